This is an optimization exercise on Yosys and OpenROAD, whose aim is small area, a short achievable clock period and few clock cycles per item, not a production implementation. RTL that was checked went through simulation tests only; none was proved equivalent to the original. Runs are listed by start time; runs that overlapped did not see each other's results, and the first one shown may already differ from the original design. The series may have gaps, and a smaller design here may also do less where the tests do not look. Only the layout flow was run in run 11; the RTL was not checked for function there. No activity file was given, so power comes from the tool's default toggle rates.

==> flow/design.v <==
package cafl_pkg;
    localparam int unsigned DATA_W   = 16;
    localparam int unsigned CMD_W    = 5;
    localparam int unsigned DIV_STEPS = DATA_W;
    localparam int unsigned S_TDATA_W = 40;
    localparam int unsigned M_TDATA_W = 24;
    localparam int unsigned RES_W     = 21;
    typedef enum logic [CMD_W-1:0] {
        OP_MOV  = 5'd0,
        OP_ADD  = 5'd1,
        OP_SUB  = 5'd2,
        OP_UMUL = 5'd3,
        OP_SMUL = 5'd4,
        OP_UDIV = 5'd5,
        OP_SDIV = 5'd6,
        OP_UMOD = 5'd7,
        OP_SMOD = 5'd8,
        OP_AND  = 5'd9,
        OP_OR   = 5'd10,
        OP_XOR  = 5'd11,
        OP_NOT  = 5'd12,
        OP_NEG  = 5'd13,
        OP_INC  = 5'd14,
        OP_DEC  = 5'd15,
        OP_SHL  = 5'd16,
        OP_SHR  = 5'd17,
        OP_SAR  = 5'd18,
        OP_ROL  = 5'd19,
        OP_ROR  = 5'd20,
        OP_BTST = 5'd21,
        OP_ADC  = 5'd22,
        OP_SBC  = 5'd23,
        OP_MULC = 5'd24,
        OP_UCMP = 5'd30,
        OP_SCMP = 5'd31
    } opcode_t;
    typedef struct packed {
        opcode_t             op;
        logic [DATA_W-1:0]   dval;
        logic [DATA_W-1:0]   sval;
        logic [DATA_W-1:0]   res;
        logic [2*DATA_W-1:0] prod;
        logic                cy;
        logic                zf;
        logic                wr;
        logic                ill;
        logic                dz;
        logic                ci;
        logic                neg_q;
        logic                neg_r;
    } pkt_t;
    localparam int unsigned PKT_W = 93;   
    typedef struct packed {
        logic [DATA_W-1:0] n_q;
        logic [DATA_W-1:0] rem;
        logic [DATA_W-1:0] den;
    } div_t;
    localparam int unsigned DIV_W = 48;   
endpackage
module cafl_prep (
    input  logic                            aclk,
    input  logic                            aresetn,
    input  logic                            s_tvalid,
    output logic                            s_tready,
    input  logic [cafl_pkg::S_TDATA_W-1:0]  s_tdata,
    output logic                            valid_o,
    input  logic                            ready_i,
    output cafl_pkg::pkt_t                  pkt_o,
    output cafl_pkg::div_t                  div_o
);
    logic              valid_reg;
    cafl_pkg::pkt_t              pkt_reg;
    cafl_pkg::pkt_t              pkt_next;
    cafl_pkg::div_t              div_reg;
    cafl_pkg::div_t              div_next;
    logic [cafl_pkg::DATA_W-1:0] d, s;
    logic              ci;
    logic [cafl_pkg::DATA_W:0]   sum17, dif17;
    logic [2*cafl_pkg::DATA_W-1:0] dd;
    logic [3:0]        rot;
    logic              big;
    assign d   = s_tdata[20:5];
    assign s   = s_tdata[36:21];
    assign ci  = s_tdata[37];
    assign rot = s[3:0];
    assign big = |s[cafl_pkg::DATA_W-1:4];
    assign dd  = {d, d};
    always_comb begin
        pkt_next       = '0;
        pkt_next.op    = cafl_pkg::opcode_t'(s_tdata[4:0]);
        pkt_next.dval  = d;
        pkt_next.sval  = s;
        pkt_next.res   = d;
        pkt_next.wr    = 1'b1;
        pkt_next.ci    = ci;
        pkt_next.prod  = {16'h0, d} * {16'h0, s};
        pkt_next.neg_q = d[15] ^ s[15];
        pkt_next.neg_r = d[15];
        sum17 = {1'b0, d} + {1'b0, s} + {16'h0, ci & (pkt_next.op == cafl_pkg::OP_ADC)};
        dif17 = {1'b0, d} - {1'b0, s} - {16'h0, ci & (pkt_next.op == cafl_pkg::OP_SBC)};
        case (pkt_next.op)
            cafl_pkg::OP_MOV: pkt_next.res = s;
            cafl_pkg::OP_ADD, cafl_pkg::OP_ADC: begin
                pkt_next.res = sum17[15:0];
                pkt_next.cy  = sum17[16];
            end
            cafl_pkg::OP_SUB, cafl_pkg::OP_SBC: begin
                pkt_next.res = dif17[15:0];
                pkt_next.cy  = dif17[16];
            end
            cafl_pkg::OP_UMUL, cafl_pkg::OP_SMUL, cafl_pkg::OP_MULC: pkt_next.res = d;
            cafl_pkg::OP_UDIV, cafl_pkg::OP_SDIV, cafl_pkg::OP_UMOD, cafl_pkg::OP_SMOD: begin
                pkt_next.dz = (s == '0);
                pkt_next.wr = (s != '0);
            end
            cafl_pkg::OP_AND: pkt_next.res = d & s;
            cafl_pkg::OP_OR:  pkt_next.res = d | s;
            cafl_pkg::OP_XOR: pkt_next.res = d ^ s;
            cafl_pkg::OP_NOT: pkt_next.res = ~d;
            cafl_pkg::OP_NEG: pkt_next.res = -d;
            cafl_pkg::OP_INC: begin
                pkt_next.res = d + 16'd1;
                pkt_next.cy  = (d == 16'hFFFF);
            end
            cafl_pkg::OP_DEC: begin
                pkt_next.res = d - 16'd1;
                pkt_next.cy  = (d == '0);
            end
            cafl_pkg::OP_SHL: begin
                pkt_next.res = big ? '0 : (d << rot);
                pkt_next.cy  = d[15];
            end
            cafl_pkg::OP_SHR: pkt_next.res = big ? '0 : (d >> rot);
            cafl_pkg::OP_SAR: pkt_next.res = big ? {cafl_pkg::DATA_W{d[15]}} : 16'($signed(d) >>> rot);
            cafl_pkg::OP_ROL: pkt_next.res = dd[(5'd16 - {1'b0, rot}) +: cafl_pkg::DATA_W];
            cafl_pkg::OP_ROR: pkt_next.res = dd[{1'b0, rot} +: cafl_pkg::DATA_W];
            cafl_pkg::OP_BTST: begin
                pkt_next.wr = 1'b0;
                pkt_next.zf = ~d[rot];
            end
            cafl_pkg::OP_UCMP: begin
                pkt_next.wr = 1'b0;
                pkt_next.cy = (d < s);
                pkt_next.zf = (d == s);
            end
            cafl_pkg::OP_SCMP: begin
                pkt_next.wr = 1'b0;
                pkt_next.cy = ($signed(d) < $signed(s));
                pkt_next.zf = (d == s);
            end
            default: begin
                pkt_next.ill = 1'b1;
                pkt_next.wr  = 1'b0;
            end
        endcase
        div_next.rem = '0;
        div_next.den = (pkt_next.op == cafl_pkg::OP_SDIV && s[15]) ? -s : s;
        div_next.n_q = ((pkt_next.op == cafl_pkg::OP_SDIV || pkt_next.op == cafl_pkg::OP_SMOD) && d[15]) ? -d : d;
    end
    assign s_tready = !valid_reg || ready_i;
    always_ff @(posedge aclk) begin
        if (!aresetn) begin
            valid_reg <= 1'b0;
        end else if (s_tready) begin
            valid_reg <= s_tvalid;
        end
    end
    always_ff @(posedge aclk) begin
        if (s_tready && s_tvalid) begin
            pkt_reg <= pkt_next;
            div_reg <= div_next;
        end
    end
    assign valid_o = valid_reg;
    assign pkt_o   = pkt_reg;
    assign div_o   = div_reg;
endmodule
module cafl_div_stage (
    input  logic           aclk,
    input  logic           aresetn,
    input  logic           valid_i,
    output logic           ready_o,
    input  cafl_pkg::pkt_t pkt_i,
    input  cafl_pkg::div_t div_i,
    output logic           valid_o,
    input  logic           ready_i,
    output cafl_pkg::pkt_t pkt_o,
    output cafl_pkg::div_t div_o
);
    logic            valid_reg;
    cafl_pkg::pkt_t            pkt_reg;
    cafl_pkg::div_t            div_reg;
    cafl_pkg::div_t            div_next;
    logic [cafl_pkg::DATA_W:0] trial, diff;
    always_comb begin
        trial = {div_i.rem, div_i.n_q[cafl_pkg::DATA_W-1]};
        diff  = trial - {1'b0, div_i.den};
        div_next.den = div_i.den;
        if (!diff[cafl_pkg::DATA_W]) begin
            div_next.rem = diff[cafl_pkg::DATA_W-1:0];
            div_next.n_q = {div_i.n_q[cafl_pkg::DATA_W-2:0], 1'b1};
        end else begin
            div_next.rem = trial[cafl_pkg::DATA_W-1:0];
            div_next.n_q = {div_i.n_q[cafl_pkg::DATA_W-2:0], 1'b0};
        end
    end
    assign ready_o = !valid_reg || ready_i;
    always_ff @(posedge aclk) begin
        if (!aresetn) begin
            valid_reg <= 1'b0;
        end else if (ready_o) begin
            valid_reg <= valid_i;
        end
    end
    always_ff @(posedge aclk) begin
        if (ready_o && valid_i) begin
            pkt_reg <= pkt_i;
            div_reg <= div_next;
        end
    end
    assign valid_o = valid_reg;
    assign pkt_o   = pkt_reg;
    assign div_o   = div_reg;
endmodule
module cafl_post (
    input  logic                            aclk,
    input  logic                            aresetn,
    input  logic                            valid_i,
    output logic                            ready_o,
    input  cafl_pkg::pkt_t                  pkt_i,
    input  cafl_pkg::div_t                  div_i,
    output logic                            m_tvalid,
    input  logic                            m_tready,
    output logic [cafl_pkg::M_TDATA_W-1:0]  m_tdata
);
    logic              valid_reg;
    logic [cafl_pkg::RES_W-1:0]  out_reg, out_next;
    logic [cafl_pkg::DATA_W-1:0] res, lo, hi, hi_s;
    logic              cy;
    logic              zf;
    logic [cafl_pkg::DATA_W:0]   mc17;
    assign lo   = pkt_i.prod[cafl_pkg::DATA_W-1:0];
    assign hi   = pkt_i.prod[2*cafl_pkg::DATA_W-1:cafl_pkg::DATA_W];
    assign hi_s = hi - (pkt_i.dval[15] ? pkt_i.sval : '0)
                     - (pkt_i.sval[15] ? pkt_i.dval : '0);
    assign mc17 = {1'b0, lo} + {16'h0, pkt_i.ci};
    always_comb begin
        res = pkt_i.res;
        cy  = pkt_i.cy;
        case (pkt_i.op)
            cafl_pkg::OP_UMUL: begin
                res = lo;
                cy  = (hi != '0);
            end
            cafl_pkg::OP_SMUL: begin
                res = lo;
                cy  = !hi_s[15] && ((hi_s != '0) || lo[15]);
            end
            cafl_pkg::OP_MULC: begin
                res = mc17[cafl_pkg::DATA_W-1:0];
                cy  = (hi != '0) || mc17[cafl_pkg::DATA_W];
            end
            cafl_pkg::OP_UDIV: if (!pkt_i.dz) res = div_i.n_q;
            cafl_pkg::OP_SDIV: if (!pkt_i.dz) res = pkt_i.neg_q ? -div_i.n_q : div_i.n_q;
            cafl_pkg::OP_UMOD: if (!pkt_i.dz) res = div_i.rem;
            cafl_pkg::OP_SMOD: begin
                if (!pkt_i.dz) begin
                    res = (pkt_i.neg_r && div_i.rem != '0) ? div_i.den - div_i.rem
                                                           : div_i.rem;
                end
            end
            default: res = pkt_i.res;
        endcase
        zf = pkt_i.zf
             || (pkt_i.op != cafl_pkg::OP_UCMP && pkt_i.op != cafl_pkg::OP_SCMP && res == '0);
        out_next = {pkt_i.dz, pkt_i.ill, pkt_i.wr, zf, cy, res};
    end
    assign ready_o = !valid_reg || m_tready;
    always_ff @(posedge aclk) begin
        if (!aresetn) begin
            valid_reg <= 1'b0;
        end else if (ready_o) begin
            valid_reg <= valid_i;
        end
    end
    always_ff @(posedge aclk) begin
        if (ready_o && valid_i) begin
            out_reg <= out_next;
        end
    end
    assign m_tvalid = valid_reg;
    assign m_tdata  = {{(cafl_pkg::M_TDATA_W-cafl_pkg::RES_W){1'b0}}, out_reg};
endmodule
module cpu_alu_with_flags (
    input  logic                            aclk,
    input  logic                            aresetn,
    input  logic                            s_tvalid,
    output logic                            s_tready,
    input  logic [cafl_pkg::S_TDATA_W-1:0]  s_tdata,
    output logic                            m_tvalid,
    input  logic                            m_tready,
    output logic [cafl_pkg::M_TDATA_W-1:0]  m_tdata
);
    logic [cafl_pkg::DIV_STEPS:0]                     vld;
    logic [cafl_pkg::DIV_STEPS:0]                     rdy;
    logic [(cafl_pkg::DIV_STEPS+1)*cafl_pkg::PKT_W-1:0] pkt;
    logic [(cafl_pkg::DIV_STEPS+1)*cafl_pkg::DIV_W-1:0] dvs;
    cafl_prep u_prep (
        .aclk     (aclk),
        .aresetn  (aresetn),
        .s_tvalid (s_tvalid),
        .s_tready (s_tready),
        .s_tdata  (s_tdata),
        .valid_o  (vld[0]),
        .ready_i  (rdy[0]),
        .pkt_o    (pkt[(0)*cafl_pkg::PKT_W +: cafl_pkg::PKT_W]),
        .div_o    (dvs[(0)*cafl_pkg::DIV_W +: cafl_pkg::DIV_W])
    );
    for (genvar i = 0; i < cafl_pkg::DIV_STEPS; i++) begin : g_div
        cafl_div_stage u_stage (
            .aclk    (aclk),
            .aresetn (aresetn),
            .valid_i (vld[i]),
            .ready_o (rdy[i]),
            .pkt_i   (pkt[(i)*cafl_pkg::PKT_W +: cafl_pkg::PKT_W]),
            .div_i   (dvs[(i)*cafl_pkg::DIV_W +: cafl_pkg::DIV_W]),
            .valid_o (vld[i+1]),
            .ready_i (rdy[i+1]),
            .pkt_o   (pkt[(i+1)*cafl_pkg::PKT_W +: cafl_pkg::PKT_W]),
            .div_o   (dvs[(i+1)*cafl_pkg::DIV_W +: cafl_pkg::DIV_W])
        );
    end
    cafl_post u_post (
        .aclk     (aclk),
        .aresetn  (aresetn),
        .valid_i  (vld[cafl_pkg::DIV_STEPS]),
        .ready_o  (rdy[cafl_pkg::DIV_STEPS]),
        .pkt_i    (pkt[(cafl_pkg::DIV_STEPS)*cafl_pkg::PKT_W +: cafl_pkg::PKT_W]),
        .div_i    (dvs[(cafl_pkg::DIV_STEPS)*cafl_pkg::DIV_W +: cafl_pkg::DIV_W]),
        .m_tvalid (m_tvalid),
        .m_tready (m_tready),
        .m_tdata  (m_tdata)
    );
endmodule
==> flow/run.sh <==
#!/bin/bash
# synth_recipe.tcl (not shown) runs the flow's synth.tcl, then flattens the netlist and writes it again
# the make line also repeats each setting of config.mk as NAME=value (left out here)
make -C /OpenROAD-flow-scripts/flow DESIGN_CONFIG=/design/flow/config.mk WORK_HOME=/design/flow/orfs CLKGATE_MAP_FILE= SYNTH_SCRIPT=/design/flow/synth_recipe.tcl finish
==> flow/config.mk <==
export PLATFORM = sky130hd
export DESIGN_NAME = cpu_alu_with_flags
export DESIGN_NICKNAME = cpu_alu_with_flags
export VERILOG_FILES = /design/flow/design.v
export SDC_FILE = /design/flow/constraint.sdc
export NUM_CORES = 4
export LEC_CHECK = 0
export CAP_MARGIN = 20
export CORE_MARGIN = 2
export CORE_UTILIZATION = 40
export SLEW_MARGIN = 20
==> flow/constraint.sdc <==
create_clock -name core_clock -period 9.0 [get_ports {aclk}]
set_input_delay 1.8000 -clock core_clock [delete_from_list [all_inputs] [get_ports {aclk}]]
set_output_delay 1.8000 -clock core_clock [all_outputs]
set_load 0.01 [all_outputs]
==> results of run 1 <==
layer usage:
layer	vias to the layer above	GRT usage, %	part of all wire, %
met1	28200	23.2	41
met3	384	2.30	3.1
met4	0	8.39	4.7
met2	998	33.0	51
met5	-	0	0
li1	26800	-	-
worst max-delay path by stage:
stage,start,end,slack [ns],cells after the start
global placement,s_tdata[5],u_prep.pkt_reg[39],-0.07,27
CTS,s_tdata[26],u_prep.pkt_reg[39],0.92,26
floorplan,m_tready,g_div[6].u_stage.div_reg[0],-0.63,9
detailed placement,s_tdata[26],u_prep.pkt_reg[39],-0.05,26
finish,s_tdata[26],u_prep.pkt_reg[39],0.90,26
global route,s_tdata[26],u_prep.pkt_reg[39],0.59,27
power by group through the flow:
stage / logic (mW) / registers, mW / clock network (mW)
2_1_floorplan: 3.31 / 12.7 / 0
3_3_place_gp: 6.55 / 12.7 / 0
3_5_place_dp: 6.55 / 12.7 / 0
4_1_cts: 6.60 / 12.5 / 9.82
5_1_grt: 6.95 / 12.5 / 10.3
6_report: 6.41 / 12.5 / 9.51
cell usage after synthesis (all sizes together), types with 29 or more instances:
master / count
a211oi: 30
a21boi: 49
a21o: 53
a21oi: 283
a31oi: 36
and2: 29
and3: 42
buf: 32
clkbuf: 150
edfxtp: 2352
fa: 230
ha: 477
inv: 663
mux2: 218
mux2i: 76
nand2: 396
nand2b: 36
nand3: 125
nor2: 457
nor2b: 61
nor3: 124
o2111ai: 35
o21a: 53
o21ai: 198
o21bai: 42
o41ai: 40
or3: 33
xnor2: 266
xor2: 61
cells by family after synthesis:
kind of cell	after synthesis	synth area share, %
xor+xnor	327	2.73
fa+ha+maj	707	10.1
buf+inv	853	3.07
compound gates	1053	6.68
flops	2370	67.7
mux	304	3.28
simple gates	1444	6.43
other cells	1	0.00358
cell type report:
cell class	instances	share of cell area (%)
timing repair buffer	292	2.19
antenna	9	0.0189
tap	3496	3.67
clock inverter	139	1.32
multi-input combinational	3845	26.1
inverter	671	2.11
clock buffer	293	5.11
sequential	2370	59.5
==> results.txt, run 1 <==
* Share of post-route cells with drive strength above 1 at 11.3%
* Critical Path End Type: flip-flop
* Register area share after synthesis at 67.7%
* Part of the power in registers at 43.9%
* Resized Gates After CTS at 0
* Hold Startpoint: u_prep.pkt_reg[70]
* Final-report setup violation count at 0
* Tot GR Track Use at 18.8%
* Max FFs per register at 1446
* GRT overflow at 0
* Final nets at 8164
* Setup WS pre-CTS at -0.0538 ns
* Peak VDD IR at 0.000898 V
* Area taken by flip-flops and latches at 71000 um^2
* Fmax at 0.124 GHz
* Reg2Reg Depth at 10
* Pre-antenna DRT Iters at 5
* Initial detailed-routing violation count at 3464
* YS warnings at 3
* Hold Slack at 0.370 ns
* Chip height at 516 um
* First-pass GRT wire length at 374000 um
* Min-Delay Path Class: reg -> reg
* Critical-path top delay cell: clkdlybuf4s50_1
* Final worst slack at 0.905 ns
* Synthesized cell area at 105000 um^2
* Design Power at 28.4 mW
* # DRC at 0
* Fillers at 22600
* Clock share of power at 33.5%
* Measured slew at the worst slew-check pin at 1.33 ns
* Cell taking the most area after synthesis: edfxtp_1
* Hold path cells at 0
* Skew-Pair Late Insertion Delay at 0.89 ns
* Max_cap viols at 0
* Via count at 56400
* H-tree depth at 4
* FFs w/ async S/R, synth at 0%
* Final WL at 246000 um
* Post-DR vias/cell at 5.07
* Commonest non-fill, non-tap cells in the layout: edfxtp_1 (2352), inv_1 (662), ha_1 (477), nor2_1 (454), nand2_1 (396)
* Pwr dens at 238 nW/um^2
* Syn-to-layout area delta at 13.8%
* Top FF cell, synth: edfxtp_1
* DP HPWL at 179000 um
* Reg2reg start: g_div[15].u_stage.div_reg[26]
* Worst path required time at 9.62 ns
* Die width at 516 um
* Status: finished clean
* Most common cell after layout, fill and taps aside: edfxtp_1
* Placed Cells at 10700
* Post-Syn Instances at 7059
* Tcrit/Tclk final at 89.9%
* Max transition margin at 11.4%
* Clock buffer depth at 3
* LEAKAGE at 42.8 nW
* ANT nets after route at 0
* Most frequent cell on the critical path: fa_1
* Worst path arrival time at 8.71 ns
* Final Cell Area at 119000 um^2
* Synth area leaders: edfxtp_1 (67%), ha_1 (5.7%), fa_1 (4.4%)
* Delay-heaviest family, CP: adder cells
* Clock transition at the registers of the reported paths at 0.06 ns
* WP buf/inv at 9
* Core box area at 260000 um^2
* Row count at 187
* Worst Setup Start Kind: input port
* Area occupied by multi-input gates at 31100 um^2
* Netlist cell types at 90
* Synthesized area per cell at 14.9 um^2
* Buffers on Ports at 64
* Setup repair after global routing missed its margin: no
* DIE AREA at 266000 um^2
* CP max FO at 7
* RD Place Congestion at 0.923
* Hold Vio Cnt, Final at 0
* Starting Density at 40.3%
* Antenna violations before repair at 6
* Final core utilization at 45.9%
* Largest net degree at the start of global routing at 139
* EDFF count, synth at 2352
* CP Class: in -> reg
* Final Skew at 0.106 ns
* Hold Buf Count CTS at 0
* Flop2flop setup slack at 4.21 ns
* Post-Layout Cell Count at 11100
* Minimum clock period at 8.10 ns
* Slew Limit Fails at 0
* I/O pins at 70
* CP max stage delay at 0.65 ns
* CTS Sinks at 2370
* CTS Root Cell: clkbuf_16
* Switching Share at 28.0%
* Switching pwr at 7.96 mW
* Num CTS Buffers at 233
* TritonCTS clock tree: built
* Vias in the first global route at 58700
* WHS Endpoint: g_div[0].u_stage.pkt_reg[70]
* Wire length per cell at 22.2 um
* FF+latch count, synth at 2370
* Combinational power share at 22.6%
* Setup_tns at 0 ns
* Pint at 20.4 mW
* Yosys top cell area share at 67.4%
* Crit Reg-Reg Endpoint: u_post.out_reg[17]
* Area after DPL at 111000 um^2
* # Post-CTS Setup Buffers at 0
Testbench counts, summed over its fixed seeds: cycles 16,144, items 16,000.
==> inputs of run 2 (changes only) <==
==> flow/design.v (replaced) <==
package cafl_pkg;
    localparam int unsigned DATA_W    = 16;
    localparam int unsigned S_TDATA_W = 40;
    localparam int unsigned M_TDATA_W = 24;
    localparam logic [4:0] OP_MOV  = 5'd0;
    localparam logic [4:0] OP_ADD  = 5'd1;
    localparam logic [4:0] OP_SUB  = 5'd2;
    localparam logic [4:0] OP_UMUL = 5'd3;
    localparam logic [4:0] OP_SMUL = 5'd4;
    localparam logic [4:0] OP_UDIV = 5'd5;
    localparam logic [4:0] OP_SDIV = 5'd6;
    localparam logic [4:0] OP_UMOD = 5'd7;
    localparam logic [4:0] OP_SMOD = 5'd8;
    localparam logic [4:0] OP_AND  = 5'd9;
    localparam logic [4:0] OP_OR   = 5'd10;
    localparam logic [4:0] OP_XOR  = 5'd11;
    localparam logic [4:0] OP_NOT  = 5'd12;
    localparam logic [4:0] OP_NEG  = 5'd13;
    localparam logic [4:0] OP_INC  = 5'd14;
    localparam logic [4:0] OP_DEC  = 5'd15;
    localparam logic [4:0] OP_SHL  = 5'd16;
    localparam logic [4:0] OP_SHR  = 5'd17;
    localparam logic [4:0] OP_SAR  = 5'd18;
    localparam logic [4:0] OP_ROL  = 5'd19;
    localparam logic [4:0] OP_ROR  = 5'd20;
    localparam logic [4:0] OP_BTST = 5'd21;
    localparam logic [4:0] OP_ADC  = 5'd22;
    localparam logic [4:0] OP_SBC  = 5'd23;
    localparam logic [4:0] OP_MULC = 5'd24;
    localparam logic [4:0] OP_UCMP = 5'd30;
    localparam logic [4:0] OP_SCMP = 5'd31;
    localparam logic [2:0] K_NORM = 3'd0;   
    localparam logic [2:0] K_BTST = 3'd1;   
    localparam logic [2:0] K_CMP  = 3'd2;   
    localparam logic [2:0] K_ILL  = 3'd3;   
    localparam logic [2:0] K_DZ   = 3'd4;   
    localparam logic [2:0] K_MUL  = 3'd5;   
    localparam logic [2:0] K_DIV  = 3'd6;   
endpackage
module cafl_prep #(
    parameter int W = 4
) (
    input  logic        aclk,
    input  logic        aresetn,
    input  logic        load,
    input  logic [15:0] a,          
    input  logic [15:0] b,          
    input  logic        sgn,        
    input  logic        cin,        
    input  logic        release_i,
    output logic        busy,
    output logic [15:0] res,
    output logic        cy
);
    localparam int STEPS = 16 / W;
    logic signed [16:0] a_q, h_q;
    logic [15:0] l_q;
    logic        sgn_q;
    logic [3:0] cnt_q;
    logic        last;
    logic signed [W:0] dig;
    logic signed [17+W:0] sum;
    assign last = (cnt_q == STEPS[3:0] - 1'b1);
    assign dig  = {last & sgn_q & l_q[W-1], l_q[W-1:0]};
    assign sum  = h_q + a_q * dig;
    always_ff @(posedge aclk) begin
        if (!aresetn) busy <= 1'b0;
        else if (load) busy <= 1'b1;
        else if (release_i) busy <= 1'b0;
    end
    always_ff @(posedge aclk) begin
        if (load) begin
            a_q   <= {sgn & a[15], a};
            h_q   <= {16'd0, cin};
            l_q   <= b;
            sgn_q <= sgn;
            cnt_q <= '0;
        end else if (cnt_q != STEPS[3:0]) begin
            l_q   <= {sum[W-1:0], l_q[15:W]};
            h_q   <= sum[W+16:W];
            cnt_q <= cnt_q + 1'b1;
        end
    end
    assign res = l_q;
    assign cy  = sgn_q ? (!h_q[15] && (h_q[14:0] != '0 || l_q[15])) : (h_q[15:0] != '0);
endmodule
module cafl_div_stage #(
    parameter int RPI = 2
) (
    input  logic        aclk,
    input  logic        aresetn,
    input  logic        load,       
    input  logic [15:0] num,        
    input  logic [15:0] den,        
    input  logic        sel_r,      
    input  logic        neg_q,      
    input  logic        neg_r,      
    input  logic        release_i,  
    output logic        busy,
    output logic [15:0] res
);
    localparam int STEPS = 16 / RPI;
    logic [15:0] rem_q, nq_q, den_q;
    logic [3:0] cnt_q;
    logic sel_r_q, neg_q_q, neg_r_q;
    logic [15:0] rem_n, nq_n;
    logic [16:0] trial, diff;
    always_comb begin
        rem_n = rem_q;
        nq_n  = nq_q;
        for (int i = 0; i < RPI; i++) begin
            trial = {rem_n, nq_n[15]};
            diff  = trial - {1'b0, den_q};
            rem_n = diff[16] ? trial[15:0] : diff[15:0];
            nq_n  = {nq_n[14:0], ~diff[16]};
        end
    end
    always_ff @(posedge aclk) begin
        if (!aresetn) busy <= 1'b0;
        else if (load) busy <= 1'b1;
        else if (release_i) busy <= 1'b0;
    end
    always_ff @(posedge aclk) begin
        if (load) begin
            rem_q   <= '0;
            nq_q    <= num;
            den_q   <= den;
            cnt_q   <= '0;
            sel_r_q <= sel_r;
            neg_q_q <= neg_q;
            neg_r_q <= neg_r;
        end else if (cnt_q != STEPS[3:0]) begin
            rem_q <= rem_n;
            nq_q  <= nq_n;
            cnt_q <= cnt_q + 1'b1;
        end
    end
    always_comb begin
        if (sel_r_q) res = (neg_r_q && rem_q != '0) ? den_q - rem_q : rem_q;
        else         res = neg_q_q ? -nq_q : nq_q;
    end
endmodule
module cafl_post (
    input  logic        aclk,
    input  logic        aresetn,
    input  logic        push,       
    input  logic [20:0] din,
    output logic        full,       
    output logic        m_tvalid,
    input  logic        m_tready,
    output logic [23:0] m_tdata
);
    logic        hv, sv;
    logic [20:0] head, skid;
    logic        take;
    assign take = hv && m_tready;
    assign full = sv;
    always_ff @(posedge aclk) begin
        if (!aresetn) begin
            hv <= 1'b0;
            sv <= 1'b0;
        end else if (sv) begin
            if (take) sv <= 1'b0;
        end else if (push) begin
            if (hv && !take) sv <= 1'b1;
            else hv <= 1'b1;
        end else if (take) begin
            hv <= 1'b0;
        end
    end
    always_ff @(posedge aclk) begin
        if (sv) begin
            if (take) head <= skid;
        end else if (push) begin
            if (hv && !take) skid <= din;
            else head <= din;
        end
    end
    assign m_tvalid = hv;
    assign m_tdata  = {3'b000, head};
endmodule
module cpu_alu_with_flags (
    input  logic                            aclk,
    input  logic                            aresetn,
    input  logic                            s_tvalid,
    output logic                            s_tready,
    input  logic [cafl_pkg::S_TDATA_W-1:0]  s_tdata,
    output logic                            m_tvalid,
    input  logic                            m_tready,
    output logic [cafl_pkg::M_TDATA_W-1:0]  m_tdata
);
    localparam int RPI   = 2;             
    localparam int MW    = 4;             
    localparam int NDIV  = 2;             
    localparam int ND    = 16 / RPI + 1;  
    localparam int MXFER = 16 / MW + 2;   
    logic        r1_v;
    logic [4:0]  r1_op;
    logic [15:0] d, s;
    logic        ci;
    logic [ND:1]       dl_v;
    logic [ND:1][2:0]  dl_k;
    logic [ND:1][15:0] dl_res;
    logic [ND:1]       dl_cy;
    logic [ND:1]       dl_zx;
    logic adv, full, can_issue, issue, r1_take;
    assign adv = !full;
    logic        is_mul, is_div, dz;
    logic [15:0] res;
    logic        cy, zx;
    logic [2:0]  kind;
    logic        sub;
    logic        cin;
    logic [16:0] sum;
    logic [3:0]  n, ramt;
    logic        big, left;
    logic [15:0] rot, tlo, thi;
    logic [31:0] dd;
    always_comb begin
        is_mul = (r1_op == cafl_pkg::OP_UMUL) || (r1_op == cafl_pkg::OP_SMUL)
              || (r1_op == cafl_pkg::OP_MULC);
        is_div = (r1_op == cafl_pkg::OP_UDIV) || (r1_op == cafl_pkg::OP_SDIV)
              || (r1_op == cafl_pkg::OP_UMOD) || (r1_op == cafl_pkg::OP_SMOD);
        dz     = (s == '0);
        sub = (r1_op == cafl_pkg::OP_SUB) || (r1_op == cafl_pkg::OP_SBC)
           || (r1_op == cafl_pkg::OP_UCMP) || (r1_op == cafl_pkg::OP_SCMP);
        case (r1_op)
            cafl_pkg::OP_ADC: cin = ci;
            cafl_pkg::OP_SBC: cin = !ci;
            cafl_pkg::OP_SUB, cafl_pkg::OP_UCMP, cafl_pkg::OP_SCMP: cin = 1'b1;
            default: cin = 1'b0;
        endcase
        sum = {1'b0, d} + {1'b0, sub ? ~s : s} + {16'd0, cin};
        n    = s[3:0];
        big  = |s[15:4];
        left = (r1_op == cafl_pkg::OP_SHL) || (r1_op == cafl_pkg::OP_ROL);
        ramt = left ? 4'd0 - n : n;
        dd   = {d, d};
        rot  = dd[ramt +: 16];
        for (int i = 0; i < 16; i++) begin
            tlo[i] = (i < n);
            thi[i] = ((15 - i) < n);
        end
        res  = d;
        cy   = 1'b0;
        zx   = 1'b0;
        kind = cafl_pkg::K_NORM;
        case (r1_op)
            cafl_pkg::OP_MOV: res = s;
            cafl_pkg::OP_ADD, cafl_pkg::OP_ADC: begin res = sum[15:0]; cy = sum[16]; end
            cafl_pkg::OP_SUB, cafl_pkg::OP_SBC: begin res = sum[15:0]; cy = !sum[16]; end
            cafl_pkg::OP_UMUL, cafl_pkg::OP_SMUL, cafl_pkg::OP_MULC: kind = cafl_pkg::K_MUL;
            cafl_pkg::OP_UDIV, cafl_pkg::OP_SDIV, cafl_pkg::OP_UMOD, cafl_pkg::OP_SMOD:
                kind = dz ? cafl_pkg::K_DZ : cafl_pkg::K_DIV;
            cafl_pkg::OP_AND: res = d & s;
            cafl_pkg::OP_OR:  res = d | s;
            cafl_pkg::OP_XOR: res = d ^ s;
            cafl_pkg::OP_NOT: res = ~d;
            cafl_pkg::OP_NEG: res = -d;
            cafl_pkg::OP_INC: begin res = d + 16'd1; cy = (d == 16'hFFFF); end
            cafl_pkg::OP_DEC: begin res = d - 16'd1; cy = (d == 16'h0000); end
            cafl_pkg::OP_SHL: begin res = big ? 16'd0 : (rot & ~tlo); cy = d[15]; end
            cafl_pkg::OP_SHR: res = big ? 16'd0 : (rot & ~thi);
            cafl_pkg::OP_SAR: res = big ? {16{d[15]}} : ((rot & ~thi) | ({16{d[15]}} & thi));
            cafl_pkg::OP_ROL, cafl_pkg::OP_ROR: res = rot;
            cafl_pkg::OP_BTST: begin kind = cafl_pkg::K_BTST; zx = !d[n]; end
            cafl_pkg::OP_UCMP: begin kind = cafl_pkg::K_CMP; cy = !sum[16]; zx = (d == s); end
            cafl_pkg::OP_SCMP: begin
                kind = cafl_pkg::K_CMP;
                cy   = (d[15] ^ s[15]) ? d[15] : !sum[16];
                zx   = (d == s);
            end
            default: kind = cafl_pkg::K_ILL;
        endcase
    end
    logic        m_busy, m_cy, m_rel;
    logic [15:0] m_res;
    assign m_rel = adv && dl_v[MXFER-1] && (dl_k[MXFER-1] == cafl_pkg::K_MUL);
    cafl_prep #(.W(MW)) u_mul (
        .aclk      (aclk),
        .aresetn   (aresetn),
        .load      (issue && is_mul),
        .a         (d),
        .b         (s),
        .sgn       (r1_op == cafl_pkg::OP_SMUL),
        .cin       (ci && (r1_op == cafl_pkg::OP_MULC)),
        .release_i (m_rel),
        .busy      (m_busy),
        .res       (m_res),
        .cy        (m_cy)
    );
    logic [NDIV-1:0] dv_busy, dv_load, dv_rel;
    logic [NDIV-1:0][15:0] dv_res;
    logic [1:0] wp, rp;
    logic        rd_div;
    logic [15:0] num, den;
    logic        sdiv, smod;
    assign sdiv = (r1_op == cafl_pkg::OP_SDIV);
    assign smod = (r1_op == cafl_pkg::OP_SMOD);
    assign num  = ((sdiv || smod) && d[15]) ? -d : d;
    assign den  = (sdiv && s[15]) ? -s : s;
    assign rd_div = adv && dl_v[ND] && (dl_k[ND] == cafl_pkg::K_DIV);
    for (genvar j = 0; j < NDIV; j++) begin : g_div
        assign dv_load[j] = issue && is_div && !dz && (wp == j);
        assign dv_rel[j]  = rd_div && (rp == j);
        cafl_div_stage #(.RPI(RPI)) u_div (
            .aclk      (aclk),
            .aresetn   (aresetn),
            .load      (dv_load[j]),
            .num       (num),
            .den       (den),
            .sel_r     ((r1_op == cafl_pkg::OP_UMOD) || smod),
            .neg_q     (sdiv && (d[15] ^ s[15])),
            .neg_r     (smod && d[15]),
            .release_i (dv_rel[j]),
            .busy      (dv_busy[j]),
            .res       (dv_res[j])
        );
    end
    always_ff @(posedge aclk) begin
        if (!aresetn) begin
            wp <= '0;
            rp <= '0;
        end else begin
            if (issue && is_div && !dz) wp <= (wp == NDIV - 1) ? '0 : wp + 1'b1;
            if (rd_div) rp <= (rp == NDIV - 1) ? '0 : rp + 1'b1;
        end
    end
    always_comb begin
        can_issue = 1'b1;
        if (is_mul && m_busy && !m_rel) can_issue = 1'b0;
        if (is_div && !dz && dv_busy[wp] && !dv_rel[wp]) can_issue = 1'b0;
    end
    assign issue   = adv && r1_v && can_issue;
    assign r1_take = !r1_v || issue;
    assign s_tready = r1_take;
    always_ff @(posedge aclk) begin
        if (!aresetn) r1_v <= 1'b0;
        else if (r1_take) r1_v <= s_tvalid;
    end
    always_ff @(posedge aclk) begin
        if (r1_take && s_tvalid) begin
            r1_op <= s_tdata[4:0];
            d     <= s_tdata[20:5];
            s     <= s_tdata[36:21];
            ci    <= s_tdata[37];
        end
    end
    always_ff @(posedge aclk) begin
        if (!aresetn) dl_v <= '0;
        else if (adv) dl_v <= {dl_v[ND-1:1], issue};
    end
    always_ff @(posedge aclk) begin
        if (adv) begin
            dl_k[1]   <= kind;
            dl_res[1] <= res;
            dl_cy[1]  <= cy;
            dl_zx[1]  <= zx;
            for (int i = 2; i <= ND; i++) begin
                if (i == MXFER && dl_k[i-1] == cafl_pkg::K_MUL) begin
                    dl_k[i]   <= cafl_pkg::K_NORM;
                    dl_res[i] <= m_res;
                    dl_cy[i]  <= m_cy;
                    dl_zx[i]  <= 1'b0;
                end else begin
                    dl_k[i]   <= dl_k[i-1];
                    dl_res[i] <= dl_res[i-1];
                    dl_cy[i]  <= dl_cy[i-1];
                    dl_zx[i]  <= dl_zx[i-1];
                end
            end
        end
    end
    logic [15:0] o_res;
    logic        o_cy, o_zf, o_wr, o_ill, o_dz;
    logic [2:0]  ok;
    always_comb begin
        ok    = dl_k[ND];
        o_res = (ok == cafl_pkg::K_DIV) ? dv_res[rp] : dl_res[ND];
        o_cy  = dl_cy[ND];
        o_zf  = dl_zx[ND] || ((ok != cafl_pkg::K_CMP) && (o_res == '0));
        o_wr  = (ok == cafl_pkg::K_NORM) || (ok == cafl_pkg::K_DIV);
        o_ill = (ok == cafl_pkg::K_ILL);
        o_dz  = (ok == cafl_pkg::K_DZ);
    end
    cafl_post u_out (
        .aclk     (aclk),
        .aresetn  (aresetn),
        .push     (adv && dl_v[ND]),
        .din      ({o_dz, o_ill, o_wr, o_zf, o_cy, o_res}),
        .full     (full),
        .m_tvalid (m_tvalid),
        .m_tready (m_tready),
        .m_tdata  (m_tdata)
    );
endmodule
==> results.txt, run 2 <==
* Synth area leaders: edfxtp_1 (37%), ha_1 (8.5%), dfxtp_1 (5.2%)
* Hold Buf Count CTS at 0
* Crit Reg-Reg Endpoint: g_div[0].u_div.rem_q[1]
* Vias in the first global route at 21900
* RD Place Congestion at 0.989
* Synthesized area per cell at 10.0 um^2
* DIE AREA at 78500 um^2
* Row count at 101
* Skew-Pair Late Insertion Delay at 0.62 ns
* Fmax at 0.140 GHz
* Share of post-route cells with drive strength above 1 at 7.42%
* Initial detailed-routing violation count at 2268
* Setup repair after global routing missed its margin: no
* EDFF count, synth at 374
* Synthesized cell area at 30500 um^2
* Post-Syn Instances at 3038
* Post-synth top cells: edfxtp_1 (374), nand2_1 (272), inv_1 (247), nor2_1 (218), ha_1 (207)
* Buffers on Ports at 64
* Largest net degree at the start of global routing at 105
* Reg2Reg Depth at 25
* Min-Delay Path Class: reg -> reg
* Antenna violations before repair at 5
* Pwr dens at 394 nW/um^2
* Post-DR vias/cell at 5.68
* Die width at 280 um
* Measured slew at the worst slew-check pin at 1.17 ns
* Register area share after synthesis at 42.0%
* Minimum clock period at 7.16 ns
* CTS Root Cell: clkbuf_16
* Cell taking the most area after synthesis: edfxtp_1
* Status: finished clean
* Chip height at 280 um
* # Post-CTS Setup Buffers at 0
* Netlist cell types at 89
* Tcrit/Tclk final at 79.6%
* DP HPWL at 65000 um
* FFs w/ async S/R, synth at 0%
* YS warnings at 4
* Via count at 23200
* Max FFs per register at 144
* Top FF cell, synth: edfxtp_1
* Most common cell in the netlist: edfxtp_1
* Worst Setup Start Kind: flip-flop
* Final-report setup violation count at 0
* Hold Vio Cnt, Final at 0
* Wire length per cell at 21.3 um
* Max transition margin at 21.6%
* Commonest non-fill, non-tap cells in the layout: edfxtp_1 (374), nand2_1 (272), inv_1 (245), nor2_1 (218), ha_1 (207)
* Resized Gates After CTS at 0
* Area after DPL at 32300 um^2
* Num CTS Buffers at 52
* First-pass GRT wire length at 133000 um
* Setup_tns at 0 ns
* Critical Path End Type: flip-flop
* GRT overflow at 0
* Core box area at 75700 um^2
* CP Class: reg -> reg
* Tot GR Track Use at 22.2%
* I/O pins at 70
* Syn-to-layout area delta at 11.3%
* Reg2reg start: g_div[0].u_div.nq_q[15]
* Most common cell after layout, fill and taps aside: edfxtp_1
* CTS Sinks at 453
* Worst path required time at 9.52 ns
* Fillers at 7152
* Final Skew at 0.0404 ns
* Clock transition at the registers of the reported paths at 0.07 ns
* Ant diodes at 0
* Final nets at 3403
* H-tree depth at 2
* Max_cap viols at 0
* LEAKAGE at 13.7 nW
* Hold Slack at 0.409 ns
* # DRC at 0
* TritonCTS clock tree: built
* Final WL at 87100 um
* Starting Density at 40.3%
* Yosys top cell area share at 36.8%
* Crit. Startpoint: g_div[0].u_div.nq_q[15]
* ANT nets after route at 0
* CP max FO at 17
* Final Cell Area at 34000 um^2
* Clock buffer depth at 3
* Slew Limit Fails at 0
* Peak VDD IR at 0.000360 V
* Pre-antenna DRT Iters at 6
* Worst path arrival time at 7.68 ns
* Flop2flop setup slack at 1.84 ns
* FF+latch count, synth at 453
* Worst setup endpoint: g_div[0].u_div.rem_q[1]
## run 2: how the worst min path moves through the flow
| stage | start | end | slack, ns | cells past startpoint |
|---|---|---|---|---|
| global route | dl_res[102] | dl_res[118] | 0.42 | 0 |
| CTS | dl_res[24] | dl_res[40] | 0.41 | 0 |
| floorplan | dl_cy[1] | dl_cy[2] | 0.40 | 0 |
| detailed placement | dl_k[3] | dl_k[6] | 0.40 | 0 |
| global placement | dl_res[120] | dl_res[136] | 0.40 | 0 |
| finish | dl_res[24] | dl_res[40] | 0.41 | 0 |
## run 2: critical path, stage by stage, from the launching register on
cell and delay [ns]:
edfxtp_1 0.47, inv_1 0.11, ha_1 0.17, inv_1 0.06
fa_1 0.48, a211oi_1 0.33, o21ai_1 0.17, nand4_1 0.12
nand3b_1 0.14, o311a_1 0.35, o211a_1 0.26, a211oi_4 0.57
o21ai_0 0.35, fa_1 0.53, nand2_1 0.10, a21oi_1 0.10
o41a_1 0.36, a211o_1 0.32, a21oi_1 0.20, o21bai_1 0.12
a31oi_1 0.26, o21ai_0 0.28, xor2_4 0.62, buf_4 0.26
mux2i_1 0.07, a211oi_1 0.26
## run 2: per-layer routing
metal	global-route usage, %	share of wire (%)	vias to the layer above
li1	-	-	11100
met1	31.3	45	11200
met2	34.2	44	775
met3	3.10	6.3	172
met4	8.90	4.0	4
met5	0	0.040	-
## run 2: stage by stage
stage	std cells	utilization (%)	power, mW	setup WS (ns)
after floorplan	3040	-	9.63	1.94
after global placement	3998	42.7	11.2	1.69
after detailed placement	3998	42.7	11.3	1.66
after CTS	4091	44.8	13.5	1.59
after global routing	4092	44.9	14.7	1.34
final	4092	44.9	13.4	1.84
## run 2: final cells by class
class / instances / area, um^2 / share of cell area (%)
clock buffers: 65 / 1380 / 4.07
multi-input cells: 2202 / 16300 / 48.0
well taps: 978 / 1220 / 3.60
inverters: 252 / 953 / 2.81
flip-flops and latches: 453 / 12800 / 37.7
repair buffers: 114 / 1020 / 3.00
clock inverters: 28 / 263 / 0.774
## run 2: logic make-up after synthesis
kind of cell | after synthesis | share of synthesized area, %
XOR/XNOR | 204 | 5.88
flip-flops | 453 | 42.0
multiplexers | 134 | 4.66
other | 1 | 0.0123
AND/OR/NAND/NOR | 855 | 13.3
AO/OA/AOI/OAI | 722 | 15.7
adder cells (fa/ha/maj) | 284 | 13.5
buffers and inverters | 385 | 4.84
## run 2: power breakdown
| group | switching (mW) | internal (mW) |
|---|---|---|
| clock | 0.889 | 1.18 |
| sequential | 0.464 | 2.93 |
| combinational | 4.29 | 3.64 |
Testbench counts for the RTL of run 2, summed over its fixed seeds: cycles 18,572, items 16,000.
==> inputs of run 3 (changes only) <==
--- a/flow/design.v
+++ b/flow/design.v
@@ -37,6 +37,18 @@
     localparam logic [2:0] K_MUL  = 3'd5;   
     localparam logic [2:0] K_DIV  = 3'd6;   
 endpackage
+module cafl_csa #(
+    parameter int N = 22
+) (
+    input  logic [N-1:0] x,
+    input  logic [N-1:0] y,
+    input  logic [N-1:0] z,
+    output logic [N-1:0] s,
+    output logic [N-1:0] c
+);
+    assign s = x ^ y ^ z;
+    assign c = ((x & y) | (x & z) | (y & z)) << 1;
+endmodule
 module cafl_prep #(
     parameter int W = 4
 ) (
@@ -56,13 +68,40 @@
     logic signed [16:0] a_q, h_q;
     logic [15:0] l_q;
     logic        sgn_q;
-    logic [3:0] cnt_q;
+    logic [3:0]  cnt_q;
+    localparam int SW = 17 + W + 1;   
     logic        last;
-    logic signed [W:0] dig;
-    logic signed [17+W:0] sum;
+    logic [SW-1:0] sum, sum0;
+    logic [16:0]   a0;
+    logic [SW-1:0] op [0:W];
+    logic [SW-1:0] op0 [0:W];
+    logic          negt, negt0;
     assign last = (cnt_q == STEPS[3:0] - 1'b1);
-    assign dig  = {last & sgn_q & l_q[W-1], l_q[W-1:0]};
-    assign sum  = h_q + a_q * dig;
+    always_comb begin
+        negt = last & sgn_q & l_q[W-1];
+        op[0] = {{(SW-17){h_q[16]}}, h_q};
+        for (int j = 0; j < W; j++) begin
+            op[j+1] = ({{(SW-17){a_q[16]}}, a_q} & {SW{l_q[j]}}) << j;
+        end
+        if (negt) op[W] = ~op[W];
+        a0 = {sgn & a[15], a};
+        op0[0] = {{(SW-1){1'b0}}, cin};
+        for (int j = 0; j < W; j++) begin
+            op0[j+1] = ({{(SW-17){a0[16]}}, a0} & {SW{b[j]}}) << j;
+        end
+        negt0 = 1'b0;
+    end
+    logic [SW-1:0] t1s, t1c, t2s, t2c, t3s, t3c;
+    logic [SW-1:0] u1s, u1c, u2s, u2c, u3s, u3c;
+    logic          unused_c0, unused_c1;
+    cafl_csa #(.N(SW)) u_t1 (.x(op[0]), .y(op[1]), .z(op[2]), .s(t1s), .c(t1c));
+    cafl_csa #(.N(SW)) u_t2 (.x(op[3]), .y(op[4]), .z(t1s),   .s(t2s), .c(t2c));
+    cafl_csa #(.N(SW)) u_t3 (.x(t1c),   .y(t2c),   .z(t2s),   .s(t3s), .c(t3c));
+    cafl_add #(.N(SW)) u_sum (.a(t3s), .b(t3c), .ci(negt), .y(sum), .co(unused_c0));
+    cafl_csa #(.N(SW)) u_u1 (.x(op0[0]), .y(op0[1]), .z(op0[2]), .s(u1s), .c(u1c));
+    cafl_csa #(.N(SW)) u_u2 (.x(op0[3]), .y(op0[4]), .z(u1s),    .s(u2s), .c(u2c));
+    cafl_csa #(.N(SW)) u_u3 (.x(u1c),    .y(u2c),    .z(u2s),    .s(u3s), .c(u3c));
+    cafl_add #(.N(SW)) u_sum0 (.a(u3s), .b(u3c), .ci(negt0), .y(sum0), .co(unused_c1));
     always_ff @(posedge aclk) begin
         if (!aresetn) busy <= 1'b0;
         else if (load) busy <= 1'b1;
@@ -70,11 +109,11 @@
     end
     always_ff @(posedge aclk) begin
         if (load) begin
-            a_q   <= {sgn & a[15], a};
-            h_q   <= {16'd0, cin};
-            l_q   <= b;
+            a_q   <= a0;
+            h_q   <= sum0[W+16:W];
+            l_q   <= {sum0[W-1:0], b[15:W]};
             sgn_q <= sgn;
-            cnt_q <= '0;
+            cnt_q <= 4'd1;
         end else if (cnt_q != STEPS[3:0]) begin
             l_q   <= {sum[W-1:0], l_q[15:W]};
             h_q   <= sum[W+16:W];
@@ -84,14 +123,58 @@
     assign res = l_q;
     assign cy  = sgn_q ? (!h_q[15] && (h_q[14:0] != '0 || l_q[15])) : (h_q[15:0] != '0);
 endmodule
-module cafl_div_stage #(
-    parameter int RPI = 2
+module cafl_add #(
+    parameter int N = 16
+) (
+    input  logic [N-1:0] a,
+    input  logic [N-1:0] b,
+    input  logic         ci,
+    output logic [N-1:0] y,
+    output logic         co
+);
+    logic [N-1:0] x, g, p;
+    logic [N-1:0] gl [0:5];
+    logic [N-1:0] pl [0:5];
+    always_comb begin
+        x = a ^ b;
+        g = a & b;
+        p = x;
+        g[0] = g[0] | (p[0] & ci);
+        p[0] = 1'b0;
+        gl[0] = g;
+        pl[0] = p;
+        for (int l = 0; l < 5; l++) begin
+            gl[l+1] = gl[l];
+            pl[l+1] = pl[l];
+            for (int i = 0; i < N; i++) begin
+                if (((i >> l) & 1) == 1) begin
+                    gl[l+1][i] = gl[l][i] | (pl[l][i] & gl[l][((i >> l) << l) - 1]);
+                    pl[l+1][i] = pl[l][i] & pl[l][((i >> l) << l) - 1];
+                end
+            end
+        end
+        y[0] = x[0] ^ ci;
+        for (int i = 1; i < N; i++) y[i] = x[i] ^ gl[5][i-1];
+        co = gl[5][N-1];
+    end
+endmodule
+module cafl_sub #(
+    parameter int N = 18
 ) (
+    input  logic [N-1:0] a,
+    input  logic [N-1:0] b,
+    output logic [N-1:0] d,
+    output logic         ge
+);
+    cafl_add #(.N(N)) u_add (.a(a), .b(~b), .ci(1'b1), .y(d), .co(ge));
+endmodule
+module cafl_div_stage (
     input  logic        aclk,
     input  logic        aresetn,
     input  logic        load,       
     input  logic [15:0] num,        
     input  logic [15:0] den,        
+    input  logic [17:0] den3,       
     input  logic        sel_r,      
     input  logic        neg_q,      
     input  logic        neg_r,      
@@ -99,21 +182,23 @@
     output logic        busy,
     output logic [15:0] res
 );
-    localparam int STEPS = 16 / RPI;
     logic [15:0] rem_q, nq_q, den_q;
-    logic [3:0] cnt_q;
+    logic [17:0] den3_q;
+    logic [3:0]  cnt_q;
     logic sel_r_q, neg_q_q, neg_r_q;
-    logic [15:0] rem_n, nq_n;
-    logic [16:0] trial, diff;
+    logic [17:0] t, r1, r2, r3;
+    logic        c1, c2, c3;
+    logic [15:0] rem_n;
+    logic [1:0]  qd;
+    assign t = {rem_q, nq_q[15:14]};
+    cafl_sub #(.N(18)) u_s1 (.a(t), .b({2'b00, den_q}),        .d(r1), .ge(c1));
+    cafl_sub #(.N(18)) u_s2 (.a(t), .b({1'b0, den_q, 1'b0}),   .d(r2), .ge(c2));
+    cafl_sub #(.N(18)) u_s3 (.a(t), .b(den3_q),                .d(r3), .ge(c3));
     always_comb begin
-        rem_n = rem_q;
-        nq_n  = nq_q;
-        for (int i = 0; i < RPI; i++) begin
-            trial = {rem_n, nq_n[15]};
-            diff  = trial - {1'b0, den_q};
-            rem_n = diff[16] ? trial[15:0] : diff[15:0];
-            nq_n  = {nq_n[14:0], ~diff[16]};
-        end
+        if (c3)      begin rem_n = r3[15:0]; qd = 2'd3; end
+        else if (c2) begin rem_n = r2[15:0]; qd = 2'd2; end
+        else if (c1) begin rem_n = r1[15:0]; qd = 2'd1; end
+        else         begin rem_n = t[15:0];  qd = 2'd0; end
     end
     always_ff @(posedge aclk) begin
         if (!aresetn) busy <= 1'b0;
@@ -125,19 +210,24 @@
             rem_q   <= '0;
             nq_q    <= num;
             den_q   <= den;
+            den3_q  <= den3;
             cnt_q   <= '0;
             sel_r_q <= sel_r;
             neg_q_q <= neg_q;
             neg_r_q <= neg_r;
-        end else if (cnt_q != STEPS[3:0]) begin
+        end else if (cnt_q != 4'd8) begin
             rem_q <= rem_n;
-            nq_q  <= nq_n;
+            nq_q  <= {nq_q[13:0], qd};
             cnt_q <= cnt_q + 1'b1;
         end
     end
+    logic [15:0] dmr, negq;
+    logic        unused_ge, unused_co;
+    cafl_sub #(.N(16)) u_dmr (.a(den_q), .b(rem_q), .d(dmr), .ge(unused_ge));
+    cafl_add #(.N(16)) u_neg (.a(~nq_q), .b(16'd0), .ci(1'b1), .y(negq), .co(unused_co));
     always_comb begin
-        if (sel_r_q) res = (neg_r_q && rem_q != '0) ? den_q - rem_q : rem_q;
-        else         res = neg_q_q ? -nq_q : nq_q;
+        if (sel_r_q) res = (neg_r_q && rem_q != '0) ? dmr : rem_q;
+        else         res = neg_q_q ? negq : nq_q;
     end
 endmodule
 module cafl_post (
@@ -189,11 +279,11 @@
     input  logic                            m_tready,
     output logic [cafl_pkg::M_TDATA_W-1:0]  m_tdata
 );
-    localparam int RPI   = 2;             
     localparam int MW    = 4;             
     localparam int NDIV  = 2;             
-    localparam int ND    = 16 / RPI + 1;  
-    localparam int MXFER = 16 / MW + 2;   
+    localparam int DXFER = 10;            
+    localparam int ND    = DXFER;         
+    localparam int MXFER = 16 / MW + 1;   
     logic        r1_v;
     logic [4:0]  r1_op;
     logic [15:0] d, s;
@@ -209,28 +299,37 @@
     logic [15:0] res;
     logic        cy, zx;
     logic [2:0]  kind;
-    logic        sub;
-    logic        cin;
-    logic [16:0] sum;
+    logic        cin, nega, cout;
+    logic [15:0] aa, bb, sum;
     logic [3:0]  n, ramt;
     logic        big, left;
     logic [15:0] rot, tlo, thi;
     logic [31:0] dd;
     always_comb begin
-        is_mul = (r1_op == cafl_pkg::OP_UMUL) || (r1_op == cafl_pkg::OP_SMUL)
-              || (r1_op == cafl_pkg::OP_MULC);
-        is_div = (r1_op == cafl_pkg::OP_UDIV) || (r1_op == cafl_pkg::OP_SDIV)
-              || (r1_op == cafl_pkg::OP_UMOD) || (r1_op == cafl_pkg::OP_SMOD);
-        dz     = (s == '0);
-        sub = (r1_op == cafl_pkg::OP_SUB) || (r1_op == cafl_pkg::OP_SBC)
-           || (r1_op == cafl_pkg::OP_UCMP) || (r1_op == cafl_pkg::OP_SCMP);
+        nega = (r1_op == cafl_pkg::OP_NEG);
+        aa   = nega ? ~d : d;
+        case (r1_op)
+            cafl_pkg::OP_ADD, cafl_pkg::OP_ADC: bb = s;
+            cafl_pkg::OP_SUB, cafl_pkg::OP_SBC,
+            cafl_pkg::OP_UCMP, cafl_pkg::OP_SCMP: bb = ~s;
+            cafl_pkg::OP_DEC: bb = 16'hFFFF;
+            default: bb = 16'h0000;
+        endcase
         case (r1_op)
             cafl_pkg::OP_ADC: cin = ci;
             cafl_pkg::OP_SBC: cin = !ci;
-            cafl_pkg::OP_SUB, cafl_pkg::OP_UCMP, cafl_pkg::OP_SCMP: cin = 1'b1;
+            cafl_pkg::OP_SUB, cafl_pkg::OP_UCMP, cafl_pkg::OP_SCMP,
+            cafl_pkg::OP_INC, cafl_pkg::OP_NEG: cin = 1'b1;
             default: cin = 1'b0;
         endcase
-        sum = {1'b0, d} + {1'b0, sub ? ~s : s} + {16'd0, cin};
+    end
+    cafl_add #(.N(16)) u_alu_add (.a(aa), .b(bb), .ci(cin), .y(sum), .co(cout));
+    always_comb begin
+        is_mul = (r1_op == cafl_pkg::OP_UMUL) || (r1_op == cafl_pkg::OP_SMUL)
+              || (r1_op == cafl_pkg::OP_MULC);
+        is_div = (r1_op == cafl_pkg::OP_UDIV) || (r1_op == cafl_pkg::OP_SDIV)
+              || (r1_op == cafl_pkg::OP_UMOD) || (r1_op == cafl_pkg::OP_SMOD);
+        dz     = (s == '0);
         n    = s[3:0];
         big  = |s[15:4];
         left = (r1_op == cafl_pkg::OP_SHL) || (r1_op == cafl_pkg::OP_ROL);
@@ -247,8 +346,8 @@
         kind = cafl_pkg::K_NORM;
         case (r1_op)
             cafl_pkg::OP_MOV: res = s;
-            cafl_pkg::OP_ADD, cafl_pkg::OP_ADC: begin res = sum[15:0]; cy = sum[16]; end
-            cafl_pkg::OP_SUB, cafl_pkg::OP_SBC: begin res = sum[15:0]; cy = !sum[16]; end
+            cafl_pkg::OP_ADD, cafl_pkg::OP_ADC: begin res = sum; cy = cout; end
+            cafl_pkg::OP_SUB, cafl_pkg::OP_SBC: begin res = sum; cy = !cout; end
             cafl_pkg::OP_UMUL, cafl_pkg::OP_SMUL, cafl_pkg::OP_MULC: kind = cafl_pkg::K_MUL;
             cafl_pkg::OP_UDIV, cafl_pkg::OP_SDIV, cafl_pkg::OP_UMOD, cafl_pkg::OP_SMOD:
                 kind = dz ? cafl_pkg::K_DZ : cafl_pkg::K_DIV;
@@ -256,18 +355,18 @@
             cafl_pkg::OP_OR:  res = d | s;
             cafl_pkg::OP_XOR: res = d ^ s;
             cafl_pkg::OP_NOT: res = ~d;
-            cafl_pkg::OP_NEG: res = -d;
-            cafl_pkg::OP_INC: begin res = d + 16'd1; cy = (d == 16'hFFFF); end
-            cafl_pkg::OP_DEC: begin res = d - 16'd1; cy = (d == 16'h0000); end
+            cafl_pkg::OP_NEG: res = sum;
+            cafl_pkg::OP_INC: begin res = sum; cy = cout; end
+            cafl_pkg::OP_DEC: begin res = sum; cy = !cout; end
             cafl_pkg::OP_SHL: begin res = big ? 16'd0 : (rot & ~tlo); cy = d[15]; end
             cafl_pkg::OP_SHR: res = big ? 16'd0 : (rot & ~thi);
             cafl_pkg::OP_SAR: res = big ? {16{d[15]}} : ((rot & ~thi) | ({16{d[15]}} & thi));
             cafl_pkg::OP_ROL, cafl_pkg::OP_ROR: res = rot;
             cafl_pkg::OP_BTST: begin kind = cafl_pkg::K_BTST; zx = !d[n]; end
-            cafl_pkg::OP_UCMP: begin kind = cafl_pkg::K_CMP; cy = !sum[16]; zx = (d == s); end
+            cafl_pkg::OP_UCMP: begin kind = cafl_pkg::K_CMP; cy = !cout; zx = (d == s); end
             cafl_pkg::OP_SCMP: begin
                 kind = cafl_pkg::K_CMP;
-                cy   = (d[15] ^ s[15]) ? d[15] : !sum[16];
+                cy   = (d[15] ^ s[15]) ? d[15] : !cout;
                 zx   = (d == s);
             end
             default: kind = cafl_pkg::K_ILL;
@@ -291,24 +390,35 @@
     );
     logic [NDIV-1:0] dv_busy, dv_load, dv_rel;
     logic [NDIV-1:0][15:0] dv_res;
-    logic [1:0] wp, rp;
+    logic [0:0] wp, rp;
     logic        rd_div;
-    logic [15:0] num, den;
-    logic        sdiv, smod;
+    logic [15:0] num, den, sx;
+    logic [17:0] den3;
+    logic        sdiv, smod, sneg;
     assign sdiv = (r1_op == cafl_pkg::OP_SDIV);
     assign smod = (r1_op == cafl_pkg::OP_SMOD);
-    assign num  = ((sdiv || smod) && d[15]) ? -d : d;
-    assign den  = (sdiv && s[15]) ? -s : s;
-    assign rd_div = adv && dl_v[ND] && (dl_k[ND] == cafl_pkg::K_DIV);
+    logic        dneg, unused_c0, unused_c1, unused_c2;
+    logic [17:0] cs_s, cs_c;
+    assign dneg = (sdiv || smod) && d[15];
+    assign sneg = sdiv && s[15];
+    assign sx   = s ^ {16{sneg}};
+    cafl_add #(.N(16)) u_num (.a(d ^ {16{dneg}}), .b(16'd0), .ci(dneg), .y(num), .co(unused_c0));
+    cafl_add #(.N(16)) u_den (.a(sx), .b(16'd0), .ci(sneg), .y(den), .co(unused_c1));
+    assign cs_s = {2'b00, sx} ^ {1'b0, sx, 1'b0} ^ {16'd0, sneg, 1'b0};
+    assign cs_c = {({2'b00, sx} & {1'b0, sx, 1'b0}) | ({2'b00, sx} & {16'd0, sneg, 1'b0})
+                   | ({1'b0, sx, 1'b0} & {16'd0, sneg, 1'b0})} << 1;
+    cafl_add #(.N(18)) u_den3 (.a(cs_s), .b(cs_c), .ci(sneg), .y(den3), .co(unused_c2));
+    assign rd_div = adv && dl_v[DXFER-1] && (dl_k[DXFER-1] == cafl_pkg::K_DIV);
     for (genvar j = 0; j < NDIV; j++) begin : g_div
         assign dv_load[j] = issue && is_div && !dz && (wp == j);
         assign dv_rel[j]  = rd_div && (rp == j);
-        cafl_div_stage #(.RPI(RPI)) u_div (
+        cafl_div_stage u_div (
             .aclk      (aclk),
             .aresetn   (aresetn),
             .load      (dv_load[j]),
             .num       (num),
             .den       (den),
+            .den3      (den3),
             .sel_r     ((r1_op == cafl_pkg::OP_UMOD) || smod),
             .neg_q     (sdiv && (d[15] ^ s[15])),
             .neg_r     (smod && d[15]),
@@ -322,8 +432,8 @@
             wp <= '0;
             rp <= '0;
         end else begin
-            if (issue && is_div && !dz) wp <= (wp == NDIV - 1) ? '0 : wp + 1'b1;
-            if (rd_div) rp <= (rp == NDIV - 1) ? '0 : rp + 1'b1;
+            if (issue && is_div && !dz) wp <= ~wp;
+            if (rd_div) rp <= ~rp;
         end
     end
     always_comb begin
@@ -362,6 +472,11 @@
                     dl_res[i] <= m_res;
                     dl_cy[i]  <= m_cy;
                     dl_zx[i]  <= 1'b0;
+                end else if (i == DXFER && dl_k[i-1] == cafl_pkg::K_DIV) begin
+                    dl_k[i]   <= cafl_pkg::K_NORM;
+                    dl_res[i] <= dv_res[rp];
+                    dl_cy[i]  <= 1'b0;
+                    dl_zx[i]  <= 1'b0;
                 end else begin
                     dl_k[i]   <= dl_k[i-1];
                     dl_res[i] <= dl_res[i-1];
@@ -376,10 +491,10 @@
     logic [2:0]  ok;
     always_comb begin
         ok    = dl_k[ND];
-        o_res = (ok == cafl_pkg::K_DIV) ? dv_res[rp] : dl_res[ND];
+        o_res = dl_res[ND];
         o_cy  = dl_cy[ND];
         o_zf  = dl_zx[ND] || ((ok != cafl_pkg::K_CMP) && (o_res == '0));
-        o_wr  = (ok == cafl_pkg::K_NORM) || (ok == cafl_pkg::K_DIV);
+        o_wr  = (ok == cafl_pkg::K_NORM);
         o_ill = (ok == cafl_pkg::K_ILL);
         o_dz  = (ok == cafl_pkg::K_DZ);
     end
==> results.txt, run 3 <==
* Status: finished clean
* Hold Vio Cnt, Final at 0
* Fmax at 0.158 GHz
* Worst path required time at 9.39 ns
* YS warnings at 17
* Max transition margin at 25.9%
* Peak VDD IR at 0.000361 V
* Share of post-route cells with drive strength above 1 at 7.42%
* Worst Setup Start Kind: flip-flop
* FFs w/ async S/R, synth at 0%
* Yosys top cell area share at 37.9%
* Worst path arrival time at 6.70 ns
* Skew-Pair Late Insertion Delay at 0.65 ns
* Measured slew at the worst slew-check pin at 1.10 ns
* Most common cell after layout, fill and taps aside: edfxtp_1
* DP HPWL at 72700 um
* Final WL at 96800 um
* Core box area at 87000 um^2
* Ant diodes at 0
* First-pass GRT wire length at 148000 um
* Pwr dens at 311 nW/um^2
* Netlist cell types at 95
* Die width at 301 um
* Final Cell Area at 39100 um^2
* EDFF count, synth at 445
* CP max stage delay at 0.75 ns
* TritonCTS clock tree: built
* Tot GR Track Use at 21.4%
* Antenna violations before repair at 2
* Pre-antenna DRT Iters at 7
* Delay-heaviest family, CP: adder cells
* CTS Sinks at 507
* Minimum clock period at 6.31 ns
* WP buf/inv at 2
* Vias in the first global route at 24300
* Top FF cell, synth: edfxtp_1
* ANT nets after route at 0
* Max_cap viols at 0
* Synthesized area per cell at 10.4 um^2
* H-tree depth at 2
* Clock buffer depth at 3
* Most common cell in the netlist: edfxtp_1
* Chip height at 301 um
* Post-synth top cells: edfxtp_1 (445), inv_1 (335), nand2_1 (309), ha_1 (282), nor2_1 (197)
* Starting Density at 40.5%
* CTS Root Cell: clkbuf_16
* I/O pins at 70
* RD Place Congestion at 0.937
* Num CTS Buffers at 56
* DIE AREA at 90500 um^2
* Placed Cells at 4523
* Slew Limit Fails at 0
* Tcrit/Tclk final at 70.1%
* Clock transition at the registers of the reported paths at 0.06 ns
* Most frequent cell on the critical path: fa_1
* Syn-to-layout area delta at 11.0%
* Max FFs per register at 160
* # DRC at 0
* Post-Layout Cell Count at 4630
* Final Skew at 0.0387 ns
* Critical-path top delay cell: nand4_1
* Register area share after synthesis at 41.4%
* Setup repair after global routing missed its margin: no
* Synth area leaders: edfxtp_1 (38%), ha_1 (10%), fa_1 (7.7%)
* Critical Path End Type: flip-flop
* Hold Buf Count CTS at 0
* Synthesized cell area at 35200 um^2
* Final nets at 3889
* Resized Gates After CTS at 0
* Post-DR vias/cell at 5.48
* Cell taking the most area after synthesis: edfxtp_1
* Buffers on Ports at 64
* CP Class: reg -> reg
* Final core utilization at 44.9%
* Post-Syn Instances at 3394
* CP max FO at 21
* Initial detailed-routing violation count at 2154
* Min-Delay Path Class: reg -> reg
* Area after DPL at 37200 um^2
* FF+latch count, synth at 507
* Row count at 108
* Largest net degree at the start of global routing at 78
* Wire length per cell at 20.9 um
* Via count at 25400
* LEAKAGE at 16.2 nW
* Final-report setup violation count at 0
* Setup_tns at 0 ns
* Commonest non-fill, non-tap cells in the layout: edfxtp_1 (445), inv_1 (334), nand2_1 (309), ha_1 (282), nor2_1 (197)
* GRT overflow at 0
* Critical-path cell list: ha_1 > nand4_1 > and2_1 > nand2_1 > o21ai_0 > fa_1 > inv_1 > fa_1 > inv_1 > ha_1 > o21ai_1 > o21ai_1 > a311o_1 > o211a_1 > o31a_1 > or2_2 > fa_1 > mux2_2
* # Post-CTS Setup Buffers at 0
-- run 3: cell count changes in the layout (fill, tap and decap cells not counted), moves of 21 or more --
cell      change
inv_1        +89
nor2_1       -21
nand2_1      +37
edfxtp_1     +71
a21o_1       +21
fa_1         +59
o21ai_0      +35
o211ai_1     +31
ha_1         +75
-- run 3: final cells by class --
class | instances | area, um^2
clock inverters | 32 | 400
inverters | 345 | 1300
repair buffers | 119 | 1060
clock buffers | 74 | 1500
well taps | 1155 | 1450
fillers | 8271 | 47900
flip-flops and latches | 507 | 14600
multi-input cells | 2398 | 18800
-- run 3: layer usage --
| layer | vias up | part of all wire (%) | GRT usage [%] |
|---|---|---|---|
| met5 | - | 0.010 | 0 |
| met4 | 2 | 3.0 | 6.44 |
| met3 | 145 | 5.5 | 2.42 |
| met2 | 739 | 46 | 34.4 |
| met1 | 12400 | 46 | 30.3 |
| li1 | 12100 | - | - |
-- run 3: cell families (layout without fill, tap and decap cells) --
logic type	Yosys count	in the layout	synth area share, %
simple gates	883	883	12.0
fa+ha+maj	418	418	17.7
other cells	1	3	0.0106
xor+xnor	224	224	5.59
compound gates	740	740	13.7
flops	507	507	41.4
mux	130	130	4.09
buf+inv	491	570	5.40
-- run 3: report_power, final --
part | switching [mW] | internal (mW) | leakage, nW | total (mW)
sequential | 0.537 | 3.32 | 5.11 | 3.86
combinational | 3.29 | 2.66 | 10.2 | 5.95
clock | 0.988 | 1.36 | 0.916 | 2.35
total | 4.82 | 7.34 | 16.2 | 12.2
-- run 3: per-stage QoR --
| step | total power [mW] | hold slack [ns] | setup WS [ns] |
|---|---|---|---|
| 2_1_floorplan | 8.36 | 0.400 | 2.42 |
| 4_1_cts | 12.3 | 0.395 | 2.66 |
| 3_5_place_dp | 9.84 | 0.405 | 2.70 |
| 3_3_place_gp | 9.74 | 0.401 | 2.79 |
| 6_report | 12.2 | 0.402 | 2.69 |
| 5_1_grt | 13.2 | 0.401 | 2.31 |
-- run 3: final timing paths --
check	start	end	slack (ns)	depth (start not counted)
max	u_mul.cnt_q[0]	u_mul.h_q[12]	2.69	18
min	dl_res[19]	dl_res[35]	0.40	0
max reg2reg	u_mul.cnt_q[0]	u_mul.h_q[12]	2.69	18
min reg2reg	dl_res[19]	dl_res[35]	0.40	0
Testbench counts for the RTL of run 3, summed over its fixed seeds: cycles 18,144, items 16,000.
==> inputs of run 4 (changes only) <==
--- a/flow/config.mk
+++ b/flow/config.mk
@@ -8,4 +8,5 @@
 export CAP_MARGIN = 20
 export CORE_MARGIN = 2
 export CORE_UTILIZATION = 40
+export SETUP_SLACK_MARGIN = 5
 export SLEW_MARGIN = 20
==> results.txt, run 4 <==
* Worst path required time at 9.38 ns
* Combinational power share at 51.8%
* Part of the power in registers at 30.0%
* Switching Share at 39.9%
* Share of post-route cells with drive strength above 1 at 14.2%
* Setup_tns at 0 ns
* Skew-Pair Late Insertion Delay at 0.66 ns
* Minimum clock period at 5.01 ns
* CP max FO at 7
* Clock buffer depth at 3
* Min-Delay Path Class: reg -> reg
* Max_cap viols at 0
* GRT overflow at 0
* Buffers on Ports at 64
* Setup WS pre-CTS at 2.79 ns
* ANT nets after route at 0
* Post-Syn Instances at 3394
* Pwr dens at 312 nW/um^2
* Measured slew at the worst slew-check pin at 1.03 ns
* Commonest non-fill, non-tap cells in the layout: edfxtp_1 (445), inv_1 (320), nand2_1 (300), ha_1 (268), nor2_1 (187)
* Most common cell in the netlist: edfxtp_1
* Status: finished clean
* Setup repair after global routing missed its margin: yes
* Final worst slack at 3.99 ns
* Cell taking the most area after synthesis: edfxtp_1
* Worst path arrival time at 5.39 ns
* Clock transition at the registers of the reported paths at 0.07 ns
* Switching pwr at 5.13 mW
* Most common cell after layout, fill and taps aside: edfxtp_1
* Register area share after synthesis at 41.4%
* Final WL at 102000 um
* Pint at 7.73 mW
* Netlist cell types at 95
* Vias in the first global route at 24900
* Tcrit/Tclk final at 55.7%
* CP max stage delay at 0.59 ns
* Critical-path cell list: and2_4 > fa_1 > fa_1 > fa_2 > ha_4 > a211oi_4 > o21ai_2 > a311o_1 > o211a_1 > o31a_1 > o41a_4 > a21oi_2 > xor2_1 > mux2i_1
* Num CTS Buffers at 55
* Critical Path End Type: flip-flop
* Row count at 108
* CTS Root Cell: clkbuf_16
* Post-synth top cells: edfxtp_1 (445), inv_1 (335), nand2_1 (309), ha_1 (282), nor2_1 (197)
* Max FFs per register at 160
* Post-Layout Cell Count at 4746
* CP Class: reg -> reg
* Peak VDD IR at 0.000377 V
* Synth area leaders: edfxtp_1 (38%), ha_1 (10%), fa_1 (7.7%)
* I/O pins at 70
* DIE AREA at 90500 um^2
* H-tree depth at 2
* Die width at 301 um
* Ant diodes at 0
* RD Place Congestion at 0.954
* Final Skew at 0.0703 ns
* Slew Limit Fails at 0
* LEAKAGE at 17.1 nW
* Top FF cell, synth: edfxtp_1
* Hold Vio Cnt, Final at 0
* Max transition margin at 29.3%
* TritonCTS clock tree: built
* EDFF count, synth at 445
* Starting Density at 40.5%
* Tot GR Track Use at 22.3%
* Largest net degree at the start of global routing at 138
* Final nets at 4006
* Design Power at 12.9 mW
* Antenna violations before repair at 6
* Most frequent cell on the critical path: fa_1
* Yosys top cell area share at 37.9%
* CTS Sinks at 507
* Area taken by flip-flops and latches at 14600 um^2
* Area occupied by multi-input gates at 19600 um^2
* Placed Cells at 4509
* Clock share of power at 18.2%
* # DRC at 0
* DP HPWL at 72500 um
* Synthesized area per cell at 10.4 um^2
* Chip height at 301 um
* Worst Setup Start Kind: flip-flop
* Syn-to-layout area delta at 17.0%
* Critical-path top delay cell: fa_2
* Initial detailed-routing violation count at 2353
* YS warnings at 17
* Post-DR vias/cell at 5.55
* First-pass GRT wire length at 154000 um
* Core box area at 87000 um^2
* Synthesized cell area at 35200 um^2
* FF+latch count, synth at 507
* Pre-antenna DRT Iters at 6
* Fmax at 0.200 GHz
* FFs w/ async S/R, synth at 0%
* Final-report setup violation count at 0
* Via count at 26300
* Wire length per cell at 21.5 um
* Fillers at 8033
[run 4: cell types whose count changed in the layout (fill, tap and decap cells not counted), moves of 9 or more]
cell        change
buf_4          +70
buf_6          +26
ha_1           -14
inv_1          -14
buf_12         +11
clkinvlp_4     +11
ha_4           +11
and2_1         -10
and2_4         +10
nor2_1         -10
a21oi_1         -9
nand2_1         -9
o21ai_0         -9
[run 4: metal layers]
metal | up-vias | global-route usage (%) | wire [um]
met3 | 197 | 3.75 | 7450
met5 | - | 0 | 59
met2 | 879 | 33.4 | 44300
li1 | 12400 | - | -
met1 | 12900 | 32.5 | 46500
met4 | 8 | 7.62 | 3570
[run 4: final timing paths]
| path | end | slack [ns] | depth (start not counted) | startpoint |
|---|---|---|---|---|
| setup reg to reg | u_mul.h_q[15] | 3.99 | 14 | u_mul.l_q[0] |
| hold / removal | dl_res[123] | 0.41 | 0 | dl_res[107] |
| hold reg to reg | dl_res[123] | 0.41 | 0 | dl_res[107] |
| setup / recovery | u_mul.h_q[15] | 3.99 | 14 | u_mul.l_q[0] |
[run 4: cell type report]
cell class              count  area share, %
multi-input cells        2399           47.5
repair buffers            235           5.64
repair inverters            1         0.0212
clock buffers              67           3.50
inverters                 345           3.30
well taps                1155           3.51
flip-flops and latches    507           35.4
clock inverters            37           1.06
[run 4: worst max-delay path: cells and delay by family (launching register included)]
family	cells	cell delay [ns]
AND/OR/NAND/NOR	1	0.21
XOR/XNOR	1	0.15
flip-flops	1	0.54
adder cells (fa/ha/maj)	4	1.81
AO/OA/AOI/OAI	7	1.94
multiplexers	1	0.08
[run 4: timing repair]
action,in CTS,in global routing
gates cloned,6,2
hold buffers,0,0
endpoints found under the setup margin,207,61
pin swaps,46,48
setup buffers,95,30
gates resized for setup,141,77
[run 4: power groups by stage]
stage / combinational [mW] / clock (mW) / sequential, mW
floorplan: 4.82 / 0 / 3.63
global placement: 5.89 / 0 / 3.93
detailed placement: 5.99 / 0 / 3.94
CTS: 6.33 / 2.39 / 3.85
global route: 7.49 / 2.47 / 3.92
finish: 6.67 / 2.34 / 3.86
[run 4: kinds of logic after synthesis]
| group | after synthesis | synth area share [%] |
|---|---|---|
| AND/OR/NAND/NOR | 883 | 12.0 |
| AO/OA/AOI/OAI | 740 | 13.7 |
| flip-flops | 507 | 41.4 |
| buffers and inverters | 491 | 5.40 |
| adder cells (fa/ha/maj) | 418 | 17.7 |
| XOR/XNOR | 224 | 5.59 |
| multiplexers | 130 | 4.09 |
| other | 1 | 0.0106 |
[run 4: metrics by stage]
step | util, % | instance area (um^2) | hold WS (ns)
finish | 47.4 | 41200 | 0.406
global route | 47.4 | 41200 | 0.422
CTS | 46.6 | 40600 | 0.406
detailed placement | 42.8 | 37200 | 0.405
global placement | 42.8 | 37200 | 0.400
floorplan | - | 35500 | 0.400
==> inputs of run 5 (changes only) <==
--- a/flow/design.v
+++ b/flow/design.v
@@ -71,37 +71,27 @@
     logic [3:0]  cnt_q;
     localparam int SW = 17 + W + 1;   
     logic        last;
-    logic [SW-1:0] sum, sum0;
+    logic [SW-1:0] sum;
     logic [16:0]   a0;
     logic [SW-1:0] op [0:W];
-    logic [SW-1:0] op0 [0:W];
-    logic          negt, negt0;
-    assign last = (cnt_q == STEPS[3:0] - 1'b1);
+    logic          negt;
+    logic          last_q, negt_q;
+    assign last = last_q;
     always_comb begin
-        negt = last & sgn_q & l_q[W-1];
+        negt = negt_q;
         op[0] = {{(SW-17){h_q[16]}}, h_q};
         for (int j = 0; j < W; j++) begin
             op[j+1] = ({{(SW-17){a_q[16]}}, a_q} & {SW{l_q[j]}}) << j;
         end
         if (negt) op[W] = ~op[W];
         a0 = {sgn & a[15], a};
-        op0[0] = {{(SW-1){1'b0}}, cin};
-        for (int j = 0; j < W; j++) begin
-            op0[j+1] = ({{(SW-17){a0[16]}}, a0} & {SW{b[j]}}) << j;
-        end
-        negt0 = 1'b0;
     end
     logic [SW-1:0] t1s, t1c, t2s, t2c, t3s, t3c;
-    logic [SW-1:0] u1s, u1c, u2s, u2c, u3s, u3c;
-    logic          unused_c0, unused_c1;
+    logic          unused_c0;
     cafl_csa #(.N(SW)) u_t1 (.x(op[0]), .y(op[1]), .z(op[2]), .s(t1s), .c(t1c));
     cafl_csa #(.N(SW)) u_t2 (.x(op[3]), .y(op[4]), .z(t1s),   .s(t2s), .c(t2c));
     cafl_csa #(.N(SW)) u_t3 (.x(t1c),   .y(t2c),   .z(t2s),   .s(t3s), .c(t3c));
     cafl_add #(.N(SW)) u_sum (.a(t3s), .b(t3c), .ci(negt), .y(sum), .co(unused_c0));
-    cafl_csa #(.N(SW)) u_u1 (.x(op0[0]), .y(op0[1]), .z(op0[2]), .s(u1s), .c(u1c));
-    cafl_csa #(.N(SW)) u_u2 (.x(op0[3]), .y(op0[4]), .z(u1s),    .s(u2s), .c(u2c));
-    cafl_csa #(.N(SW)) u_u3 (.x(u1c),    .y(u2c),    .z(u2s),    .s(u3s), .c(u3c));
-    cafl_add #(.N(SW)) u_sum0 (.a(u3s), .b(u3c), .ci(negt0), .y(sum0), .co(unused_c1));
     always_ff @(posedge aclk) begin
         if (!aresetn) busy <= 1'b0;
         else if (load) busy <= 1'b1;
@@ -109,15 +99,19 @@
     end
     always_ff @(posedge aclk) begin
         if (load) begin
-            a_q   <= a0;
-            h_q   <= sum0[W+16:W];
-            l_q   <= {sum0[W-1:0], b[15:W]};
-            sgn_q <= sgn;
-            cnt_q <= 4'd1;
+            a_q    <= a0;
+            h_q    <= {16'd0, cin};
+            l_q    <= b;
+            sgn_q  <= sgn;
+            cnt_q  <= 4'd0;
+            last_q <= 1'b0;
+            negt_q <= 1'b0;
         end else if (cnt_q != STEPS[3:0]) begin
-            l_q   <= {sum[W-1:0], l_q[15:W]};
-            h_q   <= sum[W+16:W];
-            cnt_q <= cnt_q + 1'b1;
+            l_q    <= {sum[W-1:0], l_q[15:W]};
+            h_q    <= sum[W+16:W];
+            cnt_q  <= cnt_q + 1'b1;
+            last_q <= (cnt_q == STEPS[3:0] - 4'd2);
+            negt_q <= (cnt_q == STEPS[3:0] - 4'd2) && sgn_q && l_q[2*W-1];
         end
     end
     assign res = l_q;
@@ -190,6 +184,10 @@
     logic        c1, c2, c3;
     logic [15:0] rem_n;
     logic [1:0]  qd;
+    logic [17:0] den3_full;
+    logic        unused_c3;
+    cafl_add #(.N(18)) u_d3 (.a({2'b00, den_q}), .b({1'b0, den_q, 1'b0}), .ci(1'b0),
+                             .y(den3_full), .co(unused_c3));
     assign t = {rem_q, nq_q[15:14]};
     cafl_sub #(.N(18)) u_s1 (.a(t), .b({2'b00, den_q}),        .d(r1), .ge(c1));
     cafl_sub #(.N(18)) u_s2 (.a(t), .b({1'b0, den_q, 1'b0}),   .d(r2), .ge(c2));
@@ -216,6 +214,7 @@
             neg_q_q <= neg_q;
             neg_r_q <= neg_r;
         end else if (cnt_q != 4'd8) begin
+            if (cnt_q == 4'd0) den3_q <= den3_full;
             rem_q <= rem_n;
             nq_q  <= {nq_q[13:0], qd};
             cnt_q <= cnt_q + 1'b1;
@@ -283,94 +282,165 @@
     localparam int NDIV  = 2;             
     localparam int DXFER = 10;            
     localparam int ND    = DXFER;         
-    localparam int MXFER = 16 / MW + 1;   
+    localparam int MXFER = 16 / MW + 2;   
+    localparam int R_S   = 0;    
+    localparam int R_SUM = 1;    
+    localparam int R_AND = 2;
+    localparam int R_OR  = 3;
+    localparam int R_XOR = 4;
+    localparam int R_NOT = 5;
+    localparam int R_SH  = 6;    
+    localparam int R_D   = 7;    
+    localparam int C_CO  = 0;    
+    localparam int C_NCO = 1;    
+    localparam int C_SC  = 2;    
+    localparam int C_D15 = 3;    
+    typedef struct packed {
+        logic [2:0] kind;
+        logic [7:0] rsel;
+        logic [3:0] csel;
+        logic       zx_bt;    
+        logic       zx_eq;    
+        logic       nega;     
+        logic       b_s;      
+        logic       b_ns;     
+        logic       b_one;    
+        logic       cin;
+        logic       left;     
+        logic       mlo;      
+        logic       mhi;      
+        logic       fill;     
+        logic       big;      
+        logic       dneg;     
+        logic       sneg;     
+        logic       den1;     
+        logic       sel_r;    
+        logic       negq;
+        logic       negr;
+        logic       msgn;     
+        logic       mcin;     
+    } ctl_t;
+    function automatic ctl_t decode(input logic [4:0] op, input logic [15:0] dv,
+                                    input logic [15:0] sv, input logic c);
+        ctl_t k;
+        logic bigs, sz;
+        k = '0;
+        bigs = |sv[15:4];
+        sz   = (sv == 16'd0);
+        k.kind = cafl_pkg::K_NORM;
+        k.b_s  = 1'b1;
+        k.rsel[R_D] = 1'b1;
+        case (op)
+            cafl_pkg::OP_MOV: k.rsel = 8'd1 << R_S;
+            cafl_pkg::OP_ADD: begin k.rsel = 8'd1 << R_SUM; k.csel[C_CO] = 1'b1; k.b_s = 1'b1; end
+            cafl_pkg::OP_ADC: begin
+                k.rsel = 8'd1 << R_SUM; k.csel[C_CO] = 1'b1; k.b_s = 1'b1; k.cin = c;
+            end
+            cafl_pkg::OP_SUB: begin
+                k.rsel = 8'd1 << R_SUM; k.csel[C_NCO] = 1'b1; k.b_s = 1'b0; k.b_ns = 1'b1;
+                k.cin = 1'b1;
+            end
+            cafl_pkg::OP_SBC: begin
+                k.rsel = 8'd1 << R_SUM; k.csel[C_NCO] = 1'b1; k.b_s = 1'b0; k.b_ns = 1'b1;
+                k.cin = !c;
+            end
+            cafl_pkg::OP_UMUL, cafl_pkg::OP_SMUL, cafl_pkg::OP_MULC: begin
+                k.kind = cafl_pkg::K_MUL;
+                k.msgn = (op == cafl_pkg::OP_SMUL);
+                k.mcin = (op == cafl_pkg::OP_MULC) && c;
+            end
+            cafl_pkg::OP_UDIV, cafl_pkg::OP_SDIV, cafl_pkg::OP_UMOD, cafl_pkg::OP_SMOD: begin
+                k.kind  = sz ? cafl_pkg::K_DZ : cafl_pkg::K_DIV;
+                k.dneg  = ((op == cafl_pkg::OP_SDIV) || (op == cafl_pkg::OP_SMOD)) && dv[15] && !sz;
+                k.sneg  = (op == cafl_pkg::OP_SDIV) && sv[15];
+                k.den1  = (sv == 16'd1) || (k.sneg && sv == 16'hFFFF);
+                k.sel_r = (op == cafl_pkg::OP_UMOD) || (op == cafl_pkg::OP_SMOD);
+                k.negq  = (op == cafl_pkg::OP_SDIV) && (dv[15] ^ sv[15]);
+                k.negr  = (op == cafl_pkg::OP_SMOD) && dv[15];
+            end
+            cafl_pkg::OP_AND: k.rsel = 8'd1 << R_AND;
+            cafl_pkg::OP_OR:  k.rsel = 8'd1 << R_OR;
+            cafl_pkg::OP_XOR: k.rsel = 8'd1 << R_XOR;
+            cafl_pkg::OP_NOT: k.rsel = 8'd1 << R_NOT;
+            cafl_pkg::OP_NEG: begin
+                k.rsel = 8'd1 << R_SUM; k.nega = 1'b1; k.cin = 1'b1; k.b_s = 1'b0;
+            end
+            cafl_pkg::OP_INC: begin
+                k.rsel = 8'd1 << R_SUM; k.csel[C_CO] = 1'b1; k.cin = 1'b1; k.b_s = 1'b0;
+            end
+            cafl_pkg::OP_DEC: begin
+                k.rsel = 8'd1 << R_SUM; k.csel[C_NCO] = 1'b1; k.b_one = 1'b1; k.b_s = 1'b0;
+            end
+            cafl_pkg::OP_SHL: begin
+                k.rsel = 8'd1 << R_SH; k.csel[C_D15] = 1'b1; k.left = 1'b1; k.mlo = 1'b1; k.big = bigs;
+            end
+            cafl_pkg::OP_SHR: begin k.rsel = 8'd1 << R_SH; k.mhi = 1'b1; k.big = bigs; end
+            cafl_pkg::OP_SAR: begin
+                k.rsel = 8'd1 << R_SH; k.mhi = 1'b1; k.fill = 1'b1; k.big = bigs;
+            end
+            cafl_pkg::OP_ROL: begin k.rsel = 8'd1 << R_SH; k.left = 1'b1; end
+            cafl_pkg::OP_ROR: k.rsel = 8'd1 << R_SH;
+            cafl_pkg::OP_BTST: begin k.kind = cafl_pkg::K_BTST; k.zx_bt = 1'b1; end
+            cafl_pkg::OP_UCMP: begin
+                k.kind = cafl_pkg::K_CMP; k.csel[C_NCO] = 1'b1; k.b_s = 1'b0; k.b_ns = 1'b1;
+                k.cin = 1'b1; k.zx_eq = 1'b1;
+            end
+            cafl_pkg::OP_SCMP: begin
+                k.kind = cafl_pkg::K_CMP; k.csel[C_SC] = 1'b1; k.b_s = 1'b0; k.b_ns = 1'b1;
+                k.cin = 1'b1;
+                k.zx_eq = 1'b1;
+            end
+            default: k.kind = cafl_pkg::K_ILL;
+        endcase
+        decode = k;
+    endfunction
     logic        r1_v;
-    logic [4:0]  r1_op;
-    logic [15:0] d, s;
-    logic        ci;
+    logic [15:0] aa, bb;
+    logic [3:0]  ramt;
+    ctl_t        k;
+    logic [15:0] aa_in, bb_in;
+    ctl_t        k_in;
     logic [ND:1]       dl_v;
     logic [ND:1][2:0]  dl_k;
     logic [ND:1][15:0] dl_res;
     logic [ND:1]       dl_cy;
     logic [ND:1]       dl_zx;
     logic adv, full, can_issue, issue, r1_take;
-    assign adv = !full;
-    logic        is_mul, is_div, dz;
+    logic is_mul, is_div;
+    assign adv    = !full;
+    assign is_mul = (k.kind == cafl_pkg::K_MUL);
+    assign is_div = (k.kind == cafl_pkg::K_DIV);
     logic [15:0] res;
     logic        cy, zx;
-    logic [2:0]  kind;
-    logic        cin, nega, cout;
-    logic [15:0] aa, bb, sum;
-    logic [3:0]  n, ramt;
-    logic        big, left;
-    logic [15:0] rot, tlo, thi;
+    logic        cout;
+    logic [15:0] sum;
+    logic [3:0]  n;
+    logic [15:0] rot, tlo, thi, shv;
     logic [31:0] dd;
+    cafl_add #(.N(16)) u_alu_add (.a(aa), .b(bb), .ci(k.cin), .y(sum), .co(cout));
     always_comb begin
-        nega = (r1_op == cafl_pkg::OP_NEG);
-        aa   = nega ? ~d : d;
-        case (r1_op)
-            cafl_pkg::OP_ADD, cafl_pkg::OP_ADC: bb = s;
-            cafl_pkg::OP_SUB, cafl_pkg::OP_SBC,
-            cafl_pkg::OP_UCMP, cafl_pkg::OP_SCMP: bb = ~s;
-            cafl_pkg::OP_DEC: bb = 16'hFFFF;
-            default: bb = 16'h0000;
-        endcase
-        case (r1_op)
-            cafl_pkg::OP_ADC: cin = ci;
-            cafl_pkg::OP_SBC: cin = !ci;
-            cafl_pkg::OP_SUB, cafl_pkg::OP_UCMP, cafl_pkg::OP_SCMP,
-            cafl_pkg::OP_INC, cafl_pkg::OP_NEG: cin = 1'b1;
-            default: cin = 1'b0;
-        endcase
-    end
-    cafl_add #(.N(16)) u_alu_add (.a(aa), .b(bb), .ci(cin), .y(sum), .co(cout));
-    always_comb begin
-        is_mul = (r1_op == cafl_pkg::OP_UMUL) || (r1_op == cafl_pkg::OP_SMUL)
-              || (r1_op == cafl_pkg::OP_MULC);
-        is_div = (r1_op == cafl_pkg::OP_UDIV) || (r1_op == cafl_pkg::OP_SDIV)
-              || (r1_op == cafl_pkg::OP_UMOD) || (r1_op == cafl_pkg::OP_SMOD);
-        dz     = (s == '0);
-        n    = s[3:0];
-        big  = |s[15:4];
-        left = (r1_op == cafl_pkg::OP_SHL) || (r1_op == cafl_pkg::OP_ROL);
-        ramt = left ? 4'd0 - n : n;
-        dd   = {d, d};
+        n    = bb[3:0];
+        dd   = {aa, aa};
         rot  = dd[ramt +: 16];
         for (int i = 0; i < 16; i++) begin
             tlo[i] = (i < n);
             thi[i] = ((15 - i) < n);
         end
-        res  = d;
-        cy   = 1'b0;
-        zx   = 1'b0;
-        kind = cafl_pkg::K_NORM;
-        case (r1_op)
-            cafl_pkg::OP_MOV: res = s;
-            cafl_pkg::OP_ADD, cafl_pkg::OP_ADC: begin res = sum; cy = cout; end
-            cafl_pkg::OP_SUB, cafl_pkg::OP_SBC: begin res = sum; cy = !cout; end
-            cafl_pkg::OP_UMUL, cafl_pkg::OP_SMUL, cafl_pkg::OP_MULC: kind = cafl_pkg::K_MUL;
-            cafl_pkg::OP_UDIV, cafl_pkg::OP_SDIV, cafl_pkg::OP_UMOD, cafl_pkg::OP_SMOD:
-                kind = dz ? cafl_pkg::K_DZ : cafl_pkg::K_DIV;
-            cafl_pkg::OP_AND: res = d & s;
-            cafl_pkg::OP_OR:  res = d | s;
-            cafl_pkg::OP_XOR: res = d ^ s;
-            cafl_pkg::OP_NOT: res = ~d;
-            cafl_pkg::OP_NEG: res = sum;
-            cafl_pkg::OP_INC: begin res = sum; cy = cout; end
-            cafl_pkg::OP_DEC: begin res = sum; cy = !cout; end
-            cafl_pkg::OP_SHL: begin res = big ? 16'd0 : (rot & ~tlo); cy = d[15]; end
-            cafl_pkg::OP_SHR: res = big ? 16'd0 : (rot & ~thi);
-            cafl_pkg::OP_SAR: res = big ? {16{d[15]}} : ((rot & ~thi) | ({16{d[15]}} & thi));
-            cafl_pkg::OP_ROL, cafl_pkg::OP_ROR: res = rot;
-            cafl_pkg::OP_BTST: begin kind = cafl_pkg::K_BTST; zx = !d[n]; end
-            cafl_pkg::OP_UCMP: begin kind = cafl_pkg::K_CMP; cy = !cout; zx = (d == s); end
-            cafl_pkg::OP_SCMP: begin
-                kind = cafl_pkg::K_CMP;
-                cy   = (d[15] ^ s[15]) ? d[15] : !cout;
-                zx   = (d == s);
-            end
-            default: kind = cafl_pkg::K_ILL;
-        endcase
+        if (k.big) shv = {16{k.fill & aa[15]}};
+        else shv = (rot & ~({16{k.mlo}} & tlo) & ~({16{k.mhi}} & thi))
+                 | ({16{k.fill & aa[15]}} & thi);
+        res = ({16{k.rsel[R_S]}}   & bb)
+            | ({16{k.rsel[R_SUM]}} & sum)
+            | ({16{k.rsel[R_AND]}} & (aa & bb))
+            | ({16{k.rsel[R_OR]}}  & (aa | bb))
+            | ({16{k.rsel[R_XOR]}} & (aa ^ bb))
+            | ({16{k.rsel[R_NOT]}} & ~aa)
+            | ({16{k.rsel[R_SH]}}  & shv)
+            | ({16{k.rsel[R_D]}}   & aa);
+        cy  = (k.csel[C_CO] & cout) | (k.csel[C_NCO] & !cout)
+            | (k.csel[C_SC] & ((aa[15] ^ !bb[15]) ? aa[15] : !cout))
+            | (k.csel[C_D15] & aa[15]);
+        zx  = (k.zx_bt & !aa[n]) | (k.zx_eq & ((aa ^ bb) == 16'hFFFF));
     end
     logic        m_busy, m_cy, m_rel;
     logic [15:0] m_res;
@@ -379,10 +449,10 @@
         .aclk      (aclk),
         .aresetn   (aresetn),
         .load      (issue && is_mul),
-        .a         (d),
-        .b         (s),
-        .sgn       (r1_op == cafl_pkg::OP_SMUL),
-        .cin       (ci && (r1_op == cafl_pkg::OP_MULC)),
+        .a         (aa),
+        .b         (bb),
+        .sgn       (k.msgn),
+        .cin       (k.mcin),
         .release_i (m_rel),
         .busy      (m_busy),
         .res       (m_res),
@@ -390,27 +460,17 @@
     );
     logic [NDIV-1:0] dv_busy, dv_load, dv_rel;
     logic [NDIV-1:0][15:0] dv_res;
-    logic [0:0] wp, rp;
+    logic [0:0]  wp, rp;
     logic        rd_div;
-    logic [15:0] num, den, sx;
+    logic [15:0] num, den;
     logic [17:0] den3;
-    logic        sdiv, smod, sneg;
-    assign sdiv = (r1_op == cafl_pkg::OP_SDIV);
-    assign smod = (r1_op == cafl_pkg::OP_SMOD);
-    logic        dneg, unused_c0, unused_c1, unused_c2;
-    logic [17:0] cs_s, cs_c;
-    assign dneg = (sdiv || smod) && d[15];
-    assign sneg = sdiv && s[15];
-    assign sx   = s ^ {16{sneg}};
-    cafl_add #(.N(16)) u_num (.a(d ^ {16{dneg}}), .b(16'd0), .ci(dneg), .y(num), .co(unused_c0));
-    cafl_add #(.N(16)) u_den (.a(sx), .b(16'd0), .ci(sneg), .y(den), .co(unused_c1));
-    assign cs_s = {2'b00, sx} ^ {1'b0, sx, 1'b0} ^ {16'd0, sneg, 1'b0};
-    assign cs_c = {({2'b00, sx} & {1'b0, sx, 1'b0}) | ({2'b00, sx} & {16'd0, sneg, 1'b0})
-                   | ({1'b0, sx, 1'b0} & {16'd0, sneg, 1'b0})} << 1;
-    cafl_add #(.N(18)) u_den3 (.a(cs_s), .b(cs_c), .ci(sneg), .y(den3), .co(unused_c2));
+    logic        unused_c0, unused_c1;
+    cafl_add #(.N(16)) u_num (.a(aa), .b(16'd0), .ci(k.dneg), .y(num), .co(unused_c0));
+    cafl_add #(.N(16)) u_den (.a(bb), .b(16'd0), .ci(k.sneg), .y(den), .co(unused_c1));
+    assign den3 = k.den1 ? 18'd3 : 18'd4;
     assign rd_div = adv && dl_v[DXFER-1] && (dl_k[DXFER-1] == cafl_pkg::K_DIV);
     for (genvar j = 0; j < NDIV; j++) begin : g_div
-        assign dv_load[j] = issue && is_div && !dz && (wp == j);
+        assign dv_load[j] = issue && is_div && (wp == j);
         assign dv_rel[j]  = rd_div && (rp == j);
         cafl_div_stage u_div (
             .aclk      (aclk),
@@ -419,9 +479,9 @@
             .num       (num),
             .den       (den),
             .den3      (den3),
-            .sel_r     ((r1_op == cafl_pkg::OP_UMOD) || smod),
-            .neg_q     (sdiv && (d[15] ^ s[15])),
-            .neg_r     (smod && d[15]),
+            .sel_r     (k.sel_r),
+            .neg_q     (k.negq),
+            .neg_r     (k.negr),
             .release_i (dv_rel[j]),
             .busy      (dv_busy[j]),
             .res       (dv_res[j])
@@ -432,28 +492,34 @@
             wp <= '0;
             rp <= '0;
         end else begin
-            if (issue && is_div && !dz) wp <= ~wp;
+            if (issue && is_div) wp <= ~wp;
             if (rd_div) rp <= ~rp;
         end
     end
     always_comb begin
         can_issue = 1'b1;
         if (is_mul && m_busy && !m_rel) can_issue = 1'b0;
-        if (is_div && !dz && dv_busy[wp] && !dv_rel[wp]) can_issue = 1'b0;
+        if (is_div && dv_busy[wp] && !dv_rel[wp]) can_issue = 1'b0;
     end
-    assign issue   = adv && r1_v && can_issue;
-    assign r1_take = !r1_v || issue;
+    assign issue    = adv && r1_v && can_issue;
+    assign r1_take  = !r1_v || issue;
     assign s_tready = r1_take;
+    always_comb begin
+        k_in  = decode(s_tdata[4:0], s_tdata[20:5], s_tdata[36:21], s_tdata[37]);
+        aa_in = s_tdata[20:5] ^ {16{k_in.nega | k_in.dneg}};
+        bb_in = ({16{k_in.b_s}} & (s_tdata[36:21] ^ {16{k_in.sneg}}))
+              | ({16{k_in.b_ns}} & ~s_tdata[36:21]) | {16{k_in.b_one}};
+    end
     always_ff @(posedge aclk) begin
         if (!aresetn) r1_v <= 1'b0;
         else if (r1_take) r1_v <= s_tvalid;
     end
     always_ff @(posedge aclk) begin
         if (r1_take && s_tvalid) begin
-            r1_op <= s_tdata[4:0];
-            d     <= s_tdata[20:5];
-            s     <= s_tdata[36:21];
-            ci    <= s_tdata[37];
+            aa   <= aa_in;
+            bb   <= bb_in;
+            ramt <= k_in.left ? 4'd0 - s_tdata[24:21] : s_tdata[24:21];
+            k    <= k_in;
         end
     end
     always_ff @(posedge aclk) begin
@@ -462,7 +528,7 @@
     end
     always_ff @(posedge aclk) begin
         if (adv) begin
-            dl_k[1]   <= kind;
+            dl_k[1]   <= k.kind;
             dl_res[1] <= res;
             dl_cy[1]  <= cy;
             dl_zx[1]  <= zx;
==> results.txt, run 5 <==
* Min-Delay Path Class: reg -> reg
* Post-Syn Instances at 3166
* # DRC at 0
* LEAKAGE at 15.1 nW
* Top FF cell, synth: edfxtp_1
* Area after DPL at 35700 um^2
* Worst Setup Start Kind: flip-flop
* Status: finished clean
* Crit. Startpoint: u_mul.l_q[0]
* First-pass GRT wire length at 136000 um
* Pre-antenna DRT Iters at 6
* Slew Limit Fails at 0
* Clock transition at the registers of the reported paths at 0.06 ns
* Final-report setup violation count at 0
* CP max FO at 7
* Core box area at 83700 um^2
* Tcrit/Tclk final at 47.9%
* ANT nets after route at 0
* Max transition margin at 36.2%
* Row count at 106
* Share of post-route cells with drive strength above 1 at 11.3%
* Combinational power share at 55.0%
* CTS Root Cell: clkbuf_16
* Highest metal used: met4
* Post-DR vias/cell at 5.42
* Buffers on Ports at 64
* Synthesized cell area at 33900 um^2
* Via count at 24000
* Cell taking the most area after synthesis: edfxtp_1
* TritonCTS clock tree: built
* Worst path arrival time at 4.86 ns
* Fillers at 7720
* Post-synth top cells: edfxtp_1 (458), nand2_1 (317), inv_1 (258), ha_1 (239), a21oi_1 (198)
* Pwr dens at 364 nW/um^2
* Largest net degree at the start of global routing at 72
* Peak VDD IR at 0.000504 V
* Die width at 295 um
* Most common cell in the netlist: edfxtp_1
* Setup repair after global routing missed its margin: yes
* Worst path required time at 9.54 ns
* DIE AREA at 87000 um^2
* Wire length on met3 at 4800 um
* Final nets at 3622
* DP HPWL at 62500 um
* Setup_tns at 0 ns
* Critical Path End Type: flip-flop
* RD Place Congestion at 0.917
* Switching pwr at 5.65 mW
* Hold path cells at 0
* Part of the power in registers at 27.7%
* Skew-Pair Late Insertion Delay at 0.63 ns
* Worst setup endpoint: u_mul.h_q[13]
* Antenna violations before repair at 1
* CTS Sinks at 537
* Synth area leaders: edfxtp_1 (41%), ha_1 (8.8%), fa_1 (5.9%)
* Final Skew at 0.0206 ns
* Final WL at 87900 um
* Hold Buf Count CTS at 0
* Area occupied by multi-input gates at 17400 um^2
* Yosys top cell area share at 40.6%
* Pint at 8.39 mW
* FFs w/ async S/R, synth at 0%
* Design Power at 14.0 mW
* Most common cell after layout, fill and taps aside: edfxtp_1
* Final Cell Area at 38500 um^2
* Minimum clock period at 4.31 ns
* CP Class: reg -> reg
* YS warnings at 15
* Clock buffer depth at 3
* Commonest non-fill, non-tap cells in the layout: edfxtp_1 (458), nand2_1 (310), inv_1 (247), ha_1 (229), nor2_1 (190)
* H-tree depth at 2
* I/O pins at 70
* Reg2Reg Depth at 18
* Crit Reg-Reg Endpoint: u_mul.h_q[13]
* FF+latch count, synth at 537
* Area taken by flip-flops and latches at 15300 um^2
* GRT overflow at 0
* Hold Vio Cnt, Final at 0
* Num CTS Buffers at 59
* Vias in the first global route at 23100
* EDFF count, synth at 458
* Max_cap viols at 0
* Final core utilization at 46.0%
* Register area share after synthesis at 45.3%
* Initial detailed-routing violation count at 1966
* Switching Share at 40.2%
* Wire length per cell at 19.9 um
* Netlist cell types at 96
* Fmax at 0.232 GHz
* Synthesized area per cell at 10.7 um^2
* Syn-to-layout area delta at 13.8%
* Tot GR Track Use at 20.1%
* M1 WL at 40800 um
* WL met2 at 39300 um
* Starting Density at 40.5%
* Measured slew at the worst slew-check pin at 0.954 ns
* Chip height at 295 um
* Max FFs per register at 160
* Reg2reg start: u_mul.l_q[0]
* Flop2flop setup slack at 4.69 ns
* Clock share of power at 17.2%
==> run 5: layout make-up <==
type                       count  share of cell area (%)
antenna                        1                 0.00650
clock buffer                  69                    4.07
clock inverter                41                   0.932
inverter                     261                    2.60
multi-input combinational   2224                    45.2
sequential                   537                    39.8
tap                         1134                    3.68
timing repair buffer         155                    3.69
timing repair inverter         1                  0.0227
==> run 5: metal layers <==
metal,vias up,global-route usage (%)
met3,134,2.41
met1,11600,28.9
met5,-,0
met4,0,6.41
met2,698,31.7
li1,11600,-
==> run 5: repair_timing <==
action                                  CTS  global route
cloned                                    1             1
pin swaps                                35            46
setup buffers                            34            19
gates resized for setup                  55            57
endpoints found under the setup margin   22            34
==> run 5: power by group through the flow <==
stage               clock, mW  combinational [mW]  sequential (mW)
floorplan                   0                5.15             3.67
global placement            0                6.26             3.99
detailed placement          0                6.33             3.99
CTS                      2.48                7.15             3.90
global route             2.56                8.71             3.96
finish                   2.42                7.73             3.89
==> run 5: critical path, stage by stage (launching register included) <==
cell      delay, ns
edfxtp_1       0.42
buf_12         0.17
buf_8          0.12
nand2_1        0.07
fa_1           0.43
fa_2           0.55
fa_1           0.43
inv_2          0.09
ha_4           0.22
nor4_4         0.30
a211oi_4       0.09
and3_4         0.17
a21boi_4       0.18
o21ai_2        0.08
a21o_1         0.19
fa_2           0.33
xor2_1         0.14
nor2_1         0.05
a211oi_1       0.20
==> run 5: kinds of logic after synthesis <==
| logic type | after synthesis | synth area share (%) |
|---|---|---|
| multiplexers | 130 | 4.89 |
| buffers and inverters | 407 | 4.61 |
| adder cells (fa/ha/maj) | 339 | 14.7 |
| flip-flops | 537 | 45.3 |
| AO/OA/AOI/OAI | 733 | 13.9 |
| other | 1 | 0.0111 |
| AND/OR/NAND/NOR | 811 | 11.1 |
| XOR/XNOR | 208 | 5.38 |
==> run 5: how the worst min path moves through the flow <==
stage / slack [ns] / start / to
finish: 0.41 / dl_k[5] / dl_k[8]
global route: 0.42 / dl_res[90] / dl_res[106]
CTS: 0.41 / dl_res[4] / dl_res[20]
detailed placement: 0.40 / dl_k[18] / dl_k[21]
global placement: 0.40 / dl_res[30] / dl_res[46]
floorplan: 0.40 / dl_cy[1] / dl_cy[2]
==> run 5: metrics by stage <==
step	worst slack [ns]	instances	hold slack, ns
3_3_place_gp	4.10	4257	0.400
6_report	4.69	4423	0.411
3_5_place_dp	4.08	4257	0.405
5_1_grt	4.54	4422	0.418
4_1_cts	4.69	4402	0.406
2_1_floorplan	4.83	3168	0.400
Testbench counts for the RTL of run 5, summed over its fixed seeds: cycles 18,580, items 16,000.
==> inputs of run 6 (changes only) <==
--- a/flow/config.mk
+++ b/flow/config.mk
@@ -7,6 +7,6 @@
 export LEC_CHECK = 0
 export CAP_MARGIN = 20
 export CORE_MARGIN = 2
-export CORE_UTILIZATION = 40
+export CORE_UTILIZATION = 65
 export SETUP_SLACK_MARGIN = 5
 export SLEW_MARGIN = 20
==> results.txt, run 6 <==
* Status: finished clean
* Yosys top cell area share at 40.6%
* Buffers on Ports at 64
* Top FF cell, synth: edfxtp_1
* Worst path arrival time at 4.89 ns
* Fmax at 0.230 GHz
* Synthesized area per cell at 10.7 um^2
* Cell taking the most area after synthesis: edfxtp_1
* ANT nets after route at 0
* Area occupied by multi-input gates at 17400 um^2
* Met3 Use GR at 4.44%
* Ant diodes at 0
* Post-Layout Cell Count at 3954
* Skew-Pair Late Insertion Delay at 0.62 ns
* Hold Vio Cnt, Final at 0
* Peak VDD IR at 0.000713 V
* Area taken by flip-flops and latches at 15300 um^2
* Worst Setup Start Kind: flip-flop
* Most common cell in the netlist: edfxtp_1
* Synthesized cell area at 33900 um^2
* GRT overflow at 0
* Setup repair after global routing missed its margin: yes
* Pre-antenna DRT Iters at 6
* DP HPWL at 62400 um
* CP Class: reg -> reg
* FFs w/ async S/R, synth at 0%
* YS warnings at 15
* Flop2flop setup slack at 4.65 ns
* CTS Root Cell: clkbuf_16
* Pwr dens at 368 nW/um^2
* RD Place Congestion at 0.943
* Netlist cell types at 96
* Antenna violations before repair at 0
* Placed Cells at 3803
* Fillers at 3456
* Proportion of synthesized area in mux cells at 4.89%
* CP max FO at 12
* Min-Delay Path Class: reg -> reg
* Worst path required time at 9.53 ns
* Hold Buf Count CTS at 0
* Setup_tns at 0 ns
* Largest net degree at the start of global routing at 92
* Post-DR vias/cell at 6.32
* Num CTS Buffers at 57
* Adder-cell share of the synthesized area at 14.7%
* Clock buffer depth at 3
* Grt met2 use at 54.8%
* Most common cell after layout, fill and taps aside: edfxtp_1
* # DRC at 0
* FF+latch count, synth at 537
* Slew Limit Fails at 0
* Tcrit/Tclk final at 48.4%
* Final Cell Area at 38000 um^2
* Die width at 232 um
* Max FFs per register at 160
* Clock transition at the registers of the reported paths at 0.06 ns
* Max_cap viols at 0
* Compound-Gate Fraction of Synth Area at 13.9%
* Initial detailed-routing violation count at 2311
* Measured slew at the worst slew-check pin at 1.20 ns
* Post-Syn Instances at 3166
* Tot GR Track Use at 33.3%
* Syn-to-layout area delta at 12.1%
* H-tree depth at 2
* Final nets at 3611
* I/O pins at 70
* Row count at 83
* GR peak layer: met2
* Final WL at 89700 um
* Wire length per cell at 22.7 um
* Commonest non-fill, non-tap cells in the layout: edfxtp_1 (458), nand2_1 (311), inv_1 (254), ha_1 (232), a21oi_1 (193)
* Post-synth top cells: edfxtp_1 (458), nand2_1 (317), inv_1 (258), ha_1 (239), a21oi_1 (198)
* Minimum clock period at 4.35 ns
* Final-report setup violation count at 0
* Final Skew at 0.0187 ns
* Core box area at 51400 um^2
* Xor and xnor area share after synthesis at 5.38%
* Area after DPL at 35100 um^2
* Met1 usage at 43.1%
* Critical Path End Type: flip-flop
* Share of post-route cells with drive strength above 1 at 10.4%
* Simple-Gate Fraction of Synth Area at 11.1%
* EDFF count, synth at 458
* Synth area leaders: edfxtp_1 (41%), ha_1 (8.8%), fa_1 (5.9%)
* TritonCTS clock tree: built
* Largest family of logic cells by synthesized area: adder cells
* Via count at 25000
* Max transition margin at 19.4%
* Vias in the first global route at 25100
* CTS Sinks at 537
* First-pass GRT wire length at 138000 um
* LEAKAGE at 15.1 nW
* DIE AREA at 53900 um^2
* Starting Density at 65.9%
* Chip height at 232 um
* Register area share after synthesis at 45.3%
run 6: metrics by stage:
step | setup WS [ns] | util [%] | power [mW] | hold WS [ns]
after global placement | 3.97 | 68.3 | 10.1 | 0.400
after global routing | 4.43 | 73.8 | 14.9 | 0.423
final | 4.65 | 73.8 | 14.0 | 0.412
after detailed placement | 3.87 | 68.3 | 10.4 | 0.405
after CTS | 4.75 | 73.2 | 13.6 | 0.415
after floorplan | 4.83 | - | 8.82 | 0.400
run 6: final timing paths:
kind / from / to / cells after the start
setup / recovery: u_mul.l_q[0] / u_mul.h_q[13] / 18
hold / removal: dl_zx[8] / dl_zx[9] / 0
setup reg to reg: u_mul.l_q[0] / u_mul.h_q[13] / 18
hold reg to reg: dl_zx[8] / dl_zx[9] / 0
run 6: critical path, cell delays in order (launching register included):
cell and delay, ns:
edfxtp_1 0.40, buf_12 0.16, nand2_2 0.07, fa_1 0.53, fa_1 0.44, fa_1 0.56
inv_1 0.06, ha_1 0.31, a21o_1 0.19, a21oi_4 0.15, buf_4 0.15, o21ai_4 0.08
a21boi_4 0.18, o21ai_2 0.07, a21o_1 0.17, fa_2 0.33, xor2_1 0.16, nor2_1 0.06
a211oi_1 0.20
run 6: repair_timing:
| item | CTS | global route |
|---|---|---|
| endpoints found under the setup margin | 48 | 44 |
| setup buffers | 24 | 18 |
| pin swaps | 21 | 18 |
| cloned | 3 | 1 |
| resized for setup | 59 | 36 |
run 6: routing by layer:
layer  up-vias  part of all wire (%)
met4         0                   5.4
met3       250                   7.0
met5         -                     0
met2      1098                    48
li1      11500                     -
met1     12100                    40
run 6: where the power goes:
part           switching [mW]  internal [mW]
Combinational            4.17           3.41
Sequential              0.532           3.35
Clock                    1.01           1.47
run 6: logic make-up after synthesis:
family,count (synthesis)
flops,537
mux,130
other cells,1
simple gates,811
fa+ha+maj,339
compound gates,733
xor+xnor,208
buf+inv,407
run 6: final cells by class:
class | instances | share of cell area, %
Clock buffer | 67 | 3.91
Clock inverter | 38 | 1.29
Inverter | 261 | 2.64
Multi-Input combinational cell | 2225 | 45.9
Sequential cell | 537 | 40.4
Tap cell | 680 | 2.24
Timing Repair Buffer | 145 | 3.59
Timing Repair inverter | 1 | 0.0231
==> inputs of run 7 (changes only) <==
--- a/flow/design.v
+++ b/flow/design.v
@@ -58,6 +58,7 @@
     input  logic [15:0] a,          
     input  logic [15:0] b,          
     input  logic        sgn,        
+    input  logic        neg,        
     input  logic        cin,        
     input  logic        release_i,
     output logic        busy,
@@ -65,33 +66,25 @@
     output logic        cy
 );
     localparam int STEPS = 16 / W;
-    logic signed [16:0] a_q, h_q;
-    logic [15:0] l_q;
-    logic        sgn_q;
+    localparam int VW    = 21;      
+    logic [15:0] a_q, l_q;
+    logic [16:0] hs_q, hc_q;
+    logic        cb_q;
+    logic        sgn_q, neg_q;
     logic [3:0]  cnt_q;
-    localparam int SW = 17 + W + 1;   
-    logic        last;
-    logic [SW-1:0] sum;
-    logic [16:0]   a0;
-    logic [SW-1:0] op [0:W];
-    logic          negt;
-    logic          last_q, negt_q;
-    assign last = last_q;
+    logic [VW-1:0] pp [0:W-1];
     always_comb begin
-        negt = negt_q;
-        op[0] = {{(SW-17){h_q[16]}}, h_q};
         for (int j = 0; j < W; j++) begin
-            op[j+1] = ({{(SW-17){a_q[16]}}, a_q} & {SW{l_q[j]}}) << j;
+            pp[j] = ({{(VW-16){1'b0}}, a_q} & {VW{l_q[j]}}) << j;
         end
-        if (negt) op[W] = ~op[W];
-        a0 = {sgn & a[15], a};
     end
-    logic [SW-1:0] t1s, t1c, t2s, t2c, t3s, t3c;
-    logic          unused_c0;
-    cafl_csa #(.N(SW)) u_t1 (.x(op[0]), .y(op[1]), .z(op[2]), .s(t1s), .c(t1c));
-    cafl_csa #(.N(SW)) u_t2 (.x(op[3]), .y(op[4]), .z(t1s),   .s(t2s), .c(t2c));
-    cafl_csa #(.N(SW)) u_t3 (.x(t1c),   .y(t2c),   .z(t2s),   .s(t3s), .c(t3c));
-    cafl_add #(.N(SW)) u_sum (.a(t3s), .b(t3c), .ci(negt), .y(sum), .co(unused_c0));
+    logic [VW-1:0] s1, c1, s2, c2, s3, c3, s4, c4;
+    cafl_csa #(.N(VW)) u_c1 (.x({4'd0, hs_q}), .y({4'd0, hc_q}), .z(pp[0]), .s(s1), .c(c1));
+    cafl_csa #(.N(VW)) u_c2 (.x(pp[1]), .y(pp[2]), .z(pp[3]), .s(s2), .c(c2));
+    cafl_csa #(.N(VW)) u_c3 (.x(s1), .y(c1), .z(s2), .s(s3), .c(c3));
+    cafl_csa #(.N(VW)) u_c4 (.x(s3), .y(c3), .z(c2), .s(s4), .c(c4));
+    logic [W:0] low;
+    assign low = {1'b0, s4[W-1:0]} + {1'b0, c4[W-1:0]} + {{W{1'b0}}, cb_q};
     always_ff @(posedge aclk) begin
         if (!aresetn) busy <= 1'b0;
         else if (load) busy <= 1'b1;
@@ -99,23 +92,30 @@
     end
     always_ff @(posedge aclk) begin
         if (load) begin
-            a_q    <= a0;
-            h_q    <= {16'd0, cin};
-            l_q    <= b;
-            sgn_q  <= sgn;
-            cnt_q  <= 4'd0;
-            last_q <= 1'b0;
-            negt_q <= 1'b0;
+            a_q   <= a;
+            l_q   <= b;
+            hs_q  <= '0;
+            hc_q  <= '0;
+            cb_q  <= cin;
+            sgn_q <= sgn;
+            neg_q <= neg;
+            cnt_q <= 4'd0;
         end else if (cnt_q != STEPS[3:0]) begin
-            l_q    <= {sum[W-1:0], l_q[15:W]};
-            h_q    <= sum[W+16:W];
-            cnt_q  <= cnt_q + 1'b1;
-            last_q <= (cnt_q == STEPS[3:0] - 4'd2);
-            negt_q <= (cnt_q == STEPS[3:0] - 4'd2) && sgn_q && l_q[2*W-1];
+            l_q   <= {low[W-1:0], l_q[15:W]};
+            hs_q  <= s4[VW-1:W];
+            hc_q  <= c4[VW-1:W];
+            cb_q  <= low[W];
+            cnt_q <= cnt_q + 1'b1;
         end
     end
-    assign res = l_q;
-    assign cy  = sgn_q ? (!h_q[15] && (h_q[14:0] != '0 || l_q[15])) : (h_q[15:0] != '0);
+    logic [15:0] nl, hx, hk;
+    logic        unused_c1, hnz;
+    cafl_add #(.N(16)) u_nl (.a(~l_q), .b(16'd0), .ci(1'b1), .y(nl), .co(unused_c1));
+    assign hx  = hs_q[15:0] ^ hc_q[15:0];
+    assign hk  = {hs_q[14:0] | hc_q[14:0], cb_q};
+    assign hnz = (hx != hk);
+    assign res = neg_q ? nl : l_q;
+    assign cy  = sgn_q ? (!neg_q && (hnz || l_q[15])) : hnz;
 endmodule
 module cafl_add #(
     parameter int N = 16
@@ -167,6 +167,7 @@
     input  logic        aresetn,
     input  logic        load,       
     input  logic [15:0] num,        
+    input  logic [1:0]  rem0,       
     input  logic [15:0] den,        
     input  logic [17:0] den3,       
     input  logic        sel_r,      
@@ -205,16 +206,16 @@
     end
     always_ff @(posedge aclk) begin
         if (load) begin
-            rem_q   <= '0;
+            rem_q   <= {14'd0, rem0};
             nq_q    <= num;
             den_q   <= den;
             den3_q  <= den3;
-            cnt_q   <= '0;
+            cnt_q   <= 4'd1;
             sel_r_q <= sel_r;
             neg_q_q <= neg_q;
             neg_r_q <= neg_r;
         end else if (cnt_q != 4'd8) begin
-            if (cnt_q == 4'd0) den3_q <= den3_full;
+            if (cnt_q == 4'd1) den3_q <= den3_full;
             rem_q <= rem_n;
             nq_q  <= {nq_q[13:0], qd};
             cnt_q <= cnt_q + 1'b1;
@@ -235,6 +236,7 @@
     input  logic        push,       
     input  logic [20:0] din,
     output logic        full,       
+    output logic        full_n,     
     output logic        m_tvalid,
     input  logic        m_tready,
     output logic [23:0] m_tdata
@@ -244,17 +246,27 @@
     logic        take;
     assign take = hv && m_tready;
     assign full = sv;
+    always_comb begin
+        full_n = sv;
+        if (sv) begin
+            if (take) full_n = 1'b0;
+        end else if (push) begin
+            if (hv && !take) full_n = 1'b1;
+        end
+    end
     always_ff @(posedge aclk) begin
         if (!aresetn) begin
             hv <= 1'b0;
             sv <= 1'b0;
-        end else if (sv) begin
-            if (take) sv <= 1'b0;
-        end else if (push) begin
-            if (hv && !take) sv <= 1'b1;
-            else hv <= 1'b1;
-        end else if (take) begin
-            hv <= 1'b0;
+        end else begin
+            sv <= full_n;
+            if (!sv) begin
+                if (push) begin
+                    if (!(hv && !take)) hv <= 1'b1;
+                end else if (take) begin
+                    hv <= 1'b0;
+                end
+            end
         end
     end
     always_ff @(posedge aclk) begin
@@ -280,7 +292,7 @@
 );
     localparam int MW    = 4;             
     localparam int NDIV  = 2;             
-    localparam int DXFER = 10;            
+    localparam int DXFER = 9;             
     localparam int ND    = DXFER;         
     localparam int MXFER = 16 / MW + 2;   
     localparam int R_S   = 0;    
@@ -313,11 +325,15 @@
         logic       big;      
         logic       dneg;     
         logic       sneg;     
-        logic       den1;     
+        logic [2:0] ds;       
+        logic [1:0] t1;       
+        logic       divop;    
+        logic       mulop;    
         logic       sel_r;    
         logic       negq;
         logic       negr;
         logic       msgn;     
+        logic       mneg;     
         logic       mcin;     
     } ctl_t;
     function automatic ctl_t decode(input logic [4:0] op, input logic [15:0] dv,
@@ -346,14 +362,23 @@
             end
             cafl_pkg::OP_UMUL, cafl_pkg::OP_SMUL, cafl_pkg::OP_MULC: begin
                 k.kind = cafl_pkg::K_MUL;
+                k.mulop = 1'b1;
                 k.msgn = (op == cafl_pkg::OP_SMUL);
+                k.dneg = (op == cafl_pkg::OP_SMUL) && dv[15];
+                k.sneg = (op == cafl_pkg::OP_SMUL) && sv[15];
+                k.mneg = (op == cafl_pkg::OP_SMUL) && (dv[15] ^ sv[15]);
                 k.mcin = (op == cafl_pkg::OP_MULC) && c;
             end
             cafl_pkg::OP_UDIV, cafl_pkg::OP_SDIV, cafl_pkg::OP_UMOD, cafl_pkg::OP_SMOD: begin
                 k.kind  = sz ? cafl_pkg::K_DZ : cafl_pkg::K_DIV;
-                k.dneg  = ((op == cafl_pkg::OP_SDIV) || (op == cafl_pkg::OP_SMOD)) && dv[15] && !sz;
+                k.divop = 1'b1;
+                k.dneg  = ((op == cafl_pkg::OP_SDIV) || (op == cafl_pkg::OP_SMOD)) && dv[15];
                 k.sneg  = (op == cafl_pkg::OP_SDIV) && sv[15];
-                k.den1  = (sv == 16'd1) || (k.sneg && sv == 16'hFFFF);
+                k.t1    = k.dneg ? (~dv[15:14] + {1'b0, dv[13:0] == 14'd0}) : dv[15:14];
+                if (sv[15:3] == 13'd0 && sv[2:0] <= 3'd5)
+                    k.ds = sv[2:0];
+                else if (k.sneg && sv[15:3] == 13'h1FFF && sv[2:0] >= 3'd3)
+                    k.ds = 3'd0 - sv[2:0];
                 k.sel_r = (op == cafl_pkg::OP_UMOD) || (op == cafl_pkg::OP_SMOD);
                 k.negq  = (op == cafl_pkg::OP_SDIV) && (dv[15] ^ sv[15]);
                 k.negr  = (op == cafl_pkg::OP_SMOD) && dv[15];
@@ -405,7 +430,7 @@
     logic [ND:1][15:0] dl_res;
     logic [ND:1]       dl_cy;
     logic [ND:1]       dl_zx;
-    logic adv, full, can_issue, issue, r1_take;
+    logic adv, full, issue, r1_take;
     logic is_mul, is_div;
     assign adv    = !full;
     assign is_mul = (k.kind == cafl_pkg::K_MUL);
@@ -436,12 +461,13 @@
             | ({16{k.rsel[R_XOR]}} & (aa ^ bb))
             | ({16{k.rsel[R_NOT]}} & ~aa)
             | ({16{k.rsel[R_SH]}}  & shv)
-            | ({16{k.rsel[R_D]}}   & aa);
+            | ({16{k.rsel[R_D]}}   & (aa ^ {16{k.dneg}}));
         cy  = (k.csel[C_CO] & cout) | (k.csel[C_NCO] & !cout)
             | (k.csel[C_SC] & ((aa[15] ^ !bb[15]) ? aa[15] : !cout))
             | (k.csel[C_D15] & aa[15]);
         zx  = (k.zx_bt & !aa[n]) | (k.zx_eq & ((aa ^ bb) == 16'hFFFF));
     end
+    logic [15:0] num, den;    
     logic        m_busy, m_cy, m_rel;
     logic [15:0] m_res;
     assign m_rel = adv && dl_v[MXFER-1] && (dl_k[MXFER-1] == cafl_pkg::K_MUL);
@@ -449,9 +475,10 @@
         .aclk      (aclk),
         .aresetn   (aresetn),
         .load      (issue && is_mul),
-        .a         (aa),
-        .b         (bb),
+        .a         (num),
+        .b         (den),
         .sgn       (k.msgn),
+        .neg       (k.mneg),
         .cin       (k.mcin),
         .release_i (m_rel),
         .busy      (m_busy),
@@ -462,12 +489,34 @@
     logic [NDIV-1:0][15:0] dv_res;
     logic [0:0]  wp, rp;
     logic        rd_div;
-    logic [15:0] num, den;
     logic [17:0] den3;
     logic        unused_c0, unused_c1;
     cafl_add #(.N(16)) u_num (.a(aa), .b(16'd0), .ci(k.dneg), .y(num), .co(unused_c0));
     cafl_add #(.N(16)) u_den (.a(bb), .b(16'd0), .ci(k.sneg), .y(den), .co(unused_c1));
-    assign den3 = k.den1 ? 18'd3 : 18'd4;
+    logic [1:0] t1, q1, r1;
+    always_comb begin
+        t1 = k.t1;
+        if (k.ds == 3'd1) begin
+            q1 = t1;
+            r1 = 2'd0;
+        end else if ((k.ds == 3'd2 || k.ds == 3'd3) && t1 >= k.ds[1:0]) begin
+            q1 = 2'd1;
+            r1 = t1 - k.ds[1:0];
+        end else begin
+            q1 = 2'd0;
+            r1 = t1;
+        end
+    end
+    always_comb begin
+        case (k.ds)
+            3'd1: den3 = 18'd3;
+            3'd2: den3 = 18'd6;
+            3'd3: den3 = 18'd9;
+            3'd4: den3 = 18'd12;
+            3'd5: den3 = 18'd15;
+            default: den3 = 18'd16;
+        endcase
+    end
     assign rd_div = adv && dl_v[DXFER-1] && (dl_k[DXFER-1] == cafl_pkg::K_DIV);
     for (genvar j = 0; j < NDIV; j++) begin : g_div
         assign dv_load[j] = issue && is_div && (wp == j);
@@ -476,7 +525,8 @@
             .aclk      (aclk),
             .aresetn   (aresetn),
             .load      (dv_load[j]),
-            .num       (num),
+            .num       ({num[13:0], q1}),
+            .rem0      (r1),
             .den       (den),
             .den3      (den3),
             .sel_r     (k.sel_r),
@@ -496,14 +546,46 @@
             if (rd_div) rp <= ~rp;
         end
     end
+    logic            r1_take_q, issue_q;
+    assign issue = issue_q;
+    logic            full_n, adv_n, r1_v_n, m_busy_n, m_rel_n, rd_div_n;
+    logic [2:0]      kind_n, mk_n, dk_n;
+    logic            mv_n, dvv_n;
+    logic [0:0]      wp_n, rp_n;
+    logic [NDIV-1:0] dv_busy_n;
+    logic            is_mul_n, is_div_n, can_issue_n;
     always_comb begin
-        can_issue = 1'b1;
-        if (is_mul && m_busy && !m_rel) can_issue = 1'b0;
-        if (is_div && dv_busy[wp] && !dv_rel[wp]) can_issue = 1'b0;
-    end
-    assign issue    = adv && r1_v && can_issue;
-    assign r1_take  = !r1_v || issue;
-    assign s_tready = r1_take;
+        adv_n    = !full_n;
+        r1_v_n   = r1_take ? s_tvalid : r1_v;
+        kind_n   = (r1_take && s_tvalid) ? k_in.kind : k.kind;
+        is_mul_n = (r1_take && s_tvalid) ? k_in.mulop : k.mulop;
+        is_div_n = (r1_take && s_tvalid) ? k_in.divop : k.divop;
+        mv_n     = adv ? dl_v[MXFER-2] : dl_v[MXFER-1];
+        mk_n     = adv ? dl_k[MXFER-2] : dl_k[MXFER-1];
+        dvv_n    = adv ? dl_v[DXFER-2] : dl_v[DXFER-1];
+        dk_n     = adv ? dl_k[DXFER-2] : dl_k[DXFER-1];
+        m_busy_n = (issue && is_mul) ? 1'b1 : m_rel ? 1'b0 : m_busy;
+        for (int j = 0; j < NDIV; j++)
+            dv_busy_n[j] = dv_load[j] ? 1'b1 : dv_rel[j] ? 1'b0 : dv_busy[j];
+        wp_n     = (issue && is_div) ? ~wp : wp;
+        rp_n     = rd_div ? ~rp : rp;
+        m_rel_n  = adv_n && mv_n && (mk_n == cafl_pkg::K_MUL);
+        rd_div_n = adv_n && dvv_n && (dk_n == cafl_pkg::K_DIV);
+        can_issue_n = 1'b1;
+        if (is_mul_n && m_busy_n && !m_rel_n) can_issue_n = 1'b0;
+        if (is_div_n && dv_busy_n[wp_n] && !(rd_div_n && (rp_n == wp_n))) can_issue_n = 1'b0;
+    end
+    always_ff @(posedge aclk) begin
+        if (!aresetn) begin
+            r1_take_q <= 1'b1;
+            issue_q   <= 1'b0;
+        end else begin
+            r1_take_q <= !r1_v_n || (adv_n && can_issue_n);
+            issue_q   <= r1_v_n && adv_n && can_issue_n;
+        end
+    end
+    assign r1_take  = r1_take_q;
+    assign s_tready = r1_take_q;
     always_comb begin
         k_in  = decode(s_tdata[4:0], s_tdata[20:5], s_tdata[36:21], s_tdata[37]);
         aa_in = s_tdata[20:5] ^ {16{k_in.nega | k_in.dneg}};
@@ -570,6 +652,7 @@
         .push     (adv && dl_v[ND]),
         .din      ({o_dz, o_ill, o_wr, o_zf, o_cy, o_res}),
         .full     (full),
+        .full_n   (full_n),
         .m_tvalid (m_tvalid),
         .m_tready (m_tready),
         .m_tdata  (m_tdata)
--- a/flow/config.mk
+++ b/flow/config.mk
@@ -7,6 +7,6 @@
 export LEC_CHECK = 0
 export CAP_MARGIN = 20
 export CORE_MARGIN = 2
-export CORE_UTILIZATION = 65
+export CORE_UTILIZATION = 40
 export SETUP_SLACK_MARGIN = 5
 export SLEW_MARGIN = 20
==> results.txt, run 7 <==
* Minimum clock period at 3.83 ns
* GRT overflow at 0
* TritonCTS clock tree: built
* WP buf/inv at 1
* Die width at 299 um
* # Post-CTS Setup Buffers at 0
* Worst Setup Start Kind: input port
* H-tree depth at 2
* CP max stage delay at 0.91 ns
* Critical Path End Type: flip-flop
* Antenna violations before repair at 3
* Skew-Pair Late Insertion Delay at 0.65 ns
* I/O pins at 70
* Post-DR vias/cell at 5.45
* Clock buffer depth at 3
* Final-report setup violation count at 0
* Reg2reg start: g_div[0].u_div.rem_q[0]
* Most common cell in the netlist: edfxtp_1
* Yosys top cell area share at 38.0%
* Netlist cell types at 99
* Most common cell after layout, fill and taps aside: edfxtp_1
* Post-Layout Cell Count at 4582
* Critical-path top delay cell: clkdlybuf4s15_1
* Num CTS Buffers at 61
* Measured slew at the worst slew-check pin at 1.15 ns
* CTS Root Cell: clkbuf_16
* Commonest non-fill, non-tap cells in the layout: edfxtp_1 (442), nand2_1 (344), inv_1 (310), ha_1 (252), a21oi_1 (211)
* CP max FO at 32
* Status: finished clean
* Slew Limit Fails at 0
* Final WL at 90500 um
* Via count at 25000
* Synthesized area per cell at 10.4 um^2
* Critical-path cell list: clkdlybuf4s15_1 > nor2_1 > a22o_1 > a22oi_2 > o21ai_0 > a311oi_1 > and2_1
* Post-synth top cells: edfxtp_1 (442), nand2_1 (344), inv_1 (312), ha_1 (254), a21oi_1 (213)
* Design Power at 11.8 mW
* Reg2Reg Depth at 11
* Min-Delay Path Class: reg -> reg
* Max transition margin at 23.1%
* Core box area at 86600 um^2
* Vias in the first global route at 24000
* Max_cap viols at 0
* Syn-to-layout area delta at 11.1%
* Share of post-route cells with drive strength above 1 at 7.07%
* Post-Syn Instances at 3370
* FFs w/ async S/R, synth at 0%
* Tot GR Track Use at 20.2%
* Peak VDD IR at 0.000169 V
* Worst path required time at 9.58 ns
* Hold Vio Cnt, Final at 0
* Fmax at 0.261 GHz
* CTS Sinks at 538
* LEAKAGE at 15.4 nW
* Pwr dens at 305 nW/um^2
* Max FFs per register at 144
* Top FF cell, synth: edfxtp_1
* RD Place Congestion at 0.925
* WHS Endpoint: dl_res[122]
* Setup repair after global routing missed its margin: no
* Hold path cells at 0
* ANT nets after route at 0
* Placed Cells at 4464
* CP Class: in -> reg
* FF+latch count, synth at 538
* Row count at 108
* DP HPWL at 65900 um
* Wire length per cell at 19.7 um
* Area after DPL at 36600 um^2
* Synth area leaders: edfxtp_1 (38%), ha_1 (9.1%), fa_1 (5.8%)
* Largest net degree at the start of global routing at 109
* Chip height at 299 um
* Pre-antenna DRT Iters at 6
* EDFF count, synth at 442
* Initial detailed-routing violation count at 1940
* YS warnings at 12
* Tcrit/Tclk final at 42.5%
* # DRC at 0
* Register area share after synthesis at 43.5%
* First-pass GRT wire length at 141000 um
* Worst path arrival time at 4.41 ns
* Setup_tns at 0 ns
* DIE AREA at 89700 um^2
* Hold Startpoint: dl_res[106]
* Final Cell Area at 38800 um^2
* Final nets at 3771
* Flop2flop setup slack at 5.18 ns
* Cell taking the most area after synthesis: edfxtp_1
* Synthesized cell area at 34900 um^2
* Crit Reg-Reg Endpoint: dl_res[142]
* Starting Density at 40.3%
* Delay-heaviest family, CP: compound AO/OA/AOI/OAI gates
* Clock transition at the registers of the reported paths at 0.06 ns
* Final Skew at 0.0203 ns
* Buffers on Ports at 64
==> run 7: where the power goes <==
part | internal (mW) | switching, mW | total (mW)
logic | 2.29 | 2.98 | 5.27
clock network | 1.54 | 1.08 | 2.62
registers | 3.35 | 0.584 | 3.94
total | 7.18 | 4.64 | 11.8
==> run 7: stage by stage <==
step | hold WS [ns] | setup slack, ns | util, %
finish | 0.414 | 5.17 | 44.8
global route | 0.418 | 5.05 | 44.8
global placement | 0.400 | 3.61 | 42.3
detailed placement | 0.405 | 3.65 | 42.3
floorplan | 0.400 | 5.06 | -
CTS | 0.409 | 5.00 | 44.8
==> run 7: cell type report <==
cell class	instances	area, um^2
Antenna cell	2	5.00
Fill cell	8091	47800
Sequential cell	538	15200
Clock buffer	69	1600
Inverter	315	1190
Multi-Input combinational cell	2368	18000
Tap cell	1155	1450
Timing Repair Buffer	88	818
Clock inverter	47	510
==> run 7: kinds of logic (layout without fill, tap and decap cells) <==
| kind of cell | after synthesis | in the layout | share of synthesized area [%] |
|---|---|---|---|
| xor gates and xnor gates | 217 | 217 | 5.44 |
| AOI/OAI and AO/OA | 752 | 752 | 14.2 |
| buffers and inverters | 466 | 519 | 5.11 |
| and+or+nand+nor | 921 | 921 | 12.5 |
| other | 1 | 5 | 0.0107 |
| adders and majority gates | 355 | 355 | 14.9 |
| muxes | 120 | 120 | 4.24 |
| DFF | 538 | 538 | 43.5 |
==> run 7: how the worst max path moves through the flow <==
stage,end,start,depth (start not counted)
floorplan,issue_q,s_tvalid,6
global placement,r1_take_q,s_tdata[2],9
detailed placement,r1_take_q,s_tdata[2],9
CTS,r1_take_q,s_tdata[2],9
global route,issue_q,s_tdata[4],7
finish,issue_q,s_tdata[4],7
==> run 7: worst reg2reg max path: cells and delay by family, from the launching register on <==
family,cells,cell delay (ns)
compound gates,6,1.67
fa+ha+maj,2,0.76
flops,1,0.56
mux,1,0.34
simple gates,2,0.28
==> run 7: metal layers <==
metal	track usage, %	wire length, um	part of all wire (%)	vias to the layer above
met1	28.9	41100	45	11900
li1	-	-	-	12000
met3	3.44	6590	7.3	148
met2	30.8	39900	44	857
met4	6.89	2830	3.1	0
met5	0	0	0	-
==> run 7: what timing repair did <==
action,CTS,global route
endpoints found under the setup margin,42,43
gates resized for setup,7,9
hold buffers,0,0
pin swaps,0,0
Testbench counts for the RTL of run 7, summed over its fixed seeds: cycles 18,237, items 16,000.
==> inputs of run 8 (changes only) <==
--- a/flow/design.v
+++ b/flow/design.v
@@ -72,40 +72,44 @@
     logic        cb_q;
     logic        sgn_q, neg_q;
     logic [3:0]  cnt_q;
+    logic [15:0] sa, sl;
+    logic [16:0] shs, shc;
+    logic        scb;
+    assign sa  = load ? a : a_q;
+    assign sl  = load ? b : l_q;
+    assign shs = load ? 17'd0 : hs_q;
+    assign shc = load ? 17'd0 : hc_q;
+    assign scb = load ? cin : cb_q;
     logic [VW-1:0] pp [0:W-1];
     always_comb begin
         for (int j = 0; j < W; j++) begin
-            pp[j] = ({{(VW-16){1'b0}}, a_q} & {VW{l_q[j]}}) << j;
+            pp[j] = ({{(VW-16){1'b0}}, sa} & {VW{sl[j]}}) << j;
         end
     end
     logic [VW-1:0] s1, c1, s2, c2, s3, c3, s4, c4;
-    cafl_csa #(.N(VW)) u_c1 (.x({4'd0, hs_q}), .y({4'd0, hc_q}), .z(pp[0]), .s(s1), .c(c1));
+    cafl_csa #(.N(VW)) u_c1 (.x({4'd0, shs}), .y({4'd0, shc}), .z(pp[0]), .s(s1), .c(c1));
     cafl_csa #(.N(VW)) u_c2 (.x(pp[1]), .y(pp[2]), .z(pp[3]), .s(s2), .c(c2));
     cafl_csa #(.N(VW)) u_c3 (.x(s1), .y(c1), .z(s2), .s(s3), .c(c3));
     cafl_csa #(.N(VW)) u_c4 (.x(s3), .y(c3), .z(c2), .s(s4), .c(c4));
     logic [W:0] low;
-    assign low = {1'b0, s4[W-1:0]} + {1'b0, c4[W-1:0]} + {{W{1'b0}}, cb_q};
+    assign low = {1'b0, s4[W-1:0]} + {1'b0, c4[W-1:0]} + {{W{1'b0}}, scb};
     always_ff @(posedge aclk) begin
         if (!aresetn) busy <= 1'b0;
         else if (load) busy <= 1'b1;
         else if (release_i) busy <= 1'b0;
     end
     always_ff @(posedge aclk) begin
-        if (load) begin
-            a_q   <= a;
-            l_q   <= b;
-            hs_q  <= '0;
-            hc_q  <= '0;
-            cb_q  <= cin;
-            sgn_q <= sgn;
-            neg_q <= neg;
-            cnt_q <= 4'd0;
-        end else if (cnt_q != STEPS[3:0]) begin
-            l_q   <= {low[W-1:0], l_q[15:W]};
+        if (load || cnt_q != STEPS[3:0]) begin
+            a_q   <= sa;
+            l_q   <= {low[W-1:0], sl[15:W]};
             hs_q  <= s4[VW-1:W];
             hc_q  <= c4[VW-1:W];
             cb_q  <= low[W];
-            cnt_q <= cnt_q + 1'b1;
+            cnt_q <= load ? 4'd1 : cnt_q + 1'b1;
+        end
+        if (load) begin
+            sgn_q <= sgn;
+            neg_q <= neg;
         end
     end
     logic [15:0] nl, hx, hk;
@@ -152,6 +156,20 @@
         co = gl[5][N-1];
     end
 endmodule
+module cafl_cneg #(
+    parameter int N = 16
+) (
+    input  logic [N-1:0] a,
+    input  logic         neg,
+    output logic [N-1:0] y
+);
+    logic [N-1:0] lo;    
+    always_comb begin
+        lo[0] = 1'b0;
+        for (int i = 1; i < N; i++) lo[i] = lo[i-1] | a[i-1];
+        y = a ^ ({N{neg}} & lo);
+    end
+endmodule
 module cafl_sub #(
     parameter int N = 18
 ) (
@@ -294,7 +312,7 @@
     localparam int NDIV  = 2;             
     localparam int DXFER = 9;             
     localparam int ND    = DXFER;         
-    localparam int MXFER = 16 / MW + 2;   
+    localparam int MXFER = 16 / MW + 1;   
     localparam int R_S   = 0;    
     localparam int R_SUM = 1;    
     localparam int R_AND = 2;
@@ -317,6 +335,7 @@
         logic       b_s;      
         logic       b_ns;     
         logic       b_one;    
+        logic       b_d;      
         logic       cin;
         logic       left;     
         logic       mlo;      
@@ -326,7 +345,6 @@
         logic       dneg;     
         logic       sneg;     
         logic [2:0] ds;       
-        logic [1:0] t1;       
         logic       divop;    
         logic       mulop;    
         logic       sel_r;    
@@ -372,9 +390,13 @@
             cafl_pkg::OP_UDIV, cafl_pkg::OP_SDIV, cafl_pkg::OP_UMOD, cafl_pkg::OP_SMOD: begin
                 k.kind  = sz ? cafl_pkg::K_DZ : cafl_pkg::K_DIV;
                 k.divop = 1'b1;
+                if (sz) begin
+                    k.rsel = 8'd1 << R_S;
+                    k.b_s  = 1'b0;
+                    k.b_d  = 1'b1;
+                end
                 k.dneg  = ((op == cafl_pkg::OP_SDIV) || (op == cafl_pkg::OP_SMOD)) && dv[15];
                 k.sneg  = (op == cafl_pkg::OP_SDIV) && sv[15];
-                k.t1    = k.dneg ? (~dv[15:14] + {1'b0, dv[13:0] == 14'd0}) : dv[15:14];
                 if (sv[15:3] == 13'd0 && sv[2:0] <= 3'd5)
                     k.ds = sv[2:0];
                 else if (k.sneg && sv[15:3] == 13'h1FFF && sv[2:0] >= 3'd3)
@@ -387,9 +409,7 @@
             cafl_pkg::OP_OR:  k.rsel = 8'd1 << R_OR;
             cafl_pkg::OP_XOR: k.rsel = 8'd1 << R_XOR;
             cafl_pkg::OP_NOT: k.rsel = 8'd1 << R_NOT;
-            cafl_pkg::OP_NEG: begin
-                k.rsel = 8'd1 << R_SUM; k.nega = 1'b1; k.cin = 1'b1; k.b_s = 1'b0;
-            end
+            cafl_pkg::OP_NEG: k.nega = 1'b1;    
             cafl_pkg::OP_INC: begin
                 k.rsel = 8'd1 << R_SUM; k.csel[C_CO] = 1'b1; k.cin = 1'b1; k.b_s = 1'b0;
             end
@@ -461,7 +481,7 @@
             | ({16{k.rsel[R_XOR]}} & (aa ^ bb))
             | ({16{k.rsel[R_NOT]}} & ~aa)
             | ({16{k.rsel[R_SH]}}  & shv)
-            | ({16{k.rsel[R_D]}}   & (aa ^ {16{k.dneg}}));
+            | ({16{k.rsel[R_D]}}   & aa);
         cy  = (k.csel[C_CO] & cout) | (k.csel[C_NCO] & !cout)
             | (k.csel[C_SC] & ((aa[15] ^ !bb[15]) ? aa[15] : !cout))
             | (k.csel[C_D15] & aa[15]);
@@ -490,12 +510,11 @@
     logic [0:0]  wp, rp;
     logic        rd_div;
     logic [17:0] den3;
-    logic        unused_c0, unused_c1;
-    cafl_add #(.N(16)) u_num (.a(aa), .b(16'd0), .ci(k.dneg), .y(num), .co(unused_c0));
-    cafl_add #(.N(16)) u_den (.a(bb), .b(16'd0), .ci(k.sneg), .y(den), .co(unused_c1));
+    assign num = aa;
+    assign den = bb;
     logic [1:0] t1, q1, r1;
     always_comb begin
-        t1 = k.t1;
+        t1 = aa[15:14];
         if (k.ds == 3'd1) begin
             q1 = t1;
             r1 = 2'd0;
@@ -586,11 +605,14 @@
     end
     assign r1_take  = r1_take_q;
     assign s_tready = r1_take_q;
+    logic [15:0] ad_in, as_in;
+    cafl_cneg #(.N(16)) u_absd (.a(s_tdata[20:5]), .neg(k_in.nega | k_in.dneg), .y(ad_in));
+    cafl_cneg #(.N(16)) u_abss (.a(s_tdata[36:21]), .neg(k_in.sneg), .y(as_in));
     always_comb begin
         k_in  = decode(s_tdata[4:0], s_tdata[20:5], s_tdata[36:21], s_tdata[37]);
-        aa_in = s_tdata[20:5] ^ {16{k_in.nega | k_in.dneg}};
-        bb_in = ({16{k_in.b_s}} & (s_tdata[36:21] ^ {16{k_in.sneg}}))
-              | ({16{k_in.b_ns}} & ~s_tdata[36:21]) | {16{k_in.b_one}};
+        aa_in = ad_in;
+        bb_in = ({16{k_in.b_s}} & as_in) | ({16{k_in.b_ns}} & ~s_tdata[36:21])
+              | ({16{k_in.b_d}} & s_tdata[20:5]) | {16{k_in.b_one}};
     end
     always_ff @(posedge aclk) begin
         if (!aresetn) r1_v <= 1'b0;
==> results.txt, run 8 <==
* Final WL at 89800 um
* ANT nets after route at 0
* Top FF cell, synth: edfxtp_1
* Clock buffer depth at 3
* Most common cell in the netlist: edfxtp_1
* Slew Limit Fails at 0
* Row count at 107
* Register area share after synthesis at 45.0%
* Crit Reg-Reg Endpoint: u_mul.cb_q
* DP HPWL at 64100 um
* Most common cell after layout, fill and taps aside: edfxtp_1
* CTS Sinks at 534
* Post-synth top cells: edfxtp_1 (473), inv_1 (314), nor2_1 (274), nand2_1 (267), ha_1 (244)
* Final Skew at 0.0292 ns
* Chip height at 297 um
* FF+latch count, synth at 534
* Hold Startpoint: dl_res[85]
* Post-Syn Instances at 3265
* Hold Buf Count CTS at 0
* Minimum clock period at 3.97 ns
* Synth area leaders: edfxtp_1 (41%), ha_1 (8.9%), fa_1 (5.9%)
* Final-report setup violation count at 0
* Area occupied by multi-input gates at 17400 um^2
* Clock transition at the registers of the reported paths at 0.06 ns
* CP max FO at 8
* DIE AREA at 88100 um^2
* Netlist cell types at 79
* Pre-antenna DRT Iters at 5
* Final core utilization at 45.5%
* Syn-to-layout area delta at 12.7%
* H-tree depth at 2
* Num CTS Buffers at 58
* Design Power at 11.8 mW
* Commonest non-fill, non-tap cells in the layout: edfxtp_1 (473), inv_1 (311), nor2_1 (269), nand2_1 (266), ha_1 (240)
* GRT overflow at 0
* First-pass GRT wire length at 140000 um
* Measured slew at the worst slew-check pin at 1.03 ns
* Tot GR Track Use at 20.2%
* Area taken by flip-flops and latches at 15400 um^2
* Synthesized cell area at 34300 um^2
* Antenna violations before repair at 7
* Final nets at 3697
* Status: finished clean
* # DRC at 0
* RD Place Congestion at 0.904
* YS warnings at 13
* Reg2Reg Depth at 13
* Skew-Pair Late Insertion Delay at 0.64 ns
* Yosys top cell area share at 41.4%
* LEAKAGE at 15.5 nW
* Min-Delay Path Class: reg -> reg
* Fillers at 8018
* Reg2reg start: k[39]
* FFs w/ async S/R, synth at 0%
* Worst Setup Start Kind: input port
* Via count at 24500
* Post-DR vias/cell at 5.44
* Cell taking the most area after synthesis: edfxtp_1
* TritonCTS clock tree: built
* Max_cap viols at 0
* Initial detailed-routing violation count at 2074
* Critical Path End Type: flip-flop
* Hold path cells at 0
* Post-Layout Cell Count at 4503
* Worst path required time at 9.36 ns
* Tcrit/Tclk final at 44.2%
* Core box area at 85000 um^2
* Share of post-route cells with drive strength above 1 at 9.12%
* Wire length per cell at 19.9 um
* Peak VDD IR at 0.000322 V
* Setup_tns at 0 ns
* Placed Cells at 4361
* CP Class: in -> reg
* Buffers on Ports at 64
* Setup repair after global routing missed its margin: no
* Worst path arrival time at 4.33 ns
* Largest net degree at the start of global routing at 129
* CTS Root Cell: clkbuf_16
* Synthesized area per cell at 10.5 um^2
* Hold Vio Cnt, Final at 0
* Starting Density at 40.3%
* Flop2flop setup slack at 5.13 ns
* I/O pins at 70
* Die width at 297 um
* EDFF count, synth at 473
* Vias in the first global route at 24000
* Max FFs per register at 144
* Fmax at 0.252 GHz
* Max transition margin at 31.2%
* Pwr dens at 304 nW/um^2
* WHS Endpoint: dl_res[101]
==> run 8: changes by cell type after synthesis, moves of 19 or more <==
cell,previous run,this run
mux2_2,38,61
and2_1,82,19
o21a_1,33,14
xor2_1,76,51
o21ai_0,161,221
edfxtp_1,442,473
o211ai_1,52,31
dfxtp_1,96,61
nor2_1,206,274
nand2_1,344,267
==> run 8: worst max-delay path by stage <==
stage / startpoint / to / slack (ns) / depth (start not counted)
4_1_cts: s_tdata[28] / bb[7] / 4.99 / 11
3_3_place_gp: s_tdata[26] / bb[6] / 3.69 / 10
2_1_floorplan: s_tdata[8] / aa[15] / 4.94 / 8
5_1_grt: s_tdata[30] / bb[7] / 4.95 / 10
3_5_place_dp: s_tdata[26] / bb[7] / 3.63 / 10
6_report: s_tdata[30] / bb[7] / 5.03 / 9
==> run 8: where the power goes <==
group | internal [mW] | switching, mW | leakage (nW)
sequential | 3.52 | 0.533 | 5.14
combinational | 2.26 | 3.00 | 9.41
clock | 1.41 | 1.03 | 0.947
total | 7.19 | 4.57 | 15.5
==> run 8: timing repair <==
action,CTS,global route
cloned,2,2
endpoints found under the setup margin,26,43
setup buffers,13,13
pin swaps,2,6
resized for setup,27,36
==> run 8: cell families (layout without fill, tap and decap cells) <==
logic type,Yosys count,in the layout,share of synthesized area [%]
muxes,141,141,5.18
and+or+nand+nor,834,834,11.2
adders and majority gates,345,345,14.8
buffers and inverters,465,554,5.13
AOI/OAI and AO/OA,753,753,13.8
other,1,6,0.0109
xor gates and xnor gates,192,192,4.90
DFF,534,534,45.0
==> run 8: per-stage QoR <==
stage / hold WS, ns / cell area (um^2) / setup slack [ns]
floorplan: 0.400 / 34400 / 4.94
global placement: 0.400 / 36200 / 3.69
detailed placement: 0.405 / 36200 / 3.63
CTS: 0.411 / 38400 / 4.99
global route: 0.417 / 38600 / 4.95
finish: 0.409 / 38600 / 5.03
==> run 8: layer usage <==
layer,vias to the layer above,global-route usage (%),part of all wire [%]
li1,11800,-,-
met1,11800,26.5,43
met2,742,33.2,47
met3,198,2.76,5.8
met4,0,9.27,4.9
met5,-,0,0
==> run 8: worst max-delay path, cell delays in order <==
cell and delay (ns):
clkdlybuf4s50_1 0.53, nor4_2 0.45, nand4b_1 0.22, nor2_2 0.23, and3_2 0.27, a32oi_1 0.10
o32ai_4 0.39, buf_12 0.17, o311ai_0 0.16
==> run 8: area by class of cell <==
cell class / count / share of cell area, %
sequential: 534 / 39.9
multi-input combinational: 2268 / 44.9
antenna: 3 / 0.0194
clock buffer: 70 / 3.92
timing repair buffer: 128 / 3.20
clock inverter: 38 / 1.16
inverter: 318 / 3.14
tap: 1144 / 3.70
Testbench counts for the RTL of run 8, summed over its fixed seeds: cycles 17,787, items 16,000.
==> inputs of run 9 (changes only) <==
==> flow/flow/run.sh (new file) <==
#!/bin/bash
# Layout flow: the standard flow (standard.sh, unchanged synthesis and
# steps) with a stronger setup-repair target for the resizer. The clock,
# its period and the I/O constraints are the design's own.
set -euo pipefail
bash standard.sh SETUP_SLACK_MARGIN=6 finish > standard_flow.log 2>&1
==> flow/standard.sh (new file) <==
#!/bin/bash
# synth_recipe.tcl (not shown) runs the flow's synth.tcl, then flattens the netlist and writes it again
# the make line also repeats each setting of config.mk as NAME=value (left out here)
make -C /OpenROAD-flow-scripts/flow DESIGN_CONFIG=/design/flow/config.mk WORK_HOME=/design/flow/orfs CLKGATE_MAP_FILE= SYNTH_SCRIPT=/design/flow/synth_recipe.tcl "${@:-finish}"
--- a/flow/config.mk
+++ b/flow/config.mk
@@ -8,5 +8,4 @@
 export CAP_MARGIN = 20
 export CORE_MARGIN = 2
 export CORE_UTILIZATION = 40
-export SETUP_SLACK_MARGIN = 5
 export SLEW_MARGIN = 20
removed: flow/run.sh
==> results.txt, run 9 <==
* DP HPWL at 64700 um
* Initial detailed-routing violation count at 1992
* Synth area leaders: edfxtp_1 (41%), ha_1 (8.9%), fa_1 (5.9%)
* Pre-antenna DRT Iters at 5
* Buffers on Ports at 64
* Final nets at 3878
* Syn-to-layout area delta at 23.0%
* Share of post-route cells with drive strength above 1 at 23.0%
* Fmax at 0.270 GHz
* Switching Share at 39.4%
* Tcrit/Tclk final at 41.2%
* Clock buffer depth at 3
* Starting Density at 40.3%
* Core box area at 85000 um^2
* Vias in the first global route at 24900
* CP Class: reg -> reg
* Worst path arrival time at 4.10 ns
* Part of the power in registers at 31.0%
* Netlist cell types at 79
* H-tree depth at 2
* Die width at 297 um
* I/O pins at 70
* CTS Sinks at 534
* Most common cell in the netlist: edfxtp_1
* Max_cap viols at 0
* Max FFs per register at 144
* RD Place Congestion at 0.907
* Setup WS pre-CTS at 3.94 ns
* Setup repair after global routing missed its margin: yes
* Num CTS Buffers at 59
* EDFF count, synth at 473
* Antenna violations before repair at 6
* Final Skew at 0.0494 ns
* Combinational power share at 50.5%
* Final-report setup violation count at 0
* Reg2reg start: k[39]
* Critical Path End Type: flip-flop
* # DRC at 0
* Post-synth top cells: edfxtp_1 (473), inv_1 (314), nor2_1 (274), nand2_1 (267), ha_1 (244)
* Row count at 107
* First-pass GRT wire length at 147000 um
* CTS Root Cell: clkbuf_16
* Commonest non-fill, non-tap cells in the layout: edfxtp_1 (473), inv_1 (281), nand2_1 (256), nor2_1 (241), ha_1 (221)
* Tot GR Track Use at 21.4%
* Switching pwr at 5.18 mW
* Pwr dens at 312 nW/um^2
* FF+latch count, synth at 534
* Pint at 7.98 mW
* Wire length per cell at 20.9 um
* Worst Setup Start Kind: flip-flop
* Hold Vio Cnt, Final at 0
* Max transition margin at 25.9%
* Synthesized area per cell at 10.5 um^2
* Chip height at 297 um
* Worst path required time at 9.39 ns
* Yosys top cell area share at 41.4%
* ANT nets after route at 0
* YS warnings at 13
* Final WL at 97800 um
* FFs w/ async S/R, synth at 0%
* DIE AREA at 88100 um^2
* Via count at 25800
* Register area share after synthesis at 45.0%
* Minimum clock period at 3.71 ns
* Min-Delay Path Class: reg -> reg
* Final worst slack at 5.29 ns
* Status: finished clean
* Slew Limit Fails at 0
* Post-DR vias/cell at 5.50
* Final core utilization at 49.6%
* GRT overflow at 0
* CP max FO at 13
* Setup_tns at 0 ns
* Measured slew at the worst slew-check pin at 1.08 ns
* Largest net degree at the start of global routing at 191
* Clock share of power at 18.5%
* Skew-Pair Late Insertion Delay at 0.66 ns
* LEAKAGE at 16.9 nW
* Crit. Startpoint: k[39]
* Most common cell after layout, fill and taps aside: edfxtp_1
* Post-Syn Instances at 3265
* Hold Startpoint: dl_res[65]
* Top FF cell, synth: edfxtp_1
* Clock transition at the registers of the reported paths at 0.06 ns
* Peak VDD IR at 0.000275 V
* TritonCTS clock tree: built
* Cell taking the most area after synthesis: edfxtp_1
* Synthesized cell area at 34300 um^2
==> run 9: changes by cell type in the layout (fill, tap and decap cells not counted), moves of 30 or more <==
cell,delta
a21oi_1,-51
buf_6,+55
clkdlybuf4s50_1,-36
inv_1,-30
buf_4,+105
o21ai_0,-55
a21oi_2,+31
==> run 9: power groups by stage <==
stage / clock [mW] / combinational, mW / sequential, mW
3_3_place_gp: 0 / 5.17 / 4.12
5_1_grt: 2.58 / 7.43 / 4.14
4_1_cts: 2.49 / 6.03 / 4.06
3_5_place_dp: 0 / 5.26 / 4.13
2_1_floorplan: 0 / 4.09 / 3.87
6_report: 2.44 / 6.65 / 4.08
==> run 9: final timing paths <==
path	slack (ns)	endpoint	cells after the start
worst min-delay path	0.39	dl_res[81]	0
worst max-delay path	5.29	u_mul.cb_q	12
worst max register to register	5.29	u_mul.cb_q	12
worst min register to register	0.39	dl_res[81]	0
==> run 9: timing repair <==
| action | CTS | global route |
|---|---|---|
| pin swaps | 115 | 121 |
| resized for setup | 443 | 209 |
| gates cloned | 8 | 6 |
| hold buffers | 0 | 0 |
| endpoints found under the hold margin | 0 | 0 |
| setup endpoints to repair | 342 | 153 |
| setup buffers | 145 | 56 |
==> run 9: worst max-delay path, stage by stage (launching register included) <==
cell      delay [ns]
edfxtp_1        0.38
nand4b_1        0.27
buf_12          0.20
buf_16          0.15
nor2_4          0.11
a21oi_4         0.06
or2_4           0.23
fa_1            0.48
fa_1            0.56
inv_2           0.04
fa_2            0.56
ha_4            0.21
a31o_2          0.20
==> run 9: area by class of cell <==
type                            instances  area [um^2]
Antenna cell                            4         10.0
Tap cell                             1144         1430
Sequential cell                       534        15500
Timing Repair inverter                  1         11.3
Clock inverter                         39          462
Fill cell                            7614        42800
Clock buffer                           70         1520
Timing Repair Buffer                  304         2980
Multi-Input combinational cell       2271        19100
Inverter                              318         1240
==> run 9: logic make-up after synthesis <==
family / after synthesis / synth area share (%)
AND/OR/NAND/NOR: 834 / 11.2
AO/OA/AOI/OAI: 753 / 13.8
flip-flops: 534 / 45.0
buffers and inverters: 465 / 5.13
adder cells (fa/ha/maj): 345 / 14.8
XOR/XNOR: 192 / 4.90
multiplexers: 141 / 5.18
other: 1 / 0.0109
==> run 9: through the flow <==
step	total power [mW]	hold slack [ns]	area [um^2]	instances
floorplan	7.96	0.400	34900	3267
global placement	9.28	0.401	36500	4355
detailed placement	9.39	0.405	36500	4356
CTS	12.6	0.382	40700	4618
global route	14.1	0.384	42200	4682
finish	13.2	0.391	42200	4685
==> run 9: metal layers <==
| metal | part of all wire [%] | wire [um] | GRT usage (%) |
|---|---|---|---|
| met1 | 41 | 40400 | 27.4 |
| met2 | 48 | 47100 | 36.0 |
| met3 | 5.2 | 5130 | 2.62 |
| met4 | 5.3 | 5150 | 10.3 |
| met5 | 0 | 0 | 0 |
==> inputs of run 10 (changes only) <==
--- a/flow/design.v
+++ b/flow/design.v
@@ -193,7 +193,8 @@
     input  logic        neg_r,      
     input  logic        release_i,  
     output logic        busy,
-    output logic [15:0] res
+    output logic [15:0] res,
+    output logic        zf          
 );
     logic [15:0] rem_q, nq_q, den_q;
     logic [17:0] den3_q;
@@ -247,6 +248,7 @@
         if (sel_r_q) res = (neg_r_q && rem_q != '0) ? dmr : rem_q;
         else         res = neg_q_q ? negq : nq_q;
     end
+    assign zf = sel_r_q ? (rem_q == 16'd0) : (nq_q == 16'd0);
 endmodule
 module cafl_post (
     input  logic        aclk,
@@ -310,8 +312,8 @@
 );
     localparam int MW    = 4;             
     localparam int NDIV  = 2;             
-    localparam int DXFER = 9;             
-    localparam int ND    = DXFER;         
+    localparam int ND    = 8;             
+    localparam int DXFER = ND + 1;        
     localparam int MXFER = 16 / MW + 1;   
     localparam int R_S   = 0;    
     localparam int R_SUM = 1;    
@@ -507,6 +509,7 @@
     );
     logic [NDIV-1:0] dv_busy, dv_load, dv_rel;
     logic [NDIV-1:0][15:0] dv_res;
+    logic [NDIV-1:0]       dv_zf;
     logic [0:0]  wp, rp;
     logic        rd_div;
     logic [17:0] den3;
@@ -553,7 +556,8 @@
             .neg_r     (k.negr),
             .release_i (dv_rel[j]),
             .busy      (dv_busy[j]),
-            .res       (dv_res[j])
+            .res       (dv_res[j]),
+            .zf        (dv_zf[j])
         );
     end
     always_ff @(posedge aclk) begin
@@ -642,11 +646,6 @@
                     dl_res[i] <= m_res;
                     dl_cy[i]  <= m_cy;
                     dl_zx[i]  <= 1'b0;
-                end else if (i == DXFER && dl_k[i-1] == cafl_pkg::K_DIV) begin
-                    dl_k[i]   <= cafl_pkg::K_NORM;
-                    dl_res[i] <= dv_res[rp];
-                    dl_cy[i]  <= 1'b0;
-                    dl_zx[i]  <= 1'b0;
                 end else begin
                     dl_k[i]   <= dl_k[i-1];
                     dl_res[i] <= dl_res[i-1];
@@ -661,10 +660,16 @@
     logic [2:0]  ok;
     always_comb begin
         ok    = dl_k[ND];
-        o_res = dl_res[ND];
-        o_cy  = dl_cy[ND];
-        o_zf  = dl_zx[ND] || ((ok != cafl_pkg::K_CMP) && (o_res == '0));
-        o_wr  = (ok == cafl_pkg::K_NORM);
+        if (ok == cafl_pkg::K_DIV) begin
+            o_res = dv_res[rp];
+            o_cy  = 1'b0;
+            o_zf  = dv_zf[rp];
+        end else begin
+            o_res = dl_res[ND];
+            o_cy  = dl_cy[ND];
+            o_zf  = dl_zx[ND] || ((ok != cafl_pkg::K_CMP) && (o_res == '0));
+        end
+        o_wr  = (ok == cafl_pkg::K_NORM) || (ok == cafl_pkg::K_DIV);
         o_ill = (ok == cafl_pkg::K_ILL);
         o_dz  = (ok == cafl_pkg::K_DZ);
     end
==> flow/run.sh (new file) <==
#!/bin/bash
# synth_recipe.tcl (not shown) runs the flow's synth.tcl, then flattens the netlist and writes it again
# the make line also repeats each setting of config.mk as NAME=value (left out here)
make -C /OpenROAD-flow-scripts/flow DESIGN_CONFIG=/design/flow/config.mk WORK_HOME=/design/flow/orfs CLKGATE_MAP_FILE= SYNTH_SCRIPT=/design/flow/synth_recipe.tcl finish
--- a/flow/config.mk
+++ b/flow/config.mk
@@ -8,4 +8,5 @@
 export CAP_MARGIN = 20
 export CORE_MARGIN = 2
 export CORE_UTILIZATION = 40
+export SETUP_SLACK_MARGIN = 5
 export SLEW_MARGIN = 20
removed: flow/flow/run.sh
removed: flow/standard.sh
==> results.txt, run 10 <==
* Post-DR vias/cell at 5.49
* Clock buffer depth at 3
* Core box area at 84900 um^2
* Final-report setup violation count at 0
* Max FFs per register at 128
* # DRC at 0
* Pre-antenna DRT Iters at 6
* Status: finished clean
* Tot GR Track Use at 21.2%
* Row count at 107
* Setup_tns at 0 ns
* Pwr dens at 307 nW/um^2
* Initial detailed-routing violation count at 2187
* YS warnings at 13
* Clock transition at the registers of the reported paths at 0.06 ns
* Post-Layout Cell Count at 4540
* DP HPWL at 66200 um
* Starting Density at 40.2%
* Tcrit/Tclk final at 43.0%
* Register area share after synthesis at 43.3%
* Peak VDD IR at 0.000281 V
* Slew Limit Fails at 0
* Skew-Pair Late Insertion Delay at 0.66 ns
* WP buf/inv at 3
* Setup repair after global routing missed its margin: no
* Flop2flop setup slack at 5.13 ns
* Cell taking the most area after synthesis: edfxtp_1
* Most frequent cell on the critical path: fa_1
* LEAKAGE at 15.4 nW
* Worst path arrival time at 4.29 ns
* Minimum clock period at 3.87 ns
* Final Skew at 0.0478 ns
* Vias in the first global route at 23800
* FFs w/ async S/R, synth at 0%
* Fillers at 8052
* Post-Syn Instances at 3300
* Measured slew at the worst slew-check pin at 0.991 ns
* Worst Setup Start Kind: flip-flop
* Syn-to-layout area delta at 12.9%
* TritonCTS clock tree: built
* Largest net degree at the start of global routing at 100
* Critical-path cell list: nand4b_1 > buf_4 > bufbuf_16 > nor2_2 > a21oi_2 > or2_2 > fa_1 > fa_1 > inv_1 > fa_1 > ha_4 > a31o_2
* Placed Cells at 4389
* Max_cap viols at 0
* FF+latch count, synth at 512
* CTS Root Cell: clkbuf_16
* Critical-path top delay cell: fa_1
* Top FF cell, synth: edfxtp_1
* First-pass GRT wire length at 142000 um
* Wire length per cell at 20.5 um
* Most common cell in the netlist: edfxtp_1
* CP Class: reg -> reg
* Final WL at 93000 um
* Num CTS Buffers at 58
* Max transition margin at 33.9%
* Commonest non-fill, non-tap cells in the layout: edfxtp_1 (452), inv_1 (315), nor2_1 (284), ha_1 (240), nand2_1 (232)
* Critical Path End Type: flip-flop
* Final core utilization at 45.3%
* Delay-heaviest family, CP: adder cells
* Buffers on Ports at 64
* H-tree depth at 2
* GRT overflow at 0
* Antenna violations before repair at 5
* Yosys top cell area share at 39.8%
* Fmax at 0.258 GHz
* EDFF count, synth at 452
* Final nets at 3734
* Hold Slack at 0.411 ns
* RD Place Congestion at 0.916
* ANT nets after route at 0
* Synthesized area per cell at 10.3 um^2
* Via count at 24900
* Synthesized cell area at 34100 um^2
* Hold Vio Cnt, Final at 0
* Netlist cell types at 86
* Most common cell after layout, fill and taps aside: edfxtp_1
* CTS Sinks at 512
* DIE AREA at 87600 um^2
* CP max FO at 5
* Synth area leaders: edfxtp_1 (40%), ha_1 (8.9%), fa_1 (5.9%)
* CP max stage delay at 0.52 ns
* Post-synth top cells: edfxtp_1 (452), inv_1 (317), nor2_1 (288), ha_1 (243), nand2_1 (232)
* I/O pins at 70
* Die width at 296 um
* Worst path required time at 9.42 ns
* Share of post-route cells with drive strength above 1 at 8.84%
* Min-Delay Path Class: reg -> reg
* Chip height at 296 um
run 10: cell types whose count changed after synthesis, sizes merged, moves of 21 or more:
cell / before / now
a21oi: 219 / 189
nor3: 35 / 63
xnor2: 141 / 116
edfxtp: 473 / 452
nand2: 268 / 232
run 10: kinds of logic (layout without fill, tap and decap cells):
group | count (synthesis) | count (layout) | share of synthesized area (%)
compound gates | 802 | 802 | 15.2
xor+xnor | 169 | 169 | 4.34
fa+ha+maj | 344 | 344 | 14.8
buf+inv | 473 | 566 | 5.29
flops | 512 | 512 | 43.3
mux | 137 | 137 | 5.13
other cells | 1 | 4 | 0.0110
simple gates | 862 | 862 | 11.9
run 10: area by class of cell:
type                       instances  area, um^2  share of cell area, %
antenna                            1        2.50                0.00650
clock buffer                      72        1540                   4.01
clock inverter                    37         498                   1.29
inverter                         322        1220                   3.18
multi-input combinational       2317       17700                   46.0
sequential                       512       14800                   38.4
tap                             1144        1430                   3.72
timing repair buffer             135        1300                   3.37
run 10: final timing paths:
path | from | to | depth (start not counted)
setup / recovery | k[39] | u_mul.cb_q | 12
hold / removal | dl_res[22] | dl_res[38] | 0
setup reg to reg | k[39] | u_mul.cb_q | 12
hold reg to reg | dl_res[22] | dl_res[38] | 0
run 10: per-layer routing:
metal,vias to the layer above,track usage [%],wire length (um)
met3,181,2.98,5480
met1,12000,28.9,40600
li1,12000,-,-
met2,753,33.7,42400
met5,-,0,9
met4,2,9.58,4460
run 10: metrics by stage:
step           worst slack (ns)  power, mW  cell area, um^2
2_1_floorplan              4.98       7.69            34100
3_3_place_gp               3.70       9.04            35900
3_5_place_dp               3.72       9.14            35900
4_1_cts                    5.00       11.8            38300
5_1_grt                    4.99       12.7            38500
6_report                   5.13       11.8            38500
run 10: worst reg2reg max path: stages (launching register included):
cell and delay [ns]:
edfxtp_1 0.49, nand4b_1 0.22, buf_4 0.17, bufbuf_16 0.27, nor2_2 0.10, a21oi_2 0.08
or2_2 0.30, fa_1 0.49, fa_1 0.50, inv_1 0.05, fa_1 0.52, ha_4 0.21
a31o_2 0.24
run 10: power by group:
| part | internal [mW] | leakage [nW] | switching (mW) | total (mW) |
|---|---|---|---|---|
| clock network | 1.51 | 0.985 | 1.02 | 2.54 |
| registers | 3.38 | 4.92 | 0.525 | 3.91 |
| logic | 2.29 | 9.46 | 3.08 | 5.37 |
| total | 7.18 | 15.4 | 4.63 | 11.8 |
run 10: what timing repair did:
| action | CTS | global route |
|---|---|---|
| pin swaps | 7 | 6 |
| endpoints found under the setup margin | 43 | 60 |
| hold buffers | 0 | 0 |
| setup buffers | 24 | 12 |
| gates resized for setup | 32 | 20 |
| cloned | 3 | 0 |
Testbench counts for the RTL of run 10, summed over its fixed seeds: cycles 17,779, items 16,000.
==> inputs of run 11 (changes only) <==
--- a/flow/design.v
+++ b/flow/design.v
@@ -337,7 +337,6 @@
         logic       b_s;      
         logic       b_ns;     
         logic       b_one;    
-        logic       b_d;      
         logic       cin;
         logic       left;     
         logic       mlo;      
@@ -392,11 +391,6 @@
             cafl_pkg::OP_UDIV, cafl_pkg::OP_SDIV, cafl_pkg::OP_UMOD, cafl_pkg::OP_SMOD: begin
                 k.kind  = sz ? cafl_pkg::K_DZ : cafl_pkg::K_DIV;
                 k.divop = 1'b1;
-                if (sz) begin
-                    k.rsel = 8'd1 << R_S;
-                    k.b_s  = 1'b0;
-                    k.b_d  = 1'b1;
-                end
                 k.dneg  = ((op == cafl_pkg::OP_SDIV) || (op == cafl_pkg::OP_SMOD)) && dv[15];
                 k.sneg  = (op == cafl_pkg::OP_SDIV) && sv[15];
                 if (sv[15:3] == 13'd0 && sv[2:0] <= 3'd5)
@@ -465,6 +459,8 @@
     logic [15:0] rot, tlo, thi, shv;
     logic [31:0] dd;
     cafl_add #(.N(16)) u_alu_add (.a(aa), .b(bb), .ci(k.cin), .y(sum), .co(cout));
+    logic [15:0] dres;
+    cafl_cneg #(.N(16)) u_dres (.a(aa), .neg(k.dneg), .y(dres));
     always_comb begin
         n    = bb[3:0];
         dd   = {aa, aa};
@@ -483,7 +479,7 @@
             | ({16{k.rsel[R_XOR]}} & (aa ^ bb))
             | ({16{k.rsel[R_NOT]}} & ~aa)
             | ({16{k.rsel[R_SH]}}  & shv)
-            | ({16{k.rsel[R_D]}}   & aa);
+            | ({16{k.rsel[R_D]}}   & dres);
         cy  = (k.csel[C_CO] & cout) | (k.csel[C_NCO] & !cout)
             | (k.csel[C_SC] & ((aa[15] ^ !bb[15]) ? aa[15] : !cout))
             | (k.csel[C_D15] & aa[15]);
@@ -616,7 +612,7 @@
         k_in  = decode(s_tdata[4:0], s_tdata[20:5], s_tdata[36:21], s_tdata[37]);
         aa_in = ad_in;
         bb_in = ({16{k_in.b_s}} & as_in) | ({16{k_in.b_ns}} & ~s_tdata[36:21])
-              | ({16{k_in.b_d}} & s_tdata[20:5]) | {16{k_in.b_one}};
+              | {16{k_in.b_one}};
     end
     always_ff @(posedge aclk) begin
         if (!aresetn) r1_v <= 1'b0;
--- a/flow/config.mk
+++ b/flow/config.mk
@@ -8,5 +8,7 @@
 export CAP_MARGIN = 20
 export CORE_MARGIN = 2
 export CORE_UTILIZATION = 40
+export CTS_CLUSTER_DIAMETER = 100
+export CTS_CLUSTER_SIZE = 30
 export SETUP_SLACK_MARGIN = 5
 export SLEW_MARGIN = 20
==> results.txt, run 11 <==
* I/O pins at 70
* Clock transition at the registers of the reported paths at 0.12 ns
* EDFF count, synth at 453
* Num CTS Buffers at 29
* Syn-to-layout area delta at 9.72%
* Worst setup endpoint: k[38]
* Hold Vio Cnt, Final at 0
* CP max FO at 5
* Vias in the first global route at 23500
* Minimum clock period at 3.93 ns
* Most common cell after layout, fill and taps aside: edfxtp_1
* Final worst slack at 5.07 ns
* Synthesized area per cell at 10.2 um^2
* DP HPWL at 66600 um
* Hold Buf Count CTS at 0
* Row count at 107
* Post-synth top cells: edfxtp_1 (453), inv_1 (315), nor2_1 (286), nand2_1 (285), ha_1 (244)
* Yosys top cell area share at 39.8%
* Critical-path cell list: clkdlybuf4s50_1 > nor4_2 > nand2_1 > or4_1 > or4_4 > nor3_2 > a21oi_1 > nand2_1 > o21ai_1 > a32o_2
* Core box area at 84900 um^2
* Slew Limit Fails at 0
* RD Place Congestion at 0.942
* DIE AREA at 87800 um^2
* Crit path depth at 10
* Post-Syn Instances at 3337
* Cell taking the most area after synthesis: edfxtp_1
* Reg2reg start: k[38]
* Critical Path End Type: flip-flop
* Min-Delay Path Class: reg -> reg
* Critical-path top delay cell: clkdlybuf4s50_1
* Max FFs per register at 128
* Setup WS pre-CTS at 4.03 ns
* ANT nets after route at 0
* CP Class: in -> reg
* Worst path arrival time at 4.32 ns
* Initial detailed-routing violation count at 2198
* WP buf/inv at 1
* Buffers on Ports at 64
* Flop2flop setup slack at 5.11 ns
* Peak VDD IR at 0.000231 V
* Most frequent cell on the critical path: nand2_1
* Chip height at 296 um
* GRT overflow at 0
* # DRC at 0
* TritonCTS clock tree: built
* Top FF cell, synth: edfxtp_1
* Tcrit/Tclk final at 43.7%
* Most common cell in the netlist: edfxtp_1
* Fmax at 0.254 GHz
* Reg2Reg Depth at 13
* Worst Setup Start Kind: input port
* Pwr dens at 290 nW/um^2
* Final WL at 91400 um
* Starting Density at 40.3%
* Final core utilization at 44.2%
* Worst path required time at 9.39 ns
* CTS Root Cell: clkbuf_16
* Final-report setup violation count at 0
* Netlist cell types at 92
* Crit Reg-Reg Endpoint: u_mul.cb_q
* FF+latch count, synth at 513
* Synth area leaders: edfxtp_1 (40%), ha_1 (8.9%), fa_1 (5.9%)
* Setup_tns at 0 ns
* Antenna violations before repair at 3
* First-pass GRT wire length at 140000 um
* Share of post-route cells with drive strength above 1 at 7.63%
* Max_cap viols at 0
* Die width at 296 um
* FFs w/ async S/R, synth at 0%
* Tot GR Track Use at 20.7%
* Final Skew at 0.0360 ns
* Commonest non-fill, non-tap cells in the layout: edfxtp_1 (453), inv_1 (311), nor2_1 (285), nand2_1 (285), ha_1 (241)
* Pre-antenna DRT Iters at 7
* Synthesized cell area at 34200 um^2
* Max transition margin at 32.4%
* Clock buffer depth at 3
* Measured slew at the worst slew-check pin at 1.01 ns
* Largest net degree at the start of global routing at 101
* CP max stage delay at 0.49 ns
* Delay-heaviest family, CP: simple AND/OR/NAND/NOR gates
* Post-DR vias/cell at 5.52
* Register area share after synthesis at 43.3%
* Crit. Startpoint: s_tdata[27]
* Wire length per cell at 20.2 um
* Status: finished clean
* H-tree depth at 1
* Via count at 24900
* Skew-Pair Late Insertion Delay at 0.65 ns
* CTS Sinks at 513
* YS warnings at 13
* Setup repair after global routing missed its margin: yes
* LEAKAGE at 14.9 nW
* Final nets at 3733
==> run 11: cell types whose count changed in the layout (fill, tap and decap cells not counted), moves of 11 or more <==
| cell | delta |
|---|---|
| o21ai_0 | -75 |
| o21ai_1 | +62 |
| nand2_1 | +53 |
| clkbuf_16 | -27 |
| mux2i_1 | -22 |
| a21o_1 | -20 |
| or3_1 | -13 |
| xnor2_1 | +13 |
| o211ai_1 | +12 |
| or4_1 | +11 |
==> run 11: cell type report <==
| cell class | instances | area (um^2) |
|---|---|---|
| Multi-Input combinational cell | 2350 | 17700 |
| Clock inverter | 17 | 289 |
| Timing Repair Buffer | 131 | 1270 |
| Fill cell | 8231 | 47400 |
| Inverter | 319 | 1220 |
| Antenna cell | 1 | 2.50 |
| Clock buffer | 37 | 766 |
| Sequential cell | 513 | 14800 |
| Tap cell | 1144 | 1430 |
==> run 11: metal layers <==
metal / up-vias / track usage [%] / share of wire, %
li1: 12000 / - / -
met1: 12000 / 29.1 / 45
met2: 702 / 33.0 / 46
met3: 143 / 2.45 / 5.4
met4: 0 / 7.63 / 3.9
met5: - / 0 / 0
==> run 11: timing repair <==
item / 4_1_cts / 5_1_grt
cloned: 2 / 2
setup buffers: 11 / 16
pin swaps: 7 / 8
gates resized for setup: 30 / 25
endpoints found under the setup margin: 51 / 34
==> run 11: cells by family after synthesis <==
kind of cell / count (synthesis) / synth area share [%]
compound gates: 791 / 14.9
xor+xnor: 185 / 4.74
fa+ha+maj: 345 / 14.8
buf+inv: 476 / 5.30
flops: 513 / 43.3
mux: 115 / 4.34
other cells: 1 / 0.0110
simple gates: 911 / 12.5
==> run 11: worst min path at each step <==
stage	from	depth (start not counted)	end	slack (ns)
after global routing	dl_res[2]	0	dl_res[18]	0.41
after floorplan	dl_cy[1]	0	dl_cy[2]	0.40
after detailed placement	dl_k[0]	0	dl_k[3]	0.40
after CTS	dl_res[2]	0	dl_res[18]	0.39
final	dl_res[2]	0	dl_res[18]	0.39
after global placement	dl_k[3]	0	dl_k[6]	0.40
==> run 11: worst register-to-register path, stage by stage, from the launching register on <==
cell and delay (ns):
edfxtp_1 0.50, nand4b_1 0.24, buf_6 0.16, buf_12 0.13, nor2_1 0.09, a21oi_1 0.06, buf_6 0.14, or2_2 0.30
fa_1 0.49, fa_1 0.51, inv_1 0.05, fa_1 0.52, ha_4 0.21, a31o_2 0.24
==> run 11: report_power, final <==
group	switching [mW]	internal, mW
logic	3.07	2.28
registers	0.522	3.38
clock network	0.900	0.715
==> run 11: stage by stage <==
step	total power [mW]	instance area [um^2]	std cells	hold WS, ns
2_1_floorplan	7.75	34200	3339	0.400
6_report	10.9	37500	4512	0.386
3_5_place_dp	9.18	36000	4425	0.405
4_1_cts	10.8	37200	4492	0.389
3_3_place_gp	9.08	36000	4425	0.401
5_1_grt	11.8	37500	4511	0.409
==> inputs of run 12 (changes only) <==
--- a/flow/design.v
+++ b/flow/design.v
@@ -441,11 +441,11 @@
     ctl_t        k;
     logic [15:0] aa_in, bb_in;
     ctl_t        k_in;
-    logic [ND:1]       dl_v;
-    logic [ND:1][2:0]  dl_k;
+    localparam logic [3:0] T_MUL = 4'b0110;
+    localparam logic [3:0] T_DIV = 4'b0111;
+    logic [ND:1][3:0]  dl_t;
     logic [ND:1][15:0] dl_res;
-    logic [ND:1]       dl_cy;
-    logic [ND:1]       dl_zx;
+    logic [3:0]        tag_in;
     logic adv, full, issue, r1_take;
     logic is_mul, is_div;
     assign adv    = !full;
@@ -488,7 +488,7 @@
     logic [15:0] num, den;    
     logic        m_busy, m_cy, m_rel;
     logic [15:0] m_res;
-    assign m_rel = adv && dl_v[MXFER-1] && (dl_k[MXFER-1] == cafl_pkg::K_MUL);
+    assign m_rel = adv && (dl_t[MXFER-1] == T_MUL);
     cafl_prep #(.W(MW)) u_mul (
         .aclk      (aclk),
         .aresetn   (aresetn),
@@ -535,7 +535,7 @@
             default: den3 = 18'd16;
         endcase
     end
-    assign rd_div = adv && dl_v[DXFER-1] && (dl_k[DXFER-1] == cafl_pkg::K_DIV);
+    assign rd_div = adv && (dl_t[DXFER-1] == T_DIV);
     for (genvar j = 0; j < NDIV; j++) begin : g_div
         assign dv_load[j] = issue && is_div && (wp == j);
         assign dv_rel[j]  = rd_div && (rp == j);
@@ -568,28 +568,24 @@
     logic            r1_take_q, issue_q;
     assign issue = issue_q;
     logic            full_n, adv_n, r1_v_n, m_busy_n, m_rel_n, rd_div_n;
-    logic [2:0]      kind_n, mk_n, dk_n;
-    logic            mv_n, dvv_n;
+    logic [3:0]      mt_n, dt_n;
     logic [0:0]      wp_n, rp_n;
     logic [NDIV-1:0] dv_busy_n;
     logic            is_mul_n, is_div_n, can_issue_n;
     always_comb begin
         adv_n    = !full_n;
         r1_v_n   = r1_take ? s_tvalid : r1_v;
-        kind_n   = (r1_take && s_tvalid) ? k_in.kind : k.kind;
         is_mul_n = (r1_take && s_tvalid) ? k_in.mulop : k.mulop;
         is_div_n = (r1_take && s_tvalid) ? k_in.divop : k.divop;
-        mv_n     = adv ? dl_v[MXFER-2] : dl_v[MXFER-1];
-        mk_n     = adv ? dl_k[MXFER-2] : dl_k[MXFER-1];
-        dvv_n    = adv ? dl_v[DXFER-2] : dl_v[DXFER-1];
-        dk_n     = adv ? dl_k[DXFER-2] : dl_k[DXFER-1];
+        mt_n     = adv ? dl_t[MXFER-2] : dl_t[MXFER-1];
+        dt_n     = adv ? dl_t[DXFER-2] : dl_t[DXFER-1];
         m_busy_n = (issue && is_mul) ? 1'b1 : m_rel ? 1'b0 : m_busy;
         for (int j = 0; j < NDIV; j++)
             dv_busy_n[j] = dv_load[j] ? 1'b1 : dv_rel[j] ? 1'b0 : dv_busy[j];
         wp_n     = (issue && is_div) ? ~wp : wp;
         rp_n     = rd_div ? ~rp : rp;
-        m_rel_n  = adv_n && mv_n && (mk_n == cafl_pkg::K_MUL);
-        rd_div_n = adv_n && dvv_n && (dk_n == cafl_pkg::K_DIV);
+        m_rel_n  = adv_n && (mt_n == T_MUL);
+        rd_div_n = adv_n && (dt_n == T_DIV);
         can_issue_n = 1'b1;
         if (is_mul_n && m_busy_n && !m_rel_n) can_issue_n = 1'b0;
         if (is_div_n && dv_busy_n[wp_n] && !(rd_div_n && (rp_n == wp_n))) can_issue_n = 1'b0;
@@ -626,53 +622,63 @@
             k    <= k_in;
         end
     end
+    always_comb begin
+        case (k.kind)
+            cafl_pkg::K_NORM: tag_in = {3'b010, cy};
+            cafl_pkg::K_BTST: tag_in = {3'b100, zx};
+            cafl_pkg::K_CMP:  tag_in = {2'b11, cy, zx};
+            cafl_pkg::K_ILL:  tag_in = 4'b0001;
+            cafl_pkg::K_DZ:   tag_in = 4'b0010;
+            cafl_pkg::K_MUL:  tag_in = T_MUL;
+            default:          tag_in = T_DIV;
+        endcase
+        if (!issue) tag_in = 4'b0000;
+    end
     always_ff @(posedge aclk) begin
-        if (!aresetn) dl_v <= '0;
-        else if (adv) dl_v <= {dl_v[ND-1:1], issue};
+        if (!aresetn) begin
+            dl_t <= '0;
+        end else if (adv) begin
+            dl_t[1] <= tag_in;
+            for (int i = 2; i <= ND; i++) begin
+                if (i == MXFER && dl_t[i-1] == T_MUL) dl_t[i] <= {3'b010, m_cy};
+                else dl_t[i] <= dl_t[i-1];
+            end
+        end
     end
     always_ff @(posedge aclk) begin
         if (adv) begin
-            dl_k[1]   <= k.kind;
             dl_res[1] <= res;
-            dl_cy[1]  <= cy;
-            dl_zx[1]  <= zx;
             for (int i = 2; i <= ND; i++) begin
-                if (i == MXFER && dl_k[i-1] == cafl_pkg::K_MUL) begin
-                    dl_k[i]   <= cafl_pkg::K_NORM;
-                    dl_res[i] <= m_res;
-                    dl_cy[i]  <= m_cy;
-                    dl_zx[i]  <= 1'b0;
-                end else begin
-                    dl_k[i]   <= dl_k[i-1];
-                    dl_res[i] <= dl_res[i-1];
-                    dl_cy[i]  <= dl_cy[i-1];
-                    dl_zx[i]  <= dl_zx[i-1];
-                end
+                if (i == MXFER && dl_t[i-1] == T_MUL) dl_res[i] <= m_res;
+                else dl_res[i] <= dl_res[i-1];
             end
         end
     end
     logic [15:0] o_res;
     logic        o_cy, o_zf, o_wr, o_ill, o_dz;
-    logic [2:0]  ok;
+    logic [3:0]  ot;
+    logic        o_div, o_cmp, o_zx;
     always_comb begin
-        ok    = dl_k[ND];
-        if (ok == cafl_pkg::K_DIV) begin
+        ot    = dl_t[ND];
+        o_div = (ot == T_DIV);
+        o_cmp = (ot[3:2] == 2'b11);
+        o_zx  = ((ot[3:1] == 3'b100) && ot[0]) || (o_cmp && ot[0]);
+        o_cy  = ((ot[3:1] == 3'b010) && ot[0]) || (o_cmp && ot[1]);
+        if (o_div) begin
             o_res = dv_res[rp];
-            o_cy  = 1'b0;
             o_zf  = dv_zf[rp];
         end else begin
             o_res = dl_res[ND];
-            o_cy  = dl_cy[ND];
-            o_zf  = dl_zx[ND] || ((ok != cafl_pkg::K_CMP) && (o_res == '0));
+            o_zf  = o_zx || (!o_cmp && (o_res == '0));
         end
-        o_wr  = (ok == cafl_pkg::K_NORM) || (ok == cafl_pkg::K_DIV);
-        o_ill = (ok == cafl_pkg::K_ILL);
-        o_dz  = (ok == cafl_pkg::K_DZ);
+        o_wr  = (ot[3:1] == 3'b010) || o_div;
+        o_ill = (ot == 4'b0001);
+        o_dz  = (ot == 4'b0010);
     end
     cafl_post u_out (
         .aclk     (aclk),
         .aresetn  (aresetn),
-        .push     (adv && dl_v[ND]),
+        .push     (adv && (dl_t[ND] != 4'b0000)),
         .din      ({o_dz, o_ill, o_wr, o_zf, o_cy, o_res}),
         .full     (full),
         .full_n   (full_n),
--- a/flow/config.mk
+++ b/flow/config.mk
@@ -8,7 +8,7 @@
 export CAP_MARGIN = 20
 export CORE_MARGIN = 2
 export CORE_UTILIZATION = 40
-export CTS_CLUSTER_DIAMETER = 100
-export CTS_CLUSTER_SIZE = 30
+export CTS_CLUSTER_DIAMETER = 80
+export CTS_CLUSTER_SIZE = 25
 export SETUP_SLACK_MARGIN = 5
 export SLEW_MARGIN = 20
==> results.txt, run 12 <==
* Post-synth top cells: edfxtp_1 (419), inv_1 (320), nor2_1 (303), nand2_1 (261), ha_1 (244)
* Setup_tns at 0 ns
* Minimum clock period at 3.92 ns
* Critical-path top delay cell: or4_4
* Buffers on Ports at 64
* Synthesized area per cell at 10.1 um^2
* Clock buffer depth at 3
* Fmax at 0.255 GHz
* TritonCTS clock tree: built
* Peak VDD IR at 0.000353 V
* Netlist cell types at 84
* FFs w/ async S/R, synth at 0%
* Final Skew at 0.0554 ns
* CTS Root Cell: clkbuf_16
* DP HPWL at 65000 um
* Pre-antenna DRT Iters at 7
* CP Class: in -> reg
* Hold Vio Cnt, Final at 0
* Critical Path End Type: flip-flop
* DIE AREA at 85900 um^2
* Tcrit/Tclk final at 43.6%
* Pwr dens at 293 nW/um^2
* WP buf/inv at 1
* FF+latch count, synth at 497
* Most common cell in the netlist: edfxtp_1
* Worst Setup Start Kind: input port
* Hold Buf Count CTS at 0
* Max transition margin at 29.7%
* Top FF cell, synth: edfxtp_1
* # DRC at 0
* CP max stage delay at 0.53 ns
* Vias in the first global route at 23800
* Final WL at 89300 um
* H-tree depth at 2
* LEAKAGE at 14.9 nW
* Register area share after synthesis at 42.3%
* Syn-to-layout area delta at 11.1%
* Row count at 106
* Reg2Reg Depth at 10
* EDFF count, synth at 419
* Min-Delay Path Class: reg -> reg
* Initial detailed-routing violation count at 2017
* Crit path depth at 8
* Status: finished clean
* Final core utilization at 44.7%
* I/O pins at 70
* Max_cap viols at 0
* Post-Syn Instances at 3309
* Largest net degree at the start of global routing at 88
* Antenna violations before repair at 6
* Wire length per cell at 20.0 um
* Max FFs per register at 128
* Num CTS Buffers at 39
* Critical-path cell list: buf_6 > or4_4 > or3_4 > or4_4 > or3_4 > or3_4 > o31ai_4 > xnor2_1
* Final-report setup violation count at 0
* Final nets at 3733
* Via count at 24600
* CP max FO at 3
* Synthesized cell area at 33400 um^2
* Synth area leaders: edfxtp_1 (38%), ha_1 (9.1%), fa_1 (6.0%)
* Skew-Pair Late Insertion Delay at 0.63 ns
* Cell taking the most area after synthesis: edfxtp_1
* Die width at 293 um
* Commonest non-fill, non-tap cells in the layout: edfxtp_1 (419), inv_1 (317), nor2_1 (302), nand2_1 (261), ha_1 (241)
* Most frequent cell on the critical path: or3_4
* Yosys top cell area share at 37.6%
* Design Power at 10.9 mW
* Tot GR Track Use at 20.7%
* Slew Limit Fails at 0
* Worst path arrival time at 4.25 ns
* Starting Density at 40.2%
* Chip height at 293 um
* RD Place Congestion at 0.922
* Measured slew at the worst slew-check pin at 1.05 ns
* Most common cell after layout, fill and taps aside: edfxtp_1
* ANT nets after route at 0
* First-pass GRT wire length at 138000 um
* CTS Sinks at 497
* Clock transition at the registers of the reported paths at 0.10 ns
* Core box area at 83200 um^2
* Hold path cells at 0
* Worst path required time at 9.33 ns
* Flop2flop setup slack at 5.14 ns
* Post-DR vias/cell at 5.52
* Setup repair after global routing missed its margin: yes
* Share of post-route cells with drive strength above 1 at 7.82%
* GRT overflow at 0
* YS warnings at 13
* Delay-heaviest family, CP: simple AND/OR/NAND/NOR gates
[run 12: path summary, 6_finish.rpt]
| check | startpoint | end |
|---|---|---|
| setup reg to reg | aa[3] | u_mul.cb_q |
| hold / removal | dl_res[10] | dl_res[26] |
| setup / recovery | s_tdata[8] | aa[15] |
| hold reg to reg | dl_res[10] | dl_res[26] |
[run 12: final cells by class]
type                       instances  area [um^2]
fill                            7831        46000
tap                             1080         1350
clock buffer                      44          995
sequential                       497        14100
multi-input combinational       2346        17800
clock inverter                    28          427
antenna                            1         2.50
inverter                         323         1220
timing repair buffer             137         1260
[run 12: per-stage QoR]
| step | std cells | instance area, um^2 | setup WS [ns] | hold WS, ns |
|---|---|---|---|---|
| 2_1_floorplan | 3311 | 33500 | 4.71 | 0.400 |
| 3_3_place_gp | 4351 | 35200 | 4.09 | 0.401 |
| 3_5_place_dp | 4351 | 35200 | 4.09 | 0.405 |
| 4_1_cts | 4436 | 36900 | 4.88 | 0.410 |
| 5_1_grt | 4455 | 37200 | 4.94 | 0.413 |
| 6_report | 4456 | 37200 | 5.08 | 0.407 |
[run 12: cell families (layout without fill, tap and decap cells)]
family          Yosys count  in the layout  synth area share [%]
mux                     149            149                  5.24
other cells               1              4                0.0112
compound gates          778            778                  14.8
flops                   497            497                  42.3
buf+inv                 468            532                  5.31
fa+ha+maj               345            345                  15.2
xor+xnor                193            193                  5.05
simple gates            878            878                  12.1
[run 12: timing repair]
item	in CTS	in global routing
resized for setup	45	26
setup endpoints to repair	50	54
setup buffers	12	18
gates cloned	1	1
pin swaps	8	12
[run 12: layer usage]
| layer | GRT usage [%] | wire, um | vias up |
|---|---|---|---|
| li1 | - | - | 11900 |
| met1 | 28.2 | 39100 | 11800 |
| met2 | 34.0 | 41600 | 740 |
| met3 | 2.20 | 4860 | 160 |
| met4 | 8.19 | 3700 | 0 |
| met5 | 0 | 0 | - |
[run 12: power breakdown]
group	internal (mW)	total (mW)	switching [mW]
clock network	0.923	1.94	1.02
registers	3.25	3.76	0.511
logic	2.21	5.17	2.96
Testbench counts for the RTL of run 12, summed over its fixed seeds: cycles 17,779, items 16,000.
==> inputs of run 13 (changes only) <==
==> flow/flow/run.sh (new file) <==
#!/bin/bash
# Layout flow: the standard flow (standard.sh: unchanged synthesis and
# steps, the design's clock and I/O constraints), with every port still
# buffered but by a plain buffer (buf_2) rather than the delay buffer the
# port-buffering step picks by default.
set -euo pipefail
bash standard.sh "BUFFER_PORTS_ARGS=-buffer_cell sky130_fd_sc_hd__buf_2" finish > standard_flow.log 2>&1
==> flow/standard.sh (new file) <==
#!/bin/bash
# synth_recipe.tcl (not shown) runs the flow's synth.tcl, then flattens the netlist and writes it again
# the make line also repeats each setting of config.mk as NAME=value (left out here)
make -C /OpenROAD-flow-scripts/flow DESIGN_CONFIG=/design/flow/config.mk WORK_HOME=/design/flow/orfs CLKGATE_MAP_FILE= SYNTH_SCRIPT=/design/flow/synth_recipe.tcl "${@:-finish}"
removed: flow/run.sh
==> results.txt, run 13 <==
* Clock share of power at 16.7%
* Most common cell after layout, fill and taps aside: edfxtp_1
* Setup WS pre-CTS at 4.48 ns
* Share of post-route cells with drive strength above 1 at 8.95%
* Row count at 106
* Setup repair after global routing missed its margin: no
* Pwr dens at 292 nW/um^2
* Core box area at 83200 um^2
* # DRC at 0
* Critical-path cell list: buf_2 > or4_4 > or3_4 > or4_4 > or3_4 > or3_4 > o31ai_4 > xnor2_1
* Most common cell in the netlist: edfxtp_1
* FF+latch count, synth at 497
* DIE AREA at 85900 um^2
* WL met2 at 41800 um
* Clock transition at the registers of the reported paths at 0.10 ns
* Measured slew at the worst slew-check pin at 1.09 ns
* Compound-Gate Fraction of Synth Area at 14.8%
* Flop2flop setup slack at 5.11 ns
* Status: finished clean
* Commonest non-fill, non-tap cells in the layout: edfxtp_1 (419), inv_1 (317), nor2_1 (302), nand2_1 (261), ha_1 (242)
* Switching Share at 41.4%
* Reg2Reg Depth at 12
* CTS Root Cell: clkbuf_16
* Die width at 293 um
* First-pass GRT wire length at 137000 um
* Starting Density at 40.2%
* FFs w/ async S/R, synth at 0%
* Worst path arrival time at 4.25 ns
* YS warnings at 13
* Via count at 24500
* Design Power at 10.7 mW
* Combinational power share at 47.9%
* Pint at 6.26 mW
* Final-report setup violation count at 0
* GRT overflow at 0
* Critical-path top delay cell: or4_4
* Synthesized cell area at 33400 um^2
* Max transition margin at 27.1%
* Max_cap viols at 0
* Worst Setup Start Kind: input port
* Adder-cell share of the synthesized area at 15.2%
* LEAKAGE at 14.7 nW
* Chip height at 293 um
* Hold Vio Cnt, Final at 0
* Worst setup endpoint: aa[15]
* M1 WL at 39000 um
* Initial detailed-routing violation count at 2102
* Synth area leaders: edfxtp_1 (38%), ha_1 (9.1%), fa_1 (6.0%)
* Post-synth top cells: edfxtp_1 (419), inv_1 (320), nor2_1 (303), nand2_1 (261), ha_1 (244)
* Switching pwr at 4.42 mW
* TritonCTS clock tree: built
* Final Skew at 0.0539 ns
* Clock buffer depth at 3
* Setup_tns at 0 ns
* Cell taking the most area after synthesis: edfxtp_1
* Post-DR vias/cell at 5.53
* H-tree depth at 2
* Buffers on Ports at 64
* Simple-Gate Fraction of Synth Area at 12.1%
* Fmax at 0.257 GHz
* Final worst slack at 5.11 ns
* Critical Path End Type: flip-flop
* Pre-antenna DRT Iters at 7
* CP max stage delay at 0.54 ns
* EDFF count, synth at 419
* Post-Syn Instances at 3309
* Register area share after synthesis at 42.3%
* ANT nets after route at 0
* Highest metal used: met4
* Final nets at 3715
* Peak VDD IR at 0.000255 V
* Antenna violations before repair at 4
* Top FF cell, synth: edfxtp_1
* Max FFs per register at 128
* Netlist cell types at 84
* CTS Sinks at 497
* DP HPWL at 65300 um
* Wire length per cell at 20.1 um
* Yosys top cell area share at 37.6%
* Skew-Pair Late Insertion Delay at 0.62 ns
* Minimum clock period at 3.89 ns
* I/O pins at 70
* Wire length on met3 at 5040 um
* Worst path required time at 9.36 ns
* Largest family of logic cells by synthesized area: adder cells
* Num CTS Buffers at 36
* CP Class: in -> reg
* Syn-to-layout area delta at 9.22%
* Reg2reg start: g_div[0].u_div.nq_q[14]
* Vias in the first global route at 23400
* Slew Limit Fails at 0
* Crit. Startpoint: s_tdata[6]
* Synthesized area per cell at 10.1 um^2
* Tcrit/Tclk final at 43.3%
* Crit Reg-Reg Endpoint: g_div[0].u_div.rem_q[11]
* Tot GR Track Use at 20.6%
* Largest net degree at the start of global routing at 96
* Most frequent cell on the critical path: or3_4
* Hold Buf Count CTS at 0
* Proportion of synthesized area in mux cells at 5.24%
* Part of the power in registers at 35.3%
* Xor and xnor area share after synthesis at 5.05%
* Min-Delay Path Class: reg -> reg
* Final WL at 89100 um
* CP max FO at 4
* RD Place Congestion at 0.910
==> run 13: changes by cell type in the layout (fill, tap and decap cells not counted), sizes merged <==
cell / before / now
buf: 75 / 121
inv: 337 / 326
dlymetal6s2s: 6 / 0
clkbuf: 45 / 43
clkdlybuf4s50: 54 / 0
clkinv: 11 / 13
clkinvlp: 2 / 5
==> run 13: worst max-delay path, delay by kind of cell <==
kind | cells | cell delay [ns]
buffers and inverters | 1 | 0.12
AND/OR/NAND/NOR | 5 | 2.07
AO/OA/AOI/OAI | 1 | 0.18
XOR/XNOR | 1 | 0.08
==> run 13: logic make-up after synthesis <==
group	after synthesis
XOR/XNOR	193
AO/OA/AOI/OAI	778
multiplexers	149
adder cells (fa/ha/maj)	345
flip-flops	497
other	1
AND/OR/NAND/NOR	878
buffers and inverters	468
==> run 13: power by group through the flow <==
stage	sequential, mW	clock, mW	combinational [mW]
2_1_floorplan	3.58	0	3.88
3_3_place_gp	3.81	0	4.93
3_5_place_dp	3.83	0	5.01
4_1_cts	3.76	1.84	5.10
5_1_grt	3.83	1.91	5.85
6_report	3.77	1.79	5.12
==> run 13: metrics by stage <==
step | utilization, % | hold slack [ns] | area (um^2) | instances
3_5_place_dp | 41.9 | 0.405 | 34800 | 4342
6_report | 43.9 | 0.393 | 36500 | 4434
3_3_place_gp | 41.9 | 0.401 | 34800 | 4342
2_1_floorplan | - | 0.400 | 33500 | 3311
4_1_cts | 43.7 | 0.399 | 36300 | 4417
5_1_grt | 43.9 | 0.411 | 36500 | 4433
==> run 13: timing repair <==
action / CTS / global route
setup buffers: 9 / 16
pin swaps: 1 / 3
setup endpoints to repair: 38 / 30
gates cloned: 1 / 0
resized for setup: 22 / 18
==> run 13: final cells by class <==
cell class / count / area [um^2]
tap: 1080 / 1350
clock inverter: 22 / 322
inverter: 323 / 1220
multi-input combinational: 2346 / 17700
clock buffer: 43 / 947
sequential: 497 / 14100
timing repair buffer: 122 / 810
antenna: 1 / 2.50
fill: 7841 / 46600
==> run 13: worst min-delay path by stage <==
stage	startpoint	to	cells after the start
floorplan	dl_res[84]	dl_res[100]	0
global route	dl_res[37]	dl_res[53]	0
global placement	dl_res[1]	dl_res[17]	0
detailed placement	dl_res[84]	dl_res[100]	0
CTS	dl_res[95]	dl_res[111]	0
finish	dl_res[95]	dl_res[111]	0
==> run 13: per-layer routing <==
| metal | up-vias | GRT usage, % |
|---|---|---|
| met2 | 681 | 34.0 |
| met5 | - | 0 |
| li1 | 11800 | - |
| met4 | 0 | 7.70 |
| met3 | 151 | 2.46 |
| met1 | 11800 | 27.9 |
==> inputs of run 14 (changes only) <==
==> flow/run.sh (new file) <==
#!/bin/bash
# synth_recipe.tcl (not shown) runs the flow's synth.tcl, then flattens the netlist and writes it again
# the make line also repeats each setting of config.mk as NAME=value (left out here)
make -C /OpenROAD-flow-scripts/flow DESIGN_CONFIG=/design/flow/config.mk WORK_HOME=/design/flow/orfs CLKGATE_MAP_FILE= SYNTH_SCRIPT=/design/flow/synth_recipe.tcl finish
--- a/flow/config.mk
+++ b/flow/config.mk
@@ -5,10 +5,10 @@
 export SDC_FILE = /design/flow/constraint.sdc
 export NUM_CORES = 4
 export LEC_CHECK = 0
-export CAP_MARGIN = 20
+export CAP_MARGIN = 5
 export CORE_MARGIN = 2
 export CORE_UTILIZATION = 40
 export CTS_CLUSTER_DIAMETER = 80
 export CTS_CLUSTER_SIZE = 25
 export SETUP_SLACK_MARGIN = 5
-export SLEW_MARGIN = 20
+export SLEW_MARGIN = 5
removed: flow/flow/run.sh
removed: flow/standard.sh
==> results.txt, run 14 <==
* Worst path arrival time at 4.25 ns
* Yosys top cell area share at 37.6%
* Most common cell after layout, fill and taps aside: edfxtp_1
* Max_cap viols at 0
* Wire length per cell at 20.0 um
* ANT nets after route at 0
* Pwr dens at 293 nW/um^2
* Share of post-route cells with drive strength above 1 at 7.82%
* I/O pins at 70
* Final core utilization at 44.7%
* CTS Root Cell: clkbuf_16
* DP HPWL at 65000 um
* Pint at 6.38 mW
* Cell taking the most area after synthesis: edfxtp_1
* CP max FO at 3
* Synth area leaders: edfxtp_1 (38%), ha_1 (9.1%), fa_1 (6.0%)
* Worst Setup Start Kind: input port
* Num CTS Buffers at 39
* Slew Limit Fails at 0
* Buffers on Ports at 64
* CTS Sinks at 497
* # DRC at 0
* Max transition margin at 29.7%
* Row count at 106
* Fmax at 0.255 GHz
* Combinational power share at 47.6%
* Setup repair after global routing missed its margin: yes
* Pre-antenna DRT Iters at 7
* FFs w/ async S/R, synth at 0%
* Clock share of power at 17.9%
* Skew-Pair Late Insertion Delay at 0.63 ns
* Die width at 293 um
* Top FF cell, synth: edfxtp_1
* Worst path required time at 9.33 ns
* Final nets at 3733
* Final worst slack at 5.08 ns
* Reg2reg start: aa[3]
* Synthesized area per cell at 10.1 um^2
* Peak VDD IR at 0.000353 V
* Switching Share at 41.3%
* Chip height at 293 um
* EDFF count, synth at 419
* Starting Density at 40.2%
* Largest net degree at the start of global routing at 88
* Minimum clock period at 3.92 ns
* Setup WS pre-CTS at 4.09 ns
* Initial detailed-routing violation count at 2017
* YS warnings at 13
* Fillers at 7831
* Clock transition at the registers of the reported paths at 0.10 ns
* Hold Vio Cnt, Final at 0
* Core box area at 83200 um^2
* Hold Buf Count CTS at 0
* Area taken by flip-flops and latches at 14100 um^2
* Antenna violations before repair at 6
* Register area share after synthesis at 42.3%
* RD Place Congestion at 0.922
* Switching pwr at 4.50 mW
* Syn-to-layout area delta at 11.1%
* Area occupied by multi-input gates at 17800 um^2
* Most common cell in the netlist: edfxtp_1
* Measured slew at the worst slew-check pin at 1.05 ns
* Part of the power in registers at 34.6%
* H-tree depth at 2
* TritonCTS clock tree: built
* First-pass GRT wire length at 138000 um
* LEAKAGE at 14.9 nW
* Status: finished clean
* Min-Delay Path Class: reg -> reg
* Max FFs per register at 128
* Vias in the first global route at 23800
* DIE AREA at 85900 um^2
* Tot GR Track Use at 20.7%
* Post-Syn Instances at 3309
* Crit. Startpoint: s_tdata[8]
* FF+latch count, synth at 497
* Post-synth top cells: edfxtp_1 (419), inv_1 (320), nor2_1 (303), nand2_1 (261), ha_1 (244)
* Final-report setup violation count at 0
* Synthesized cell area at 33400 um^2
* Setup_tns at 0 ns
* Netlist cell types at 84
* Via count at 24600
* Hold Startpoint: dl_res[10]
* Critical Path End Type: flip-flop
* Post-DR vias/cell at 5.52
* Final Skew at 0.0554 ns
* Tcrit/Tclk final at 43.6%
* Commonest non-fill, non-tap cells in the layout: edfxtp_1 (419), inv_1 (317), nor2_1 (302), nand2_1 (261), ha_1 (241)
* Final WL at 89300 um
* Clock buffer depth at 3
* GRT overflow at 0
* CP Class: in -> reg
==> run 14: stage by stage <==
step / total power, mW / instances / area [um^2] / hold WS [ns]
floorplan: 7.45 / 3311 / 33500 / 0.400
global placement: 8.77 / 4351 / 35200 / 0.401
detailed placement: 8.84 / 4351 / 35200 / 0.405
CTS: 10.9 / 4436 / 36900 / 0.410
global route: 11.8 / 4455 / 37200 / 0.413
finish: 10.9 / 4456 / 37200 / 0.407
==> run 14: path summary, 6_finish.rpt <==
path	end	slack, ns	cells past startpoint
worst max-delay path	aa[15]	5.08	8
worst min-delay path	dl_res[26]	0.41	0
worst max register to register	u_mul.cb_q	5.14	10
worst min register to register	dl_res[26]	0.41	0
==> run 14: timing repair <==
item	in CTS	in global routing
endpoints found under the setup margin	50	54
resized for setup	45	26
setup buffers	12	18
pin swaps	8	12
cloned	1	1
==> run 14: logic make-up (layout without fill, tap and decap cells) <==
family / after synthesis / count (layout) / share of synthesized area [%]
AO/OA/AOI/OAI: 778 / 778 / 14.8
adder cells (fa/ha/maj): 345 / 345 / 15.2
XOR/XNOR: 193 / 193 / 5.05
other: 1 / 4 / 0.0112
AND/OR/NAND/NOR: 878 / 878 / 12.1
multiplexers: 149 / 149 / 5.24
flip-flops: 497 / 497 / 42.3
buffers and inverters: 468 / 532 / 5.31
==> run 14: area by class of cell <==
cell class / instances / share of cell area (%)
sequential: 497 / 38.1
clock inverter: 28 / 1.15
clock buffer: 44 / 2.68
antenna: 1 / 0.00674
timing repair buffer: 137 / 3.39
inverter: 323 / 3.29
tap: 1080 / 3.64
multi-input combinational: 2346 / 47.8
==> run 14: critical path, stage by stage <==
cell	delay (ns)
buf_6	0.09
or4_4	0.53
or3_4	0.38
or4_4	0.43
or3_4	0.34
or3_4	0.40
o31ai_4	0.20
xnor2_1	0.08
==> run 14: power by group through the flow <==
| stage | Clock (mW) | Combinational, mW | Sequential (mW) |
|---|---|---|---|
| 2_1_floorplan | 0 | 3.88 | 3.58 |
| 3_3_place_gp | 0 | 4.96 | 3.81 |
| 3_5_place_dp | 0 | 5.03 | 3.82 |
| 4_1_cts | 2.00 | 5.11 | 3.75 |
| 5_1_grt | 2.07 | 5.93 | 3.82 |
| 6_report | 1.94 | 5.17 | 3.76 |
==> run 14: per-layer routing <==
metal	vias to the layer above	wire, um	global-route usage (%)
li1	11900	-	-
met1	11800	39100	28.2
met2	740	41600	34.0
met3	160	4860	2.20
met4	0	3700	8.19
met5	-	0	0
==> inputs of run 15 (changes only) <==
==> flow/flow/run.sh (new file) <==
#!/bin/bash
# Layout flow: the standard flow (standard.sh: unchanged synthesis and
# steps, the design's clock and I/O constraints), with every port still
# buffered but by a plain buffer (buf_2) rather than the delay buffer the
# port-buffering step picks by default.
set -euo pipefail
bash standard.sh "BUFFER_PORTS_ARGS=-buffer_cell sky130_fd_sc_hd__buf_2" SETUP_SLACK_MARGIN=5.4 finish > standard_flow.log 2>&1
==> flow/standard.sh (new file) <==
#!/bin/bash
# synth_recipe.tcl (not shown) runs the flow's synth.tcl, then flattens the netlist and writes it again
# the make line also repeats each setting of config.mk as NAME=value (left out here)
make -C /OpenROAD-flow-scripts/flow DESIGN_CONFIG=/design/flow/config.mk WORK_HOME=/design/flow/orfs CLKGATE_MAP_FILE= SYNTH_SCRIPT=/design/flow/synth_recipe.tcl "${@:-finish}"
--- a/flow/config.mk
+++ b/flow/config.mk
@@ -5,10 +5,10 @@
 export SDC_FILE = /design/flow/constraint.sdc
 export NUM_CORES = 4
 export LEC_CHECK = 0
-export CAP_MARGIN = 5
+export CAP_MARGIN = 20
 export CORE_MARGIN = 2
 export CORE_UTILIZATION = 40
 export CTS_CLUSTER_DIAMETER = 80
 export CTS_CLUSTER_SIZE = 25
 export SETUP_SLACK_MARGIN = 5
-export SLEW_MARGIN = 5
+export SLEW_MARGIN = 20
removed: flow/run.sh
==> results.txt, run 15 <==
* Status: finished clean
* Clock transition at the registers of the reported paths at 0.09 ns
* Top FF cell, synth: edfxtp_1
* Final core utilization at 45.5%
* Hold Startpoint: dl_res[46]
* YS warnings at 13
* Reg2reg start: k[37]
* Most common cell after layout, fill and taps aside: edfxtp_1
* Post-DR vias/cell at 5.55
* CP max FO at 3
* FFs w/ async S/R, synth at 0%
* ANT nets after route at 0
* Vias in the first global route at 23800
* Final worst slack at 5.13 ns
* DP HPWL at 65200 um
* Commonest non-fill, non-tap cells in the layout: edfxtp_1 (419), inv_1 (303), nor2_1 (294), nand2_1 (259), ha_1 (239)
* Register area share after synthesis at 42.3%
* DIE AREA at 85900 um^2
* Syn-to-layout area delta at 13.2%
* Die width at 293 um
* Crit Reg-Reg Endpoint: u_mul.cb_q
* Antenna violations before repair at 4
* Switching pwr at 4.58 mW
* Final WL at 92300 um
* Tcrit/Tclk final at 43.0%
* Num CTS Buffers at 36
* Hold Slack at 0.423 ns
* Max transition margin at 39.4%
* Final-report setup violation count at 0
* Synthesized area per cell at 10.1 um^2
* Setup_tns at 0 ns
* Minimum clock period at 3.87 ns
* LEAKAGE at 15.2 nW
* Share of post-route cells with drive strength above 1 at 13.5%
* Min-Delay Path Class: reg -> reg
* Clock buffer depth at 3
* FF+latch count, synth at 497
* Cell taking the most area after synthesis: edfxtp_1
* Max_cap viols at 0
* Initial detailed-routing violation count at 2220
* Chip height at 293 um
* GRT overflow at 0
* Post-synth top cells: edfxtp_1 (419), inv_1 (320), nor2_1 (303), nand2_1 (261), ha_1 (244)
* Max FFs per register at 128
* Critical Path End Type: flip-flop
* Core box area at 83200 um^2
* Design Power at 11.1 mW
* Pint at 6.56 mW
* Tot GR Track Use at 21.1%
* Synthesized cell area at 33400 um^2
* Clock share of power at 16.8%
* Worst path required time at 9.34 ns
* Via count at 25000
* Most common cell in the netlist: edfxtp_1
* Skew-Pair Late Insertion Delay at 0.60 ns
* Part of the power in registers at 33.9%
* Setup WS pre-CTS at 4.41 ns
* Placed Cells at 4338
* Measured slew at the worst slew-check pin at 0.907 ns
* Hold Buf Count CTS at 0
* Hold path cells at 0
* Yosys top cell area share at 37.6%
* Crit. Startpoint: s_tdata[6]
* Combinational power share at 49.2%
* Worst path arrival time at 4.21 ns
* Synth area leaders: edfxtp_1 (38%), ha_1 (9.1%), fa_1 (6.0%)
* Starting Density at 40.2%
* Post-Layout Cell Count at 4514
* Largest net degree at the start of global routing at 97
* TritonCTS clock tree: built
* Setup repair after global routing missed its margin: yes
* Final nets at 3792
* Area after DPL at 34900 um^2
* Slew Limit Fails at 0
* WHS Endpoint: dl_res[62]
* Post-Syn Instances at 3309
* Final Skew at 0.0473 ns
* I/O pins at 70
* CP Class: in -> reg
* CTS Sinks at 497
* EDFF count, synth at 419
* Switching Share at 41.1%
* Pre-antenna DRT Iters at 6
* Worst Setup Start Kind: input port
* Row count at 106
* First-pass GRT wire length at 140000 um
* CTS Root Cell: clkbuf_16
* Buffers on Ports at 64
* Flop2flop setup slack at 5.41 ns
* Pwr dens at 294 nW/um^2
* H-tree depth at 2
* # DRC at 0
* Reg2Reg Depth at 15
* Peak VDD IR at 0.000264 V
* Netlist cell types at 84
* Hold Vio Cnt, Final at 0
* Final Cell Area at 37900 um^2
* Wire length per cell at 20.4 um
* Fmax at 0.259 GHz
* RD Place Congestion at 0.930
-- run 15: cell families (layout without fill, tap and decap cells) --
kind of cell / count (synthesis) / after routing / synth area share (%)
XOR/XNOR: 193 / 193 / 5.05
AO/OA/AOI/OAI: 778 / 779 / 14.8
flip-flops: 497 / 497 / 42.3
AND/OR/NAND/NOR: 878 / 881 / 12.1
other: 1 / 6 / 0.0112
multiplexers: 149 / 149 / 5.24
adder cells (fa/ha/maj): 345 / 345 / 15.2
buffers and inverters: 468 / 584 / 5.31
-- run 15: worst max-delay path: stages --
cell and delay [ns]:
buf_8 0.09, or4_4 0.52, or3_4 0.38, or4_4 0.43
or3_4 0.34, or3_4 0.36, o31ai_4 0.20, xnor2_1 0.08
-- run 15: area by class of cell --
cell class | instances | area [um^2]
Fill cell | 7741 | 45300
Multi-Input combinational cell | 2350 | 18300
Sequential cell | 497 | 14100
Timing Repair Buffer | 195 | 1540
Tap cell | 1080 | 1350
Inverter | 323 | 1230
Clock buffer | 39 | 912
Clock inverter | 27 | 412
Antenna cell | 3 | 7.51
-- run 15: timing repair --
action,4_1_cts,5_1_grt
cloned,2,7
setup buffers,56,40
pin swaps,18,43
endpoints found under the setup margin,104,137
gates resized for setup,69,85
-- run 15: layer usage --
metal | share of wire [%] | GRT usage [%]
met4 | 4.0 | 8.01
met2 | 46 | 34.0
met3 | 5.2 | 2.35
met1 | 44 | 29.1
met5 | 0 | 0
-- run 15: power by group through the flow --
| stage | registers, mW | logic, mW | clock network, mW |
|---|---|---|---|
| after floorplan | 3.58 | 3.90 | 0 |
| after global placement | 3.82 | 4.93 | 0 |
| after detailed placement | 3.83 | 4.99 | 0 |
| after CTS | 3.76 | 5.25 | 1.92 |
| after global routing | 3.84 | 6.24 | 2.00 |
| final | 3.78 | 5.49 | 1.88 |
-- run 15: worst max path at each step --
stage	depth (start not counted)	slack [ns]	to
floorplan	7	4.71	aa[15]
global placement	10	4.08	u_mul.cb_q
detailed placement	10	4.41	u_mul.cb_q
CTS	8	5.16	aa[15]
global route	8	5.07	aa[15]
finish	8	5.13	aa[15]
==> inputs of run 16 (changes only) <==
--- a/flow/design.v
+++ b/flow/design.v
@@ -121,6 +121,49 @@
     assign res = neg_q ? nl : l_q;
     assign cy  = sgn_q ? (!neg_q && (hnz || l_q[15])) : hnz;
 endmodule
+module cafl_div4 (
+    input  logic [3:0] n,
+    input  logic [3:0] d,
+    output logic [3:0] q,
+    output logic [3:0] r
+);
+    logic [1:0] t1, q1, r1;
+    logic [3:0] t2;
+    logic [4:0] d2;
+    logic [5:0] d3;
+    logic       c1, c2, c3;
+    always_comb begin
+        t1 = n[3:2];
+        if (d == 4'd1) begin
+            q1 = t1;
+            r1 = 2'd0;
+        end else if (d[3:2] == 2'b00 && t1 >= d[1:0]) begin
+            q1 = 2'd1;
+            r1 = t1 - d[1:0];
+        end else begin
+            q1 = 2'd0;
+            r1 = t1;
+        end
+        t2 = {r1, n[1:0]};
+        case (d[2:0])
+            3'd1: d3 = 6'd3;
+            3'd2: d3 = 6'd6;
+            3'd3: d3 = 6'd9;
+            3'd4: d3 = 6'd12;
+            3'd5: d3 = 6'd15;
+            default: d3 = 6'd16;
+        endcase
+        if (d[3]) d3 = 6'd16;
+        d2 = {d, 1'b0};
+        c1 = ({1'b0, t2} >= {1'b0, d});
+        c2 = ({1'b0, t2} >= d2);
+        c3 = ({2'b00, t2} >= d3);
+        if (c3)      begin r = t2 - d3[3:0]; q = {q1, 2'd3}; end
+        else if (c2) begin r = t2 - d2[3:0]; q = {q1, 2'd2}; end
+        else if (c1) begin r = t2 - d;       q = {q1, 2'd1}; end
+        else         begin r = t2;           q = {q1, 2'd0}; end
+    end
+endmodule
 module cafl_add #(
     parameter int N = 16
 ) (
@@ -185,7 +228,7 @@
     input  logic        aresetn,
     input  logic        load,       
     input  logic [15:0] num,        
-    input  logic [1:0]  rem0,       
+    input  logic [3:0]  rem0,       
     input  logic [15:0] den,        
     input  logic [17:0] den3,       
     input  logic        sel_r,      
@@ -225,16 +268,16 @@
     end
     always_ff @(posedge aclk) begin
         if (load) begin
-            rem_q   <= {14'd0, rem0};
+            rem_q   <= {12'd0, rem0};
             nq_q    <= num;
             den_q   <= den;
             den3_q  <= den3;
-            cnt_q   <= 4'd1;
+            cnt_q   <= 4'd2;
             sel_r_q <= sel_r;
             neg_q_q <= neg_q;
             neg_r_q <= neg_r;
         end else if (cnt_q != 4'd8) begin
-            if (cnt_q == 4'd1) den3_q <= den3_full;
+            if (cnt_q == 4'd2) den3_q <= den3_full;
             rem_q <= rem_n;
             nq_q  <= {nq_q[13:0], qd};
             cnt_q <= cnt_q + 1'b1;
@@ -312,7 +355,7 @@
 );
     localparam int MW    = 4;             
     localparam int NDIV  = 2;             
-    localparam int ND    = 8;             
+    localparam int ND    = 7;             
     localparam int DXFER = ND + 1;        
     localparam int MXFER = 16 / MW + 1;   
     localparam int R_S   = 0;    
@@ -345,7 +388,6 @@
         logic       big;      
         logic       dneg;     
         logic       sneg;     
-        logic [2:0] ds;       
         logic       divop;    
         logic       mulop;    
         logic       sel_r;    
@@ -393,10 +435,6 @@
                 k.divop = 1'b1;
                 k.dneg  = ((op == cafl_pkg::OP_SDIV) || (op == cafl_pkg::OP_SMOD)) && dv[15];
                 k.sneg  = (op == cafl_pkg::OP_SDIV) && sv[15];
-                if (sv[15:3] == 13'd0 && sv[2:0] <= 3'd5)
-                    k.ds = sv[2:0];
-                else if (k.sneg && sv[15:3] == 13'h1FFF && sv[2:0] >= 3'd3)
-                    k.ds = 3'd0 - sv[2:0];
                 k.sel_r = (op == cafl_pkg::OP_UMOD) || (op == cafl_pkg::OP_SMOD);
                 k.negq  = (op == cafl_pkg::OP_SDIV) && (dv[15] ^ sv[15]);
                 k.negr  = (op == cafl_pkg::OP_SMOD) && dv[15];
@@ -492,7 +530,7 @@
     cafl_prep #(.W(MW)) u_mul (
         .aclk      (aclk),
         .aresetn   (aresetn),
-        .load      (issue && is_mul),
+        .load      (mload_q),
         .a         (num),
         .b         (den),
         .sgn       (k.msgn),
@@ -511,40 +549,31 @@
     logic [17:0] den3;
     assign num = aa;
     assign den = bb;
-    logic [1:0] t1, q1, r1;
+    logic [3:0] q2, r2, qt, rt;
+    cafl_div4 u_div4 (.n(aa[15:12]), .d(bb[3:0]), .q(qt), .r(rt));
     always_comb begin
-        t1 = aa[15:14];
-        if (k.ds == 3'd1) begin
-            q1 = t1;
-            r1 = 2'd0;
-        end else if ((k.ds == 3'd2 || k.ds == 3'd3) && t1 >= k.ds[1:0]) begin
-            q1 = 2'd1;
-            r1 = t1 - k.ds[1:0];
+        if (bb[15:4] != 12'd0) begin
+            q2 = 4'd0;
+            r2 = aa[15:12];
         end else begin
-            q1 = 2'd0;
-            r1 = t1;
+            q2 = qt;
+            r2 = rt;
         end
-    end
-    always_comb begin
-        case (k.ds)
-            3'd1: den3 = 18'd3;
-            3'd2: den3 = 18'd6;
-            3'd3: den3 = 18'd9;
-            3'd4: den3 = 18'd12;
-            3'd5: den3 = 18'd15;
-            default: den3 = 18'd16;
-        endcase
+        if (bb[15:5] == 11'd0 && bb[4:0] <= 5'd21)
+            den3 = {11'd0, bb[4:0], 1'b0} + {13'd0, bb[4:0]};
+        else
+            den3 = 18'd64;
     end
     assign rd_div = adv && (dl_t[DXFER-1] == T_DIV);
     for (genvar j = 0; j < NDIV; j++) begin : g_div
-        assign dv_load[j] = issue && is_div && (wp == j);
+        assign dv_load[j] = dload_q[j];
         assign dv_rel[j]  = rd_div && (rp == j);
         cafl_div_stage u_div (
             .aclk      (aclk),
             .aresetn   (aresetn),
             .load      (dv_load[j]),
-            .num       ({num[13:0], q1}),
-            .rem0      (r1),
+            .num       ({num[11:0], q2}),
+            .rem0      (r2),
             .den       (den),
             .den3      (den3),
             .sel_r     (k.sel_r),
@@ -561,14 +590,17 @@
             wp <= '0;
             rp <= '0;
         end else begin
-            if (issue && is_div) wp <= ~wp;
+            if (|dload_q) wp <= ~wp;
             if (rd_div) rp <= ~rp;
         end
     end
     logic            r1_take_q, issue_q;
+    logic            mload_q;               
+    logic [NDIV-1:0] dload_q;               
     assign issue = issue_q;
     logic            full_n, adv_n, r1_v_n, m_busy_n, m_rel_n, rd_div_n;
     logic [3:0]      mt_n, dt_n;
+    logic [2:0]      kind_n;
     logic [0:0]      wp_n, rp_n;
     logic [NDIV-1:0] dv_busy_n;
     logic            is_mul_n, is_div_n, can_issue_n;
@@ -576,13 +608,14 @@
         adv_n    = !full_n;
         r1_v_n   = r1_take ? s_tvalid : r1_v;
         is_mul_n = (r1_take && s_tvalid) ? k_in.mulop : k.mulop;
+        kind_n   = (r1_take && s_tvalid) ? k_in.kind : k.kind;
         is_div_n = (r1_take && s_tvalid) ? k_in.divop : k.divop;
         mt_n     = adv ? dl_t[MXFER-2] : dl_t[MXFER-1];
         dt_n     = adv ? dl_t[DXFER-2] : dl_t[DXFER-1];
-        m_busy_n = (issue && is_mul) ? 1'b1 : m_rel ? 1'b0 : m_busy;
+        m_busy_n = mload_q ? 1'b1 : m_rel ? 1'b0 : m_busy;
         for (int j = 0; j < NDIV; j++)
             dv_busy_n[j] = dv_load[j] ? 1'b1 : dv_rel[j] ? 1'b0 : dv_busy[j];
-        wp_n     = (issue && is_div) ? ~wp : wp;
+        wp_n     = (|dload_q) ? ~wp : wp;
         rp_n     = rd_div ? ~rp : rp;
         m_rel_n  = adv_n && (mt_n == T_MUL);
         rd_div_n = adv_n && (dt_n == T_DIV);
@@ -594,9 +627,15 @@
         if (!aresetn) begin
             r1_take_q <= 1'b1;
             issue_q   <= 1'b0;
+            mload_q   <= 1'b0;
+            dload_q   <= '0;
         end else begin
             r1_take_q <= !r1_v_n || (adv_n && can_issue_n);
             issue_q   <= r1_v_n && adv_n && can_issue_n;
+            mload_q   <= r1_v_n && adv_n && can_issue_n && is_mul_n;
+            for (int j = 0; j < NDIV; j++)
+                dload_q[j] <= r1_v_n && adv_n && can_issue_n && (kind_n == cafl_pkg::K_DIV)
+                              && (wp_n == j);
         end
     end
     assign r1_take  = r1_take_q;
==> flow/run.sh (new file) <==
#!/bin/bash
# synth_recipe.tcl (not shown) runs the flow's synth.tcl, then flattens the netlist and writes it again
# the make line also repeats each setting of config.mk as NAME=value (left out here)
make -C /OpenROAD-flow-scripts/flow DESIGN_CONFIG=/design/flow/config.mk WORK_HOME=/design/flow/orfs CLKGATE_MAP_FILE= SYNTH_SCRIPT=/design/flow/synth_recipe.tcl finish
removed: flow/flow/run.sh
removed: flow/standard.sh
==> results.txt, run 16 <==
* Status: finished clean
* Most frequent cell on the critical path: nor3_1
* Setup WS pre-CTS at 3.96 ns
* Most common cell after layout, fill and taps aside: edfxtp_1
* Synth area leaders: edfxtp_1 (36%), ha_1 (9.7%), fa_1 (6.2%)
* Register area share after synthesis at 40.0%
* Syn-to-layout area delta at 10.1%
* Minimum clock period at 3.93 ns
* Pre-antenna DRT Iters at 6
* WL met2 at 42200 um
* CTS Sinks at 477
* CP Class: reg -> reg
* Commonest non-fill, non-tap cells in the layout: edfxtp_1 (404), inv_1 (311), nor2_1 (300), ha_1 (262), nand2_1 (227)
* TritonCTS clock tree: built
* Post-synth top cells: edfxtp_1 (404), inv_1 (315), nor2_1 (303), ha_1 (264), nand2_1 (228)
* Final worst slack at 5.07 ns
* FF+latch count, synth at 477
* Final core utilization at 44.6%
* Clock buffer depth at 3
* Via count at 24800
* Initial detailed-routing violation count at 2064
* Design Power at 10.7 mW
* First-pass GRT wire length at 141000 um
* Critical-path cell list: inv_1 > ha_1 > a21o_1 > or3_1 > o2111ai_1 > a21oi_1 > nor3_1 > xor2_1 > a311oi_1 > a211oi_1 > nor3_1
* # DRC at 0
* Worst path arrival time at 4.30 ns
* CP max FO at 7
* Placed Cells at 4457
* Skew-Pair Late Insertion Delay at 0.61 ns
* DIE AREA at 87300 um^2
* Post-DR vias/cell at 5.46
* Critical-path top delay cell: a311oi_1
* Final-report setup violation count at 0
* GRT overflow at 0
* Worst Setup Start Kind: flip-flop
* Max transition margin at 28.6%
* Min-Delay Path Class: reg -> reg
* Netlist cell types at 90
* Wire length on met3 at 4420 um
* Crit. Startpoint: g_div[1].u_div.rem_q[5]
* Synthesized area per cell at 10.1 um^2
* Hold Slack at 0.375 ns
* Clock transition at the registers of the reported paths at 0.09 ns
* Antenna violations before repair at 6
* Yosys top cell area share at 35.7%
* Area after DPL at 35800 um^2
* Final Skew at 0.0475 ns
* Fmax at 0.254 GHz
* Highest metal used: met4
* CTS Root Cell: clkbuf_16
* Most common cell in the netlist: edfxtp_1
* Hold Startpoint: dl_res[6]
* Chip height at 296 um
* Final Cell Area at 37400 um^2
* Tcrit/Tclk final at 43.7%
* Core box area at 84000 um^2
* Num CTS Buffers at 37
* Setup_tns at 0 ns
* DP HPWL at 64900 um
* EDFF count, synth at 404
* ANT nets after route at 0
* Max FFs per register at 112
* Critical Path End Type: flip-flop
* Largest net degree at the start of global routing at 85
* Worst path required time at 9.37 ns
* Slew Limit Fails at 0
* Share of post-route cells with drive strength above 1 at 8.81%
* Tot GR Track Use at 20.8%
* Hold Buf Count CTS at 0
* I/O pins at 70
* Final WL at 90400 um
* Final nets at 3801
* Synthesized cell area at 34000 um^2
* Vias in the first global route at 24300
* H-tree depth at 2
* CP max stage delay at 0.73 ns
* RD Place Congestion at 0.909
* Wire length per cell at 19.9 um
* Row count at 106
* Starting Density at 40.5%
* M1 WL at 40800 um
* Top FF cell, synth: edfxtp_1
* Post-Layout Cell Count at 4551
* Reg2reg start: g_div[1].u_div.rem_q[5]
* Hold Vio Cnt, Final at 0
* Die width at 296 um
* YS warnings at 14
* Setup repair after global routing missed its margin: no
* Pwr dens at 287 nW/um^2
* Peak VDD IR at 0.000288 V
* LEAKAGE at 14.8 nW
* Max_cap viols at 0
* Measured slew at the worst slew-check pin at 1.07 ns
* Post-Syn Instances at 3381
* Cell taking the most area after synthesis: edfxtp_1
* Buffers on Ports at 64
* FFs w/ async S/R, synth at 0%
[run 16: cell types whose count changed after synthesis, moves of 17 or more]
cell	before	now
nor3_1	38	58
ha_1	244	264
nand2_1	261	228
a31oi_1	16	33
a21oi_1	233	212
mux2_2	48	69
[run 16: cell type report]
class,instances,area (um^2)
Antenna cell,1,2.50
Multi-Input combinational cell,2429,18800
Sequential cell,477,13600
Fill cell,7885,46500
Tap cell,1134,1420
Inverter,317,1200
Clock buffer,45,1010
Clock inverter,22,280
Timing Repair Buffer,126,1140
[run 16: power by group]
group | switching, mW | total, mW | internal [mW]
Clock | 0.921 | 1.80 | 0.883
Combinational | 3.05 | 5.30 | 2.25
Sequential | 0.488 | 3.64 | 3.15
[run 16: worst max-delay path: cells and delay by family, from the launching register on]
family	cells	cell delay, ns
AOI/OAI and AO/OA	5	1.62
and+or+nand+nor	3	0.98
DFF	1	0.53
adders and majority gates	1	0.34
buffers and inverters	1	0.13
xor gates and xnor gates	1	0.12
[run 16: worst paths after layout]
kind | slack [ns] | cells after the start | to
worst max-delay path | 5.07 | 11 | u_out.head[14]
worst max register to register | 5.07 | 11 | u_out.head[14]
worst min-delay path | 0.38 | 0 | dl_res[22]
worst min register to register | 0.38 | 0 | dl_res[22]
[run 16: cells by family (layout without fill, tap and decap cells)]
family | count (synthesis) | after routing | synth area share (%)
AOI/OAI and AO/OA | 772 | 773 | 14.7
xor gates and xnor gates | 198 | 198 | 5.10
adders and majority gates | 369 | 369 | 15.9
buffers and inverters | 478 | 510 | 5.40
DFF | 477 | 477 | 40.0
muxes | 165 | 165 | 5.96
other | 1 | 4 | 0.0110
and+or+nand+nor | 921 | 921 | 12.9
[run 16: what timing repair did]
item	in CTS	in global routing
resized for setup	30	37
gates cloned	0	1
endpoints found under the hold margin	0	0
endpoints found under the setup margin	60	46
setup buffers	7	17
pin swaps	1	9
[run 16: routing by layer]
layer	up-vias	GRT usage, %
met1	11900	28.3
met4	0	7.26
met2	642	34.5
met5	-	0
met3	138	2.10
li1	12100	-
Testbench counts for the RTL of run 16, summed over its fixed seeds: cycles 17,485, items 16,000.
==> inputs of run 17 (changes only) <==
--- a/flow/config.mk
+++ b/flow/config.mk
@@ -7,7 +7,7 @@
 export LEC_CHECK = 0
 export CAP_MARGIN = 20
 export CORE_MARGIN = 2
-export CORE_UTILIZATION = 40
+export CORE_UTILIZATION = 55
 export CTS_CLUSTER_DIAMETER = 80
 export CTS_CLUSTER_SIZE = 25
 export SETUP_SLACK_MARGIN = 5
==> results.txt, run 17 <==
* Status: finished clean
* Num CTS Buffers at 34
* CP max FO at 4
* Starting Density at 55.4%
* Fmax at 0.255 GHz
* Vias in the first global route at 25400
* Final worst slack at 5.08 ns
* Yosys top cell area share at 35.7%
* Row count at 91
* CTS Sinks at 477
* CP Class: in -> reg
* WP buf/inv at 1
* Measured slew at the worst slew-check pin at 1.03 ns
* Register area share after synthesis at 40.0%
* Area occupied by multi-input gates at 18800 um^2
* Clock buffer depth at 3
* Commonest non-fill, non-tap cells in the layout: edfxtp_1 (404), inv_1 (311), nor2_1 (300), ha_1 (263), nand2_1 (227)
* RD Place Congestion at 0.946
* Worst Setup Start Kind: input port
* Initial detailed-routing violation count at 2200
* Max transition margin at 30.3%
* Clock transition at the registers of the reported paths at 0.08 ns
* Final Skew at 0.0476 ns
* Synthesized cell area at 34000 um^2
* Setup_tns at 0 ns
* YS warnings at 14
* Peak VDD IR at 0.000289 V
* Pre-antenna DRT Iters at 5
* Minimum clock period at 3.92 ns
* Post-Syn Instances at 3381
* Final nets at 3805
* Share of post-route cells with drive strength above 1 at 8.72%
* Post-synth top cells: edfxtp_1 (404), inv_1 (315), nor2_1 (303), ha_1 (264), nand2_1 (228)
* LEAKAGE at 14.8 nW
* CP max stage delay at 0.51 ns
* Critical Path End Type: flip-flop
* Slew Limit Fails at 0
* Fillers at 5181
* Setup repair after global routing missed its margin: yes
* Tcrit/Tclk final at 43.6%
* Hold Vio Cnt, Final at 0
* Top FF cell, synth: edfxtp_1
* Final WL at 93800 um
* Area taken by flip-flops and latches at 13600 um^2
* I/O pins at 70
* DIE AREA at 63800 um^2
* Pwr dens at 290 nW/um^2
* DP HPWL at 67600 um
* Cell taking the most area after synthesis: edfxtp_1
* Worst path required time at 9.31 ns
* Max_cap viols at 0
* Buffers on Ports at 64
* Chip height at 253 um
* Final-report setup violation count at 0
* Synthesized area per cell at 10.1 um^2
* ANT nets after route at 0
* Wire length per cell at 22.3 um
* Flop2flop setup slack at 5.12 ns
* Hold Buf Count CTS at 0
* First-pass GRT wire length at 145000 um
* Die width at 253 um
* FFs w/ async S/R, synth at 0%
* Most frequent cell on the critical path: or4_4
* Delay-heaviest family, CP: simple AND/OR/NAND/NOR gates
* Design Power at 10.7 mW
* TritonCTS clock tree: built
* Max FFs per register at 112
* Worst path arrival time at 4.23 ns
* Largest net degree at the start of global routing at 78
* Most common cell in the netlist: edfxtp_1
* Critical-path cell list: clkdlybuf4s50_1 > or4_4 > or3_4 > or4_4 > nor4_4 > nand2b_1 > o31ai_2 > xnor2_1
* Skew-Pair Late Insertion Delay at 0.59 ns
* Synth area leaders: edfxtp_1 (36%), ha_1 (9.7%), fa_1 (6.2%)
* Setup WS pre-CTS at 4.00 ns
* Min-Delay Path Class: reg -> reg
* Core box area at 61400 um^2
* Antenna violations before repair at 4
* H-tree depth at 2
* Critical-path top delay cell: or4_4
* Netlist cell types at 90
* Most common cell after layout, fill and taps aside: edfxtp_1
* EDFF count, synth at 404
* FF+latch count, synth at 477
* Syn-to-layout area delta at 8.77%
* Tot GR Track Use at 29.5%
* CTS Root Cell: clkbuf_16
* Via count at 25500
* GRT overflow at 0
* # DRC at 0
* Post-DR vias/cell at 6.05
## run 17: timing repair
item | 4_1_cts | 5_1_grt
pin swaps | 1 | 9
setup buffers | 9 | 14
endpoints found under the hold margin | 0 | 0
cloned | 0 | 4
setup endpoints to repair | 43 | 38
resized for setup | 37 | 40
## run 17: area by class of cell
cell class / instances / area share [%]
multi-input combinational: 2430 / 50.8
tap: 790 / 2.67
clock buffer: 44 / 2.51
antenna: 2 / 0.0135
clock inverter: 17 / 0.568
sequential: 477 / 36.8
inverter: 317 / 3.27
timing repair buffer: 132 / 3.35
## run 17: where the power goes
part / leakage [nW] / internal (mW) / switching [mW] / total [mW]
Sequential: 4.49 / 3.15 / 0.499 / 3.65
Clock: 0.553 / 0.801 / 0.858 / 1.66
Combinational: 9.76 / 2.28 / 3.15 / 5.43
Total: 14.8 / 6.23 / 4.51 / 10.7
## run 17: layer usage
| metal | wire, um | up-vias | track usage (%) |
|---|---|---|---|
| li1 | - | 12100 | - |
| met1 | 39200 | 12400 | 38.6 |
| met2 | 44900 | 811 | 49.2 |
| met3 | 5600 | 181 | 3.79 |
| met4 | 4160 | 0 | 13.0 |
| met5 | 0 | - | 0 |
## run 17: logic make-up (layout without fill, tap and decap cells)
group / count (synthesis) / in the layout / share of synthesized area [%]
fa+ha+maj: 369 / 369 / 15.9
flops: 477 / 477 / 40.0
mux: 165 / 165 / 5.96
xor+xnor: 198 / 198 / 5.10
compound gates: 772 / 773 / 14.7
buf+inv: 478 / 510 / 5.40
other cells: 1 / 5 / 0.0110
simple gates: 921 / 922 / 12.9
## run 17: path summary, 6_finish.rpt
| kind | start | to | cells after the start |
|---|---|---|---|
| max | s_tdata[7] | aa[15] | 8 |
| min | dl_res[17] | dl_res[33] | 0 |
| max reg2reg | g_div[1].u_div.rem_q[5] | u_out.head[13] | 11 |
| min reg2reg | dl_res[17] | dl_res[33] | 0 |
## run 17: metrics by stage
step	cell area, um^2	instances	util [%]	hold slack (ns)
finish	37000	4209	60.3	0.416
global placement	35400	4119	57.6	0.401
floorplan	34000	3383	-	0.400
CTS	36700	4189	59.8	0.411
global route	37000	4207	60.2	0.421
detailed placement	35400	4119	57.6	0.405
==> inputs of run 18 (changes only) <==
--- a/flow/design.v
+++ b/flow/design.v
@@ -230,7 +230,6 @@
     input  logic [15:0] num,        
     input  logic [3:0]  rem0,       
     input  logic [15:0] den,        
-    input  logic [17:0] den3,       
     input  logic        sel_r,      
     input  logic        neg_q,      
     input  logic        neg_r,      
@@ -240,21 +239,23 @@
     output logic        zf          
 );
     logic [15:0] rem_q, nq_q, den_q;
-    logic [17:0] den3_q;
     logic [3:0]  cnt_q;
     logic sel_r_q, neg_q_q, neg_r_q;
     logic [17:0] t, r1, r2, r3;
     logic        c1, c2, c3;
     logic [15:0] rem_n;
     logic [1:0]  qd;
-    logic [17:0] den3_full;
-    logic        unused_c3;
-    cafl_add #(.N(18)) u_d3 (.a({2'b00, den_q}), .b({1'b0, den_q, 1'b0}), .ci(1'b0),
-                             .y(den3_full), .co(unused_c3));
     assign t = {rem_q, nq_q[15:14]};
     cafl_sub #(.N(18)) u_s1 (.a(t), .b({2'b00, den_q}),        .d(r1), .ge(c1));
     cafl_sub #(.N(18)) u_s2 (.a(t), .b({1'b0, den_q, 1'b0}),   .d(r2), .ge(c2));
-    cafl_sub #(.N(18)) u_s3 (.a(t), .b(den3_q),                .d(r3), .ge(c3));
+    logic [19:0] x3, m1, m2, s3, k3;
+    logic        unused_c4;
+    assign m1 = ~{4'd0, den_q};
+    assign m2 = ~{3'd0, den_q, 1'b0};
+    cafl_csa #(.N(20)) u_c3 (.x({2'd0, t}), .y(m1), .z(m2), .s(s3), .c(k3));
+    cafl_add #(.N(20)) u_s3 (.a(s3), .b({k3[19:1], 1'b1}), .ci(1'b1), .y(x3), .co(unused_c4));
+    assign r3 = x3[17:0];
+    assign c3 = !x3[19];
     always_comb begin
         if (c3)      begin rem_n = r3[15:0]; qd = 2'd3; end
         else if (c2) begin rem_n = r2[15:0]; qd = 2'd2; end
@@ -271,13 +272,11 @@
             rem_q   <= {12'd0, rem0};
             nq_q    <= num;
             den_q   <= den;
-            den3_q  <= den3;
             cnt_q   <= 4'd2;
             sel_r_q <= sel_r;
             neg_q_q <= neg_q;
             neg_r_q <= neg_r;
         end else if (cnt_q != 4'd8) begin
-            if (cnt_q == 4'd2) den3_q <= den3_full;
             rem_q <= rem_n;
             nq_q  <= {nq_q[13:0], qd};
             cnt_q <= cnt_q + 1'b1;
@@ -389,6 +388,7 @@
         logic       dneg;     
         logic       sneg;     
         logic       divop;    
+        logic       dsmall;   
         logic       mulop;    
         logic       sel_r;    
         logic       negq;
@@ -435,6 +435,7 @@
                 k.divop = 1'b1;
                 k.dneg  = ((op == cafl_pkg::OP_SDIV) || (op == cafl_pkg::OP_SMOD)) && dv[15];
                 k.sneg  = (op == cafl_pkg::OP_SDIV) && sv[15];
+                k.dsmall = k.sneg ? (sv[15:4] == 12'hFFF && sv[3:0] != 4'd0) : (sv[15:4] == 12'd0);
                 k.sel_r = (op == cafl_pkg::OP_UMOD) || (op == cafl_pkg::OP_SMOD);
                 k.negq  = (op == cafl_pkg::OP_SDIV) && (dv[15] ^ sv[15]);
                 k.negr  = (op == cafl_pkg::OP_SMOD) && dv[15];
@@ -546,23 +547,18 @@
     logic [NDIV-1:0]       dv_zf;
     logic [0:0]  wp, rp;
     logic        rd_div;
-    logic [17:0] den3;
     assign num = aa;
     assign den = bb;
     logic [3:0] q2, r2, qt, rt;
     cafl_div4 u_div4 (.n(aa[15:12]), .d(bb[3:0]), .q(qt), .r(rt));
     always_comb begin
-        if (bb[15:4] != 12'd0) begin
+        if (!k.dsmall) begin
             q2 = 4'd0;
             r2 = aa[15:12];
         end else begin
             q2 = qt;
             r2 = rt;
         end
-        if (bb[15:5] == 11'd0 && bb[4:0] <= 5'd21)
-            den3 = {11'd0, bb[4:0], 1'b0} + {13'd0, bb[4:0]};
-        else
-            den3 = 18'd64;
     end
     assign rd_div = adv && (dl_t[DXFER-1] == T_DIV);
     for (genvar j = 0; j < NDIV; j++) begin : g_div
@@ -575,7 +571,6 @@
             .num       ({num[11:0], q2}),
             .rem0      (r2),
             .den       (den),
-            .den3      (den3),
             .sel_r     (k.sel_r),
             .neg_q     (k.negq),
             .neg_r     (k.negr),
==> results.txt, run 18 <==
* Status: finished clean
* Starting Density at 55.5%
* Max transition margin at 34.9%
* Final Cell Area at 34700 um^2
* Min-Delay Path Class: reg -> reg
* Area after DPL at 33400 um^2
* Die width at 245 um
* Netlist cell types at 92
* Worst path arrival time at 4.49 ns
* Minimum clock period at 3.97 ns
* Core box area at 57600 um^2
* Wire length per cell at 22.3 um
* Max_cap viols at 0
* Crit. Startpoint: g_div[0].u_div.den_q[2]
* Antenna violations before repair at 5
* I/O pins at 70
* Initial detailed-routing violation count at 1998
* YS warnings at 17
* Hold Vio Cnt, Final at 0
* CTS Root Cell: clkbuf_16
* Critical Path End Type: flip-flop
* Hold Slack at 0.416 ns
* Synth area leaders: edfxtp_1 (35%), ha_1 (8.6%), fa_1 (7.9%)
* Worst Setup Start Kind: flip-flop
* CTS Sinks at 442
* Commonest non-fill, non-tap cells in the layout: edfxtp_1 (369), inv_1 (281), nor2_1 (280), ha_1 (218), nand2_1 (197)
* Pre-antenna DRT Iters at 6
* TritonCTS clock tree: built
* Row count at 88
* CP Class: reg -> reg
* Cell taking the most area after synthesis: edfxtp_1
* Yosys top cell area share at 34.7%
* Top FF cell, synth: edfxtp_1
* Final Skew at 0.0319 ns
* H-tree depth at 1
* Largest net degree at the start of global routing at 77
* Hold Startpoint: dl_res[19]
* Final nets at 3539
* Syn-to-layout area delta at 8.56%
* ANT nets after route at 0
* Num CTS Buffers at 29
* Most common cell in the netlist: edfxtp_1
* Share of post-route cells with drive strength above 1 at 8.35%
* GRT overflow at 0
* Fmax at 0.252 GHz
* Synthesized cell area at 32000 um^2
* Buffers on Ports at 64
* Clock buffer depth at 3
* Post-synth top cells: edfxtp_1 (369), inv_1 (285), nor2_1 (282), ha_1 (219), nand2_1 (198)
* CP max FO at 18
* RD Place Congestion at 0.947
* Slew Limit Fails at 0
* # DRC at 0
* Measured slew at the worst slew-check pin at 0.975 ns
* Tcrit/Tclk final at 44.1%
* Tot GR Track Use at 29.4%
* Synthesized area per cell at 10.2 um^2
* Via count at 24400
* LEAKAGE at 13.7 nW
* Peak VDD IR at 0.000279 V
* DIE AREA at 60100 um^2
* EDFF count, synth at 369
* Chip height at 245 um
* Post-DR vias/cell at 6.19
* Clock transition at the registers of the reported paths at 0.10 ns
* Final WL at 87900 um
* Skew-Pair Late Insertion Delay at 0.64 ns
* Ant diodes at 0
* Pwr dens at 304 nW/um^2
* Most common cell after layout, fill and taps aside: edfxtp_1
* Setup_tns at 0 ns
* Reg2reg start: g_div[0].u_div.den_q[2]
* Final-report setup violation count at 0
* Setup repair after global routing missed its margin: yes
* FFs w/ async S/R, synth at 0%
* First-pass GRT wire length at 137000 um
* Vias in the first global route at 24200
* Post-Syn Instances at 3142
* Max FFs per register at 112
* DP HPWL at 64300 um
* Worst path required time at 9.52 ns
* Register area share after synthesis at 39.2%
* FF+latch count, synth at 442
==> run 18: routing by layer <==
metal / vias to the layer above / part of all wire, % / routed length, um / GRT usage (%)
li1: 11400 / - / - / -
met1: 11900 / 42 / 36500 / 38.6
met2: 860 / 48 / 42000 / 49.5
met3: 192 / 5.9 / 5180 / 2.78
met4: 0 / 4.7 / 4170 / 13.2
met5: - / 0 / 0 / 0
==> run 18: area by class of cell <==
type | instances | area (um^2)
Multi-Input combinational cell | 2269 | 17900
Clock inverter | 19 | 280
Tap cell | 765 | 957
Fill cell | 4866 | 22900
Timing Repair Buffer | 117 | 1080
Sequential cell | 442 | 12500
Clock buffer | 35 | 791
Inverter | 291 | 1100
==> run 18: cell families after synthesis <==
| kind of cell | after synthesis | synth area share, % |
|---|---|---|
| and+or+nand+nor | 801 | 11.9 |
| AOI/OAI and AO/OA | 765 | 15.7 |
| DFF | 442 | 39.2 |
| buffers and inverters | 433 | 5.16 |
| adders and majority gates | 345 | 16.5 |
| muxes | 193 | 7.13 |
| xor gates and xnor gates | 162 | 4.44 |
| other | 1 | 0.0117 |
==> run 18: metrics by stage <==
step | utilization (%) | worst slack [ns] | power [mW] | cells
final | 60.3 | 5.03 | 10.6 | 3938
after global placement | 58.0 | 3.97 | 8.75 | 3877
after detailed placement | 58.0 | 3.90 | 8.98 | 3877
after global routing | 60.3 | 4.82 | 11.5 | 3938
after CTS | 60.0 | 4.96 | 10.6 | 3933
after floorplan | - | 5.01 | 7.44 | 3144
==> run 18: report_power, final <==
part,internal [mW],switching (mW)
logic,2.37,3.23
registers,2.94,0.475
clock network,0.713,0.824
total,6.02,4.53
==> run 18: final timing paths <==
path	to	slack, ns	cells after the start
max reg2reg	g_div[0].u_div.rem_q[13]	5.03	12
max	g_div[0].u_div.rem_q[13]	5.03	12
min reg2reg	dl_res[35]	0.42	0
min	dl_res[35]	0.42	0
==> run 18: timing repair <==
action	in CTS	in global routing
setup endpoints to repair	35	27
setup buffers	2	4
hold buffers	0	0
pin swaps	4	4
gates resized for setup	23	32
cloned	0	0
==> run 18: worst max-delay path: stages, from the launching register on <==
cell and delay (ns):
edfxtp_1 0.47, inv_1 0.29, fa_1 0.46, ha_1 0.35, a21oi_1 0.16, nand2_1 0.14
a22o_1 0.32, a311oi_4 0.38, o31ai_2 0.13, buf_4 0.22, nand2b_1 0.37, or3_1 0.43
o311ai_0 0.10
Testbench counts for the RTL of run 18, summed over its fixed seeds: cycles 17,485, items 16,000.
==> inputs of run 19 (changes only) <==
==> flow/flow/run.sh (new file) <==
#!/bin/bash
# Layout flow: the standard flow (standard.sh: unchanged synthesis and
# steps, the design's clock and I/O constraints), with every port still
# buffered but by a plain buffer (buf_2) rather than the delay buffer the
# port-buffering step picks by default.
set -euo pipefail
bash standard.sh "BUFFER_PORTS_ARGS=-buffer_cell sky130_fd_sc_hd__buf_2" finish > standard_flow.log 2>&1
==> flow/standard.sh (new file) <==
#!/bin/bash
# synth_recipe.tcl (not shown) runs the flow's synth.tcl, then flattens the netlist and writes it again
# the make line also repeats each setting of config.mk as NAME=value (left out here)
make -C /OpenROAD-flow-scripts/flow DESIGN_CONFIG=/design/flow/config.mk WORK_HOME=/design/flow/orfs CLKGATE_MAP_FILE= SYNTH_SCRIPT=/design/flow/synth_recipe.tcl "${@:-finish}"
removed: flow/run.sh
==> results.txt, run 19 <==
* Status: finished clean
* GRT overflow at 0
* H-tree depth at 1
* Buffers on Ports at 64
* Minimum clock period at 3.94 ns
* Share of post-route cells with drive strength above 1 at 10.3%
* Tcrit/Tclk final at 43.8%
* Num CTS Buffers at 29
* Pwr dens at 307 nW/um^2
* Commonest non-fill, non-tap cells in the layout: edfxtp_1 (369), inv_1 (280), nor2_1 (278), ha_1 (218), nand2_1 (197)
* Final WL at 88200 um
* Largest net degree at the start of global routing at 73
* Netlist cell types at 92
* Critical-path top delay cell: a311oi_1
* Skew-Pair Late Insertion Delay at 0.64 ns
* Most frequent cell on the critical path: o21ai_0
* Chip height at 245 um
* Worst Setup Start Kind: flip-flop
* CP max stage delay at 0.93 ns
* Worst path required time at 9.56 ns
* Vias in the first global route at 23800
* Final nets at 3543
* TritonCTS clock tree: built
* Syn-to-layout area delta at 7.69%
* Core box area at 57600 um^2
* DP HPWL at 64200 um
* EDFF count, synth at 369
* RD Place Congestion at 0.972
* FF+latch count, synth at 442
* Final worst slack at 5.06 ns
* Measured slew at the worst slew-check pin at 1.14 ns
* YS warnings at 17
* Clock transition at the registers of the reported paths at 0.10 ns
* Setup WS pre-CTS at 4.15 ns
* CP max FO at 13
* First-pass GRT wire length at 136000 um
* I/O pins at 70
* Synth area leaders: edfxtp_1 (35%), ha_1 (8.6%), fa_1 (7.9%)
* Max FFs per register at 112
* DIE AREA at 60100 um^2
* LEAKAGE at 13.7 nW
* CTS Root Cell: clkbuf_16
* Critical Path End Type: flip-flop
* Top FF cell, synth: edfxtp_1
* Final core utilization at 59.8%
* Wire length per cell at 22.4 um
* Fmax at 0.254 GHz
* Die width at 245 um
* Post-synth top cells: edfxtp_1 (369), inv_1 (285), nor2_1 (282), ha_1 (219), nand2_1 (198)
* Row count at 88
* Post-DR vias/cell at 6.17
* CTS Sinks at 442
* Post-Syn Instances at 3142
* Antenna violations before repair at 5
* Final Skew at 0.0362 ns
* Most common cell after layout, fill and taps aside: edfxtp_1
* Final-report setup violation count at 0
* Synthesized area per cell at 10.2 um^2
* Critical-path cell list: inv_1 > ha_1 > nor2b_1 > o21ai_0 > a21o_1 > a31oi_1 > a211o_1 > a311oi_1 > o211ai_1 > o21ai_0
* Min-Delay Path Class: reg -> reg
* Setup repair after global routing missed its margin: no
* Setup_tns at 0 ns
* Register area share after synthesis at 39.2%
* Max_cap viols at 0
* Synthesized cell area at 32000 um^2
* Most common cell in the netlist: edfxtp_1
* Yosys top cell area share at 34.7%
* Initial detailed-routing violation count at 1922
* Slew Limit Fails at 0
* Clock buffer depth at 3
* Starting Density at 55.5%
* Pre-antenna DRT Iters at 6
* FFs w/ async S/R, synth at 0%
* Peak VDD IR at 0.000256 V
* Hold Slack at 0.413 ns
* Cell taking the most area after synthesis: edfxtp_1
* Hold Vio Cnt, Final at 0
* Tot GR Track Use at 29.2%
* ANT nets after route at 0
* Max transition margin at 23.6%
* # DRC at 0
* CP Class: reg -> reg
* Via count at 24300
* Worst path arrival time at 4.50 ns
==> run 19: cell counts after synthesis <==
No cell type changed its count.
==> run 19: critical path: cells and delay by family, from the launching register on <==
| kind | cells | cell delay [ns] |
|---|---|---|
| AO/OA/AOI/OAI | 7 | 2.21 |
| adder cells (fa/ha/maj) | 1 | 0.39 |
| buffers and inverters | 1 | 0.24 |
| flip-flops | 1 | 0.89 |
| AND/OR/NAND/NOR | 1 | 0.14 |
==> run 19: through the flow <==
step / std cells / cell area (um^2) / power [mW]
floorplan: 3144 / 32000 / 7.44
global placement: 3876 / 33100 / 8.74
detailed placement: 3876 / 33100 / 8.98
CTS: 3930 / 34200 / 10.5
global route: 3941 / 34400 / 11.5
finish: 3943 / 34400 / 10.6
==> run 19: final timing paths <==
kind	end	slack, ns	cells past startpoint	from
setup / recovery	dl_t[1]	5.06	10	aa[2]
hold / removal	dl_res[50]	0.41	0	dl_res[34]
setup reg to reg	dl_t[1]	5.06	10	aa[2]
hold reg to reg	dl_res[50]	0.41	0	dl_res[34]
==> run 19: cells by family (layout without fill, tap and decap cells) <==
kind of cell / count (synthesis) / count (layout) / share of synthesized area (%)
and+or+nand+nor: 801 / 801 / 11.9
AOI/OAI and AO/OA: 765 / 765 / 15.7
DFF: 442 / 442 / 39.2
buffers and inverters: 433 / 464 / 5.16
adders and majority gates: 345 / 345 / 16.5
muxes: 193 / 193 / 7.13
xor gates and xnor gates: 162 / 162 / 4.44
other: 1 / 6 / 0.0117
==> run 19: layer usage <==
layer	up-vias	share of wire, %	global-route usage (%)
met4	0	5.3	13.6
met2	817	47	48.6
met3	212	5.7	3.65
li1	11400	-	-
met5	-	0	0
met1	11900	42	38.1
==> run 19: cell type report <==
class                   count  area [um^2]
fillers                  4922        23200
multi-input cells        2269        17900
flip-flops and latches    442        12500
inverters                 291         1100
well taps                 765          957
repair buffers            121          835
clock buffers              36          773
clock inverters            16          255
diodes                      3         7.51
==> run 19: what timing repair did <==
item / CTS / global route
gates resized for setup: 20 / 29
endpoints found under the setup margin: 35 / 29
pin swaps: 3 / 4
cloned: 0 / 1
hold buffers: 0 / 0
hold endpoints to repair: 0 / 0
setup buffers: 2 / 8
==> run 19: report_power, final <==
part | internal, mW | switching (mW)
clock network | 0.673 | 0.821
registers | 2.94 | 0.478
logic | 2.39 | 3.27
total | 6.01 | 4.57
==> inputs of run 20 (changes only) <==
--- a/flow/design.v
+++ b/flow/design.v
@@ -71,7 +71,7 @@
     logic [16:0] hs_q, hc_q;
     logic        cb_q;
     logic        sgn_q, neg_q;
-    logic [3:0]  cnt_q;
+    logic [1:0]  cnt_q;         
     logic [15:0] sa, sl;
     logic [16:0] shs, shc;
     logic        scb;
@@ -99,13 +99,13 @@
         else if (release_i) busy <= 1'b0;
     end
     always_ff @(posedge aclk) begin
-        if (load || cnt_q != STEPS[3:0]) begin
+        if (load || cnt_q != 2'(STEPS - 1)) begin
             a_q   <= sa;
             l_q   <= {low[W-1:0], sl[15:W]};
             hs_q  <= s4[VW-1:W];
             hc_q  <= c4[VW-1:W];
             cb_q  <= low[W];
-            cnt_q <= load ? 4'd1 : cnt_q + 1'b1;
+            cnt_q <= load ? 2'd0 : cnt_q + 1'b1;
         end
         if (load) begin
             sgn_q <= sgn;
@@ -239,7 +239,7 @@
     output logic        zf          
 );
     logic [15:0] rem_q, nq_q, den_q;
-    logic [3:0]  cnt_q;
+    logic [2:0]  cnt_q;         
     logic sel_r_q, neg_q_q, neg_r_q;
     logic [17:0] t, r1, r2, r3;
     logic        c1, c2, c3;
@@ -272,11 +272,11 @@
             rem_q   <= {12'd0, rem0};
             nq_q    <= num;
             den_q   <= den;
-            cnt_q   <= 4'd2;
+            cnt_q   <= 3'd1;
             sel_r_q <= sel_r;
             neg_q_q <= neg_q;
             neg_r_q <= neg_r;
-        end else if (cnt_q != 4'd8) begin
+        end else if (cnt_q != 3'd7) begin
             rem_q <= rem_n;
             nq_q  <= {nq_q[13:0], qd};
             cnt_q <= cnt_q + 1'b1;
@@ -390,12 +390,9 @@
         logic       divop;    
         logic       dsmall;   
         logic       mulop;    
-        logic       sel_r;    
-        logic       negq;
-        logic       negr;
-        logic       msgn;     
-        logic       mneg;     
-        logic       mcin;     
+        logic       f0;       
+        logic       f1;       
+        logic       f2;       
     } ctl_t;
     function automatic ctl_t decode(input logic [4:0] op, input logic [15:0] dv,
                                     input logic [15:0] sv, input logic c);
@@ -424,11 +421,11 @@
             cafl_pkg::OP_UMUL, cafl_pkg::OP_SMUL, cafl_pkg::OP_MULC: begin
                 k.kind = cafl_pkg::K_MUL;
                 k.mulop = 1'b1;
-                k.msgn = (op == cafl_pkg::OP_SMUL);
+                k.f0   = (op == cafl_pkg::OP_SMUL);
                 k.dneg = (op == cafl_pkg::OP_SMUL) && dv[15];
                 k.sneg = (op == cafl_pkg::OP_SMUL) && sv[15];
-                k.mneg = (op == cafl_pkg::OP_SMUL) && (dv[15] ^ sv[15]);
-                k.mcin = (op == cafl_pkg::OP_MULC) && c;
+                k.f1   = (op == cafl_pkg::OP_SMUL) && (dv[15] ^ sv[15]);
+                k.f2   = (op == cafl_pkg::OP_MULC) && c;
             end
             cafl_pkg::OP_UDIV, cafl_pkg::OP_SDIV, cafl_pkg::OP_UMOD, cafl_pkg::OP_SMOD: begin
                 k.kind  = sz ? cafl_pkg::K_DZ : cafl_pkg::K_DIV;
@@ -436,9 +433,9 @@
                 k.dneg  = ((op == cafl_pkg::OP_SDIV) || (op == cafl_pkg::OP_SMOD)) && dv[15];
                 k.sneg  = (op == cafl_pkg::OP_SDIV) && sv[15];
                 k.dsmall = k.sneg ? (sv[15:4] == 12'hFFF && sv[3:0] != 4'd0) : (sv[15:4] == 12'd0);
-                k.sel_r = (op == cafl_pkg::OP_UMOD) || (op == cafl_pkg::OP_SMOD);
-                k.negq  = (op == cafl_pkg::OP_SDIV) && (dv[15] ^ sv[15]);
-                k.negr  = (op == cafl_pkg::OP_SMOD) && dv[15];
+                k.f0    = (op == cafl_pkg::OP_UMOD) || (op == cafl_pkg::OP_SMOD);
+                k.f1    = (op == cafl_pkg::OP_SDIV) && (dv[15] ^ sv[15]);
+                k.f2    = (op == cafl_pkg::OP_SMOD) && dv[15];
             end
             cafl_pkg::OP_AND: k.rsel = 8'd1 << R_AND;
             cafl_pkg::OP_OR:  k.rsel = 8'd1 << R_OR;
@@ -534,9 +531,9 @@
         .load      (mload_q),
         .a         (num),
         .b         (den),
-        .sgn       (k.msgn),
-        .neg       (k.mneg),
-        .cin       (k.mcin),
+        .sgn       (k.f0),
+        .neg       (k.f1),
+        .cin       (k.f2),
         .release_i (m_rel),
         .busy      (m_busy),
         .res       (m_res),
@@ -571,9 +568,9 @@
             .num       ({num[11:0], q2}),
             .rem0      (r2),
             .den       (den),
-            .sel_r     (k.sel_r),
-            .neg_q     (k.negq),
-            .neg_r     (k.negr),
+            .sel_r     (k.f0),
+            .neg_q     (k.f1),
+            .neg_r     (k.f2),
             .release_i (dv_rel[j]),
             .busy      (dv_busy[j]),
             .res       (dv_res[j]),
@@ -602,9 +599,10 @@
     always_comb begin
         adv_n    = !full_n;
         r1_v_n   = r1_take ? s_tvalid : r1_v;
-        is_mul_n = (r1_take && s_tvalid) ? k_in.mulop : k.mulop;
+        is_mul_n = (r1_take && s_tvalid) ? k_in.mulop : (k.kind == cafl_pkg::K_MUL);
         kind_n   = (r1_take && s_tvalid) ? k_in.kind : k.kind;
-        is_div_n = (r1_take && s_tvalid) ? k_in.divop : k.divop;
+        is_div_n = (r1_take && s_tvalid) ? k_in.divop
+                 : (k.kind == cafl_pkg::K_DIV) || (k.kind == cafl_pkg::K_DZ);
         mt_n     = adv ? dl_t[MXFER-2] : dl_t[MXFER-1];
         dt_n     = adv ? dl_t[DXFER-2] : dl_t[DXFER-1];
         m_busy_n = mload_q ? 1'b1 : m_rel ? 1'b0 : m_busy;
==> flow/run.sh (new file) <==
#!/bin/bash
# synth_recipe.tcl (not shown) runs the flow's synth.tcl, then flattens the netlist and writes it again
# the make line also repeats each setting of config.mk as NAME=value (left out here)
make -C /OpenROAD-flow-scripts/flow DESIGN_CONFIG=/design/flow/config.mk WORK_HOME=/design/flow/orfs CLKGATE_MAP_FILE= SYNTH_SCRIPT=/design/flow/synth_recipe.tcl finish
removed: flow/flow/run.sh
removed: flow/standard.sh
==> results.txt, run 20 <==
* Die width at 242 um
* Worst path required time at 9.37 ns
* CP Class: in -> reg
* LEAKAGE at 13.7 nW
* Final Skew at 0.0299 ns
* DP HPWL at 61500 um
* Via count at 23700
* Tcrit/Tclk final at 43.8%
* I/O pins at 70
* Register area share after synthesis at 39.3%
* Post-DR vias/cell at 6.08
* Hold Vio Cnt, Final at 0
* Synthesized area per cell at 10.1 um^2
* Hold Slack at 0.416 ns
* EDFF count, synth at 362
* Area after DPL at 32700 um^2
* Cell taking the most area after synthesis: edfxtp_1
* Worst path arrival time at 4.31 ns
* Synthesized cell area at 31300 um^2
* Commonest non-fill, non-tap cells in the layout: edfxtp_1 (362), nor2_1 (296), inv_1 (247), nand2_1 (228), ha_1 (218)
* Tot GR Track Use at 28.9%
* Chip height at 242 um
* Skew-Pair Late Insertion Delay at 0.64 ns
* Final WL at 85800 um
* WHS Endpoint: dl_res[58]
* Syn-to-layout area delta at 10.0%
* Final nets at 3515
* Synth area leaders: edfxtp_1 (35%), ha_1 (8.8%), fa_1 (8.1%)
* Fmax at 0.254 GHz
* FFs w/ async S/R, synth at 0%
* Max transition margin at 36.3%
* Most frequent cell on the critical path: or3_4
* Wire length per cell at 21.9 um
* Pre-antenna DRT Iters at 5
* # DRC at 0
* Vias in the first global route at 23600
* Flop2flop setup slack at 5.08 ns
* Max_cap viols at 0
* Placed Cells at 3812
* Critical-path cell list: buf_8 > or4_4 > or3_4 > or4_4 > or3_4 > or3_4 > o31ai_4 > xnor2_1
* CTS Root Cell: clkbuf_16
* Critical Path End Type: flip-flop
* Final-report setup violation count at 0
* Min-Delay Path Class: reg -> reg
* First-pass GRT wire length at 133000 um
* Post-Syn Instances at 3091
* CTS Sinks at 433
* Slew Limit Fails at 0
* Clock transition at the registers of the reported paths at 0.10 ns
* Combinational power share at 54.8%
* Post-Layout Cell Count at 3909
* CP max FO at 3
* Peak VDD IR at 0.000334 V
* Pwr dens at 320 nW/um^2
* GRT overflow at 0
* Minimum clock period at 3.94 ns
* Setup_tns at 0 ns
* Pint at 6.24 mW
* Part of the power in registers at 31.1%
* Antenna violations before repair at 7
* Clock buffer depth at 3
* CP max stage delay at 0.54 ns
* YS warnings at 17
* RD Place Congestion at 0.927
* Crit Reg-Reg Endpoint: g_div[0].u_div.rem_q[2]
* Hold path cells at 0
* Status: finished clean
* Netlist cell types at 80
* Initial detailed-routing violation count at 1960
* Switching pwr at 4.76 mW
* Final Cell Area at 34400 um^2
* Most common cell after layout, fill and taps aside: edfxtp_1
* Num CTS Buffers at 30
* Starting Density at 55.6%
* Reg2Reg Depth at 13
* Reg2reg start: g_div[0].u_div.den_q[3]
* Yosys top cell area share at 34.8%
* Row count at 87
* Core box area at 56300 um^2
* FF+latch count, synth at 433
* Setup repair after global routing missed its margin: yes
* DIE AREA at 58800 um^2
* Share of post-route cells with drive strength above 1 at 10.6%
* Switching Share at 43.3%
* Most common cell in the netlist: edfxtp_1
* Critical-path top delay cell: or4_4
* H-tree depth at 1
* Measured slew at the worst slew-check pin at 0.954 ns
* TritonCTS clock tree: built
* Clock share of power at 14.1%
* ANT nets after route at 0
* Largest net degree at the start of global routing at 71
* Worst Setup Start Kind: input port
* Top FF cell, synth: edfxtp_1
* Buffers on Ports at 64
* Max FFs per register at 112
* Post-synth top cells: edfxtp_1 (362), nor2_1 (298), inv_1 (269), nand2_1 (230), ha_1 (220)
* Hold Startpoint: dl_res[42]
-- run 20: changes by cell type after synthesis, sizes merged, moves of 14 or more --
cell,change
a21oi,-18
inv,-16
a22oi,-15
clkbuf,+15
a31oi,-15
o31ai,-14
nor2,+16
nand2,+31
-- run 20: cell type report --
cell class | instances | area (um^2)
antenna | 4 | 10.0
clock buffer | 34 | 766
clock inverter | 22 | 344
fill | 4736 | 21900
inverter | 273 | 1040
multi-input combinational | 2236 | 17600
sequential | 433 | 12300
tap | 756 | 946
timing repair buffer | 151 | 1350
-- run 20: timing repair --
item | 4_1_cts | 5_1_grt
hold buffers | 0 | 0
cloned | 0 | 3
gates resized for setup | 51 | 59
setup endpoints to repair | 47 | 50
pin swaps | 8 | 17
setup buffers | 7 | 25
-- run 20: power by group through the flow --
| stage | logic (mW) | clock network (mW) | registers, mW |
|---|---|---|---|
| 5_1_grt | 6.89 | 1.65 | 3.48 |
| 6_report | 6.03 | 1.55 | 3.42 |
| 3_3_place_gp | 5.55 | 0 | 3.46 |
| 2_1_floorplan | 4.39 | 0 | 3.27 |
| 3_5_place_dp | 5.76 | 0 | 3.47 |
| 4_1_cts | 5.85 | 1.58 | 3.42 |
-- run 20: worst max path at each step --
stage / start / end / slack (ns)
final: s_tdata[6] / aa[15] / 5.06
after floorplan: s_tdata[6] / aa[15] / 4.71
after global routing: g_div[0].u_div.den_q[0] / u_out.head[9] / 4.90
after detailed placement: s_tdata[6] / aa[15] / 4.10
after CTS: s_tdata[6] / aa[15] / 4.94
after global placement: s_tdata[6] / aa[15] / 4.13
-- run 20: logic make-up after synthesis --
kind of cell	count (synthesis)	share of synthesized area, %
compound gates	698	14.5
xor+xnor	166	4.65
fa+ha+maj	346	16.9
buf+inv	424	5.13
flops	433	39.3
mux	188	7.13
other cells	1	0.0120
simple gates	835	12.4
-- run 20: per-stage QoR --
| stage | power, mW | utilization (%) | setup WS (ns) |
|---|---|---|---|
| after floorplan | 7.65 | - | 4.71 |
| after global placement | 9.01 | 58.1 | 4.13 |
| after detailed placement | 9.24 | 58.1 | 4.10 |
| after CTS | 10.9 | 60.3 | 4.94 |
| after global routing | 12.0 | 61.1 | 4.90 |
| final | 11.0 | 61.1 | 5.06 |
-- run 20: metal layers --
metal	up-vias	part of all wire [%]	track usage [%]
met2	723	48	49.5
met4	0	4.4	11.4
met3	171	5.2	3.04
met5	-	0	0
met1	11700	42	37.7
li1	11200	-	-
-- run 20: critical path, delay by kind of cell --
kind	cells	cell delay [ns]
and+or+nand+nor	5	2.09
xor gates and xnor gates	1	0.09
AOI/OAI and AO/OA	1	0.23
buffers and inverters	1	0.09
Testbench counts for the RTL of run 20, summed over its fixed seeds: cycles 17,485, items 16,000.
==> inputs of run 21 (changes only) <==
==> flow/flow/run.sh (new file) <==
#!/bin/bash
# Layout flow: the standard flow (standard.sh: unchanged synthesis and
# steps, the design's clock and I/O constraints), with every port still
# buffered but by a plain buffer (buf_2) rather than the delay buffer the
# port-buffering step picks by default.
set -euo pipefail
bash standard.sh "BUFFER_PORTS_ARGS=-buffer_cell sky130_fd_sc_hd__buf_2" finish > standard_flow.log 2>&1
==> flow/standard.sh (new file) <==
#!/bin/bash
# synth_recipe.tcl (not shown) runs the flow's synth.tcl, then flattens the netlist and writes it again
# the make line also repeats each setting of config.mk as NAME=value (left out here)
make -C /OpenROAD-flow-scripts/flow DESIGN_CONFIG=/design/flow/config.mk WORK_HOME=/design/flow/orfs CLKGATE_MAP_FILE= SYNTH_SCRIPT=/design/flow/synth_recipe.tcl "${@:-finish}"
removed: flow/run.sh
==> results.txt, run 21 <==
* Die width at 242 um
* Pre-antenna DRT Iters at 7
* Measured slew at the worst slew-check pin at 1.06 ns
* Reg2reg start: g_div[0].u_div.den_q[3]
* CTS Root Cell: clkbuf_16
* Share of post-route cells with drive strength above 1 at 11.9%
* Pwr dens at 323 nW/um^2
* Critical-path cell list: buf_2 > or4_4 > or3_4 > or4_4 > or3_4 > or3_4 > o31ai_4 > xnor2_1
* Syn-to-layout area delta at 8.49%
* GRT overflow at 0
* Minimum clock period at 3.89 ns
* Final worst slack at 5.11 ns
* Largest net degree at the start of global routing at 82
* RD Place Congestion at 0.939
* Buffers on Ports at 64
* First-pass GRT wire length at 133000 um
* Worst Setup Start Kind: input port
* Wire length per cell at 22.0 um
* Final-report setup violation count at 0
* Worst path required time at 9.38 ns
* Skew-Pair Late Insertion Delay at 0.64 ns
* Chip height at 242 um
* Critical Path End Type: flip-flop
* Most common cell in the netlist: edfxtp_1
* Most frequent cell on the critical path: or3_4
* Final nets at 3506
* Reg2Reg Depth at 13
* Vias in the first global route at 23600
* Status: finished clean
* CP Class: in -> reg
* Hold Vio Cnt, Final at 0
* Synth area leaders: edfxtp_1 (35%), ha_1 (8.8%), fa_1 (8.1%)
* Post-DR vias/cell at 6.09
* Starting Density at 55.6%
* Post-Syn Instances at 3091
* Commonest non-fill, non-tap cells in the layout: edfxtp_1 (362), nor2_1 (296), inv_1 (250), nand2_1 (229), ha_1 (219)
* Worst path arrival time at 4.27 ns
* Setup WS pre-CTS at 4.43 ns
* Clock buffer depth at 3
* Worst setup endpoint: aa[15]
* Hold Buf Count CTS at 0
* Tot GR Track Use at 29.0%
* Hold path cells at 0
* Tcrit/Tclk final at 43.2%
* Area after DPL at 32400 um^2
* Final Skew at 0.0355 ns
* Clock transition at the registers of the reported paths at 0.10 ns
* Most common cell after layout, fill and taps aside: edfxtp_1
* Min-Delay Path Class: reg -> reg
* Row count at 87
* H-tree depth at 1
* CP max stage delay at 0.55 ns
* Final WL at 85900 um
* Max transition margin at 29.0%
* Core box area at 56300 um^2
* Final Cell Area at 33900 um^2
* Initial detailed-routing violation count at 1976
* Netlist cell types at 80
* DP HPWL at 61700 um
* Crit Reg-Reg Endpoint: g_div[0].u_div.rem_q[3]
* # DRC at 0
* I/O pins at 70
* FF+latch count, synth at 433
* Post-synth top cells: edfxtp_1 (362), nor2_1 (298), inv_1 (269), nand2_1 (230), ha_1 (220)
* Num CTS Buffers at 29
* Synthesized area per cell at 10.1 um^2
* Final core utilization at 60.3%
* Crit path depth at 8
* Fmax at 0.257 GHz
* YS warnings at 17
* Via count at 23700
* DIE AREA at 58800 um^2
* CTS Sinks at 433
* Antenna violations before repair at 5
* Setup repair after global routing missed its margin: yes
* Max FFs per register at 112
* Register area share after synthesis at 39.3%
* Yosys top cell area share at 34.8%
* Max_cap viols at 0
* Cell taking the most area after synthesis: edfxtp_1
* TritonCTS clock tree: built
* Flop2flop setup slack at 5.13 ns
* Delay-heaviest family, CP: simple AND/OR/NAND/NOR gates
* WP buf/inv at 1
* Peak VDD IR at 0.000374 V
* FFs w/ async S/R, synth at 0%
* Crit. Startpoint: s_tdata[6]
* Synthesized cell area at 31300 um^2
* LEAKAGE at 13.6 nW
* Top FF cell, synth: edfxtp_1
* Slew Limit Fails at 0
* ANT nets after route at 0
* CP max FO at 4
* Setup_tns at 0 ns
* Critical-path top delay cell: or4_4
* EDFF count, synth at 362
## run 21: worst min-delay path by stage
stage	slack [ns]	from	end
floorplan	0.40	dl_res[84]	dl_res[100]
global placement	0.40	dl_res[0]	dl_res[16]
detailed placement	0.40	dl_res[47]	dl_res[63]
CTS	0.40	dl_res[37]	dl_res[53]
global route	0.40	dl_res[37]	dl_res[53]
finish	0.40	dl_res[37]	dl_res[53]
## run 21: cell families after synthesis
logic type / count (synthesis) / synth area share [%]
fa+ha+maj: 346 / 16.9
other cells: 1 / 0.0120
mux: 188 / 7.13
simple gates: 835 / 12.4
buf+inv: 424 / 5.13
xor+xnor: 166 / 4.65
compound gates: 698 / 14.5
flops: 433 / 39.3
## run 21: through the flow
stage,hold slack (ns),cells,total power [mW]
3_3_place_gp,0.401,3809,8.99
2_1_floorplan,0.400,3093,7.65
6_report,0.403,3896,10.9
4_1_cts,0.402,3871,10.8
5_1_grt,0.401,3895,12.0
3_5_place_dp,0.405,3809,9.25
## run 21: worst reg2reg max path, stage by stage (launching register included)
cell and delay, ns:
edfxtp_1 0.49, inv_2 0.11, fa_1 0.60, ha_4 0.23, o211ai_1 0.17, a21o_1 0.18
a31oi_4 0.12, a221o_1 0.40, a31o_4 0.28, o41ai_4 0.38, buf_6 0.21, buf_8 0.15
o211ai_1 0.09, a22o_1 0.19
## run 21: repair_timing
action | CTS | global route
pin swaps | 3 | 8
cloned | 1 | 1
setup endpoints to repair | 32 | 41
hold endpoints to repair | 0 | 0
setup buffers | 7 | 23
resized for setup | 28 | 57
## run 21: cell type report
cell class                 instances  area (um^2)
sequential                       433        12300
multi-input combinational       2236        17600
fill                            4780        22400
timing repair buffer             143          983
inverter                         273         1050
clock buffer                      35          748
tap                              756          946
antenna                            1         2.50
clock inverter                    19          295
## run 21: where the power goes
part	total (mW)	leakage [nW]	internal, mW	switching (mW)
Combinational	6.02	9.05	2.58	3.45
Clock	1.48	0.511	0.680	0.803
Sequential	3.44	4.05	2.97	0.469
## run 21: layer usage
layer  up-vias  part of all wire [%]  GRT usage [%]
li1      11200                     -              -
met1     11600                    41           37.1
met2       741                    48           49.8
met3       159                   6.3           3.90
met4         0                   4.2           11.5
met5         -                     0              0

-- static timing again, ports no longer ideal --
No port has a modelled driver above. Below, the same layouts with a new extraction and two added sets of constraints.
Step 1 assumes that a clkbuf_16 drives the clock port and a buf_2 every other input.
Step 2, shift: input delay + t, output delay - t, t = (earliest + latest rising clock arrival at the registers) / 2. This alone moves slack from input paths to output paths.
Slacks: ideal ports / drivers / drivers and shift; pairs: ideal ports / drivers.
run | shift t [ns] | slack for setup (ns) | worst setup path at the end | worst register clock-pin slew, ns | worst slew at a driven data input, ns
run 1 | 0.927 | 0.905 / 0.976 / 0.049 | input to register | 0.07 / 0.07 | 0.06
run 2 | 0.667 | 1.838 / 1.838 / 1.838 | register to register | 0.07 / 0.07 | 0.05
run 3 | 0.697 | 2.689 / 2.689 / 2.689 | register to register | 0.06 / 0.06 | 0.06
run 4 | 0.684 | 3.991 / 3.991 / 3.991 | register to register | 0.07 / 0.07 | 0.07
run 5 | 0.683 | 4.685 / 4.685 / 4.571 | input to register | 0.07 / 0.07 | 0.05
run 6 | 0.673 | 4.647 / 4.647 / 4.527 | input to register | 0.07 / 0.07 | 0.05
run 7 | 0.701 | 5.173 / 5.180 / 4.513 | input to register | 0.06 / 0.06 | 0.03
run 8 | 0.692 | 5.026 / 5.061 / 4.370 | input to register | 0.06 / 0.06 | 0.07
run 9 | 0.694 | 5.294 / 5.294 / 4.691 | input to register | 0.07 / 0.07 | 0.06
run 10 | 0.693 | 5.129 / 5.129 / 4.468 | input to register | 0.06 / 0.06 | 0.06
run 11 | 0.696 | 5.069 / 5.098 / 4.403 | input to register | 0.12 / 0.12 | 0.06
run 12 | 0.658 | 5.076 / 5.107 / 4.449 | input to register | 0.10 / 0.10 | 0.07
run 13 | 0.657 | 5.106 / 5.111 / 4.493 | input to register | 0.10 / 0.10 | 0.06
run 14 | 0.658 | 5.076 / 5.107 / 4.449 | input to register | 0.10 / 0.10 | 0.07
run 15 | 0.641 | 5.132 / 5.153 / 4.511 | input to register | 0.10 / 0.10 | 0.06
run 16 | 0.651 | 5.067 / 5.067 / 4.495 | input to register | 0.11 / 0.11 | 0.07
run 17 | 0.636 | 5.080 / 5.121 / 4.485 | input to register | 0.10 / 0.10 | 0.05
run 18 | 0.690 | 5.031 / 5.031 / 4.438 | input to register | 0.10 / 0.10 | 0.05
run 19 | 0.678 | 5.061 / 5.061 / 4.521 | input to register | 0.10 / 0.10 | 0.04
run 20 | 0.688 | 5.061 / 5.075 / 4.396 | input to register | 0.10 / 0.10 | 0.05
run 21 | 0.677 | 5.114 / 5.135 / 4.476 | input to register | 0.10 / 0.10 | 0.03
After both steps every run listed still meets setup and hold. The setup slack of run 1, which loses most, moves by +0.071 ns with the drivers and by -0.856 ns with both steps.
